Source: an optimization exercise on an open RTL-to-GDS flow (aim: small area). Production flows keep margins and buffers that such runs may drop. In this exercise RTL edits were held to simulation tests only and were not proved equivalent to the original. Order is by start time. A run may have started before the one above it ended, and the first run may already hold edits. The series may have gaps, and a smaller design here may also do less where the tests do not look. No activity file was given, so power comes from the tool's default toggle rates.

`config.mk`:
```
export PLATFORM = sky130hd
export DESIGN_NAME = fifo_queue_with_search_core
export DESIGN_NICKNAME = fifo_queue_with_search_core
export VERILOG_FILES = /design/flow/design.v
export SDC_FILE = /design/flow/constraint.sdc
export NUM_CORES = 4
export LEC_CHECK = 0
export CAP_MARGIN = 20
export CORE_MARGIN = 2
export CORE_UTILIZATION = 40
export SLEW_MARGIN = 20
```
`constraint.sdc`:
```
create_clock -name core_clock -period 5.0 [get_ports {clock}]
set_input_delay 1.0000 -clock core_clock [delete_from_list [all_inputs] [get_ports {clock}]]
set_output_delay 1.0000 -clock core_clock [all_outputs]
set_load 0.01 [all_outputs]
```
`design.v`:
```
package fqs_pkg;
   localparam int DEPTH  = 16;
   localparam int DATA_W = 32;
   localparam int POS_W  = $clog2(DEPTH);
   localparam int CNT_W  = $clog2(DEPTH + 1);
   localparam logic signed [DATA_W-1:0] NONE_VALUE = -1;
   typedef enum logic [2:0] {
      CMD_ENQUEUE = 3'd0,
      CMD_DEQUEUE = 3'd1,
      CMD_FIND    = 3'd2,
      CMD_READ    = 3'd3,
      CMD_CLEAR   = 3'd4
   } cmd_type;
   typedef enum logic [2:0] {
      ST_OK        = 3'd0,
      ST_EMPTY     = 3'd1,
      ST_NOT_FOUND = 3'd2,
      ST_RANGE     = 3'd3,
      ST_FULL      = 3'd4
   } status_type;
   typedef struct packed {
      logic shift;
      logic load;
   } cell_ctrl_type;
endpackage
module fqs_cell (
   input  logic                                clock,
   input  fqs_pkg::cell_ctrl_type              ctrl,
   input  logic signed [fqs_pkg::DATA_W-1:0]   load_value,
   input  logic signed [fqs_pkg::DATA_W-1:0]   neighbor_value,
   input  logic signed [fqs_pkg::DATA_W-1:0]   key,
   output logic signed [fqs_pkg::DATA_W-1:0]   value,
   output logic                                hit
);
   logic signed [fqs_pkg::DATA_W-1:0] value_ff;
   logic signed [fqs_pkg::DATA_W-1:0] value_in;
   always_comb begin
      priority if (ctrl.shift) begin
         value_in = neighbor_value;
      end else if (ctrl.load) begin
         value_in = load_value;
      end else begin
         value_in = value_ff;
      end
   end
   always_ff @(posedge clock) begin
      value_ff <= value_in;
   end
   assign value = value_ff;
   assign hit   = (value_ff == key);
endmodule
module fifo_queue_with_search_core (
   input  logic                clock,
   input  logic                reset,
   input  logic                req_valid,
   output logic                req_stall,
   input  logic [2:0]          req_command,
   input  logic signed [31:0]  req_item_value,
   input  logic [4:0]          req_position,
   output logic                rsp_valid,
   input  logic                rsp_stall,
   output logic [2:0]          rsp_status,
   output logic signed [31:0]  rsp_read_value,
   output logic [3:0]          rsp_found_position,
   output logic [4:0]          rsp_entry_count,
   output logic                rsp_is_empty_flag
);
   localparam int DEPTH = fqs_pkg::DEPTH;
   localparam int POS_W = fqs_pkg::POS_W;
   localparam int CNT_W = fqs_pkg::CNT_W;
   logic                               accept;
   logic [CNT_W-1:0]                   count_ff;
   logic [CNT_W-1:0]                   count_in;
   logic                               enq_ok;
   logic                               deq_ok;
   logic signed [fqs_pkg::DATA_W-1:0]  cell_value [DEPTH];
   logic [DEPTH-1:0]                   cell_hit;
   logic [DEPTH-1:0]                   live_hit;
   logic [POS_W-1:0]                   found_pos;
   logic                               rsp_valid_ff;
   logic                               rsp_valid_in;
   fqs_pkg::status_type                status_ff;
   fqs_pkg::status_type                status_in;
   logic signed [fqs_pkg::DATA_W-1:0]  read_value_ff;
   logic signed [fqs_pkg::DATA_W-1:0]  read_value_in;
   logic [POS_W-1:0]                   found_ff;
   logic [POS_W-1:0]                   found_in;
   logic [CNT_W-1:0]                   count_out_ff;
   assign req_stall = rsp_valid_ff & rsp_stall;
   assign accept    = req_valid & ~req_stall;
   genvar gi;
   generate
      for (gi = 0; gi < DEPTH; gi++) begin : g_cell
         localparam logic [CNT_W-1:0] IDX = gi;
         logic signed [fqs_pkg::DATA_W-1:0] nbr;
         fqs_pkg::cell_ctrl_type            ctrl;
         if (gi == DEPTH - 1) begin : g_last
            assign nbr = cell_value[gi];
         end else begin : g_mid
            assign nbr = cell_value[gi+1];
         end
         assign ctrl                = {deq_ok, enq_ok & (count_ff == IDX)};
         assign live_hit[gi]        = cell_hit[gi] & (IDX < count_ff);
         fqs_cell u_cell (
            .clock          (clock),
            .ctrl           (ctrl),
            .load_value     (req_item_value),
            .neighbor_value (nbr),
            .key            (req_item_value),
            .value          (cell_value[gi]),
            .hit            (cell_hit[gi])
         );
      end
   endgenerate
   always_comb begin
      found_pos = '0;
      for (int i = DEPTH - 1; i >= 0; i--) begin
         if (live_hit[i]) begin
            found_pos = POS_W'(i);
         end
      end
   end
   always_comb begin
      enq_ok        = 1'b0;
      deq_ok        = 1'b0;
      count_in      = count_ff;
      status_in     = fqs_pkg::ST_OK;
      found_in      = '0;
      read_value_in = (count_ff != '0) ? cell_value[0] : fqs_pkg::NONE_VALUE;
      if (accept) begin
         unique case (req_command)
            fqs_pkg::CMD_ENQUEUE: begin
               if (count_ff >= CNT_W'(DEPTH)) begin
                  status_in = fqs_pkg::ST_FULL;
               end else begin
                  enq_ok   = 1'b1;
                  count_in = count_ff + CNT_W'(1);
               end
            end
            fqs_pkg::CMD_DEQUEUE: begin
               if (count_ff == '0) begin
                  status_in = fqs_pkg::ST_EMPTY;
               end else begin
                  deq_ok   = 1'b1;
                  count_in = count_ff - CNT_W'(1);
               end
            end
            fqs_pkg::CMD_FIND: begin
               if (|live_hit) begin
                  found_in = found_pos;
               end else begin
                  status_in = fqs_pkg::ST_NOT_FOUND;
               end
            end
            fqs_pkg::CMD_READ: begin
               if (CNT_W'(req_position) < count_ff) begin
                  read_value_in = cell_value[req_position[POS_W-1:0]];
               end else begin
                  status_in     = fqs_pkg::ST_RANGE;
                  read_value_in = fqs_pkg::NONE_VALUE;
               end
            end
            fqs_pkg::CMD_CLEAR: begin
               count_in = '0;
            end
            default: begin
            end
         endcase
      end
   end
   always_comb begin
      priority if (accept) begin
         rsp_valid_in = 1'b1;
      end else if (rsp_stall) begin
         rsp_valid_in = rsp_valid_ff;
      end else begin
         rsp_valid_in = 1'b0;
      end
   end
   always_ff @(posedge clock) begin
      if (reset) begin
         count_ff     <= '0;
         rsp_valid_ff <= 1'b0;
      end else begin
         count_ff     <= count_in;
         rsp_valid_ff <= rsp_valid_in;
      end
   end
   always_ff @(posedge clock) begin
      if (accept) begin
         status_ff     <= status_in;
         read_value_ff <= read_value_in;
         found_ff      <= found_in;
         count_out_ff  <= count_in;
      end
   end
   assign rsp_valid          = rsp_valid_ff;
   assign rsp_status         = status_ff;
   assign rsp_read_value     = read_value_ff;
   assign rsp_found_position = found_ff;
   assign rsp_entry_count    = count_out_ff;
   assign rsp_is_empty_flag  = (count_out_ff == '0);
endmodule
```
`run.sh`:
```
#!/bin/bash
# synth_recipe.tcl (not shown) runs the flow's synth.tcl, then flattens the netlist and writes it again
# the make line also repeats each setting of config.mk as NAME=value (left out here)
make -C /OpenROAD-flow-scripts/flow DESIGN_CONFIG=/design/flow/config.mk WORK_HOME=/design/flow/orfs CLKGATE_MAP_FILE= SYNTH_SCRIPT=/design/flow/synth_recipe.tcl finish
```
==> notes.md, run 1 <==
* CP max stage delay at 0.93 ns
* VDD IR max at 0.225 mV
* Antenna violations before repair at 12
* Tmin final at 4.49 ns
* Kind of critical path: in -> reg
* Number of synthesized flops with an enable pin at 556
* Routed WL per cell at 42.4 microns
* Die H at 282 microns
* # IOs at 91
* Total clock sinks at 562
* DRC at 0
* First-pass GRT wire length at 211 mm
* P&R area growth vs syn at 16.5%
* Ratio of cells with drive above 1 in the final layout at 0.113
* Hold_sp: g_cell[14].u_cell.value_ff[3]$_DFFE_PP_
* Synthesized cell area at 0.0310 sq mm
* FP Rows at 102
* Post-Layout Cell Count at 3,760
* Post-Syn Instances at 2,582
* Post-CTS Setup Inserts at 0
* YS warnings at 3
* Total power at 0.0113 W
* CP Max Fanout at 6
* Post-DP HPWL at 113 mm
* Unrepaired setup endpoints after global routing: no
* Total congestion overflow at 0
* CTS buffer count at 67
* R2r startpoint: g_cell[7].u_cell.value_ff[23]$_DFFE_PP_
* Clock Skew at 0.0205 ns
* Hold buffer count at cts at 0
* Hold Vio Cnt, Final at 0
* Async S/R FF share, synth at 0
* Tcrit/Tclk final at 0.898
* Clock transition at the registers of the reported paths at 0.06 ns
* Total power per unit cell area at 314 mW/mm^2
* Port Buf Inserts at 90
* Total GRT Usage at 0.396
* Cell Chain, Critical Path: clkdlybuf4s50_1 > xor2_1 > nor4_1 > buf_4 > nand4_1 > or4_4 > nor4_4 > nor2_1 > and2_4 > nand3_1 > o21ai_1
* Vias at 25,200
* Placer Congestion at 1.09
* Main synth FF type: edfxtp_1
* R2r endpoint: status_ff[1]$_DFFE_PP_
* Vias per cell at 6.70
* Nets at 2,720
* Post-synthesis sequential area ratio at 0.543
* ANT nets after route at 0
* Core area at 0.0771 sq mm
* Drt initial violations at 4,780
* Final Max Tran Viols at 0
* Die X at 282 microns
* Worst Hold Class: reg -> reg
* CTS tree: done
* Post-CTS sizing at 0
* # fillers at 7,142
* Leak at 13.6 nW
* Flop2flop setup slack at 1.09 ns
* CP Launch Type: input port
* CP Capture Type: flip-flop
* DIE AREA at 0.0797 sq mm
* Final setup viols at 0
* Distinct cells, synth at 52
* H-tree levels at 3
* TritonRoute pass-1 iters at 6
* Starting Density at 0.402
* Run status: complete, no violations
* Hold depth at 1
* Number of synthesized register bits at 562
* Vias in the first global route at 23,300
* Worst-skew pair later-pin latency at 0.62 ns
* Clk buf depth at 3
* Worst Path Arrival at 4.81 ns
* CP required at 5.32 ns
* Fmax at 223 MHz
* Worst min-delay path endpoint: g_cell[13].u_cell.value_ff[3]$_DFFE_PP_
* Critical path's slowest cell: nor4_1
* Pin count of the biggest net entering global routing at 117
* Relative slew margins at 0.200
* Placed cell count at 3,638
* DRT Wirelength at 159 mm
* MaxCap Viol Count at 0
* Worst r2r path cells at 10
* Worst-margin pin slew at 1.19 ns
* Avg Cell Area, Syn at 12.0 sq um
* Root cell of the clock tree: clkbuf_16
==> critical path: cells and delay by family <==
family	cells	cell delay (ns)
AND/OR/NAND/NOR	7	2.52
buffers and inverters	2	0.99
XOR/XNOR	1	0.20
AO/OA/AOI/OAI	1	0.08
==> power breakdown <==
part           leakage, nW  internal [W]  switching (W)  total, W
Combinational         7.53      0.000456       0.000842   0.00130
Clock                 1.01       0.00272        0.00206   0.00478
Sequential            5.03       0.00522      0.0000221   0.00525
Total                 13.6       0.00840        0.00292    0.0113
==> logic make-up after synthesis <==
logic type / share of synthesized area
AO/OA/AOI/OAI: 0.195
XOR/XNOR: 0.145
adder cells (fa/ha/maj): 0.00364
buffers and inverters: 0.0367
flip-flops: 0.543
AND/OR/NAND/NOR: 0.0770
==> flip-flops by register name (all words and copies together), names as in the netlist <==
name,count
g_cell.u_cell.value_ff,512
count_out_ff,5
status_ff,3
found_ff,4
rsp_valid_ff,1
count_ff,5
read_value_ff,32
==> per-layer routing <==
| metal | track usage | vias up | wire length, microns | part of all wire |
|---|---|---|---|---|
| met3 | 0.104 | 444 | 20000 | 0.13 |
| met4 | 0.218 | 20 | 11200 | 0.070 |
| met1 | 0.528 | 12700 | 60000 | 0.38 |
| li1 | - | 9946 | - | - |
| met2 | 0.586 | 2080 | 67900 | 0.43 |
| met5 | 0 | - | 165 | 0.0010 |
==> cell usage in the layout, fill, tap and decap left out, drive strengths merged, types with 2 or more instances in the layout <==
cell type,instances
xor2,179
ha,9
xnor2,334
clkinv,33
nor4,58
o31ai,7
a22o,62
nand2b,6
clkinvlp,2
diode,5
nand4,125
dfxtp,6
a31oi,3
nand3,53
buf,173
and2,35
a21oi,17
inv,15
or4,3
a221oi,60
nor2,28
o22ai,33
nor2b,6
a21o,481
a211oi,3
bufinv,4
nor3,24
clkbuf,75
a22oi,104
nand2,99
o21ai,17
edfxtp,556
clkdlybuf4s50,90
==> cells in the mapped netlist, types with 17 or more instances <==
cell | n | area (sq um)
a21oi_1 | 17 | 85.1
and2_1 | 34 | 213
buf_2 | 78 | 390
nor2_1 | 28 | 105
a22o_1 | 62 | 543
xnor2_1 | 334 | 2930
a21o_1 | 481 | 3610
a22oi_1 | 104 | 781
nand4_1 | 125 | 782
edfxtp_1 | 556 | 16700
xor2_1 | 179 | 1570
nand3_1 | 53 | 265
o22ai_1 | 33 | 206
a221oi_1 | 60 | 526
nand2_1 | 99 | 372
nor3_1 | 23 | 115
clkbuf_1 | 151 | 567
nor4_1 | 56 | 350
==> worst max path at each step <==
| stage | from | to | slack (ns) |
|---|---|---|---|
| after floorplan | req_command[2] | g_cell[9].u_cell.value_ff[0]$_DFFE_PP_ | 0.13 |
| after global placement | req_item_value[23] | status_ff[1]$_DFFE_PP_ | -0.04 |
| after detailed placement | req_item_value[1] | status_ff[1]$_DFFE_PP_ | 0.04 |
| after CTS | req_item_value[1] | status_ff[1]$_DFFE_PP_ | 0.68 |
| after global routing | req_item_value[31] | found_ff[0]$_SDFFCE_PP0P_ | 0.55 |
| final | req_item_value[1] | status_ff[1]$_DFFE_PP_ | 0.51 |
==> layout make-up <==
type,instances,area (sq um),share of cell area
antenna,5,12.5,0.000347
inverter,12,45.0,0.00125
multi-input combinational,1761,13300,0.369
timing repair buffer,263,2520,0.0700
clock buffer,75,1750,0.0485
clock inverter,42,310,0.00860
tap,1040,1300,0.0361
sequential,562,16800,0.466
==> per-stage QoR <==
stage / hold WS, ns / TNS (ns) / util / worst slack, ns / instance area [sq um]
after global routing: 0.616 / 0 / 0.468 / 0.551 / 36100
final: 0.590 / 0 / 0.468 / 0.508 / 36100
after detailed placement: 0.590 / 0 / 0.441 / 0.0374 / 34000
after floorplan: 0.559 / 0 / - / 0.126 / 31000
after CTS: 0.602 / 0 / 0.468 / 0.682 / 36100
after global placement: 0.576 / -0.0399 / 0.441 / -0.0399 / 34000
==> run 2: changes to the inputs <==
==> design.v (replaced) <==
package fqs_pkg;
   localparam int DEPTH  = 16;
   localparam int DATA_W = 32;
   localparam int POS_W  = $clog2(DEPTH);
   localparam int CNT_W  = $clog2(DEPTH + 1);
   localparam logic signed [DATA_W-1:0] NONE_VALUE = -1;
   typedef enum logic [2:0] {
      CMD_ENQUEUE = 3'd0,
      CMD_DEQUEUE = 3'd1,
      CMD_FIND    = 3'd2,
      CMD_READ    = 3'd3,
      CMD_CLEAR   = 3'd4
   } cmd_type;
   typedef enum logic [2:0] {
      ST_OK        = 3'd0,
      ST_EMPTY     = 3'd1,
      ST_NOT_FOUND = 3'd2,
      ST_RANGE     = 3'd3,
      ST_FULL      = 3'd4
   } status_type;
   typedef struct packed {
      logic shift;
      logic load;
   } cell_ctrl_type;
endpackage
module fqs_cell (
   input  logic                                clock,
   input  logic                                shift,
   input  logic signed [fqs_pkg::DATA_W-1:0]   shift_value,
   input  logic signed [fqs_pkg::DATA_W-1:0]   key,
   output logic signed [fqs_pkg::DATA_W-1:0]   value,
   output logic                                hit
);
   logic signed [fqs_pkg::DATA_W-1:0] value_ff;
   always_ff @(posedge clock) begin
      if (shift) begin
         value_ff <= shift_value;
      end
   end
   assign value = value_ff;
   assign hit   = (value_ff == key);
endmodule
module fifo_queue_with_search_core (
   input  logic                clock,
   input  logic                reset,
   input  logic                req_valid,
   output logic                req_stall,
   input  logic [2:0]          req_command,
   input  logic signed [31:0]  req_item_value,
   input  logic [4:0]          req_position,
   output logic                rsp_valid,
   input  logic                rsp_stall,
   output logic [2:0]          rsp_status,
   output logic signed [31:0]  rsp_read_value,
   output logic [3:0]          rsp_found_position,
   output logic [4:0]          rsp_entry_count,
   output logic                rsp_is_empty_flag
);
   localparam int DEPTH = fqs_pkg::DEPTH;
   localparam int POS_W = fqs_pkg::POS_W;
   localparam int CNT_W = fqs_pkg::CNT_W;
   logic                               accept;
   logic [CNT_W-1:0]                   count_ff;
   logic [CNT_W-1:0]                   count_in;
   logic [POS_W-1:0]                   last;
   logic                               enq_ok;
   logic                               is_empty;
   logic                               is_full;
   logic signed [fqs_pkg::DATA_W-1:0]  cell_value [DEPTH];
   logic [DEPTH-1:0]                   cell_hit;
   logic [DEPTH-1:0]                   live_hit;
   logic [POS_W-1:0]                   found_slot;
   logic                               rsp_valid_ff;
   logic                               rsp_valid_in;
   fqs_pkg::status_type                status_ff;
   fqs_pkg::status_type                status_in;
   logic [POS_W-1:0]                   rd_slot_ff;
   logic [POS_W-1:0]                   rd_slot_in;
   logic                               rd_none_ff;
   logic                               rd_none_in;
   logic [POS_W-1:0]                   found_ff;
   logic [POS_W-1:0]                   found_in;
   assign req_stall = rsp_valid_ff & rsp_stall;
   assign accept    = req_valid & ~req_stall;
   assign is_empty  = (count_ff == '0);
   assign is_full   = count_ff[CNT_W-1];
   assign last      = count_ff[POS_W-1:0] - POS_W'(1);
   genvar gi;
   generate
      for (gi = 0; gi < DEPTH; gi++) begin : g_cell
         localparam logic [CNT_W-1:0] IDX = gi;
         logic signed [fqs_pkg::DATA_W-1:0] below;
         if (gi == 0) begin : g_first
            assign below = req_item_value;
         end else begin : g_rest
            assign below = cell_value[gi-1];
         end
         assign live_hit[gi] = cell_hit[gi] & (IDX < count_ff);
         fqs_cell u_cell (
            .clock       (clock),
            .shift       (enq_ok),
            .shift_value (below),
            .key         (req_item_value),
            .value       (cell_value[gi]),
            .hit         (cell_hit[gi])
         );
      end
   endgenerate
   always_comb begin
      found_slot = '0;
      for (int i = 0; i < DEPTH; i++) begin
         if (live_hit[i]) begin
            found_slot = POS_W'(i);
         end
      end
   end
   always_comb begin
      enq_ok     = 1'b0;
      count_in   = count_ff;
      status_in  = fqs_pkg::ST_OK;
      found_in   = '0;
      rd_slot_in = last;
      rd_none_in = is_empty;
      if (accept) begin
         unique case (req_command)
            fqs_pkg::CMD_ENQUEUE: begin
               if (is_full) begin
                  status_in = fqs_pkg::ST_FULL;
               end else begin
                  enq_ok     = 1'b1;
                  count_in   = count_ff + CNT_W'(1);
                  rd_slot_in = count_ff[POS_W-1:0];
               end
            end
            fqs_pkg::CMD_DEQUEUE: begin
               if (is_empty) begin
                  status_in = fqs_pkg::ST_EMPTY;
               end else begin
                  count_in = count_ff - CNT_W'(1);
               end
            end
            fqs_pkg::CMD_FIND: begin
               if (|live_hit) begin
                  found_in = last - found_slot;
               end else begin
                  status_in = fqs_pkg::ST_NOT_FOUND;
               end
            end
            fqs_pkg::CMD_READ: begin
               rd_slot_in = last - req_position[POS_W-1:0];
               if (CNT_W'(req_position) >= count_ff) begin
                  status_in  = fqs_pkg::ST_RANGE;
                  rd_none_in = 1'b1;
               end
            end
            fqs_pkg::CMD_CLEAR: begin
               count_in = '0;
            end
            default: begin
            end
         endcase
      end
   end
   always_comb begin
      priority if (accept) begin
         rsp_valid_in = 1'b1;
      end else if (rsp_stall) begin
         rsp_valid_in = rsp_valid_ff;
      end else begin
         rsp_valid_in = 1'b0;
      end
   end
   always_ff @(posedge clock) begin
      if (reset) begin
         count_ff     <= '0;
         rsp_valid_ff <= 1'b0;
      end else begin
         count_ff     <= count_in;
         rsp_valid_ff <= rsp_valid_in;
      end
   end
   always_ff @(posedge clock) begin
      if (accept) begin
         status_ff  <= status_in;
         rd_slot_ff <= rd_slot_in;
         rd_none_ff <= rd_none_in;
         found_ff   <= found_in;
      end
   end
   assign rsp_valid          = rsp_valid_ff;
   assign rsp_status         = status_ff;
   assign rsp_read_value     = rd_none_ff ? fqs_pkg::NONE_VALUE : cell_value[rd_slot_ff];
   assign rsp_found_position = found_ff;
   assign rsp_entry_count    = count_ff;
   assign rsp_is_empty_flag  = is_empty;
endmodule
==> run 2 against run 1 <==
- power down 4.0%
- sequential share of layout area up 3.5 points
- synthesized cell count down 25%
- setup slack worse by 0.38 ns
- combinational power up 8%
- via count down 22%
- hold slack worse by 0.097 ns
- non-clock buffer count up 86
- critical endpoint is now rsp_read_value[20]
- largest cell class unchanged
- largest power group unchanged
==> notes.md, run 2 <==
* Worst Path Arrival at 3.88 ns (-0.93 ns)
* Total GRT Usage at 0.323 (-0.0729)
* Relative slew margins at 0.326 (+0.126)
* Post-synthesis mux area share at 0.000385 (+0.000385)
* Adder-Cell Fraction of Synth Area at 0.00925 (+0.00561)
* Clock Skew at 0.0245 ns (+0.00403 ns)
* Setup tns final at 0 ns (unchanged)
* H-tree levels at 2 (-1)
* First-pass GRT wire length at 151 mm (-29%)
* DIE AREA at 0.0670 sq mm (-16%)
* Largest family of logic cells by synthesized area: XOR/XNOR gates
* Kind of critical path: reg -> out
* # fillers at 5,653 (-21%)
* Final setup viols at 0 (unchanged)
* Max reg flops at 512 (unchanged)
* Post-CTS sizing at 0 (unchanged)
* Placement Setup Slack at -0.274 ns (-0.311 ns)
* CP Max Fanout at 14 (+8)
* Vias per cell at 6.26 (-6.5%)
* Largest cells by area after synthesis: edfxtp_1 (61%), xor2_1 (11%), xnor2_1 (6.3%), a22oi_1 (5.1%), nand4_1 (2.3%)
* Port Buf Inserts at 90 (unchanged)
* Top-count cell post-synth: edfxtp_1
* Final worst slack at 0.124 ns (-0.384 ns)
* Number of synthesized register bits at 530 (-5.7%)
* Hold buffer count at cts at 0 (unchanged)
* Number of synthesized flops with an enable pin at 524 (-5.8%)
* Vias in the first global route at 18,600 (-20%)
* Yosys top cell by area: edfxtp_1
* Area of the multi-input gates at 0.00958 sq mm (-28%)
* Vias at 19,600 (-22%)
* Clk buf depth at 3 (unchanged)
* Die X at 259 microns (-8.3%)
* Storage cell area at 0.0159 sq mm (-5.7%)
* Clock transition at the registers of the reported paths at 0.06 ns (about the same)
* Root cell of the clock tree: clkbuf_16
* Post-synthesis sequential area ratio at 0.610 (+0.0674)
* DRT Wirelength at 110 mm (-31%)
* DRC at 0 (unchanged)
* Leak at 10.6 nW (-22%)
* Antenna violations before repair at 4 (-8)
* Total congestion overflow at 0 (unchanged)
* Reg with most FFs: g_cell.u_cell.value_ff
* Run status: complete, no violations
* Xor/xnor share of the synthesized area at 0.175 (+0.0303)
* CP required at 4.00 ns (-1.32 ns)
* Total power per unit cell area at 344 mW/mm^2 (+9.6%)
* VDD IR max at 0.280 mV (+25%)
* Die H at 259 microns (-8.3%)
* FP Rows at 93 (-8.8%)
* Share of the synthesized area in the top cell type at 0.606 (+0.0667)
* Fmax at 205 MHz (-7.9%)
* P&R area growth vs syn at 21.7%
* MaxCap Viol Count at 0 (unchanged)
* Total clock sinks at 530 (-5.7%)
* Drt initial violations at 3,148 (-34%)
* Async S/R FF share, synth at 0 (unchanged)
* Most frequent cells after synthesis: edfxtp_1 (524), xor2_1 (332), xnor2_1 (188)
* Ratio of cells with drive above 1 in the final layout at 0.166 (+0.0525)
* Pin count of the biggest net entering global routing at 99 (-15%)
* Worst-margin pin slew at 1.00 ns (-0.188 ns)
* ANT nets after route at 0 (unchanged)
* # IOs at 91 (unchanged)
* TritonRoute pass-1 iters at 6 (unchanged)
* Post-Syn Instances at 1,942 (-25%)
* Nets at 2,282 (-16%)
* YS warnings at 3 (unchanged)
* Leading cell type in the layout, fill and taps excluded: edfxtp_1
* Compound-Gate Fraction of Synth Area at 0.0961 (-0.0986)
* Placer Congestion at 1.10 (+1.2%)
* Starting Density at 0.404 (+0.00189)
* CP Launch Type: flip-flop
* CTS buffer count at 59 (-12%)
* Unrepaired setup endpoints after global routing: no
* Top Registers: g_cell.u_cell.value_ff x512, count_ff x5
* Worst-skew pair later-pin latency at 0.66 ns (+0.04 ns)
* Simple-gate area share of the yosys netlist at 0.0829 (+0.00586)
* Hold Vio Cnt, Final at 0 (unchanged)
* CTS tree: done
* Tmin final at 4.88 ns (+0.384 ns)
* Worst Hold Class: reg -> reg
* Distinct cells, synth at 52 (unchanged)
* Tcrit/Tclk final at 0.975 (+0.0767)
* Routed WL per cell at 35.1 microns (-17%)
* Post-DP Area at 0.0297 sq mm (-13%)
* Post-DP HPWL at 80.9 mm (-28%)
* Most frequent cells in the layout: edfxtp_1 (524), xor2_1 (332), buf_4 (237)
* Post-CTS Setup Inserts at 0 (unchanged)
* Synthesized cell area at 0.0260 sq mm (-16%)
* Final Max Tran Viols at 0 (unchanged)
* Finished Cell Area at 0.0316 sq mm (-12%)
* Avg Cell Area, Syn at 13.4 sq um (+12%)
* CP Capture Type: output pin
* Main synth FF type: edfxtp_1
* Core area at 0.0643 sq mm (-17%)
* Layout Utilization at 0.491 (+0.0234)
## run 2: cell count changes after synthesis, sizes merged, moves of 30 or more
| cell | change |
|---|---|
| a221oi | -36 |
| clkbuf | -94 |
| nor4 | +30 |
| and2 | -32 |
| nand2 | -72 |
| nand2b | +34 |
| xor2 | +153 |
| edfxtp | -32 |
| a22oi | +74 |
| xnor2 | -146 |
| a21o | -475 |
| a22o | -39 |
| a21oi | +31 |
## run 2: layout make-up
class	instances	area share
inverters	17	0.00202
clock buffers	67	0.0476
well taps	855	0.0338
clock inverters	45	0.0135
repair buffers	349	0.0985
multi-input cells	1263	0.303
flip-flops and latches	530	0.501
diodes	1	0.0000791
## run 2: stage by stage
step	power [W]	hold slack (ns)	instances
floorplan	0.00572	0.470	1942
global placement	0.00646	0.480	3013
detailed placement	0.00646	0.484	3013
CTS	0.0108	0.495	3125
global route	0.0111	0.516	3126
finish	0.0109	0.493	3127
## run 2: worst max-delay path, cell delays in order, from the launching register on
cell and delay (ns):
edfxtp_1 0.56, nand2b_1 0.42, nor2_4 0.78, buf_4 0.40
a22oi_1 0.15, nand4_1 0.12, o22ai_1 0.12, nand2b_1 0.13
clkdlybuf4s50_1 0.54
## run 2: path summary, 6_finish.rpt
path,cells after the start,endpoint,from,slack (ns)
worst min-delay path,0,g_cell[11].u_cell.value_ff[24]$_DFFE_PP_,g_cell[10].u_cell.value_ff[24]$_DFFE_PP_,0.49
worst max register to register,15,found_ff[3]$_SDFFCE_PN0P_,g_cell[2].u_cell.value_ff[26]$_DFFE_PP_,0.79
worst max-delay path,8,rsp_read_value[20],rd_slot_ff[3]$_DFFE_PP_,0.12
worst min register to register,0,g_cell[11].u_cell.value_ff[24]$_DFFE_PP_,g_cell[10].u_cell.value_ff[24]$_DFFE_PP_,0.49
## run 2: cells by family (layout without fill, tap and decap cells)
kind of cell,Yosys count,after routing
XOR/XNOR,520,520
multiplexers,1,1
AO/OA/AOI/OAI,347,347
adder cells (fa/ha/maj),18,18
flip-flops,530,530
buffers and inverters,149,478
AND/OR/NAND/NOR,377,377
other,0,1
## run 2: power by group
| part | total (W) | internal, W | switching [W] |
|---|---|---|---|
| Clock | 0.00446 | 0.00249 | 0.00197 |
| Sequential | 0.00501 | 0.00493 | 0.0000838 |
| Combinational | 0.00140 | 0.000522 | 0.000877 |
## run 2: per-layer routing
metal	GRT usage	part of all wire	wire (microns)
met5	0	0.00025	27
met4	0.184	0.069	7530
met1	0.445	0.38	42000
met2	0.473	0.43	46900
met3	0.0667	0.12	13200
==> run 3: changes to the inputs <==
--- a/config.mk
+++ b/config.mk
@@ -5,7 +5,9 @@
 export SDC_FILE = /design/flow/constraint.sdc
 export NUM_CORES = 4
 export LEC_CHECK = 0
-export CAP_MARGIN = 20
+export CAP_MARGIN = 0
 export CORE_MARGIN = 2
-export CORE_UTILIZATION = 40
-export SLEW_MARGIN = 20
+export CORE_UTILIZATION = 55
+export CTS_BUF_LIST = sky130_fd_sc_hd__clkbuf_4 sky130_fd_sc_hd__clkbuf_8
+export GPL_TIMING_DRIVEN = 0
+export SLEW_MARGIN = 0
==> run 3 against run 2 <==
- the layout now fails its checks (setup timing)
- highest routed layer unchanged
- setup slack got worse by 0.36 ns
- sequential share of layout area rose by 2.3 points
- fmax fell by 6.9%
- global-route usage rose by 16 points
- largest cell class unchanged
==> notes.md, run 3 <==
* Drt initial violations at 4,544 (+44%)
* Die X at 221 microns (-14%)
* WL met2 at 46.4 mm (-1.2%)
* Vias in the first global route at 19,400 (+4.6%)
* Ratio of cells with drive above 1 in the final layout at 0.144 (-0.0217)
* Share of the synthesized area in the top cell type at 0.606 (unchanged)
* CP Launch Type: flip-flop
* Routed WL per cell at 42.4 microns (+21%)
* Met3 WL at 21.9 mm (+66%)
* Avg Cell Area, Syn at 13.4 sq um (unchanged)
* FP Rows at 79 (-15%)
* Finished Cell Area at 0.0302 sq mm (-4.5%)
* CP Max Fanout at 10 (-4)
* DIE AREA at 0.0490 sq mm (-27%)
* Synthesized cell area at 0.0260 sq mm (unchanged)
* Largest cells by area after synthesis: edfxtp_1 (61%), xor2_1 (11%), xnor2_1 (6.3%), a22oi_1 (5.1%), nand4_1 (2.3%)
* Worst Hold Class: reg -> reg
* Final Max Tran Viols at 0 (unchanged)
* CP required at 4.00 ns (about the same)
* CP Capture Type: output pin
* Yosys top cell by area: edfxtp_1
* Fmax at 191 MHz (-6.9%)
* Post-DP HPWL at 86.3 mm (+6.7%)
* Distinct cells, synth at 52 (unchanged)
* Placer Congestion at 1.14 (+3.7%)
* Clk buf depth at 3 (unchanged)
* Worst Path Arrival at 4.24 ns (+0.36 ns)
* ANT nets after route at 0 (unchanged)
* Starting Density at 0.558 (+0.154)
* Post-Layout Cell Count at 2,827 (-9.6%)
* R2r startpoint: g_cell[2].u_cell.value_ff[30]$_DFFE_PP_
* Total GRT Usage at 0.481 (+0.158)
* Kind of critical path: reg -> out
* Total power per unit cell area at 348 mW/mm^2 (+1.2%)
* Tcrit/Tclk final at 1.05 (+0.0724)
* Top Registers: g_cell.u_cell.value_ff x512, count_ff x5
* Nets at 2,201 (-3.5%)
* DRC at 0 (unchanged)
* Worst-margin pin slew at 1.38 ns (+0.382 ns)
* P&R area growth vs syn at 16.3%
* Max reg flops at 512 (unchanged)
* Most frequent cells in the layout: edfxtp_1 (524), xor2_1 (332), xnor2_1 (181)
* First-pass GRT wire length at 159 mm (+5.6%)
* Reg with most FFs: g_cell.u_cell.value_ff
* Crit. Startpoint: rd_slot_ff[1]$_DFFE_PP_
* Highest routed layer: met5
* Top-count cell post-synth: edfxtp_1
* Pin count of the biggest net entering global routing at 66 (-33%)
* Leading cell type in the layout, fill and taps excluded: edfxtp_1
* Final setup viols at 32 (+32)
* CP max stage delay at 1.12 ns (+0.34 ns)
* Core area at 0.0466 sq mm (-28%)
* # IOs at 91 (unchanged)
* Hold Vio Cnt, Final at 0 (unchanged)
* Number of synthesized register bits at 530 (unchanged)
* H-tree levels at 3 (+1)
* Clock Skew at 0.0317 ns (+0.00715 ns)
* Most frequent cells after synthesis: edfxtp_1 (524), xor2_1 (332), xnor2_1 (188)
* Relative slew margins at 0.0777 (-0.249)
* Number of synthesized flops with an enable pin at 524 (unchanged)
* Total congestion overflow at 0 (unchanged)
* Leak at 10.0 nW (-5.6%)
* Run status: finished with violations
* Async S/R FF share, synth at 0 (unchanged)
* Worst-skew pair later-pin latency at 0.72 ns (+0.06 ns)
* YS warnings at 3 (unchanged)
* Met1 wire length at 39.9 mm (-5.0%)
* Critical path's slowest cell: nor4_2
* Placed cell count at 2,650 (-12%)
* Antenna violations before repair at 13 (+9)
* Tmin final at 5.24 ns (+0.362 ns)
* Final worst slack at -0.237 ns (-0.362 ns)
* Cell Chain, Critical Path: nor4_2 > clkbuf_2 > a21oi_1 > nand4_1 > o22ai_1 > nand2b_1 > clkdlybuf4s50_1
* Clock transition at the registers of the reported paths at 0.06 ns (about the same)
* Die H at 221 microns (-14%)
* Total power at 0.0105 W (-3.3%)
* CTS buffer count at 88 (+49%)
* Port Buf Inserts at 89 (-1.1%)
* Unrepaired setup endpoints after global routing: yes
* Main synth FF type: edfxtp_1
* Setup tns final at -3.36 ns (-3.36 ns)
* Root cell of the clock tree: clkbuf_8
* Post-Syn Instances at 1,942 (unchanged)
* CTS tree: done
* VDD IR max at 0.335 mV (+20%)
* Total clock sinks at 530 (unchanged)
* SO Faults: setup timing
* MaxCap Viol Count at 0 (unchanged)
* Post-DP Area at 0.0280 sq mm (-5.8%)
* Vias at 20,900 (+6.9%)
* Placement Setup Slack at -1.38 ns (-1.10 ns)
* Vias per cell at 7.40 (+18%)
* Hold_sp: g_cell[8].u_cell.value_ff[24]$_DFFE_PP_
* Hold buffer count at cts at 0 (unchanged)
* TritonRoute pass-1 iters at 7 (+1)
* Post-synthesis sequential area ratio at 0.610 (unchanged)
* DRT Wirelength at 120 mm (+9.3%)
## run 3: path summary, 6_finish.rpt
path,endpoint,slack [ns],depth (start not counted)
max,rsp_read_value[21],-0.24,7
min,g_cell[9].u_cell.value_ff[24]$_DFFE_PP_,0.48,0
max reg2reg,found_ff[3]$_SDFFCE_PN0P_,0.46,14
min reg2reg,g_cell[9].u_cell.value_ff[24]$_DFFE_PP_,0.48,0
## run 3: timing repair
| action | CTS | global route |
|---|---|---|
| resized for setup | 133 | 17 |
| setup buffers | 3 | 5 |
| endpoints found under the setup margin | 35 | 22 |
| pin swaps | 1 | 4 |
## run 3: metrics by stage
step / hold WS [ns] / utilization
finish: 0.482 / 0.649
global placement: 0.478 / 0.594
CTS: 0.487 / 0.645
global route: 0.505 / 0.649
floorplan: 0.470 / -
detailed placement: 0.483 / 0.600
## run 3: critical path: cells and delay by family (launching register included)
kind / cells / cell delay [ns]
and+or+nand+nor: 3 / 1.38
DFF: 1 / 0.62
buffers and inverters: 2 / 1.30
AOI/OAI and AO/OA: 2 / 0.24
## run 3: cell families after synthesis
| kind of cell | synth area share |
|---|---|
| AOI/OAI and AO/OA | 0.0961 |
| xor gates and xnor gates | 0.175 |
| adders and majority gates | 0.00925 |
| buffers and inverters | 0.0258 |
| DFF | 0.610 |
| muxes | 0.000385 |
| and+or+nand+nor | 0.0829 |
## run 3: layer usage
| layer | vias up | track usage |
|---|---|---|
| li1 | 7869 | - |
| met1 | 10000 | 0.584 |
| met2 | 2379 | 0.623 |
| met3 | 618 | 0.270 |
| met4 | 18 | 0.371 |
| met5 | - | 0.0420 |
## run 3: final cells by class
cell class                 instances  area [sq um]
fill                            3496         16300
sequential                       530         15900
multi-input combinational       1263          9730
clock buffer                     122          1500
timing repair buffer             110          1230
buffer                           129           777
tap                              607           759
clock inverter                    40           274
inverter                          17          63.8
antenna                            9          22.5
## run 3: report_power, final
| group | total, W | leakage (nW) | internal [W] | switching (W) |
|---|---|---|---|---|
| Sequential | 0.00501 | 4.81 | 0.00493 | 0.0000811 |
| Combinational | 0.00141 | 4.25 | 0.000447 | 0.000963 |
| Clock | 0.00409 | 0.946 | 0.00215 | 0.00194 |
==> run 4: changes to the inputs <==
--- a/config.mk
+++ b/config.mk
@@ -7,7 +7,6 @@
 export LEC_CHECK = 0
 export CAP_MARGIN = 0
 export CORE_MARGIN = 2
-export CORE_UTILIZATION = 55
-export CTS_BUF_LIST = sky130_fd_sc_hd__clkbuf_4 sky130_fd_sc_hd__clkbuf_8
+export CORE_UTILIZATION = 40
 export GPL_TIMING_DRIVEN = 0
 export SLEW_MARGIN = 0
==> run 4 against run 3 <==
- register-to-register slack barely moved
- fails the layout checks on capacitance limit, setup timing
- sequential share of layout area down 1.3 points
- die area rose by 37%
- clock power up 16%
- highest routed layer unchanged
==> notes.md, run 4 <==
* Run status: finished with violations
* SO Faults: capacitance limit, setup timing
* Starting Density at 0.404 (-0.154)
* Total power per unit cell area at 363 mW/mm^2 (+4.2%)
* Flop2flop setup slack at 0.47 ns (about the same)
* Worst-margin pin slew at 1.51 ns (+0.127 ns)
* CP Launch Type: input port
* CTS tree: done
* Die X at 259 microns (+17%)
* Post-DP HPWL at 101 mm (+17%)
* Die H at 259 microns (+17%)
* Leak at 10.1 nW (+1.4%)
* H-tree levels at 2 (-1)
* Placement Setup Slack at -1.13 ns (+0.250 ns)
* Total congestion overflow at 0 (unchanged)
* Hold Vio Cnt, Final at 0 (unchanged)
* Total clock sinks at 530 (unchanged)
* First-pass GRT wire length at 175 mm (+9.9%)
* Avg Cell Area, Syn at 13.4 sq um (unchanged)
* Async S/R FF share, synth at 0 (unchanged)
* Tmin final at 5.10 ns (-0.136 ns)
* Placer Congestion at 1.05 (-7.9%)
* Worst Path Arrival at 5.49 ns (+1.25 ns)
* Fmax at 196 MHz (+2.7%)
* Total power at 0.0112 W (+6.8%)
* Vias in the first global route at 18,700 (-3.5%)
* Largest cells by area after synthesis: edfxtp_1 (61%), xor2_1 (11%), xnor2_1 (6.3%), a22oi_1 (5.1%), nand4_1 (2.3%)
* CP Capture Type: flip-flop
* Number of synthesized register bits at 530 (unchanged)
* Worst Hold Class: reg -> reg
* Kind of critical path: in -> reg
* Top-count cell post-synth: edfxtp_1
* FP Rows at 93 (+18%)
* Post-Syn Instances at 1,942 (unchanged)
* YS warnings at 3 (unchanged)
* Tcrit/Tclk final at 1.02 (-0.0272)
* Relative slew margins at -0.00704 (-0.0847)
* CP required at 5.38 ns (+1.38 ns)
* Drt initial violations at 3,600 (-21%)
* Nets at 2,178 (-1.0%)
* Post-synthesis sequential area ratio at 0.610 (unchanged)
* Number of synthesized flops with an enable pin at 524 (unchanged)
* # fillers at 5,727 (+64%)
* Most frequent cells in the layout: edfxtp_1 (524), xor2_1 (332), xnor2_1 (184)
* Main synth FF type: edfxtp_1
* Post-DP Area at 0.0284 sq mm (+1.5%)
* TritonRoute pass-1 iters at 5 (-2)
* Yosys top cell by area: edfxtp_1
* Share of the synthesized area in the top cell type at 0.606 (unchanged)
* Synthesized cell area at 0.0260 sq mm (unchanged)
* Top Registers: g_cell.u_cell.value_ff x512, count_ff x5
* Clk buf depth at 3 (unchanged)
* Final setup viols at 5 (-84%)
* VDD IR max at 0.277 mV (-17%)
* Clock Skew at 0.0252 ns (-0.00652 ns)
* Pin count of the biggest net entering global routing at 68 (+3.0%)
* Port Buf Inserts at 89 (unchanged)
* Final worst slack at -0.102 ns (+0.136 ns)
* ANT nets after route at 0 (unchanged)
* Core area at 0.0643 sq mm (+38%)
* Finished Cell Area at 0.0310 sq mm (+2.5%)
* Vias at 20,100 (-4.1%)
* Routed WL per cell at 44.1 microns (+4.1%)
* Distinct cells, synth at 52 (unchanged)
* DIE AREA at 0.0670 sq mm (+37%)
* Vias per cell at 6.63 (-10%)
* Most frequent cells after synthesis: edfxtp_1 (524), xor2_1 (332), xnor2_1 (188)
* P&R area growth vs syn at 19.2%
* Layout Utilization at 0.481 (-0.168)
* Hold buffer count at cts at 0 (unchanged)
* Clock transition at the registers of the reported paths at 0.06 ns (about the same)
* DRT Wirelength at 133 mm (+11%)
* Leading cell type in the layout, fill and taps excluded: edfxtp_1
* Root cell of the clock tree: clkbuf_16
* Max reg flops at 512 (unchanged)
* Antenna violations before repair at 11 (-2)
* MaxCap Viol Count at 1 (+1)
* # IOs at 91 (unchanged)
* CTS buffer count at 59 (-33%)
* CP Max Fanout at 10 (unchanged)
* Worst-skew pair later-pin latency at 0.65 ns (-0.07 ns)
* Reg with most FFs: g_cell.u_cell.value_ff
* Final Max Tran Viols at 11 (+11)
* DRC at 0 (unchanged)
* Ratio of cells with drive above 1 in the final layout at 0.130 (-0.0136)
* Total GRT Usage at 0.395 (-0.0857)
-- run 4: cell count changes in the layout (fill, tap and decap cells not counted), sizes merged --
cell / change
inv: +3
bufinv: +8
clkinv: -11
clkinvlp: +5
diode: -3
buf: +15
clkbuf: -65
-- run 4: layout make-up --
type                            count  area [sq um]  share of cell area
Sequential cell                   530         15900               0.512
Multi-Input combinational cell   1263          9830               0.317
Clock buffer                       66          1500              0.0485
Timing Repair Buffer              118          1360              0.0438
Tap cell                          855          1070              0.0345
Buffer                            127           734              0.0237
Clock inverter                     45           539              0.0174
Inverter                           17          63.8             0.00206
Antenna cell                        6          15.0            0.000485
-- run 4: worst paths after layout --
kind,start,end,cells past startpoint
min,g_cell[8].u_cell.value_ff[20]$_DFFE_PP_,g_cell[9].u_cell.value_ff[20]$_DFFE_PP_,0
max,req_item_value[23],found_ff[3]$_SDFFCE_PN0P_,16
min reg2reg,g_cell[8].u_cell.value_ff[20]$_DFFE_PP_,g_cell[9].u_cell.value_ff[20]$_DFFE_PP_,0
max reg2reg,count_ff[0]$_SDFFE_PP0P_,found_ff[3]$_SDFFCE_PN0P_,13
-- run 4: per-stage QoR --
stage / cells / setup TNS, ns / hold slack [ns]
global placement: 2886 / -1469.27 / 0.480
floorplan: 1942 / -285.78 / 0.470
finish: 3027 / -0.210 / 0.488
CTS: 3013 / 0 / 0.492
global route: 3021 / -0.000631 / 0.507
detailed placement: 2901 / -33.38 / 0.483
-- run 4: repair_timing --
action | 4_1_cts | 5_1_grt
setup buffers | 6 | 8
gates resized for setup | 100 | 29
endpoints found under the setup margin | 35 | 35
pin swaps | 2 | 2
-- run 4: critical path, stage by stage --
cell	delay (ns)
clkdlybuf4s50_1	0.54
buf_2	0.27
buf_2	0.38
xnor2_1	0.31
nand4_1	0.48
nor3_2	0.41
nand3_1	0.23
o311a_1	0.18
o311a_1	0.30
o311a_1	0.35
ha_1	0.31
a21o_1	0.16
a21oi_1	0.16
xnor2_1	0.15
xnor2_1	0.15
nor2_1	0.08
-- run 4: per-layer routing --
layer,up-vias,share of wire,track usage
met5,-,0.00011,0
met4,2,0.082,0.257
met3,377,0.12,0.115
met2,1664,0.41,0.556
met1,10200,0.39,0.531
li1,7821,-,-
-- run 4: logic make-up after synthesis --
family / count (synthesis) / synth area share
flip-flops: 530 / 0.610
AND/OR/NAND/NOR: 377 / 0.0829
XOR/XNOR: 520 / 0.175
AO/OA/AOI/OAI: 347 / 0.0961
multiplexers: 1 / 0.000385
adder cells (fa/ha/maj): 18 / 0.00925
buffers and inverters: 149 / 0.0258
-- run 4: power by group --
group | internal (W) | total [W] | switching (W) | leakage, nW
sequential | 0.00493 | 0.00501 | 0.0000799 | 4.81
clock | 0.00278 | 0.00475 | 0.00197 | 0.992
combinational | 0.000456 | 0.00147 | 0.00102 | 4.34
total | 0.00816 | 0.0112 | 0.00307 | 10.1
==> run 5: changes to the inputs <==
--- a/design.v
+++ b/design.v
@@ -80,6 +80,7 @@
    logic                               rd_none_in;
    logic [POS_W-1:0]                   found_ff;
    logic [POS_W-1:0]                   found_in;
+   logic                               found_hit;
    assign req_stall = rsp_valid_ff & rsp_stall;
    assign accept    = req_valid & ~req_stall;
    assign is_empty  = (count_ff == '0);
@@ -107,18 +108,22 @@
       end
    endgenerate
    always_comb begin
-      found_slot = '0;
-      for (int i = 0; i < DEPTH; i++) begin
-         if (live_hit[i]) begin
-            found_slot = POS_W'(i);
-         end
-      end
+      logic [7:0] h8;
+      logic [3:0] h4;
+      logic [1:0] h2;
+      found_slot[3] = |live_hit[15:8];
+      h8            = found_slot[3] ? live_hit[15:8] : live_hit[7:0];
+      found_slot[2] = |h8[7:4];
+      h4            = found_slot[2] ? h8[7:4] : h8[3:0];
+      found_slot[1] = |h4[3:2];
+      h2            = found_slot[1] ? h4[3:2] : h4[1:0];
+      found_slot[0] = h2[1];
    end
    always_comb begin
       enq_ok     = 1'b0;
       count_in   = count_ff;
       status_in  = fqs_pkg::ST_OK;
-      found_in   = '0;
+      found_hit  = 1'b0;
       rd_slot_in = last;
       rd_none_in = is_empty;
       if (accept) begin
@@ -141,7 +146,7 @@
             end
             fqs_pkg::CMD_FIND: begin
                if (|live_hit) begin
-                  found_in = last - found_slot;
+                  found_hit = 1'b1;
                end else begin
                   status_in = fqs_pkg::ST_NOT_FOUND;
                end
@@ -160,6 +165,7 @@
             end
          endcase
       end
+      found_in = found_hit ? ~found_slot : POS_W'(0) - count_in[POS_W-1:0];
    end
    always_comb begin
       priority if (accept) begin
@@ -190,7 +196,7 @@
    assign rsp_valid          = rsp_valid_ff;
    assign rsp_status         = status_ff;
    assign rsp_read_value     = rd_none_ff ? fqs_pkg::NONE_VALUE : cell_value[rd_slot_ff];
-   assign rsp_found_position = found_ff;
+   assign rsp_found_position = count_ff[POS_W-1:0] + found_ff;
    assign rsp_entry_count    = count_ff;
    assign rsp_is_empty_flag  = is_empty;
 endmodule
==> flow/run.sh (new file) <==
#!/bin/bash
# Layout flow: the standard ORFS flow (standard.sh), with these changes:
#  - the input and output ports are buffered with plain buf cells (buf_2 on
#    inputs, buf_1 on outputs) instead of the delay buffer buffer_ports picks;
#  - the buffers ABC inserted are removed at floorplan, so repair_design
#    buffers the nets that need it after placement;
#  - repair_design after placement may not use the largest buffers.
# Every tool's output goes to the ORFS logs under orfs/logs, and make's own
# output to standard.log in this folder.
set -euo pipefail
FLOW_DIR=$(cd "$(dirname "$0")" && pwd)
export DONT_BUFFER_PORTS=1
export PRE_GLOBAL_PLACE_TCL=$FLOW_DIR/buffer_ports.tcl
export PRE_RESIZE_TCL=$FLOW_DIR/resize_cells.tcl
export REMOVE_ABC_BUFFERS=1
bash standard.sh > standard.log 2>&1
==> flow/buffer_ports.tcl (new file) <==
# Buffer every input (but the clock) and every output port.
buffer_ports -inputs -buffer_cell sky130_fd_sc_hd__buf_2
buffer_ports -outputs -buffer_cell sky130_fd_sc_hd__buf_1
==> flow/resize_cells.tcl (new file) <==
# Keep repair_design to small buffers.
set_dont_use {sky130_fd_sc_hd__buf_6 sky130_fd_sc_hd__buf_8 sky130_fd_sc_hd__buf_12 sky130_fd_sc_hd__buf_16 sky130_fd_sc_hd__bufbuf_8 sky130_fd_sc_hd__bufbuf_16 sky130_fd_sc_hd__bufinv_8 sky130_fd_sc_hd__bufinv_16 sky130_fd_sc_hd__clkbuf_8 sky130_fd_sc_hd__clkbuf_16}
==> standard.sh (new file) <==
#!/bin/bash
# synth_recipe.tcl (not shown) runs the flow's synth.tcl, then flattens the netlist and writes it again
# the make line also repeats each setting of config.mk as NAME=value (left out here)
make -C /OpenROAD-flow-scripts/flow DESIGN_CONFIG=/design/flow/config.mk WORK_HOME=/design/flow/orfs CLKGATE_MAP_FILE= SYNTH_SCRIPT=/design/flow/synth_recipe.tcl "${@:-finish}"
--- a/config.mk
+++ b/config.mk
@@ -5,8 +5,12 @@
 export SDC_FILE = /design/flow/constraint.sdc
 export NUM_CORES = 4
 export LEC_CHECK = 0
-export CAP_MARGIN = 0
+export CAP_MARGIN = 20
 export CORE_MARGIN = 2
-export CORE_UTILIZATION = 40
+export CORE_UTILIZATION = 45
+export CTS_BUF_LIST = sky130_fd_sc_hd__clkbuf_16
+export CTS_CLUSTER_DIAMETER = 50
+export CTS_CLUSTER_SIZE = 18
 export GPL_TIMING_DRIVEN = 0
-export SLEW_MARGIN = 0
+export SETUP_SLACK_MARGIN = 0.1
+export SLEW_MARGIN = 20
removed: run.sh
==> run 5 against run 4 <==
- now clean on timing, DRC and antenna
- synthesized cell count decreased by 0.10%
- register-to-register slack improved by 0.33 ns
- via count decreased by 5.6%
- setup slack improved by 0.28 ns
- power decreased by 7.0%
- core utilization increased by 3.2 points
- global-route usage decreased by 4.9 points
- hold slack about the same
- combinational power decreased by 33%
- die area decreased by 10%
- sequential share of layout area increased by 2.5 points
==> notes.md, run 5 <==
* MaxCap Viol Count at 0 (-1)
* Most frequent cells after synthesis: edfxtp_1 (524), xnor2_1 (328), xor2_1 (192)
* CTS tree: done
* Kind of critical path: reg -> out
* Run status: complete, no violations
* CTS buffer count at 58 (-1.7%)
* Share of the synthesized area in the top cell type at 0.602 (-0.00360)
* CP max stage delay at 0.56 ns (+0.02 ns)
* CP delay by family, top: simple AND/OR/NAND/NOR gates
* Leak at 9.42 nW (-7.2%)
* Post-synthesis sequential area ratio at 0.607 (-0.00362)
* Top cell by count, worst path: buf_2
* # IOs at 91 (unchanged)
* Worst Path Arrival at 3.82 ns (-1.67 ns)
* DRC at 0 (unchanged)
* Distinct cells, synth at 58 (+12%)
* Max reg flops at 512 (unchanged)
* Hold buffer count at cts at 0 (unchanged)
* Total clock sinks at 530 (unchanged)
* CP Capture Type: output pin
* Cell Chain, Critical Path: nand2b_1 > nor3_4 > buf_2 > buf_2 > buf_2 > a22oi_1 > nand4_1 > o22ai_1 > nand2b_1 > buf_1
* Post-Syn Instances at 1,940 (-0.10%)
* Flop2flop setup slack at 0.80 ns (+0.33 ns)
* Number of synthesized register bits at 530 (unchanged)
* Vias in the first global route at 17,800 (-4.9%)
* Clock transition at the registers of the reported paths at 0.06 ns (about the same)
* Routed WL per cell at 36.1 microns (-18%)
* Avg Cell Area, Syn at 13.5 sq um (+0.70%)
* Yosys top cell by area: edfxtp_1
* Main synth FF type: edfxtp_1
* Tmin final at 4.82 ns (-0.282 ns)
* TritonRoute pass-1 iters at 8 (+3)
* Placed cell count at 2,782 (-4.1%)
* Clk buf depth at 3 (unchanged)
* Finished Cell Area at 0.0295 sq mm (-4.6%)
* Synthesized cell area at 0.0261 sq mm (+0.60%)
* Number of synthesized flops with an enable pin at 524 (unchanged)
* Worst Hold Class: reg -> reg
* CP Max Fanout at 8 (-2)
* Worst-skew pair later-pin latency at 0.65 ns (about the same)
* CP bufs+invs at 4 (+1)
* Total GRT Usage at 0.346 (-0.0491)
* Unrepaired setup endpoints after global routing: no
* Worst-margin pin slew at 1.16 ns (-0.349 ns)
* Async S/R FF share, synth at 0 (unchanged)
* Fmax at 207 MHz (+5.9%)
* Largest cells by area after synthesis: edfxtp_1 (60%), xnor2_1 (11%), xor2_1 (6.4%), a22oi_1 (5.3%), nand4_1 (3.2%)
* Top Registers: g_cell.u_cell.value_ff x512, count_ff x5
* Drt initial violations at 3,326 (-7.6%)
* Post-DP Area at 0.0275 sq mm (-2.9%)
* DIE AREA at 0.0600 sq mm (-10%)
* H-tree levels at 2 (unchanged)
* Placer Congestion at 1.08 (+2.5%)
* Reg with most FFs: g_cell.u_cell.value_ff
* Starting Density at 0.454 (+0.0501)
* Relative slew margins at 0.219 (+0.226)
* Vias per cell at 6.54 (-1.3%)
* YS warnings at 3 (unchanged)
* Port Buf Inserts at 90 (+1.1%)
* Final Max Tran Viols at 0 (-11)
* Vias at 18,900 (-5.6%)
* DRT Wirelength at 105 mm (-22%)
* P&R area growth vs syn at 13.0%
* Total power at 0.0104 W (-7.0%)
* Most frequent cells in the layout: edfxtp_1 (524), xnor2_1 (328), xor2_1 (192)
* CP Launch Type: flip-flop
* Post-DP HPWL at 80.9 mm (-20%)
* Ratio of cells with drive above 1 in the final layout at 0.138 (+0.00790)
* First-pass GRT wire length at 143 mm (-18%)
* Clock Skew at 0.0266 ns (+0.00144 ns)
* Final setup viols at 0 (-5)
* Core area at 0.0576 sq mm (-11%)
* VDD IR max at 0.273 mV (-1.6%)
* Nets at 2,141 (-1.7%)
* Total congestion overflow at 0 (unchanged)
* ANT nets after route at 0 (unchanged)
* Pin count of the biggest net entering global routing at 21 (-69%)
* Post-Layout Cell Count at 2,895 (-4.4%)
* Die X at 245 microns (-5.4%)
* Antenna violations before repair at 2 (-9)
* Tcrit/Tclk final at 0.964 (-0.0565)
* Critical path's slowest cell: edfxtp_1
* Hold WS at 0.488 ns (-0.000491 ns)
* FP Rows at 88 (-5.4%)
* CP required at 4.00 ns (-1.38 ns)
* Root cell of the clock tree: clkbuf_16
* Total power per unit cell area at 353 mW/mm^2 (-2.5%)
* Die H at 245 microns (-5.4%)
* Leading cell type in the layout, fill and taps excluded: edfxtp_1
* Hold Vio Cnt, Final at 0 (unchanged)
* Top-count cell post-synth: edfxtp_1
## run 5: layout make-up
type,instances,area [sq um]
timing repair buffer,208,1050
multi-input combinational,1264,9640
tap,765,957
inverter,17,63.8
clock inverter,52,527
fill,4909,28000
clock buffer,58,1450
antenna,1,2.50
sequential,530,15900
## run 5: power breakdown
part	internal (W)	switching [W]	total (W)
combinational	0.000286	0.000692	0.000978
sequential	0.00492	0.0000740	0.00500
clock	0.00237	0.00209	0.00447
total	0.00758	0.00286	0.0104
## run 5: worst reg2reg max path, stage by stage (launching register included)
cell and delay, ns:
dfxtp_1 0.31, and2_1 0.15, nand2b_1 0.23, nor3_2 0.56
buf_2 0.40, buf_2 0.31, buf_2 0.27, buf_2 0.28
buf_2 0.30, buf_2 0.26, buf_2 0.30, buf_2 0.28
buf_2 0.25
## run 5: repair_timing
action,CTS,global route
setup buffers,0,2
pin swaps,0,1
gates resized for setup,1,1
gates cloned,0,0
setup endpoints to repair,6,7
hold endpoints to repair,0,0
## run 5: path summary, 6_finish.rpt
path / from / end / cells after the start
min reg2reg: g_cell[3].u_cell.value_ff[4]$_DFFE_PP_ / g_cell[4].u_cell.value_ff[4]$_DFFE_PP_ / 0
max reg2reg: rsp_valid_ff$_SDFFE_PP0P_ / g_cell[1].u_cell.value_ff[26]$_DFFE_PP_ / 12
max: rd_slot_ff[3]$_DFFE_PP_ / rsp_read_value[12] / 10
min: g_cell[3].u_cell.value_ff[4]$_DFFE_PP_ / g_cell[4].u_cell.value_ff[4]$_DFFE_PP_ / 0
## run 5: per-layer routing
layer	global-route usage	wire length, microns	vias up
met5	0	22	-
met4	0.184	7020	4
met3	0.0979	13600	296
met2	0.514	45200	1457
met1	0.461	38700	9445
li1	-	-	7738
## run 5: cell families after synthesis
family,Yosys count,share of synthesized area
flip-flops,530,0.607
XOR/XNOR,521,0.175
AND/OR/NAND/NOR,371,0.0829
AO/OA/AOI/OAI,352,0.0961
buffers and inverters,146,0.0294
adder cells (fa/ha/maj),18,0.00919
multiplexers,2,0.000766
## run 5: stage by stage
stage / worst slack (ns) / TNS, ns / utilization
after global placement: -47.69 / - / 0.465
after CTS: 0.103 / 0 / 0.513
after detailed placement: -0.0228 / -0.182 / 0.478
after global routing: 0.175 / 0 / 0.513
final: 0.181 / 0 / 0.513
after floorplan: -33.06 / - / -
==> run 6: changes to the inputs <==
--- a/config.mk
+++ b/config.mk
@@ -9,8 +9,8 @@
 export CORE_MARGIN = 2
 export CORE_UTILIZATION = 45
 export CTS_BUF_LIST = sky130_fd_sc_hd__clkbuf_16
-export CTS_CLUSTER_DIAMETER = 50
-export CTS_CLUSTER_SIZE = 18
+export CTS_CLUSTER_DIAMETER = 60
+export CTS_CLUSTER_SIZE = 24
 export GPL_TIMING_DRIVEN = 0
 export SETUP_SLACK_MARGIN = 0.1
 export SLEW_MARGIN = 20
==> run 6 against run 5 <==
- hold slack improved by 0.0097 ns
- largest cell class unchanged
- core utilization shrank 0.85 points
- synthesized area unchanged
- sequential power hardly changed
- still clean on timing, DRC and antenna
- die area stayed put
- via count about the same
- critical endpoint is now rsp_read_value[27]
==> notes.md, run 6 <==
* Run status: complete, no violations
* Post-Layout Cell Count at 2,863 (-1.1%)
* Core area at 0.0576 sq mm (unchanged)
* P&R area growth vs syn at 11.2%
* Post-DP HPWL at 80.9 mm (unchanged)
* CP required at 4.00 ns (about the same)
* Final setup viols at 0 (unchanged)
* Root cell of the clock tree: clkbuf_16
* CP Launch Type: flip-flop
* Worst-skew pair later-pin latency at 0.64 ns (about the same)
* Total congestion overflow at 0 (unchanged)
* CP Capture Type: output pin
* Die H at 245 microns (unchanged)
* Tcrit/Tclk final at 0.958 (-0.00602)
* Worst Hold Class: reg -> reg
* Drt initial violations at 3,432 (+3.2%)
* Final worst slack at 0.211 ns (+0.0301 ns)
* Placement Setup Slack at -0.0228 ns (unchanged)
* Vias per cell at 6.61 (+1.1%)
* Cell Chain, Critical Path: nand2b_1 > nor3_4 > buf_2 > buf_2 > buf_2 > buf_4 > a22oi_1 > nand4_1 > o22ai_1 > nand2b_1 > buf_1
* ANT nets after route at 0 (unchanged)
* Max reg flops at 512 (unchanged)
* Most frequent cells in the layout: edfxtp_1 (524), xnor2_1 (328), xor2_1 (192)
* DIE AREA at 0.0600 sq mm (unchanged)
* Worst Path Arrival at 3.79 ns (-0.03 ns)
* Placed cell count at 2,782 (unchanged)
* CTS tree: done
* Top cell by count, worst path: buf_2
* Ratio of cells with drive above 1 in the final layout at 0.125 (-0.0127)
* Flop2flop setup slack at 0.85 ns (+0.05 ns)
* Main synth FF type: edfxtp_1
* Post-Syn Instances at 1,940 (unchanged)
* Layout Utilization at 0.505 (-0.00854)
* Most frequent cells after synthesis: edfxtp_1 (524), xnor2_1 (328), xor2_1 (192)
* Reg with most FFs: g_cell.u_cell.value_ff
* H-tree levels at 2 (unchanged)
* Starting Density at 0.454 (unchanged)
* Total GRT Usage at 0.346 (-0.000654)
* Hold Vio Cnt, Final at 0 (unchanged)
* Fmax at 209 MHz (+0.63%)
* Routed WL per cell at 36.4 microns (+0.73%)
* Top Registers: g_cell.u_cell.value_ff x512, count_ff x5
* Critical path's slowest cell: edfxtp_1
* Leak at 9.19 nW (-2.4%)
* CP Max Fanout at 8 (unchanged)
* MaxCap Viol Count at 0 (unchanged)
* Final Max Tran Viols at 0 (unchanged)
* # IOs at 91 (unchanged)
* Pin count of the biggest net entering global routing at 25 (+19%)
* Clock transition at the registers of the reported paths at 0.09 ns (+0.03 ns)
* Total power per unit cell area at 334 mW/mm^2 (-5.5%)
* Distinct cells, synth at 58 (unchanged)
* CP max stage delay at 0.56 ns (about the same)
* Unrepaired setup endpoints after global routing: no
* Total clock sinks at 530 (unchanged)
* Port Buf Inserts at 90 (unchanged)
* Vias in the first global route at 17,700 (-0.61%)
* YS warnings at 3 (unchanged)
* Worst-margin pin slew at 1.14 ns (-0.0190 ns)
* Relative slew margins at 0.232 (+0.0128)
* Number of synthesized register bits at 530 (unchanged)
* Hold buffer count at cts at 0 (unchanged)
* Die X at 245 microns (unchanged)
* Share of the synthesized area in the top cell type at 0.602 (unchanged)
* Setup tns final at 0 ns (unchanged)
* Post-synthesis sequential area ratio at 0.607 (unchanged)
* Clock Skew at 0.0389 ns (+0.0123 ns)
* Async S/R FF share, synth at 0 (unchanged)
* Vias at 18,900 (-0.042%)
* Top-count cell post-synth: edfxtp_1
* Largest cells by area after synthesis: edfxtp_1 (60%), xnor2_1 (11%), xor2_1 (6.4%), a22oi_1 (5.3%), nand4_1 (3.2%)
* Clk buf depth at 3 (unchanged)
* Total power at 0.00970 W (-7.1%)
* Kind of critical path: reg -> out
* Yosys top cell by area: edfxtp_1
* Synthesized cell area at 0.0261 sq mm (unchanged)
* DRC at 0 (unchanged)
* VDD IR max at 0.237 mV (-13%)
* Number of synthesized flops with an enable pin at 524 (unchanged)
* CTS buffer count at 42 (-28%)
* Antenna violations before repair at 3 (+1)
* DRT Wirelength at 104 mm (-0.39%)
* Avg Cell Area, Syn at 13.5 sq um (unchanged)
* Leading cell type in the layout, fill and taps excluded: edfxtp_1
* Tmin final at 4.79 ns (-0.0301 ns)
* TritonRoute pass-1 iters at 6 (-2)
* Placer Congestion at 1.08 (unchanged)
* Nets at 2,125 (-0.75%)
* First-pass GRT wire length at 143 mm (-0.35%)
* FP Rows at 88 (unchanged)
==> run 6: cell counts after synthesis <==
No cell type changed its count.
==> run 6: worst max-delay path: cells and delay by family, from the launching register on <==
family	cells	cell delay, ns
and+or+nand+nor	4	0.95
AOI/OAI and AO/OA	2	0.22
DFF	1	0.56
buffers and inverters	5	1.45
==> run 6: final timing paths <==
kind,startpoint,end,depth (start not counted)
worst max-delay path,rd_slot_ff[1]$_DFFE_PP_,rsp_read_value[27],11
worst max register to register,rsp_valid_ff$_SDFFE_PP0P_,g_cell[4].u_cell.value_ff[26]$_DFFE_PP_,12
worst min register to register,g_cell[10].u_cell.value_ff[6]$_DFFE_PP_,g_cell[11].u_cell.value_ff[6]$_DFFE_PP_,0
worst min-delay path,g_cell[10].u_cell.value_ff[6]$_DFFE_PP_,g_cell[11].u_cell.value_ff[6]$_DFFE_PP_,0
==> run 6: report_power, final <==
part,internal (W),switching [W]
sequential,0.00492,0.0000737
combinational,0.000286,0.000692
clock,0.00178,0.00196
total,0.00698,0.00272
==> run 6: area by class of cell <==
class | count | area [sq um]
fill | 4948 | 28500
sequential | 530 | 15900
multi-input combinational | 1264 | 9640
timing repair buffer | 208 | 1050
clock buffer | 42 | 1050
tap | 765 | 957
clock inverter | 36 | 435
inverter | 17 | 63.8
antenna | 1 | 2.50
==> run 6: cell families (layout without fill, tap and decap cells) <==
group,Yosys count,count (layout),synth area share
fa+ha+maj,18,18,0.00919
compound gates,352,352,0.0961
buf+inv,146,303,0.0294
other cells,0,1,0
xor+xnor,521,521,0.175
mux,2,2,0.000766
flops,530,530,0.607
simple gates,371,371,0.0829
==> run 6: what timing repair did <==
| action | in CTS | in global routing |
|---|---|---|
| pin swaps | 0 | 1 |
| endpoints found under the setup margin | 6 | 7 |
| resized for setup | 1 | 1 |
| setup buffers | 0 | 2 |
==> run 6: metal layers <==
metal	GRT usage	up-vias	share of wire
met2	0.507	1401	0.43
met5	0.00735	-	0.0010
met1	0.465	9555	0.38
li1	-	7693	-
met4	0.204	8	0.069
met3	0.0855	275	0.12
==> run 6: metrics by stage <==
stage                     hold WS [ns]  cell area (sq um)
final                            0.497              29100
after global routing             0.505              29100
after CTS                        0.494              29000
after detailed placement         0.483              27500
after global placement           0.479              26800
after floorplan                  0.471              25400
==> run 7: changes to the inputs <==
--- a/flow/run.sh
+++ b/flow/run.sh
@@ -4,7 +4,8 @@
 #    inputs, buf_1 on outputs) instead of the delay buffer buffer_ports picks;
 #  - the buffers ABC inserted are removed at floorplan, so repair_design
 #    buffers the nets that need it after placement;
-#  - repair_design after placement may not use the largest buffers.
+#  - repair_design after placement may not use the largest buffers;
+#  - CTS adds no dummy loads to balance the clock tree.
 # Every tool's output goes to the ORFS logs under orfs/logs, and make's own
 # output to standard.log in this folder.
 set -euo pipefail
@@ -13,4 +14,5 @@
 export PRE_GLOBAL_PLACE_TCL=$FLOW_DIR/buffer_ports.tcl
 export PRE_RESIZE_TCL=$FLOW_DIR/resize_cells.tcl
 export REMOVE_ABC_BUFFERS=1
+export CTS_ARGS="-sink_clustering_enable -repair_clock_nets -buf_list sky130_fd_sc_hd__clkbuf_16 -sink_clustering_size 30 -sink_clustering_max_diameter 70 -dont_use_dummy_load"
 bash standard.sh > standard.log 2>&1
==> run 7 against run 6 <==
- clock skew grew 0.0084 ns
- hold slack lost 0.014 ns
- synthesized cell count is the same
- critical path depth shrank 1
- flip-flop and latch count is the same
- highest routed layer unchanged
- still clean on timing, DRC and antenna
- critical endpoint is now rsp_read_value[12]
- critical path type unchanged
- design area shrank 2.4%
==> notes.md, run 7 <==
* Number of synthesized flops with an enable pin at 524 (unchanged)
* Worst Hold Class: reg -> reg
* Fmax at 206 MHz (-1.4%)
* Pin count of the biggest net entering global routing at 28 (+12%)
* Routed WL per cell at 36.8 microns (+1.1%)
* CP Max Fanout at 8 (unchanged)
* First-pass GRT wire length at 142 mm (-0.86%)
* DIE AREA at 0.0600 sq mm (unchanged)
* TritonRoute pass-1 iters at 9 (+3)
* Post-DP HPWL at 80.9 mm (unchanged)
* Antenna violations before repair at 2 (-1)
* ANT nets after route at 0 (unchanged)
* Port Buf Inserts at 90 (unchanged)
* Total clock sinks at 530 (unchanged)
* CTS buffer count at 31 (-26%)
* # fillers at 5,001 (+1.1%)
* Post-synthesis sequential area ratio at 0.607 (unchanged)
* Post-Syn Instances at 1,940 (unchanged)
* DRC at 0 (unchanged)
* Final setup viols at 0 (unchanged)
* Avg Cell Area, Syn at 13.5 sq um (unchanged)
* Total congestion overflow at 0 (unchanged)
* CTS tree: done
* Tmin final at 4.86 ns (+0.0694 ns)
* Vias in the first global route at 17,500 (-1.3%)
* CP Capture Type: output pin
* Root cell of the clock tree: clkbuf_16
* Total power per unit cell area at 301 mW/mm^2 (-9.8%)
* Vias at 18,600 (-1.7%)
* Async S/R FF share, synth at 0 (unchanged)
* Post-Layout Cell Count at 2,817 (-1.6%)
* Top-count cell post-synth: edfxtp_1
* Clock Skew at 0.0473 ns (+0.00839 ns)
* Relative slew margins at 0.189 (-0.0426)
* R2r startpoint: rsp_valid_ff$_SDFFE_PP0P_
* DRT Wirelength at 104 mm (-0.54%)
* Placer Congestion at 1.08 (unchanged)
* Hold_sp: g_cell[1].u_cell.value_ff[10]$_DFFE_PP_
* YS warnings at 3 (unchanged)
* Leak at 8.85 nW (-3.6%)
* Synthesized cell area at 0.0261 sq mm (unchanged)
* Storage cell area at 0.0159 sq mm (unchanged)
* Max reg flops at 512 (unchanged)
* Worst-skew pair later-pin latency at 0.63 ns (about the same)
* Top Registers: g_cell.u_cell.value_ff x512, count_ff x5
* FP Rows at 88 (unchanged)
* Most frequent cells in the layout: edfxtp_1 (524), xnor2_1 (328), xor2_1 (192)
* H-tree levels at 1 (-1)
* Clock transition at the registers of the reported paths at 0.11 ns (+0.02 ns)
* VDD IR max at 0.291 mV (+23%)
* CP required at 4.00 ns (about the same)
* Starting Density at 0.454 (unchanged)
* Layout Utilization at 0.492 (-0.0123)
* Crit. Startpoint: rd_slot_ff[3]$_DFFE_PP_
* Worst Path Arrival at 3.86 ns (+0.07 ns)
* Share of the synthesized area in the top cell type at 0.602 (unchanged)
* Nets at 2,114 (-0.52%)
* Clk buf depth at 3 (unchanged)
* # IOs at 91 (unchanged)
* Vias per cell at 6.61 (about the same)
* Reg with most FFs: g_cell.u_cell.value_ff
* Placed cell count at 2,782 (unchanged)
* Number of synthesized register bits at 530 (unchanged)
* Distinct cells, synth at 58 (unchanged)
* Ratio of cells with drive above 1 in the final layout at 0.107 (-0.0181)
* Unrepaired setup endpoints after global routing: no
* Die X at 245 microns (unchanged)
* Kind of critical path: reg -> out
* Die H at 245 microns (unchanged)
* MaxCap Viol Count at 0 (unchanged)
* Total GRT Usage at 0.341 (-0.00462)
* Hold buffer count at cts at 0 (unchanged)
* Hold WS at 0.483 ns (-0.0145 ns)
* Tcrit/Tclk final at 0.972 (+0.0139)
* Drt initial violations at 3,398 (-0.99%)
* Yosys top cell by area: edfxtp_1
* P&R area growth vs syn at 8.45%
* Total power at 0.00854 W (-12%)
* Run status: complete, no violations
* Leading cell type in the layout, fill and taps excluded: edfxtp_1
* CP Launch Type: flip-flop
* Largest cells by area after synthesis: edfxtp_1 (60%), xnor2_1 (11%), xor2_1 (6.4%), a22oi_1 (5.3%), nand4_1 (3.2%)
* Worst-margin pin slew at 1.21 ns (+0.0634 ns)
* Final Max Tran Viols at 0 (unchanged)
* Setup tns final at 0 ns (unchanged)
* Core area at 0.0576 sq mm (unchanged)
* Most frequent cells after synthesis: edfxtp_1 (524), xnor2_1 (328), xor2_1 (192)
* Area of the multi-input gates at 0.00964 sq mm (unchanged)
* Hold Vio Cnt, Final at 0 (unchanged)
* Main synth FF type: edfxtp_1
==> run 7: cell counts after synthesis <==
No cell type changed its count.
==> run 7: cell type report <==
cell class	instances	area share
multi-input cells	1264	0.340
flip-flops and latches	530	0.559
diodes	2	0.000177
well taps	765	0.0338
clock buffers	31	0.0274
inverters	17	0.00225
repair buffers	208	0.0371
==> run 7: report_power, final <==
group          internal (W)  total (W)  switching, W
Combinational      0.000286   0.000977      0.000691
Sequential          0.00492    0.00499     0.0000738
Clock               0.00109    0.00257       0.00147
==> run 7: path summary, 6_finish.rpt <==
check / to / slack, ns / cells past startpoint
setup / recovery: rsp_read_value[12] / 0.14 / 10
hold / removal: g_cell[2].u_cell.value_ff[10]$_DFFE_PP_ / 0.48 / 0
setup reg to reg: g_cell[1].u_cell.value_ff[26]$_DFFE_PP_ / 0.88 / 12
hold reg to reg: g_cell[2].u_cell.value_ff[10]$_DFFE_PP_ / 0.48 / 0
==> run 7: kinds of logic (layout without fill, tap and decap cells) <==
family,after synthesis,count (layout),share of synthesized area
other cells,0,2,0
simple gates,371,371,0.0829
fa+ha+maj,18,18,0.00919
compound gates,352,352,0.0961
xor+xnor,521,521,0.175
flops,530,530,0.607
mux,2,2,0.000766
buf+inv,146,256,0.0294
==> run 7: layer usage <==
layer	share of wire	global-route usage	wire length [microns]	vias up
li1	-	-	-	7607
met1	0.38	0.465	38900	9341
met2	0.43	0.510	44900	1428
met3	0.13	0.0777	13000	239
met4	0.066	0.177	6790	4
met5	0.00030	0	31	-
==> run 7: worst max-delay path: stages (launching register included) <==
cell and delay, ns:
edfxtp_1 0.57, nand2b_1 0.41, nor3_4 0.55, buf_2 0.37, buf_2 0.34, buf_2 0.33
a22oi_1 0.13, nand4_1 0.12, o22ai_1 0.14, nand2b_1 0.11, buf_1 0.15
==> run 7: per-stage QoR <==
step	area (sq um)	setup slack (ns)
final	28300	0.141
after global routing	28300	0.193
after CTS	28300	0.108
after detailed placement	27500	-0.0228
after global placement	26800	-47.69
after floorplan	25400	-33.06
==> run 7: repair_timing <==
item / in CTS / in global routing
setup endpoints to repair: 6 / 7
setup buffers: 0 / 2
pin swaps: 0 / 1
resized for setup: 1 / 1
==> run 8: changes to the inputs <==
--- a/config.mk
+++ b/config.mk
@@ -7,10 +7,7 @@
 export LEC_CHECK = 0
 export CAP_MARGIN = 20
 export CORE_MARGIN = 2
-export CORE_UTILIZATION = 45
-export CTS_BUF_LIST = sky130_fd_sc_hd__clkbuf_16
-export CTS_CLUSTER_DIAMETER = 60
-export CTS_CLUSTER_SIZE = 24
+export CORE_UTILIZATION = 52
 export GPL_TIMING_DRIVEN = 0
-export SETUP_SLACK_MARGIN = 0.1
+export SETUP_SLACK_MARGIN = 0.3
 export SLEW_MARGIN = 20
==> run 8 against run 7 <==
- still clean
- flip-flop and latch count unchanged
- fmax increased by 8.0%
- power increased by 2.3%
- synthesized area unchanged
- first-iteration DRC count increased by 0.47%
- clock skew increased by 0.026 ns
- sequential power about the same
- global-route usage increased by 5.1 points
- non-clock buffer count decreased by 3
- highest routed layer unchanged
==> notes.md, run 8 <==
* Run status: complete, no violations
* Final worst slack at 0.499 ns (+0.358 ns)
* Main synth FF type: edfxtp_1
* WL met2 at 44.8 mm (-0.15%)
* Root cell of the clock tree: clkbuf_16
* Unrepaired setup endpoints after global routing: no
* Async S/R FF share, synth at 0 (unchanged)
* Number of synthesized flops with an enable pin at 524 (unchanged)
* Avg Cell Area, Syn at 13.5 sq um (unchanged)
* Met1 wire length at 39.7 mm (+2.2%)
* Leak at 8.87 nW (+0.24%)
* CP max stage delay at 0.64 ns (+0.07 ns)
* Vias in the first global route at 17,500 (+0.34%)
* Reg with most FFs: g_cell.u_cell.value_ff
* Met3 WL at 12.1 mm (-6.3%)
* Post-DP HPWL at 81.0 mm (about the same)
* Drt initial violations at 3,414 (+0.47%)
* Flop2flop setup slack at 0.82 ns (-0.06 ns)
* P&R area growth vs syn at 8.40% (about the same)
* Placer Congestion at 1.02 (-4.9%)
* Hold Vio Cnt, Final at 0 (unchanged)
* Starting Density at 0.524 (+0.0703)
* Distinct cells, synth at 58 (unchanged)
* Total GRT Usage at 0.393 (+0.0515)
* Leading cell type in the layout, fill and taps excluded: edfxtp_1
* DIE AREA at 0.0521 sq mm (-13%)
* Max reg flops at 512 (unchanged)
* Die X at 228 microns (-6.9%)
* Placement Setup Slack at -0.0502 ns (-0.0273 ns)
* YS warnings at 3 (unchanged)
* Fmax at 222 MHz (+8.0%)
* Vias at 18,900 (+1.8%)
* Top Registers: g_cell.u_cell.value_ff x512, count_ff x5
* Clock Skew at 0.0738 ns (+0.0264 ns)
* Critical path's slowest cell: nor3_2
* Post-CTS Setup Inserts at 0 (unchanged)
* Share of the synthesized area in the top cell type at 0.602 (unchanged)
* CP Launch Type: flip-flop
* CP Max Fanout at 8 (unchanged)
* Vias per cell at 6.95 (+5.1%)
* Tmin final at 4.50 ns (-0.358 ns)
* Highest routed layer: met5
* Kind of critical path: reg -> out
* # IOs at 91 (unchanged)
* Tcrit/Tclk final at 0.900 (-0.0716)
* Nets at 2,115 (+0.047%)
* Clock transition at the registers of the reported paths at 0.09 ns (-0.02 ns)
* CP Capture Type: output pin
* Cell Chain, Critical Path: nand2b_1 > nor3_2 > buf_2 > buf_2 > a22o_1 > a221oi_1 > nand3_1 > o22ai_1 > nand2b_1 > buf_1
* TritonRoute pass-1 iters at 8 (-1)
* Worst-margin pin slew at 1.07 ns (-0.140 ns)
* Total clock sinks at 530 (unchanged)
* Most frequent cells in the layout: edfxtp_1 (524), xnor2_1 (328), xor2_1 (192)
* H-tree levels at 2 (+1)
* First-pass GRT wire length at 142 mm (+0.17%)
* Yosys top cell by area: edfxtp_1
* Port Buf Inserts at 90 (unchanged)
* Post-synthesis sequential area ratio at 0.607 (unchanged)
* CP required at 4.00 ns (about the same)
* Total congestion overflow at 0 (unchanged)
* CTS tree: done
* Most frequent cells after synthesis: edfxtp_1 (524), xnor2_1 (328), xor2_1 (192)
* Area of the multi-input gates at 0.00964 sq mm (about the same)
* Worst-skew pair later-pin latency at 0.61 ns (-0.02 ns)
* Worst Hold Class: reg -> reg
* CTS buffer count at 35 (+13%)
* VDD IR max at 0.220 mV (-24%)
* # fillers at 4,188 (-16%)
* Total power per unit cell area at 308 mW/mm^2 (+2.4%)
* DRC at 0 (unchanged)
* Largest cells by area after synthesis: edfxtp_1 (60%), xnor2_1 (11%), xor2_1 (6.4%), a22oi_1 (5.3%), nand4_1 (3.2%)
* FP Rows at 82 (-6.8%)
* Top-count cell post-synth: edfxtp_1
* Die H at 228 microns (-6.9%)
* Antenna violations before repair at 3 (+1)
* Post-DP Area at 0.0274 sq mm (-0.40%)
* Pin count of the biggest net entering global routing at 27 (-3.6%)
* Final Max Tran Viols at 0 (unchanged)
* Number of synthesized register bits at 530 (unchanged)
* Ratio of cells with drive above 1 in the final layout at 0.109 (+0.00141)
* Finished Cell Area at 0.0283 sq mm (about the same)
* Relative slew margins at 0.283 (+0.0942)
* Routed WL per cell at 37.9 microns (+3.1%)
* Worst Path Arrival at 3.50 ns (-0.36 ns)
* Storage cell area at 0.0159 sq mm (unchanged)
* MaxCap Viol Count at 0 (unchanged)
* Total power at 0.00874 W (+2.3%)
* DRT Wirelength at 103 mm (-0.17%)
* Final setup viols at 0 (unchanged)
* Core area at 0.0499 sq mm (-13%)
* Post-Syn Instances at 1,940 (unchanged)
* Synthesized cell area at 0.0261 sq mm (unchanged)
* Clk buf depth at 3 (unchanged)
* ANT nets after route at 0 (unchanged)
-- run 8: cell counts after synthesis --
Identical to the previous run, type by type.
-- run 8: final cells by class --
cell class                 count  area share
sequential                   530       0.560
multi-input combinational   1264       0.340
timing repair buffer         205      0.0368
clock buffer                  35      0.0309
tap                          672      0.0297
inverter                      17     0.00225
antenna                        4    0.000353
-- run 8: power breakdown --
group | switching, W | internal, W | leakage, nW | total [W]
clock | 0.00152 | 0.00125 | 0.431 | 0.00277
combinational | 0.000691 | 0.000285 | 3.64 | 0.000976
sequential | 0.0000732 | 0.00492 | 4.80 | 0.00499
total | 0.00228 | 0.00645 | 8.87 | 0.00874
-- run 8: repair_timing --
| action | in CTS | in global routing |
|---|---|---|
| hold buffers | 0 | 0 |
| endpoints found under the setup margin | 0 | 11 |
| gates resized for setup | 0 | 1 |
-- run 8: metrics by stage --
step,setup TNS [ns],utilization,hold WS [ns],instances
6_report,0,0.568,0.485,2727
5_1_grt,0,0.568,0.502,2723
4_1_cts,0,0.568,0.487,2723
3_5_place_dp,-0.549,0.550,0.484,2688
3_3_place_gp,-,0.535,0.477,2573
2_1_floorplan,-,-,0.471,1811
-- run 8: final timing paths --
check | from | endpoint | depth (start not counted)
max | rd_slot_ff[3]$_DFFE_PP_ | rsp_read_value[18] | 10
min | g_cell[2].u_cell.value_ff[6]$_DFFE_PP_ | g_cell[3].u_cell.value_ff[6]$_DFFE_PP_ | 0
max reg2reg | rsp_valid_ff$_SDFFE_PP0P_ | g_cell[11].u_cell.value_ff[24]$_DFFE_PP_ | 12
min reg2reg | g_cell[2].u_cell.value_ff[6]$_DFFE_PP_ | g_cell[3].u_cell.value_ff[6]$_DFFE_PP_ | 0
-- run 8: layer usage --
metal,track usage,vias up
li1,-,7620
met1,0.541,9578
met2,0.582,1469
met3,0.0931,276
met4,0.202,4
met5,0,-
-- run 8: cell families (layout without fill, tap and decap cells) --
kind of cell               Yosys count  after routing  share of synthesized area
and+or+nand+nor                    371            371                     0.0829
adders and majority gates           18             18                    0.00919
muxes                                2              2                   0.000766
AOI/OAI and AO/OA                  352            352                     0.0961
xor gates and xnor gates           521            521                      0.175
other                                0              4                          0
DFF                                530            530                      0.607
buffers and inverters              146            257                     0.0294
-- run 8: critical path: cells and delay by family, from the launching register on --
family / cells / cell delay, ns
AOI/OAI and AO/OA: 3 / 0.33
buffers and inverters: 3 / 0.84
DFF: 1 / 0.53
and+or+nand+nor: 4 / 1.22
==> run 9: changes to the inputs <==
--- a/config.mk
+++ b/config.mk
@@ -7,7 +7,7 @@
 export LEC_CHECK = 0
 export CAP_MARGIN = 20
 export CORE_MARGIN = 2
-export CORE_UTILIZATION = 52
+export CORE_UTILIZATION = 45
 export GPL_TIMING_DRIVEN = 0
 export SETUP_SLACK_MARGIN = 0.3
 export SLEW_MARGIN = 20
==> run 9 against run 8 <==
- still clean on timing, DRC and antenna
- power decreased by 2.2%
- via count decreased by 1.5%
- core utilization decreased by 7.5 points
- synthesized cell count unchanged
- fmax decreased by 3.5%
- global-route usage decreased by 5.1 points
- clock power decreased by 7.2%
- design area increased by 0.19%
- critical path type unchanged
==> notes.md, run 9 <==
* Total congestion overflow at 0 (unchanged)
* Max reg flops at 512 (unchanged)
* Placer Congestion at 1.08 (+5.1%)
* Most frequent cells in the layout: edfxtp_1 (524), xnor2_1 (328), xor2_1 (192)
* Post-Syn Instances at 1,940 (unchanged)
* Vias in the first global route at 17,500 (-0.20%)
* Total clock sinks at 530 (unchanged)
* TritonRoute pass-1 iters at 7 (-1)
* Vias per cell at 6.62 (-4.7%)
* Relative slew margins at 0.197 (-0.0863)
* Die H at 245 microns (+7.4%)
* Adder-Cell Fraction of Synth Area at 0.00919 (unchanged)
* DIE AREA at 0.0600 sq mm (+15%)
* Worst Path Arrival at 3.66 ns (+0.16 ns)
* R2r startpoint: rsp_valid_ff$_SDFFE_PP0P_
* Tmin final at 4.66 ns (+0.162 ns)
* Flop2flop setup slack at 0.83 ns (about the same)
* Share of the synthesized area in the top cell type at 0.602 (unchanged)
* Clk buf depth at 3 (unchanged)
* Largest cells by area after synthesis: edfxtp_1 (60%), xnor2_1 (11%), xor2_1 (6.4%), a22oi_1 (5.3%), nand4_1 (3.2%)
* Worst r2r path cells at 12 (unchanged)
* Xor/xnor share of the synthesized area at 0.175 (unchanged)
* Tcrit/Tclk final at 0.933 (+0.0324)
* Storage cell area at 0.0159 sq mm (unchanged)
* Post-synthesis mux area share at 0.000766 (unchanged)
* # IOs at 91 (unchanged)
* VDD IR max at 0.295 mV (+34%)
* Number of synthesized register bits at 530 (unchanged)
* Most frequent cells after synthesis: edfxtp_1 (524), xnor2_1 (328), xor2_1 (192)
* Worst Hold Class: reg -> reg
* P&R area growth vs syn at 8.61%
* Setup tns final at 0 ns (unchanged)
* Largest family of logic cells by synthesized area: XOR/XNOR gates
* Run status: complete, no violations
* First-pass GRT wire length at 142 mm (-0.13%)
* H-tree levels at 1 (-1)
* Distinct cells, synth at 58 (unchanged)
* Total power per unit cell area at 301 mW/mm^2 (-2.4%)
* CP Capture Type: output pin
* Antenna violations before repair at 2 (-1)
* Reg with most FFs: g_cell.u_cell.value_ff
* Layout Utilization at 0.493 (-0.0752)
* Hold Vio Cnt, Final at 0 (unchanged)
* Kind of critical path: reg -> out
* YS warnings at 3 (unchanged)
* Area of the multi-input gates at 0.00965 sq mm (about the same)
* CTS tree: done
* Hold WS at 0.479 ns (-0.00582 ns)
* Die X at 245 microns (+7.4%)
* Main synth FF type: edfxtp_1
* Top Registers: g_cell.u_cell.value_ff x512, count_ff x5
* Total GRT Usage at 0.341 (-0.0513)
* Unrepaired setup endpoints after global routing: no
* Synthesized cell area at 0.0261 sq mm (unchanged)
* Ratio of cells with drive above 1 in the final layout at 0.110 (+0.000815)
* Yosys top cell by area: edfxtp_1
* Top-count cell post-synth: edfxtp_1
* Final Max Tran Viols at 0 (unchanged)
* R2r endpoint: g_cell[1].u_cell.value_ff[26]$_DFFE_PP_
* # diodes at 0 (-4)
* Number of synthesized flops with an enable pin at 524 (unchanged)
* Async S/R FF share, synth at 0 (unchanged)
* Compound-Gate Fraction of Synth Area at 0.0961 (unchanged)
* DRT Wirelength at 104 mm (+0.23%)
* Worst-margin pin slew at 1.19 ns (+0.128 ns)
* Final setup viols at 0 (unchanged)
* DRC at 0 (unchanged)
* Pin count of the biggest net entering global routing at 28 (+3.7%)
* CP required at 4.00 ns (about the same)
* Fmax at 214 MHz (-3.5%)
* Starting Density at 0.454 (-0.0703)
* Worst-skew pair later-pin latency at 0.63 ns (+0.02 ns)
* CP Launch Type: flip-flop
* CP Max Fanout at 8 (unchanged)
* Root cell of the clock tree: clkbuf_16
* Worst setup endpoint: rsp_read_value[31]
* Port Buf Inserts at 90 (unchanged)
* Hold buffer count at cts at 0 (unchanged)
* Core area at 0.0576 sq mm (+15%)
* Post-synthesis sequential area ratio at 0.607 (unchanged)
* Leading cell type in the layout, fill and taps excluded: edfxtp_1
* MaxCap Viol Count at 0 (unchanged)
* Post-DP HPWL at 80.9 mm (about the same)
* CTS buffer count at 31 (-11%)
* Drt initial violations at 3,542 (+3.7%)
* FP Rows at 88 (+7.3%)
* Crit. Startpoint: rd_slot_ff[3]$_DFFE_PP_
* Clock Skew at 0.0483 ns (-0.0255 ns)
* Nets at 2,118 (+0.14%)
* Routed WL per cell at 36.7 microns (-3.0%)
* Total power at 0.00854 W (-2.2%)
* # fillers at 4,992 (+19%)
* Clock transition at the registers of the reported paths at 0.10 ns (about the same)
* ANT nets after route at 0 (unchanged)
* Vias at 18,700 (-1.5%)
* Avg Cell Area, Syn at 13.5 sq um (unchanged)
* Leak at 8.88 nW (about the same)
* Simple-gate area share of the yosys netlist at 0.0829 (unchanged)
## run 9: repair_timing
| item | 4_1_cts | 5_1_grt |
|---|---|---|
| hold endpoints to repair | 0 | 0 |
| pin swaps | 1 | 1 |
| setup buffers | 1 | 5 |
| endpoints found under the setup margin | 11 | 9 |
| gates resized for setup | 2 | 3 |
## run 9: kinds of logic (layout without fill, tap and decap cells)
family                   Yosys count  count (layout)
multiplexers                       2               2
buffers and inverters            146             260
XOR/XNOR                         521             521
AO/OA/AOI/OAI                    352             352
adder cells (fa/ha/maj)           18              18
AND/OR/NAND/NOR                  371             371
flip-flops                       530             530
## run 9: worst max-delay path: stages, from the launching register on
cell	delay (ns)
edfxtp_1	0.59
nand2_1	0.34
nor3_4	0.38
buf_2	0.36
buf_2	0.33
buf_4	0.27
a22oi_1	0.11
nand4_1	0.12
o22ai_1	0.22
nand2b_1	0.15
buf_1	0.17
## run 9: layout make-up
class	count	area share
flip-flops and latches	530	0.559
well taps	765	0.0337
multi-input cells	1264	0.340
repair buffers	212	0.0381
clock buffers	31	0.0273
inverters	17	0.00225
## run 9: metal layers
| metal | vias to the layer above | track usage | part of all wire |
|---|---|---|---|
| li1 | 7616 | - | - |
| met5 | - | 0 | 0.00030 |
| met2 | 1437 | 0.510 | 0.43 |
| met3 | 233 | 0.0777 | 0.12 |
| met4 | 4 | 0.177 | 0.065 |
| met1 | 9368 | 0.466 | 0.38 |
## run 9: worst min path at each step
stage                     cells past startpoint                                        to  slack [ns]                                     start
final                                         0   g_cell[2].u_cell.value_ff[10]$_DFFE_PP_        0.48   g_cell[1].u_cell.value_ff[10]$_DFFE_PP_
after global routing                          0  g_cell[12].u_cell.value_ff[22]$_DFFE_PP_        0.50  g_cell[11].u_cell.value_ff[22]$_DFFE_PP_
after CTS                                     0   g_cell[2].u_cell.value_ff[10]$_DFFE_PP_        0.48   g_cell[1].u_cell.value_ff[10]$_DFFE_PP_
after detailed placement                      0    g_cell[8].u_cell.value_ff[8]$_DFFE_PP_        0.48    g_cell[7].u_cell.value_ff[8]$_DFFE_PP_
after global placement                        0  g_cell[10].u_cell.value_ff[11]$_DFFE_PP_        0.48   g_cell[9].u_cell.value_ff[11]$_DFFE_PP_
after floorplan                               0  g_cell[11].u_cell.value_ff[23]$_DFFE_PP_        0.47  g_cell[10].u_cell.value_ff[23]$_DFFE_PP_
## run 9: per-stage QoR
stage / area (sq um) / instances / setup slack [ns]
final: 28400 / 2819 / 0.337
after CTS: 28300 / 2814 / 0.322
after detailed placement: 27500 / 2782 / -0.0228
after floorplan: 25400 / 1811 / -33.06
after global routing: 28400 / 2819 / 0.315
after global placement: 26800 / 2666 / -47.69
## run 9: power breakdown
group	leakage (nW)	switching [W]	total, W	internal, W
clock network	0.382	0.00147	0.00257	0.00109
registers	4.80	0.0000728	0.00499	0.00492
logic	3.69	0.000693	0.000982	0.000288
==> run 10: changes to the inputs <==
--- a/design.v
+++ b/design.v
@@ -80,7 +80,6 @@
    logic                               rd_none_in;
    logic [POS_W-1:0]                   found_ff;
    logic [POS_W-1:0]                   found_in;
-   logic                               found_hit;
    assign req_stall = rsp_valid_ff & rsp_stall;
    assign accept    = req_valid & ~req_stall;
    assign is_empty  = (count_ff == '0);
@@ -108,22 +107,18 @@
       end
    endgenerate
    always_comb begin
-      logic [7:0] h8;
-      logic [3:0] h4;
-      logic [1:0] h2;
-      found_slot[3] = |live_hit[15:8];
-      h8            = found_slot[3] ? live_hit[15:8] : live_hit[7:0];
-      found_slot[2] = |h8[7:4];
-      h4            = found_slot[2] ? h8[7:4] : h8[3:0];
-      found_slot[1] = |h4[3:2];
-      h2            = found_slot[1] ? h4[3:2] : h4[1:0];
-      found_slot[0] = h2[1];
+      found_slot = '0;
+      for (int i = 0; i < DEPTH; i++) begin
+         if (live_hit[i]) begin
+            found_slot = POS_W'(i);
+         end
+      end
    end
    always_comb begin
       enq_ok     = 1'b0;
       count_in   = count_ff;
       status_in  = fqs_pkg::ST_OK;
-      found_hit  = 1'b0;
+      found_in   = '0;
       rd_slot_in = last;
       rd_none_in = is_empty;
       if (accept) begin
@@ -146,7 +141,7 @@
             end
             fqs_pkg::CMD_FIND: begin
                if (|live_hit) begin
-                  found_hit = 1'b1;
+                  found_in = last - found_slot;
                end else begin
                   status_in = fqs_pkg::ST_NOT_FOUND;
                end
@@ -165,7 +160,6 @@
             end
          endcase
       end
-      found_in = found_hit ? ~found_slot : POS_W'(0) - count_in[POS_W-1:0];
    end
    always_comb begin
       priority if (accept) begin
@@ -196,7 +190,7 @@
    assign rsp_valid          = rsp_valid_ff;
    assign rsp_status         = status_ff;
    assign rsp_read_value     = rd_none_ff ? fqs_pkg::NONE_VALUE : cell_value[rd_slot_ff];
-   assign rsp_found_position = count_ff[POS_W-1:0] + found_ff;
+   assign rsp_found_position = found_ff;
    assign rsp_entry_count    = count_ff;
    assign rsp_is_empty_flag  = is_empty;
 endmodule
==> run 10 against run 9 <==
- routed wire length fell by 1.9%
- register-to-register slack got worse by 0.29 ns
- first-iteration DRC count fell by 6.0%
- via count fell by 1.3%
- die area decreased by 0.59%
- clock skew up 0.032 ns
- fmax decreased by 4.1%
==> notes.md, run 10 <==
* Kind of critical path: in -> reg
* Tcrit/Tclk final at 0.973 (+0.0400)
* Starting Density at 0.453 (-0.000962)
* MaxCap Viol Count at 0 (unchanged)
* Number of synthesized register bits at 530 (unchanged)
* Die X at 244 microns (-0.29%)
* Final worst slack at 0.137 ns (-0.200 ns)
* Max reg flops at 512 (unchanged)
* # IOs at 91 (unchanged)
* Worst-margin pin slew at 1.12 ns (-0.0718 ns)
* Port Buf Inserts at 90 (unchanged)
* Run status: complete, no violations
* Drt initial violations at 3,331 (-6.0%)
* Final Max Tran Viols at 0 (unchanged)
* Async S/R FF share, synth at 0 (unchanged)
* DRC at 0 (unchanged)
* Reg with most FFs: g_cell.u_cell.value_ff
* # fillers at 5,030 (+0.76%)
* Hold WS at 0.476 ns (-0.00290 ns)
* Core area at 0.0574 sq mm (-0.38%)
* Cell Chain, Critical Path: buf_2 > xor2_1 > nor4_1 > nand4_1 > or4_1 > and4b_1 > a21boi_0 > ha_1 > a21oi_1 > xnor2_1 > xnor2_1 > nor2_1
* Nets at 2,068 (-2.4%)
* Hold buffer count at cts at 0 (unchanged)
* CP Launch Type: input port
* Most frequent cells in the layout: edfxtp_1 (524), xor2_1 (332), xnor2_1 (188)
* Hold Vio Cnt, Final at 0 (unchanged)
* Critical path's slowest cell: nor4_1
* Root cell of the clock tree: clkbuf_16
* Total clock sinks at 530 (unchanged)
* Top-count cell post-synth: edfxtp_1
* Tmin final at 4.86 ns (+0.200 ns)
* Final setup viols at 0 (unchanged)
* Routed WL per cell at 36.7 microns (-0.19%)
* Die H at 244 microns (-0.29%)
* Ratio of cells with drive above 1 in the final layout at 0.0888 (-0.0207)
* Fmax at 206 MHz (-4.1%)
* Clock Skew at 0.0805 ns (+0.0322 ns)
* Leading cell type in the layout, fill and taps excluded: edfxtp_1
* CTS buffer count at 35 (+13%)
* CTS tree: done
* Flop2flop setup slack at 0.54 ns (-0.29 ns)
* Leak at 8.97 nW (+0.97%)
* Relative slew margins at 0.247 (+0.0498)
* Pin count of the biggest net entering global routing at 59 (+110%)
* Vias per cell at 6.64 (+0.36%)
* Largest cells by area after synthesis: edfxtp_1 (61%), xor2_1 (11%), xnor2_1 (6.3%), a22oi_1 (5.1%), nand4_1 (2.3%)
* Main synth FF type: edfxtp_1
* DRT Wirelength at 102 mm (-1.9%)
* Distinct cells, synth at 52 (-10%)
* P&R area growth vs syn at 8.67% (about the same)
* FP Rows at 88 (unchanged)
* CP required at 5.30 ns (+1.30 ns)
* Share of the synthesized area in the top cell type at 0.606 (+0.00360)
* Clk buf depth at 3 (unchanged)
* CP max stage delay at 0.91 ns (+0.32 ns)
* Post-synthesis sequential area ratio at 0.610 (+0.00362)
* CP delay by family, top: simple AND/OR/NAND/NOR gates
* Antenna violations before repair at 6 (+4)
* Top Registers: g_cell.u_cell.value_ff x512, count_ff x5
* CP Max Fanout at 17 (+9)
* Vias at 18,400 (-1.3%)
* Post-DP HPWL at 78.3 mm (-3.2%)
* VDD IR max at 0.266 mV (-10%)
* Placement Setup Slack at -0.590 ns (-0.567 ns)
* Most frequent cells after synthesis: edfxtp_1 (524), xor2_1 (332), xnor2_1 (188)
* Synthesized cell area at 0.0260 sq mm (-0.59%)
* First-pass GRT wire length at 140 mm (-1.6%)
* Clock transition at the registers of the reported paths at 0.08 ns (-0.02 ns)
* CP bufs+invs at 1 (-3)
* Vias in the first global route at 17,300 (-0.86%)
* Worst-skew pair later-pin latency at 0.61 ns (-0.02 ns)
* Number of synthesized flops with an enable pin at 524 (unchanged)
* ANT nets after route at 0 (unchanged)
* Top cell by count, worst path: xnor2_1
* YS warnings at 3 (unchanged)
* H-tree levels at 2 (+1)
* CP Capture Type: flip-flop
* Yosys top cell by area: edfxtp_1
* Placer Congestion at 1.03 (-4.4%)
* TritonRoute pass-1 iters at 6 (-1)
* Worst Path Arrival at 5.17 ns (+1.51 ns)
* Post-Syn Instances at 1,942 (+0.10%)
* Total power per unit cell area at 316 mW/mm^2 (+5.0%)
* Unrepaired setup endpoints after global routing: yes
* Total congestion overflow at 0 (unchanged)
* Avg Cell Area, Syn at 13.4 sq um (-0.70%)
* Total GRT Usage at 0.337 (-0.00397)
* Worst Hold Class: reg -> reg
* DIE AREA at 0.0597 sq mm (-0.59%)
[run 10: cell types whose count changed after synthesis, moves of 5 or more]
cell,delta
buf_4,-36
buf_1,+5
nor4_1,+28
xor2_1,+140
nand3_1,+10
o21ai_0,-5
nand4_1,-37
and3_1,+6
xnor2_1,-140
a22oi_1,-5
nand2_1,+10
buf_2,+34
[run 10: kinds of logic after synthesis]
group,count (synthesis),share of synthesized area
muxes,1,0.000385
xor gates and xnor gates,520,0.175
DFF,530,0.610
adders and majority gates,18,0.00925
AOI/OAI and AO/OA,347,0.0961
and+or+nand+nor,377,0.0829
buffers and inverters,149,0.0258
[run 10: final timing paths]
check	startpoint	endpoint	cells past startpoint
worst max-delay path	req_item_value[5]	found_ff[3]$_SDFFCE_PN0P_	12
worst min-delay path	g_cell[12].u_cell.value_ff[20]$_DFFE_PP_	g_cell[13].u_cell.value_ff[20]$_DFFE_PP_	0
worst max register to register	g_cell[2].u_cell.value_ff[24]$_DFFE_PP_	found_ff[3]$_SDFFCE_PN0P_	14
worst min register to register	g_cell[12].u_cell.value_ff[20]$_DFFE_PP_	g_cell[13].u_cell.value_ff[20]$_DFFE_PP_	0
[run 10: timing repair]
item | 4_1_cts | 5_1_grt
resized for setup | 5 | 5
endpoints found under the hold margin | 0 | 0
setup endpoints to repair | 25 | 56
setup buffers | 0 | 1
pin swaps | 0 | 1
[run 10: per-layer routing]
metal | share of wire | wire (microns) | track usage
met3 | 0.11 | 11600 | 0.0740
met5 | 0.000069 | 7 | 0
met4 | 0.062 | 6290 | 0.171
met2 | 0.44 | 44700 | 0.506
met1 | 0.38 | 39100 | 0.462
[run 10: cell type report]
type	instances	area, sq um	area share
repair buffers	159	828	0.0293
well taps	765	957	0.0339
diodes	3	7.51	0.000266
clock buffers	35	876	0.0310
multi-input cells	1263	9640	0.342
inverters	17	63.8	0.00226
flip-flops and latches	530	15900	0.562
[run 10: power by group]
part / leakage, nW / switching (W) / internal [W]
Combinational: 3.73 / 0.000812 / 0.000341
Clock: 0.431 / 0.00152 / 0.00125
Sequential: 4.81 / 0.0000826 / 0.00492
[run 10: per-stage QoR]
| stage | area, sq um | TNS [ns] | utilization | total power [W] | instances |
|---|---|---|---|---|---|
| 6_report | 28200 | 0 | 0.492 | 0.00892 | 2772 |
| 2_1_floorplan | 25400 | -4687.82 | - | 0.00565 | 1810 |
| 4_1_cts | 28200 | 0 | 0.491 | 0.00887 | 2768 |
| 3_5_place_dp | 27300 | -16.46 | 0.475 | 0.00621 | 2733 |
| 3_3_place_gp | 26700 | -7480.35 | 0.466 | 0.00626 | 2665 |
| 5_1_grt | 28200 | 0 | 0.492 | 0.00910 | 2769 |
==> run 11: changes to the inputs <==
--- a/design.v
+++ b/design.v
@@ -80,6 +80,7 @@
    logic                               rd_none_in;
    logic [POS_W-1:0]                   found_ff;
    logic [POS_W-1:0]                   found_in;
+   logic                               found_hit;
    assign req_stall = rsp_valid_ff & rsp_stall;
    assign accept    = req_valid & ~req_stall;
    assign is_empty  = (count_ff == '0);
@@ -107,18 +108,22 @@
       end
    endgenerate
    always_comb begin
-      found_slot = '0;
-      for (int i = 0; i < DEPTH; i++) begin
-         if (live_hit[i]) begin
-            found_slot = POS_W'(i);
-         end
-      end
+      logic [7:0] h8;
+      logic [3:0] h4;
+      logic [1:0] h2;
+      found_slot[3] = |live_hit[15:8];
+      h8            = found_slot[3] ? live_hit[15:8] : live_hit[7:0];
+      found_slot[2] = |h8[7:4];
+      h4            = found_slot[2] ? h8[7:4] : h8[3:0];
+      found_slot[1] = |h4[3:2];
+      h2            = found_slot[1] ? h4[3:2] : h4[1:0];
+      found_slot[0] = h2[1];
    end
    always_comb begin
       enq_ok     = 1'b0;
       count_in   = count_ff;
       status_in  = fqs_pkg::ST_OK;
-      found_in   = '0;
+      found_hit  = 1'b0;
       rd_slot_in = last;
       rd_none_in = is_empty;
       if (accept) begin
@@ -141,7 +146,7 @@
             end
             fqs_pkg::CMD_FIND: begin
                if (|live_hit) begin
-                  found_in = last - found_slot;
+                  found_hit = 1'b1;
                end else begin
                   status_in = fqs_pkg::ST_NOT_FOUND;
                end
@@ -160,6 +165,7 @@
             end
          endcase
       end
+      found_in = found_hit ? ~found_slot : POS_W'(0) - count_in[POS_W-1:0];
    end
    always_comb begin
       priority if (accept) begin
@@ -190,7 +196,7 @@
    assign rsp_valid          = rsp_valid_ff;
    assign rsp_status         = status_ff;
    assign rsp_read_value     = rd_none_ff ? fqs_pkg::NONE_VALUE : cell_value[rd_slot_ff];
-   assign rsp_found_position = found_ff;
+   assign rsp_found_position = count_ff[POS_W-1:0] + found_ff;
    assign rsp_entry_count    = count_ff;
    assign rsp_is_empty_flag  = is_empty;
 endmodule
--- a/flow/run.sh
+++ b/flow/run.sh
@@ -14,5 +14,5 @@
 export PRE_GLOBAL_PLACE_TCL=$FLOW_DIR/buffer_ports.tcl
 export PRE_RESIZE_TCL=$FLOW_DIR/resize_cells.tcl
 export REMOVE_ABC_BUFFERS=1
-export CTS_ARGS="-sink_clustering_enable -repair_clock_nets -buf_list sky130_fd_sc_hd__clkbuf_16 -sink_clustering_size 30 -sink_clustering_max_diameter 70 -dont_use_dummy_load"
+export CTS_ARGS="-sink_clustering_enable -repair_clock_nets -buf_list sky130_fd_sc_hd__clkbuf_8 -sink_clustering_size 16 -sink_clustering_max_diameter 50 -dont_use_dummy_load"
 bash standard.sh > standard.log 2>&1
==> run 11 against run 10 <==
- still clean
- core utilization increased by 0.21 points
- hold slack worse by 0.029 ns
- design area is 0.82% higher
- synthesized area grew 0.60%
- first-iteration DRC count grew 3.3%
- synthesized cell count decreased by 0.10%
- combinational power fell by 14%
- flip-flop and latch count did not move
- count of clock-buffer cells in the layout grew 25
- non-clock buffer count rose by 55
- critical path depth decreased by 4
- sequential power about the same
- critical path type is now reg -> out
- critical endpoint is now rsp_read_value[15]
- largest cell class unchanged
==> notes.md, run 11 <==
* Placed cell count at 2,782 (+1.8%)
* CP Launch Type: flip-flop
* CP bufs+invs at 2 (+1)
* Synthesized cell area at 0.0261 sq mm (+0.60%)
* Hold depth at 0 (unchanged)
* Drt initial violations at 3,441 (+3.3%)
* P&R area growth vs syn at 8.91%
* Post-DP HPWL at 80.9 mm (+3.4%)
* Total clock sinks at 530 (unchanged)
* Core area at 0.0576 sq mm (+0.38%)
* Vias at 18,900 (+2.8%)
* Pint at 0.00627 W (-3.7%)
* Met1 Track Usage GR at 0.459 (-0.00376)
* Post-Layout Cell Count at 2,853 (+2.9%)
* GR Util met2 at 0.508 (+0.00223)
* Top-count cell post-synth: edfxtp_1
* Die X at 245 microns (+0.29%)
* Flop2flop setup slack at 0.77 ns (+0.23 ns)
* Clock Skew at 0.0748 ns (-0.00570 ns)
* Worst Path Arrival at 3.62 ns (-1.55 ns)
* Clk buf depth at 3 (unchanged)
* Number of synthesized flops with an enable pin at 524 (unchanged)
* CTS tree: done
* CTS buffer count at 60 (+71%)
* Main synth FF type: edfxtp_1
* Hold buffer count at cts at 0 (unchanged)
* Final Max Tran Viols at 0 (unchanged)
* Pin count of the biggest net entering global routing at 21 (-64%)
* H-tree levels at 2 (unchanged)
* Critical path's slowest cell: nor2_4
* Nets at 2,149 (+3.9%)
* Psw at 0.00232 W (-3.7%)
* Port Buf Inserts at 90 (unchanged)
* Sequential power share at 0.581 (+0.020)
* Clock power share at 0.304 (-0.006)
* Async S/R FF share, synth at 0 (unchanged)
* Avg Cell Area, Syn at 13.5 sq um (+0.70%)
* Root cell of the clock tree: clkbuf_8
* Worst min-delay path endpoint: g_cell[4].u_cell.value_ff[4]$_DFFE_PP_
* Reg with most FFs: g_cell.u_cell.value_ff
* GRT met3 Usage at 0.0893 (+0.0154)
* DRT Wirelength at 104 mm (+2.5%)
* CP Max Fanout at 17 (unchanged)
* Layout Utilization at 0.494 (+0.00214)
* Comb power frac at 0.115 (-0.014)
* Clock transition at the registers of the reported paths at 0.08 ns (about the same)
* Ratio of cells with drive above 1 in the final layout at 0.123 (+0.0344)
* Largest cells by area after synthesis: edfxtp_1 (60%), xnor2_1 (11%), xor2_1 (6.4%), a22oi_1 (5.3%), nand4_1 (3.2%)
* Leading cell type in the layout, fill and taps excluded: edfxtp_1
* Cell Chain, Critical Path: nand2_1 > nor2_4 > buf_4 > a22oi_1 > nand4_1 > o22ai_1 > nand2b_1 > buf_1
* Fmax at 216 MHz (+5.2%)
* CP Capture Type: output pin
* Run status: complete, no violations
* Most frequent cells after synthesis: edfxtp_1 (524), xnor2_1 (328), xor2_1 (192)
* CP delay by family, top: simple AND/OR/NAND/NOR gates
* Vias in the first global route at 17,800 (+2.7%)
* Hold Vio Cnt, Final at 0 (unchanged)
* Total GRT Usage at 0.345 (+0.00777)
* Die H at 245 microns (+0.29%)
* First-pass GRT wire length at 143 mm (+2.4%)
* VDD IR max at 0.188 mV (-29%)
* Post-Syn Instances at 1,940 (-0.10%)
* DIE AREA at 0.0600 sq mm (+0.59%)
* Distinct cells, synth at 58 (+12%)
* Max reg flops at 512 (unchanged)
* Gr busiest metal: met2
* Top Registers: g_cell.u_cell.value_ff x512, count_ff x5
* Setup tns final at 0 ns (unchanged)
* Worst-skew pair later-pin latency at 0.75 ns (+0.14 ns)
* # fillers at 5,011 (-0.38%)
* Starting Density at 0.454 (+0.000962)
* Tcrit/Tclk final at 0.925 (-0.0480)
* Total power per unit cell area at 302 mW/mm^2 (-4.5%)
* Relative slew margins at 0.197 (-0.0500)
* Post-synthesis sequential area ratio at 0.607 (-0.00362)
* Placer Congestion at 1.08 (+4.6%)
* # IOs at 91 (unchanged)
* R2r startpoint: rsp_valid_ff$_SDFFE_PP0P_
* FP Rows at 88 (unchanged)
* Yosys top cell by area: edfxtp_1
* Worst-margin pin slew at 1.19 ns (+0.0721 ns)
* YS warnings at 3 (unchanged)
* Most frequent cells in the layout: edfxtp_1 (524), xnor2_1 (328), xor2_1 (192)
* Leak at 8.94 nW (-0.29%)
* DRC at 0 (unchanged)
* MaxCap Viol Count at 0 (unchanged)
* R2r endpoint: g_cell[1].u_cell.value_ff[26]$_DFFE_PP_
* Unrepaired setup endpoints after global routing: no
* CP required at 4.00 ns (-1.30 ns)
* Hold_sp: g_cell[3].u_cell.value_ff[4]$_DFFE_PP_
* Routed WL per cell at 36.5 microns (-0.37%)
* TritonRoute pass-1 iters at 6 (unchanged)
* ANT nets after route at 0 (unchanged)
* Final setup viols at 0 (unchanged)
* Sw Ratio at 0.271 (about the same)
* Share of the synthesized area in the top cell type at 0.602 (-0.00360)
* Antenna violations before repair at 3 (-3)
* Worst r2r path cells at 12 (-2)
* CP max stage delay at 0.77 ns (-0.14 ns)
* Kind of critical path: reg -> out
* Tmin final at 4.62 ns (-0.240 ns)
* Number of synthesized register bits at 530 (unchanged)
* Vias per cell at 6.63 (-0.12%)
* Worst Hold Class: reg -> reg
* Total congestion overflow at 0 (unchanged)
[run 11: cell type report]
cell class,instances,area [sq um],area share
clock buffers,60,826,0.0290
well taps,765,957,0.0336
diodes,3,7.51,0.000264
repair buffers,214,1100,0.0386
multi-input cells,1264,9660,0.339
inverters,17,63.8,0.00224
flip-flops and latches,530,15900,0.557
[run 11: power groups by stage]
stage          sequential, W  combinational, W  clock [W]
2_1_floorplan        0.00518          0.000435          0
4_1_cts              0.00499          0.000945    0.00261
5_1_grt              0.00500           0.00101    0.00274
3_3_place_gp         0.00524          0.000917          0
6_report             0.00499          0.000987    0.00261
3_5_place_dp         0.00509          0.000938          0
[run 11: what timing repair did]
| action | CTS | global route |
|---|---|---|
| setup endpoints to repair | 12 | 13 |
| resized for setup | 2 | 4 |
| pin swaps | 2 | 0 |
| setup buffers | 2 | 6 |
[run 11: cells by family after synthesis]
kind of cell,after synthesis,share of synthesized area
buffers and inverters,146,0.0294
multiplexers,2,0.000766
flip-flops,530,0.607
AO/OA/AOI/OAI,352,0.0961
AND/OR/NAND/NOR,371,0.0829
adder cells (fa/ha/maj),18,0.00919
XOR/XNOR,521,0.175
[run 11: routing by layer]
| metal | vias to the layer above | wire length (microns) |
|---|---|---|
| li1 | 7677 | - |
| met1 | 9453 | 38700 |
| met2 | 1474 | 44700 |
| met3 | 320 | 13200 |
| met4 | 4 | 7590 |
| met5 | - | 26 |
[run 11: worst max-delay path by stage]
stage | from | cells past startpoint | end
2_1_floorplan | rsp_stall | 3 | g_cell[0].u_cell.value_ff[0]$_DFFE_PP_
3_3_place_gp | rsp_stall | 4 | g_cell[0].u_cell.value_ff[17]$_DFFE_PP_
3_5_place_dp | req_command[1] | 12 | g_cell[1].u_cell.value_ff[26]$_DFFE_PP_
4_1_cts | rd_slot_ff[2]$_DFFE_PP_ | 10 | rsp_read_value[26]
5_1_grt | rd_slot_ff[3]$_DFFE_PP_ | 10 | rsp_read_value[31]
6_report | rd_slot_ff[3]$_DFFE_PP_ | 8 | rsp_read_value[15]
[run 11: through the flow]
step	cell area [sq um]	worst slack [ns]	hold slack, ns	total power (W)
final	28500	0.377	0.447	0.00859
after detailed placement	27500	-0.0228	0.483	0.00603
after floorplan	25400	-33.06	0.471	0.00561
after global routing	28500	0.346	0.457	0.00874
after CTS	28400	0.288	0.449	0.00855
after global placement	26800	-47.69	0.479	0.00616
[run 11: worst register-to-register path, cell delays in order, from the launching register on]
cell	delay, ns
dfxtp_1	0.31
and2_1	0.15
nand2b_1	0.23
nor3_2	0.56
buf_2	0.39
buf_2	0.30
buf_2	0.28
buf_2	0.28
buf_2	0.31
buf_2	0.27
buf_2	0.30
buf_2	0.28
buf_2	0.25
==> run 12: changes to the inputs <==
==> flow/run.sh (replaced) <==
#!/bin/bash
# Layout flow: the standard ORFS flow (standard.sh), with these changes:
#  - the input and output ports are buffered with plain buf cells (buf_2 on
#    inputs, buf_1 on outputs) instead of the delay buffer buffer_ports picks;
#  - the buffers ABC inserted are removed at floorplan, so repair_design
#    buffers the nets that need it after placement;
#  - before repair_design after placement, logic gates are set to drive 1
#    and repair_design may not use the largest buffers;
#  - CTS adds no dummy loads to balance the clock tree.
# Every tool's output goes to the ORFS logs under orfs/logs, and make's own
# output to standard.log in this folder.
set -euo pipefail
FLOW_DIR=$(cd "$(dirname "$0")" && pwd)
export DONT_BUFFER_PORTS=1
export PRE_GLOBAL_PLACE_TCL=$FLOW_DIR/buffer_ports.tcl
export PRE_RESIZE_TCL=$FLOW_DIR/resize_cells.tcl
export REMOVE_ABC_BUFFERS=1
export CTS_ARGS="-sink_clustering_enable -repair_clock_nets -buf_list sky130_fd_sc_hd__clkbuf_16 -sink_clustering_size 30 -sink_clustering_max_diameter 70 -dont_use_dummy_load"
bash standard.sh > standard.log 2>&1
==> flow/resize_cells.tcl (replaced) <==
# Keep repair_design to small buffers.
set_dont_use {sky130_fd_sc_hd__buf_6 sky130_fd_sc_hd__buf_8 sky130_fd_sc_hd__buf_12 sky130_fd_sc_hd__buf_16 sky130_fd_sc_hd__bufbuf_8 sky130_fd_sc_hd__bufbuf_16 sky130_fd_sc_hd__bufinv_8 sky130_fd_sc_hd__bufinv_16 sky130_fd_sc_hd__clkbuf_8 sky130_fd_sc_hd__clkbuf_16}

# Start repair from the smallest drive of each logic gate: ABC sized some
# gates up for fanout, which repair_design can do with buffers where needed.
set n_down 0
foreach inst [get_cells *] {
  set master [get_property $inst ref_name]
  if {![regexp {^(sky130_fd_sc_hd__(\w+))_(\d+)$} $master -> stem kind drive]} { continue }
  if {$drive <= 1} { continue }
  if {[regexp {^(buf|clkbuf|dfxtp|edfxtp|dfrtp|tap|fill|decap|conb|clkdlybuf|dlygate)} $kind]} { continue }
  set small [get_lib_cells -quiet */${stem}_1]
  if {$small eq ""} { continue }
  replace_cell $inst [lindex $small 0]
  incr n_down
}
puts "Downsized $n_down gates to drive 1."
==> run 12 against run 11 <==
- flip-flop and latch count stayed put
- clock skew down 0.019 ns
- highest routed layer unchanged
- critical path depth is 2 higher
- largest power group unchanged
- routed wire length decreased by 0.45%
- final cell count down 1.2%
- count of clock-buffer cells in the layout is 26 lower
- via count decreased by 0.56%
- power rose by 1.2%
- core utilization is 0.14 points lower
- still clean
==> notes.md, run 12 <==
* Vias at 18,800 (-0.56%)
* Area of the multi-input gates at 0.00960 sq mm (-0.57%)
* Tcrit/Tclk final at 0.939 (+0.0147)
* Routed WL per cell at 36.8 microns (+0.75%)
* Async S/R FF share, synth at 0 (unchanged)
* Nets at 2,117 (-1.5%)
* Hold Vio Cnt, Final at 0 (unchanged)
* Placer Congestion at 1.08 (unchanged)
* Post-DP HPWL at 80.9 mm (about the same)
* Largest cells by area after synthesis: edfxtp_1 (60%), xnor2_1 (11%), xor2_1 (6.4%), a22oi_1 (5.3%), nand4_1 (3.2%)
* Top Registers: g_cell.u_cell.value_ff x512, count_ff x5
* DIE AREA at 0.0600 sq mm (unchanged)
* H-tree levels at 2 (unchanged)
* Kind of critical path: reg -> out
* Pin count of the biggest net entering global routing at 29 (+38%)
* P&R area growth vs syn at 8.60%
* ANT nets after route at 0 (unchanged)
* Storage cell area at 0.0159 sq mm (unchanged)
* Avg Cell Area, Syn at 13.5 sq um (unchanged)
* CP Capture Type: output pin
* Synthesized cell area at 0.0261 sq mm (unchanged)
* Clk buf depth at 3 (unchanged)
* Layout Utilization at 0.493 (-0.00139)
* Total power at 0.00870 W (+1.2%)
* Hold buffer count at cts at 0 (unchanged)
* Share of the synthesized area in the top cell type at 0.602 (unchanged)
* Run status: complete, no violations
* VDD IR max at 0.212 mV (+13%)
* TritonRoute pass-1 iters at 5 (-1)
* Worst Hold Class: reg -> reg
* First-pass GRT wire length at 143 mm (-0.18%)
* CP Max Fanout at 8 (-9)
* Ratio of cells with drive above 1 in the final layout at 0.105 (-0.0185)
* Fmax at 213 MHz (-1.6%)
* CTS buffer count at 34 (-43%)
* DRT Wirelength at 104 mm (-0.45%)
* Drt initial violations at 3,224 (-6.3%)
* Total power per unit cell area at 306 mW/mm^2 (+1.5%)
* Tmin final at 4.70 ns (+0.0736 ns)
* Top-count cell post-synth: edfxtp_1
* Clock transition at the registers of the reported paths at 0.10 ns (+0.02 ns)
* Number of synthesized register bits at 530 (unchanged)
* # fillers at 5,035 (+0.48%)
* Total congestion overflow at 0 (unchanged)
* Unrepaired setup endpoints after global routing: no
* DRC at 0 (unchanged)
* Worst r2r path cells at 12 (unchanged)
* FP Rows at 88 (unchanged)
* Port Buf Inserts at 90 (unchanged)
* Total clock sinks at 530 (unchanged)
* Most frequent cells after synthesis: edfxtp_1 (524), xnor2_1 (328), xor2_1 (192)
* Worst-skew pair later-pin latency at 0.60 ns (-0.15 ns)
* Total GRT Usage at 0.344 (-0.000900)
* Worst Path Arrival at 3.70 ns (+0.08 ns)
* Vias per cell at 6.68 (+0.64%)
* Core area at 0.0576 sq mm (unchanged)
* Main synth FF type: edfxtp_1
* Final Max Tran Viols at 0 (unchanged)
* Relative slew margins at 0.264 (+0.0670)
* Number of synthesized flops with an enable pin at 524 (unchanged)
* CP Launch Type: flip-flop
* Distinct cells, synth at 58 (unchanged)
* Max reg flops at 512 (unchanged)
* Vias in the first global route at 17,500 (-2.1%)
* # IOs at 91 (unchanged)
* YS warnings at 3 (unchanged)
* Post-Syn Instances at 1,940 (unchanged)
* Die X at 245 microns (unchanged)
* Post-synthesis sequential area ratio at 0.607 (unchanged)
* Die H at 245 microns (unchanged)
* Hold depth at 0 (unchanged)
* Most frequent cells in the layout: edfxtp_1 (524), xnor2_1 (328), xor2_1 (193)
* Yosys top cell by area: edfxtp_1
* Leak at 8.88 nW (-0.70%)
* Antenna violations before repair at 2 (-1)
* Reg with most FFs: g_cell.u_cell.value_ff
* Root cell of the clock tree: clkbuf_16
* CP required at 4.00 ns (about the same)
* CTS tree: done
* Starting Density at 0.454 (unchanged)
* MaxCap Viol Count at 0 (unchanged)
* Worst-margin pin slew at 1.09 ns (-0.0996 ns)
* Leading cell type in the layout, fill and taps excluded: edfxtp_1
* Clock Skew at 0.0557 ns (-0.0191 ns)
* Final setup viols at 0 (unchanged)
## run 12: timing repair
action,in CTS,in global routing
gates resized for setup,2,2
pin swaps,1,1
hold endpoints to repair,0,0
endpoints found under the setup margin,10,5
setup buffers,1,1
## run 12: area by class of cell
class | instances | area share
repair buffers | 208 | 0.0371
flip-flops and latches | 530 | 0.559
clock buffers | 34 | 0.0300
well taps | 765 | 0.0337
inverters | 17 | 0.00225
diodes | 1 | 0.0000882
multi-input cells | 1264 | 0.338
## run 12: kinds of logic (layout without fill, tap and decap cells)
family	count (synthesis)	in the layout	synth area share
XOR/XNOR	521	521	0.175
adder cells (fa/ha/maj)	18	18	0.00919
AND/OR/NAND/NOR	371	371	0.0829
buffers and inverters	146	259	0.0294
flip-flops	530	530	0.607
multiplexers	2	2	0.000766
AO/OA/AOI/OAI	352	352	0.0961
other	0	1	0
## run 12: path summary, 6_finish.rpt
kind,from,to,slack (ns)
worst max register to register,rsp_valid_ff$_SDFFE_PP0P_,g_cell[1].u_cell.value_ff[26]$_DFFE_PP_,0.87
worst min register to register,g_cell[1].u_cell.value_ff[10]$_DFFE_PP_,g_cell[2].u_cell.value_ff[10]$_DFFE_PP_,0.48
worst min-delay path,g_cell[1].u_cell.value_ff[10]$_DFFE_PP_,g_cell[2].u_cell.value_ff[10]$_DFFE_PP_,0.48
worst max-delay path,rd_slot_ff[2]$_DFFE_PP_,rsp_read_value[31],0.30
## run 12: report_power, final
part	switching (W)	internal, W	total [W]
logic	0.000693	0.000286	0.000979
registers	0.0000738	0.00492	0.00499
clock network	0.00151	0.00122	0.00272
total	0.00227	0.00642	0.00870
## run 12: metal layers
layer	up-vias	part of all wire	track usage
met1	9426	0.38	0.468
met4	2	0.067	0.180
li1	7630	-	-
met3	295	0.12	0.0850
met2	1469	0.43	0.511
met5	-	0.00048	0
## run 12: per-stage QoR
step	hold WS, ns	worst slack, ns	area, sq um	setup TNS (ns)	cells
5_1_grt	0.491	0.293	28400	0	2818
3_3_place_gp	0.479	-47.69	26800	-	2666
4_1_cts	0.480	0.374	28400	0	2817
3_5_place_dp	0.485	-0.0133	27500	-0.106	2782
2_1_floorplan	0.471	-33.06	25400	-	1811
6_report	0.476	0.303	28400	0	2819
## run 12: worst max-delay path: stages, from the launching register on
cell and delay, ns:
edfxtp_1 0.55, nand2b_1 0.38, nor3_2 0.70, buf_4 0.35, buf_2 0.31, a22o_1 0.19
a221oi_1 0.06, nand3_1 0.10, o22ai_1 0.17, nand2b_1 0.14, buf_1 0.16
==> run 13: changes to the inputs <==
--- a/flow/run.sh
+++ b/flow/run.sh
@@ -1,11 +1,10 @@
 #!/bin/bash
 # Layout flow: the standard ORFS flow (standard.sh), with these changes:
-#  - the input and output ports are buffered with plain buf cells (buf_2 on
-#    inputs, buf_1 on outputs) instead of the delay buffer buffer_ports picks;
+#  - the input and output ports are buffered with plain buf_1 cells
+#    instead of the delay buffer buffer_ports picks;
 #  - the buffers ABC inserted are removed at floorplan, so repair_design
 #    buffers the nets that need it after placement;
-#  - before repair_design after placement, logic gates are set to drive 1
-#    and repair_design may not use the largest buffers;
+#  - repair_design after placement may not use the largest buffers;
 #  - CTS adds no dummy loads to balance the clock tree.
 # Every tool's output goes to the ORFS logs under orfs/logs, and make's own
 # output to standard.log in this folder.
==> flow/buffer_ports.tcl (replaced) <==
# Buffer every input (but the clock) and every output port.
buffer_ports -inputs -buffer_cell sky130_fd_sc_hd__buf_1
buffer_ports -outputs -buffer_cell sky130_fd_sc_hd__buf_1
==> flow/resize_cells.tcl (replaced) <==
# Keep repair_design to small buffers.
set_dont_use {sky130_fd_sc_hd__buf_6 sky130_fd_sc_hd__buf_8 sky130_fd_sc_hd__buf_12 sky130_fd_sc_hd__buf_16 sky130_fd_sc_hd__bufbuf_8 sky130_fd_sc_hd__bufbuf_16 sky130_fd_sc_hd__bufinv_8 sky130_fd_sc_hd__bufinv_16 sky130_fd_sc_hd__clkbuf_8 sky130_fd_sc_hd__clkbuf_16}
==> run 13 against run 12 <==
- die area did not move
- routed wire length is 1.3% higher
- synthesized cell count did not move
==> notes.md, run 13 <==
* Run status: complete, no violations
* Async S/R FF share, synth at 0 (unchanged)
* Total power per unit cell area at 305 mW/mm^2 (-0.35%)
* Worst Hold Class: reg -> reg
* Number of synthesized flops with an enable pin at 524 (unchanged)
* Yosys top cell by area: edfxtp_1
* Leading cell type in the layout, fill and taps excluded: edfxtp_1
* Top-count cell post-synth: edfxtp_1
* Core area at 0.0576 sq mm (unchanged)
* Tcrit/Tclk final at 0.924 (-0.0150)
* Vias per cell at 6.67 (-0.11%)
* DRC at 0 (unchanged)
* Avg Cell Area, Syn at 13.5 sq um (unchanged)
* Finished Cell Area at 0.0285 sq mm (+0.38%)
* Drt initial violations at 3,370 (+4.5%)
* Clock Skew at 0.0633 ns (+0.00756 ns)
* Root cell of the clock tree: clkbuf_16
* Largest cells by area after synthesis: edfxtp_1 (60%), xnor2_1 (11%), xor2_1 (6.4%), a22oi_1 (5.3%), nand4_1 (3.2%)
* Post-DP HPWL at 82.1 mm (+1.5%)
* Final setup viols at 0 (unchanged)
* Antenna violations before repair at 6 (+4)
* Fmax at 216 MHz (+1.6%)
* Share of the synthesized area in the top cell type at 0.602 (unchanged)
* Final worst slack at 0.378 ns (+0.0748 ns)
* Clk buf depth at 3 (unchanged)
* Hold WS at 0.474 ns (-0.00190 ns)
* R2r endpoint: g_cell[14].u_cell.value_ff[26]$_DFFE_PP_
* Port Buf Inserts at 90 (unchanged)
* First-pass GRT wire length at 144 mm (+0.74%)
* VDD IR max at 0.233 mV (+9.9%)
* Kind of critical path: reg -> out
* Tmin final at 4.62 ns (-0.0748 ns)
* Die X at 245 microns (unchanged)
* Synthesized cell area at 0.0261 sq mm (unchanged)
* CTS buffer count at 34 (unchanged)
* CTS tree: done
* FP Rows at 88 (unchanged)
* ANT nets after route at 0 (unchanged)
* Worst r2r path cells at 12 (unchanged)
* Die H at 245 microns (unchanged)
* Hold depth at 0 (unchanged)
* Clock transition at the registers of the reported paths at 0.08 ns (-0.02 ns)
* Unrepaired setup endpoints after global routing: yes
* CP Max Fanout at 8 (unchanged)
* Worst setup endpoint: rsp_read_value[23]
* Post-DP Area at 0.0275 sq mm (+0.18%)
* # IOs at 91 (unchanged)
* Worst Path Arrival at 3.62 ns (-0.08 ns)
* Ratio of cells with drive above 1 in the final layout at 0.105 (about the same)
* Nets at 2,128 (+0.52%)
* Most frequent cells in the layout: edfxtp_1 (524), xnor2_1 (328), xor2_1 (192)
* Layout Utilization at 0.495 (+0.00187)
* YS warnings at 3 (unchanged)
* Crit. Startpoint: rd_slot_ff[3]$_DFFE_PP_
* Routed WL per cell at 37.2 microns (+0.93%)
* Vias at 18,900 (+0.28%)
* DRT Wirelength at 105 mm (+1.3%)
* DIE AREA at 0.0600 sq mm (unchanged)
* R2r startpoint: rsp_valid_ff$_SDFFE_PP0P_
* Number of synthesized register bits at 530 (unchanged)
* Placer Congestion at 1.03 (-4.6%)
* Vias in the first global route at 17,500 (+0.11%)
* Reg with most FFs: g_cell.u_cell.value_ff
* Placement Setup Slack at -0.202 ns (-0.189 ns)
* Flop2flop setup slack at 1.01 ns (+0.14 ns)
* Worst-skew pair later-pin latency at 0.62 ns (+0.02 ns)
* P&R area growth vs syn at 9.01%
* Total power at 0.00870 W (about the same)
* Total clock sinks at 530 (unchanged)
* Main synth FF type: edfxtp_1
* CP Launch Type: flip-flop
* CP Capture Type: output pin
* Top Registers: g_cell.u_cell.value_ff x512, count_ff x5
* Relative slew margins at 0.230 (-0.0336)
* Final Max Tran Viols at 0 (unchanged)
* H-tree levels at 2 (unchanged)
* CP required at 4.00 ns (about the same)
* Leak at 8.89 nW (+0.16%)
* Post-synthesis sequential area ratio at 0.607 (unchanged)
* Hold buffer count at cts at 0 (unchanged)
* Distinct cells, synth at 58 (unchanged)
* Hold Vio Cnt, Final at 0 (unchanged)
* Worst-margin pin slew at 1.14 ns (+0.0499 ns)
* Max reg flops at 512 (unchanged)
* Post-Syn Instances at 1,940 (unchanged)
* Pin count of the biggest net entering global routing at 29 (unchanged)
* Total GRT Usage at 0.348 (+0.00342)
* TritonRoute pass-1 iters at 6 (+1)
* Starting Density at 0.454 (unchanged)
* MaxCap Viol Count at 0 (unchanged)
* Most frequent cells after synthesis: edfxtp_1 (524), xnor2_1 (328), xor2_1 (192)
* Total congestion overflow at 0 (unchanged)
-- run 13: cell counts after synthesis --
Identical to the previous run, type by type.
-- run 13: worst min-delay path by stage --
stage	start	end
finish	g_cell[4].u_cell.value_ff[7]$_DFFE_PP_	g_cell[5].u_cell.value_ff[7]$_DFFE_PP_
global route	g_cell[11].u_cell.value_ff[10]$_DFFE_PP_	g_cell[12].u_cell.value_ff[10]$_DFFE_PP_
CTS	g_cell[4].u_cell.value_ff[7]$_DFFE_PP_	g_cell[5].u_cell.value_ff[7]$_DFFE_PP_
detailed placement	g_cell[4].u_cell.value_ff[18]$_DFFE_PP_	g_cell[5].u_cell.value_ff[18]$_DFFE_PP_
global placement	g_cell[9].u_cell.value_ff[11]$_DFFE_PP_	g_cell[10].u_cell.value_ff[11]$_DFFE_PP_
floorplan	g_cell[10].u_cell.value_ff[23]$_DFFE_PP_	g_cell[11].u_cell.value_ff[23]$_DFFE_PP_
-- run 13: final cells by class --
class	instances	area, sq um
Fill cell	5057	29100
Sequential cell	530	15900
Multi-Input combinational cell	1264	9640
Timing Repair Buffer	219	1130
Tap cell	765	957
Clock buffer	34	851
Inverter	17	63.8
Antenna cell	1	2.50
-- run 13: per-layer routing --
layer | GRT usage | vias to the layer above | share of wire
li1 | - | 7651 | -
met1 | 0.481 | 9474 | 0.38
met2 | 0.516 | 1466 | 0.43
met3 | 0.0681 | 276 | 0.12
met4 | 0.189 | 8 | 0.067
met5 | 0 | - | 0.00048
-- run 13: through the flow --
step                      instances  TNS [ns]
final                          2830         0
after global routing           2829         0
after CTS                      2823         0
after detailed placement       2789     -3.28
after global placement         2666         -
after floorplan                1811         -
-- run 13: power breakdown --
| part | internal [W] | switching, W | leakage (nW) |
|---|---|---|---|
| clock | 0.00122 | 0.00150 | 0.419 |
| sequential | 0.00492 | 0.0000736 | 4.80 |
| combinational | 0.000289 | 0.000697 | 3.67 |
| total | 0.00642 | 0.00227 | 8.89 |
-- run 13: cells by family (layout without fill, tap and decap cells) --
family	after synthesis	count (layout)	share of synthesized area
buffers and inverters	146	270	0.0294
xor gates and xnor gates	521	521	0.175
adders and majority gates	18	18	0.00919
muxes	2	2	0.000766
and+or+nand+nor	371	371	0.0829
AOI/OAI and AO/OA	352	352	0.0961
other	0	1	0
DFF	530	530	0.607
-- run 13: critical path, cell delays in order (launching register included) --
cell	delay [ns]
edfxtp_1	0.54
nand2b_1	0.40
nor3_4	0.33
buf_2	0.30
buf_2	0.30
buf_2	0.28
buf_4	0.25
a22oi_1	0.11
nand4_1	0.13
o22ai_1	0.13
nand2b_1	0.10
buf_1	0.15
-- run 13: what timing repair did --
action	4_1_cts	5_1_grt
setup buffers	0	4
setup endpoints to repair	0	34
resized for setup	0	2
==> run 14: changes to the inputs <==
==> flow/run.sh (replaced) <==
#!/bin/bash
# Layout flow: the standard ORFS flow (standard.sh), with these changes:
#  - the input and output ports are buffered with plain buf cells (buf_2 on
#    inputs, buf_1 on outputs) instead of the delay buffer buffer_ports picks;
#  - the buffers ABC inserted are removed at floorplan, so repair_design
#    buffers the nets that need it after placement;
#  - repair_design after placement may not use the largest buffers;
#  - CTS adds no dummy loads to balance the clock tree.
# Every tool's output goes to the ORFS logs under orfs/logs, and make's own
# output to standard.log in this folder.
set -euo pipefail
FLOW_DIR=$(cd "$(dirname "$0")" && pwd)
export DONT_BUFFER_PORTS=1
export PRE_GLOBAL_PLACE_TCL=$FLOW_DIR/buffer_ports.tcl
export PRE_RESIZE_TCL=$FLOW_DIR/resize_cells.tcl
export REMOVE_ABC_BUFFERS=1
export CTS_ARGS="-sink_clustering_enable -repair_clock_nets -buf_list sky130_fd_sc_hd__clkbuf_16 -sink_clustering_size 34 -sink_clustering_max_diameter 75 -dont_use_dummy_load"
bash standard.sh > standard.log 2>&1
==> flow/buffer_ports.tcl (replaced) <==
# Buffer every input (but the clock) and every output port.
buffer_ports -inputs -buffer_cell sky130_fd_sc_hd__buf_2
buffer_ports -outputs -buffer_cell sky130_fd_sc_hd__buf_1
==> run 14 against run 13 <==
- still clean on timing, DRC and antenna
- core utilization down 0.18 points
- setup slack lost 0.051 ns
- hold slack improved by 0.012 ns
- die area stayed put
- clock power shrank 6%
- non-clock buffer count shrank 7
- design area decreased by 0.36%
- power decreased by 1.9%
- critical path type unchanged
- largest cell class unchanged
- largest power group unchanged
==> notes.md, run 14 <==
* Avg Cell Area, Syn at 13.5 sq um (unchanged)
* Core area at 0.0576 sq mm (unchanged)
* Xor/xnor share of the synthesized area at 0.175 (unchanged)
* # IOs at 91 (unchanged)
* Starting Density at 0.454 (unchanged)
* Placer Congestion at 1.08 (+4.8%)
* Post-synthesis sequential area ratio at 0.607 (unchanged)
* Antenna violations before repair at 3 (-3)
* CP Launch Type: flip-flop
* Final setup viols at 0 (unchanged)
* Post-DP HPWL at 80.9 mm (-1.4%)
* Relative slew margins at 0.211 (-0.0192)
* Die X at 245 microns (unchanged)
* Fmax at 214 MHz (-1.1%)
* Total GRT Usage at 0.341 (-0.00621)
* Die H at 245 microns (unchanged)
* CP required at 4.00 ns (about the same)
* Placed cell count at 2,782 (-0.25%)
* ANT nets after route at 0 (unchanged)
* Vias in the first global route at 17,500 (+0.052%)
* Largest family of logic cells by synthesized area: XOR/XNOR gates
* Largest cells by area after synthesis: edfxtp_1 (60%), xnor2_1 (11%), xor2_1 (6.4%), a22oi_1 (5.3%), nand4_1 (3.2%)
* FP Rows at 88 (unchanged)
* Hold Vio Cnt, Final at 0 (unchanged)
* Hold WS at 0.486 ns (+0.0125 ns)
* Top Registers: g_cell.u_cell.value_ff x512, count_ff x5
* First-pass GRT wire length at 142 mm (-1.3%)
* Distinct cells, synth at 58 (unchanged)
* Post-synthesis mux area share at 0.000766 (unchanged)
* CP Max Fanout at 8 (unchanged)
* CTS tree: done
* Post-Syn Instances at 1,940 (unchanged)
* Hold buffer count at cts at 0 (unchanged)
* Max reg flops at 512 (unchanged)
* Main synth FF type: edfxtp_1
* CTS buffer count at 31 (-8.8%)
* Tmin final at 4.67 ns (+0.0512 ns)
* Most frequent cells in the layout: edfxtp_1 (524), xnor2_1 (328), xor2_1 (192)
* Most frequent cells after synthesis: edfxtp_1 (524), xnor2_1 (328), xor2_1 (192)
* DRT Wirelength at 103 mm (-1.6%)
* Vias at 18,700 (-1.1%)
* Root cell of the clock tree: clkbuf_16
* Share of the synthesized area in the top cell type at 0.602 (unchanged)
* Worst Hold Class: reg -> reg
* Compound-Gate Fraction of Synth Area at 0.0961 (unchanged)
* Tcrit/Tclk final at 0.935 (+0.0102)
* MaxCap Viol Count at 0 (unchanged)
* Clk buf depth at 3 (unchanged)
* H-tree levels at 1 (-1)
* YS warnings at 3 (unchanged)
* Leak at 8.88 nW (-0.13%)
* Unrepaired setup endpoints after global routing: no
* Vias per cell at 6.62 (-0.77%)
* Nets at 2,118 (-0.47%)
* Kind of critical path: reg -> out
* Number of synthesized flops with an enable pin at 524 (unchanged)
* Post-Layout Cell Count at 2,821 (-0.32%)
* VDD IR max at 0.293 mV (+26%)
* CP Capture Type: output pin
* DIE AREA at 0.0600 sq mm (unchanged)
* Worst Path Arrival at 3.67 ns (+0.05 ns)
* Yosys top cell by area: edfxtp_1
* TritonRoute pass-1 iters at 8 (+2)
* Total power per unit cell area at 301 mW/mm^2 (-1.6%)
* Worst-margin pin slew at 1.17 ns (+0.0285 ns)
* Top-count cell post-synth: edfxtp_1
* Total clock sinks at 530 (unchanged)
* Port Buf Inserts at 90 (unchanged)
* Synthesized cell area at 0.0261 sq mm (unchanged)
* Worst-skew pair later-pin latency at 0.64 ns (+0.02 ns)
* Routed WL per cell at 36.7 microns (-1.3%)
* Setup tns final at 0 ns (unchanged)
* Total congestion overflow at 0 (unchanged)
* Ratio of cells with drive above 1 in the final layout at 0.110 (+0.00489)
* Run status: complete, no violations
* Async S/R FF share, synth at 0 (unchanged)
* Number of synthesized register bits at 530 (unchanged)
* Adder-Cell Fraction of Synth Area at 0.00919 (unchanged)
* Clock Skew at 0.0530 ns (-0.0103 ns)
* Simple-gate area share of the yosys netlist at 0.0829 (unchanged)
* P&R area growth vs syn at 8.63%
* Final Max Tran Viols at 0 (unchanged)
* Leading cell type in the layout, fill and taps excluded: edfxtp_1
* Pin count of the biggest net entering global routing at 30 (+3.4%)
* Reg with most FFs: g_cell.u_cell.value_ff
* Drt initial violations at 3,480 (+3.3%)
* DRC at 0 (unchanged)
* Clock transition at the registers of the reported paths at 0.10 ns (+0.02 ns)
-- run 14: cell counts after synthesis --
Identical to the previous run, type by type.
-- run 14: path summary, 6_finish.rpt --
| path | start | end | slack [ns] | cells after the start |
|---|---|---|---|---|
| worst max-delay path | rd_slot_ff[0]$_DFFE_PP_ | rsp_read_value[27] | 0.33 | 11 |
| worst min-delay path | g_cell[2].u_cell.value_ff[17]$_DFFE_PP_ | g_cell[3].u_cell.value_ff[17]$_DFFE_PP_ | 0.49 | 0 |
| worst max register to register | rsp_valid_ff$_SDFFE_PP0P_ | g_cell[1].u_cell.value_ff[26]$_DFFE_PP_ | 0.84 | 12 |
| worst min register to register | g_cell[2].u_cell.value_ff[17]$_DFFE_PP_ | g_cell[3].u_cell.value_ff[17]$_DFFE_PP_ | 0.49 | 0 |
-- run 14: through the flow --
stage	area (sq um)	util	total power, W	setup slack, ns
5_1_grt	28400	0.493	0.00870	0.319
3_3_place_gp	26800	0.465	0.00616	-47.69
4_1_cts	28300	0.492	0.00848	0.337
2_1_floorplan	25400	-	0.00561	-33.06
6_report	28400	0.493	0.00853	0.327
3_5_place_dp	27500	0.478	0.00603	-0.0228
-- run 14: kinds of logic after synthesis --
kind of cell / Yosys count
xor+xnor: 521
simple gates: 371
mux: 2
flops: 530
buf+inv: 146
compound gates: 352
fa+ha+maj: 18
-- run 14: repair_timing --
action / 4_1_cts / 5_1_grt
resized for setup: 2 / 3
hold endpoints to repair: 0 / 0
pin swaps: 1 / 1
gates cloned: 0 / 0
endpoints found under the setup margin: 11 / 10
setup buffers: 1 / 5
-- run 14: area by class of cell --
type,instances,area [sq um]
diodes,2,5.00
flip-flops and latches,530,15900
fillers,4991,29200
multi-input cells,1264,9650
repair buffers,212,1080
well taps,765,957
clock buffers,31,776
inverters,17,63.8
-- run 14: worst max-delay path, cell delays in order, from the launching register on --
cell and delay (ns):
edfxtp_1 0.65, nand2b_2 0.26, nor3_4 0.28, buf_2 0.32
buf_2 0.32, buf_2 0.35, buf_4 0.28, a22oi_1 0.11
nand4_1 0.12, o22ai_1 0.10, nand2b_1 0.10, buf_1 0.16
-- run 14: where the power goes --
group / internal, W / switching [W] / total [W]
combinational: 0.000288 / 0.000693 / 0.000982
clock: 0.00110 / 0.00146 / 0.00256
sequential: 0.00492 / 0.0000726 / 0.00499
total: 0.00630 / 0.00223 / 0.00853
-- run 14: per-layer routing --
metal | track usage | vias up | wire length (microns)
li1 | - | 7625 | -
met1 | 0.468 | 9434 | 39400
met2 | 0.516 | 1388 | 45500
met3 | 0.0722 | 221 | 12200
met4 | 0.169 | 2 | 6310
met5 | 0 | - | 13
==> run 15: changes to the inputs <==
--- a/flow/run.sh
+++ b/flow/run.sh
@@ -14,5 +14,5 @@
 export PRE_GLOBAL_PLACE_TCL=$FLOW_DIR/buffer_ports.tcl
 export PRE_RESIZE_TCL=$FLOW_DIR/resize_cells.tcl
 export REMOVE_ABC_BUFFERS=1
-export CTS_ARGS="-sink_clustering_enable -repair_clock_nets -buf_list sky130_fd_sc_hd__clkbuf_16 -sink_clustering_size 34 -sink_clustering_max_diameter 75 -dont_use_dummy_load"
+export CTS_ARGS="-sink_clustering_enable -repair_clock_nets -buf_list sky130_fd_sc_hd__clkbuf_16 -sink_clustering_size 30 -sink_clustering_max_diameter 70 -dont_use_dummy_load"
 bash standard.sh > standard.log 2>&1
--- a/config.mk
+++ b/config.mk
@@ -7,7 +7,8 @@
 export LEC_CHECK = 0
 export CAP_MARGIN = 20
 export CORE_MARGIN = 2
-export CORE_UTILIZATION = 45
+export CORE_UTILIZATION = 60
 export GPL_TIMING_DRIVEN = 0
+export PLACE_DENSITY = 0.75
 export SETUP_SLACK_MARGIN = 0.3
 export SLEW_MARGIN = 20
==> run 15 against run 14 <==
- final cell count is 6.5% lower
- flip-flop and latch count unchanged
- core utilization up 16 points
- non-clock buffer count decreased by 12
- critical endpoint is now g_cell[4].u_cell.value_ff[6]$_DFFE_PP_
- sequential power about the same
==> notes.md, run 15 <==
* Root cell of the clock tree: clkbuf_16
* Placed cell count at 2,596 (-6.7%)
* H-tree levels at 2 (+1)
* MaxCap Viol Count at 0 (unchanged)
* Leak at 8.85 nW (-0.41%)
* Reg with most FFs: g_cell.u_cell.value_ff
* Psw at 0.00227 W (+1.8%)
* Clock transition at the registers of the reported paths at 0.10 ns (about the same)
* First-pass GRT wire length at 137 mm (-3.2%)
* CP required at 5.25 ns (+1.25 ns)
* Drt initial violations at 3,872 (+11%)
* Worst Path Arrival at 4.86 ns (+1.19 ns)
* Share of the synthesized area in the top cell type at 0.602 (unchanged)
* Tcrit/Tclk final at 0.924 (-0.0111)
* Unrepaired setup endpoints after global routing: no
* Total power per unit cell area at 310 mW/mm^2 (+3.0%)
* Comb power frac at 0.111 (-0.004)
* Distinct cells, synth at 58 (unchanged)
* Post-DP Area at 0.0273 sq mm (-0.96%)
* Clock power share at 0.317 (+0.017)
* # IOs at 91 (unchanged)
* DRT Wirelength at 99.3 mm (-4.1%)
* Die H at 213 microns (-13%)
* DRC at 0 (unchanged)
* Clock Skew at 0.0791 ns (+0.0261 ns)
* FP Rows at 76 (-14%)
* Final setup viols at 0 (unchanged)
* Vias in the first global route at 17,900 (+2.2%)
* Hold Vio Cnt, Final at 0 (unchanged)
* Fmax at 217 MHz (+1.2%)
* Total congestion overflow at 0 (unchanged)
* CTS tree: done
* Run status: complete, no violations
* Routed WL per cell at 37.6 microns (+2.6%)
* Nets at 2,110 (-0.38%)
* Finished Cell Area at 0.0282 sq mm (-0.77%)
* Port Buf Inserts at 90 (unchanged)
* Xor/xnor share of the synthesized area at 0.175 (unchanged)
* Most frequent cells after synthesis: edfxtp_1 (524), xnor2_1 (328), xor2_1 (192)
* ANT nets after route at 0 (unchanged)
* Setup tns final at 0 ns (unchanged)
* Sw Ratio at 0.260 (-0.00113)
* Post-Layout Cell Count at 2,637 (-6.5%)
* Simple-gate area share of the yosys netlist at 0.0829 (unchanged)
* CP Launch Type: input port
* Starting Density at 0.607 (+0.153)
* Vias per cell at 7.27 (+9.9%)
* Largest family of logic cells by synthesized area: XOR/XNOR gates
* Yosys top cell by area: edfxtp_1
* Sequential power share at 0.572 (-0.013)
* Pin count of the biggest net entering global routing at 31 (+3.3%)
* Post-synthesis sequential area ratio at 0.607 (unchanged)
* Pint at 0.00645 W (+2.4%)
* Adder-Cell Fraction of Synth Area at 0.00919 (unchanged)
* Number of synthesized register bits at 530 (unchanged)
* Number of synthesized flops with an enable pin at 524 (unchanged)
* Relative slew margins at 0.195 (-0.0163)
* Main synth FF type: edfxtp_1
* Vias at 19,200 (+2.7%)
* Total GRT Usage at 0.444 (+0.103)
* Max reg flops at 512 (unchanged)
* Kind of critical path: in -> reg
* Post-Syn Instances at 1,940 (unchanged)
* Ratio of cells with drive above 1 in the final layout at 0.106 (-0.00397)
* TritonRoute pass-1 iters at 7 (-1)
* Worst-skew pair later-pin latency at 0.61 ns (-0.03 ns)
* Total power at 0.00872 W (+2.2%)
* Clk buf depth at 3 (unchanged)
* Most frequent cells in the layout: edfxtp_1 (524), xnor2_1 (328), xor2_1 (192)
* Placer Congestion at 1.09 (+1.3%)
* Top-count cell post-synth: edfxtp_1
* Final Max Tran Viols at 0 (unchanged)
* VDD IR max at 0.245 mV (-16%)
* Tmin final at 4.62 ns (-0.0554 ns)
* Die X at 213 microns (-13%)
* Avg Cell Area, Syn at 13.5 sq um (unchanged)
* YS warnings at 3 (unchanged)
* CP Capture Type: flip-flop
* Top Registers: g_cell.u_cell.value_ff x512, count_ff x5
* Post-synthesis mux area share at 0.000766 (unchanged)
* Async S/R FF share, synth at 0 (unchanged)
* CTS buffer count at 35 (+13%)
* Core area at 0.0431 sq mm (-25%)
* Synthesized cell area at 0.0261 sq mm (unchanged)
* Compound-Gate Fraction of Synth Area at 0.0961 (unchanged)
* Post-DP HPWL at 76.1 mm (-6.0%)
* Largest cells by area after synthesis: edfxtp_1 (60%), xnor2_1 (11%), xor2_1 (6.4%), a22oi_1 (5.3%), nand4_1 (3.2%)
* Worst r2r path cells at 12 (unchanged)
* Hold depth at 0 (unchanged)
* Total clock sinks at 530 (unchanged)
* CP Max Fanout at 12 (+4)
* Antenna violations before repair at 2 (-1)
* DIE AREA at 0.0452 sq mm (-25%)
* Worst Hold Class: reg -> reg
* P&R area growth vs syn at 7.79%
* Leading cell type in the layout, fill and taps excluded: edfxtp_1
* Worst-margin pin slew at 1.20 ns (+0.0243 ns)
==> run 15: cell count changes in the layout (fill, tap and decap cells not counted), moves of 3 or more <==
cell	change
nor3_4	-3
diode_2	+4
clkbuf_16	+4
buf_4	-10
nor3_2	+3
buf_2	-3
==> run 15: cell type report <==
type,count,area [sq um]
Multi-Input combinational cell,1264,9630
Sequential cell,530,15900
Timing Repair Buffer,200,1000
Fill cell,3284,14900
Inverter,17,63.8
Clock buffer,35,876
Tap cell,585,732
Antenna cell,6,15.0
==> run 15: per-stage QoR <==
stage	utilization	setup slack, ns	hold WS, ns
global route	0.654	0.310	0.479
floorplan	-	-33.06	0.471
detailed placement	0.633	-0.194	0.484
global placement	0.616	-46.22	0.478
CTS	0.653	0.390	0.472
finish	0.654	0.382	0.465
==> run 15: worst max-delay path: stages <==
cell and delay, ns:
buf_2 0.16, or3_1 0.49, nor3_4 0.34, buf_2 0.33, buf_2 0.27, buf_2 0.30, buf_2 0.30, buf_2 0.34
clkbuf_4 0.32, buf_2 0.31, buf_2 0.34, buf_2 0.31
==> run 15: layer usage <==
| layer | part of all wire | wire length, microns | vias to the layer above | global-route usage |
|---|---|---|---|---|
| li1 | - | - | 7620 | - |
| met1 | 0.35 | 34700 | 9337 | 0.596 |
| met2 | 0.41 | 40800 | 1834 | 0.622 |
| met3 | 0.15 | 15200 | 385 | 0.138 |
| met4 | 0.087 | 8660 | 0 | 0.298 |
| met5 | 0 | 0 | - | 0.00222 |
==> run 15: cells by family after synthesis <==
family | Yosys count
AND/OR/NAND/NOR | 371
XOR/XNOR | 521
multiplexers | 2
AO/OA/AOI/OAI | 352
buffers and inverters | 146
adder cells (fa/ha/maj) | 18
flip-flops | 530
==> run 15: final timing paths <==
path | startpoint | end | slack [ns]
max | req_command[0] | g_cell[4].u_cell.value_ff[6]$_DFFE_PP_ | 0.38
max reg2reg | rsp_valid_ff$_SDFFE_PP0P_ | g_cell[4].u_cell.value_ff[6]$_DFFE_PP_ | 0.73
min reg2reg | g_cell[9].u_cell.value_ff[8]$_DFFE_PP_ | g_cell[10].u_cell.value_ff[8]$_DFFE_PP_ | 0.46
min | g_cell[9].u_cell.value_ff[8]$_DFFE_PP_ | g_cell[10].u_cell.value_ff[8]$_DFFE_PP_ | 0.46
==> run 15: repair_timing <==
action / in CTS / in global routing
setup buffers: 0 / 0
resized for setup: 0 / 2
endpoints found under the setup margin: 0 / 19
hold buffers: 0 / 0
hold endpoints to repair: 0 / 0
==> run 15: power by group through the flow <==
stage               clock (W)  combinational (W)  sequential, W
CTS                   0.00271           0.000918        0.00499
global route          0.00285           0.000974        0.00500
floorplan                   0           0.000435        0.00518
detailed placement          0           0.000913        0.00509
finish                0.00276           0.000967        0.00499
global placement            0           0.000887        0.00524
==> run 16: changes to the inputs <==
--- a/config.mk
+++ b/config.mk
@@ -7,8 +7,8 @@
 export LEC_CHECK = 0
 export CAP_MARGIN = 20
 export CORE_MARGIN = 2
-export CORE_UTILIZATION = 60
+export CORE_UTILIZATION = 45
 export GPL_TIMING_DRIVEN = 0
-export PLACE_DENSITY = 0.75
+export PLACE_DENSITY = 0.8
 export SETUP_SLACK_MARGIN = 0.3
 export SLEW_MARGIN = 20
==> run 16 against run 15 <==
- clock power is 8.0% lower
- critical endpoint is now rsp_read_value[19]
- highest routed layer is now met5
- combinational power hardly changed
- still clean
- critical path type is now reg -> out
- final cell count is 6.6% higher
==> notes.md, run 16 <==
* Run status: complete, no violations
* Leak at 8.81 nW (-0.39%)
* DRC at 0 (unchanged)
* Most frequent cells after synthesis: edfxtp_1 (524), xnor2_1 (328), xor2_1 (192)
* Fmax at 213 MHz (-1.8%)
* Antenna violations before repair at 5 (+3)
* Reg with most FFs: g_cell.u_cell.value_ff
* FP Rows at 88 (+16%)
* Vias per cell at 6.74 (-7.3%)
* Setup tns final at 0 ns (unchanged)
* Port Buf Inserts at 90 (unchanged)
* Tmin final at 4.70 ns (+0.0865 ns)
* Yosys top cell by area: edfxtp_1
* Distinct cells, synth at 58 (unchanged)
* Main synth FF type: edfxtp_1
* Synthesized cell area at 0.0261 sq mm (unchanged)
* Pin count of the biggest net entering global routing at 33 (+6.5%)
* Clk buf depth at 3 (unchanged)
* # IOs at 91 (unchanged)
* Vias in the first global route at 17,600 (-1.7%)
* Largest cells by area after synthesis: edfxtp_1 (60%), xnor2_1 (11%), xor2_1 (6.4%), a22oi_1 (5.3%), nand4_1 (3.2%)
* Total power at 0.00850 W (-2.6%)
* Worst Hold Class: reg -> reg
* Drt initial violations at 3,840 (-0.83%)
* VDD IR max at 0.294 mV (+20%)
* Post-DP HPWL at 76.4 mm (+0.50%)
* Worst-skew pair later-pin latency at 0.66 ns (+0.05 ns)
* Total power per unit cell area at 300 mW/mm^2 (-3.0%)
* CP Launch Type: flip-flop
* Routed WL per cell at 35.3 microns (-6.1%)
* Share of the synthesized area in the top cell type at 0.602 (unchanged)
* Total congestion overflow at 0 (unchanged)
* # fillers at 4,973 (+51%)
* Top-count cell post-synth: edfxtp_1
* ANT nets after route at 0 (unchanged)
* Total clock sinks at 530 (unchanged)
* DIE AREA at 0.0600 sq mm (+33%)
* H-tree levels at 1 (-1)
* CTS buffer count at 31 (-11%)
* Number of synthesized flops with an enable pin at 524 (unchanged)
* Final worst slack at 0.296 ns (-0.0865 ns)
* Storage cell area at 0.0159 sq mm (unchanged)
* Final Max Tran Viols at 0 (unchanged)
* Hold Vio Cnt, Final at 0 (unchanged)
* Vias at 19,000 (-1.1%)
* Root cell of the clock tree: clkbuf_16
* Tcrit/Tclk final at 0.941 (+0.0173)
* Unrepaired setup endpoints after global routing: no
* Die H at 245 microns (+15%)
* Hold WS at 0.473 ns (+0.00783 ns)
* DRT Wirelength at 99.3 mm (about the same)
* Avg Cell Area, Syn at 13.5 sq um (unchanged)
* Kind of critical path: reg -> out
* Worst Path Arrival at 3.70 ns (-1.16 ns)
* Total GRT Usage at 0.325 (-0.119)
* TritonRoute pass-1 iters at 7 (unchanged)
* YS warnings at 3 (unchanged)
* Max reg flops at 512 (unchanged)
* Post-Syn Instances at 1,940 (unchanged)
* Post-Layout Cell Count at 2,811 (+6.6%)
* MaxCap Viol Count at 0 (unchanged)
* Leading cell type in the layout, fill and taps excluded: edfxtp_1
* Placement Setup Slack at 0.0584 ns (+0.253 ns)
* First-pass GRT wire length at 137 mm (-0.44%)
* Worst-margin pin slew at 1.26 ns (+0.0620 ns)
* Area of the multi-input gates at 0.00964 sq mm (+0.13%)
* Final setup viols at 0 (unchanged)
* Starting Density at 0.454 (-0.153)
* Hold buffer count at cts at 0 (unchanged)
* Die X at 245 microns (+15%)
* CP Capture Type: output pin
* P&R area growth vs syn at 8.29%
* Placer Congestion at 1.10 (+0.64%)
* CP required at 4.00 ns (-1.25 ns)
* Placed cell count at 2,772 (+6.8%)
* Nets at 2,106 (-0.19%)
* Clock transition at the registers of the reported paths at 0.11 ns (about the same)
* CTS tree: done
* Ratio of cells with drive above 1 in the final layout at 0.104 (-0.00126)
* Core area at 0.0576 sq mm (+34%)
* Async S/R FF share, synth at 0 (unchanged)
* Relative slew margins at 0.153 (-0.0417)
* Clock Skew at 0.0618 ns (-0.0173 ns)
* Top Registers: g_cell.u_cell.value_ff x512, count_ff x5
* Most frequent cells in the layout: edfxtp_1 (524), xnor2_1 (328), xor2_1 (192)
* Number of synthesized register bits at 530 (unchanged)
* CP Max Fanout at 17 (+5)
* Post-synthesis sequential area ratio at 0.607 (unchanged)
==> run 16: cell count changes in the layout (fill, tap and decap cells not counted) <==
| cell | delta |
|---|---|
| nor4_2 | +1 |
| clkbuf_4 | -1 |
| buf_2 | +1 |
| nor4_1 | -1 |
| nor3_2 | -1 |
| nor3_4 | +1 |
| clkbuf_16 | -4 |
| diode_2 | -2 |
==> run 16: worst max-delay path, cell delays in order, from the launching register on <==
cell,delay [ns]
edfxtp_1,0.56
nand2b_1,0.40
nor2_4,0.77
buf_4,0.49
a22oi_1,0.20
nand4_1,0.20
o22ai_1,0.15
nand2b_1,0.13
buf_1,0.16
==> run 16: cell type report <==
cell class	instances	area share
Antenna cell	4	0.000354
Tap cell	765	0.0338
Sequential cell	530	0.560
Multi-Input combinational cell	1264	0.341
Timing Repair Buffer	200	0.0352
Clock buffer	31	0.0274
Inverter	17	0.00225
==> run 16: report_power, final <==
group          switching [W]  total (W)  internal [W]
combinational       0.000683   0.000966      0.000283
sequential         0.0000740    0.00499       0.00492
clock                0.00145    0.00254       0.00109
==> run 16: per-layer routing <==
metal  vias to the layer above  track usage  share of wire
met2                      1817        0.467           0.41
met3                       375        0.106           0.16
met4                         6        0.201          0.084
li1                       7606            -              -
met1                      9152        0.427           0.35
met5                         -            0        0.00039
==> run 16: path summary, 6_finish.rpt <==
check / end / slack [ns] / start / cells after the start
hold / removal: g_cell[8].u_cell.value_ff[5]$_DFFE_PP_ / 0.47 / g_cell[7].u_cell.value_ff[5]$_DFFE_PP_ / 0
setup / recovery: rsp_read_value[19] / 0.30 / rd_slot_ff[0]$_DFFE_PP_ / 8
setup reg to reg: g_cell[4].u_cell.value_ff[12]$_DFFE_PP_ / 0.82 / rsp_valid_ff$_SDFFE_PP0P_ / 13
hold reg to reg: g_cell[8].u_cell.value_ff[5]$_DFFE_PP_ / 0.47 / g_cell[7].u_cell.value_ff[5]$_DFFE_PP_ / 0
==> run 16: cells by family (layout without fill, tap and decap cells) <==
kind of cell             after synthesis  in the layout  synth area share
flip-flops                           530            530             0.607
XOR/XNOR                             521            521             0.175
AND/OR/NAND/NOR                      371            371            0.0829
AO/OA/AOI/OAI                        352            352            0.0961
buffers and inverters                146            248            0.0294
adder cells (fa/ha/maj)               18             18           0.00919
multiplexers                           2              2          0.000766
other                                  0              4                 0
==> run 16: what timing repair did <==
item,4_1_cts,5_1_grt
setup buffers,0,4
resized for setup,2,0
pin swaps,0,3
endpoints found under the setup margin,8,8
==> run 16: per-stage QoR <==
step	utilization	area (sq um)
global route	0.491	28300
detailed placement	0.477	27500
floorplan	-	25400
CTS	0.491	28300
global placement	0.465	26800
finish	0.491	28300

==> afterwards: timing with drivers on the ports <==
The results above use ideal ports. As a check the final layouts listed here were re-extracted and re-timed, cells and wires unchanged.
Step 1 sets driving cells, clkbuf_16 on the clock port and buf_2 on the other inputs (assumed; they add their load-dependent delay and slew).
Step 2 times the ports against the registers' clock, not the clock port: input delays grow and output delays shrink by t, the midpoint of the rising clock arrivals with the driver on.
a / b / c = ideal ports / drivers / drivers and shift; a / b = the first two.
run	t (ns)	setup slack, ns	worst slew at a driven data input, ns
run 1	0.675	0.508 / 0.549 / -0.127	0.15
run 2	0.710	0.124 / 0.058 / -0.379	0.04
run 3	0.758	-0.237 / -0.294 / -0.896	0.08
run 4	0.706	-0.102 / -0.116 / -0.773	0.07
run 5	0.704	0.181 / 0.116 / -0.126	0.05
run 6	0.678	0.211 / 0.145 / -0.067	0.05
run 7	0.674	0.141 / 0.076 / -0.058	0.06
run 8	0.634	0.499 / 0.437 / -0.051	0.06
run 9	0.674	0.337 / 0.271 / -0.096	0.06
run 10	0.623	0.137 / 0.130 / -0.493	0.10
run 11	0.757	0.377 / 0.321 / -0.129	0.06
run 12	0.629	0.303 / 0.239 / -0.078	0.07
run 13	0.641	0.378 / 0.315 / -0.094	0.07
run 14	0.672	0.327 / 0.264 / -0.085	0.06
run 15	0.623	0.382 / 0.371 / -0.202	0.08
run 16	0.688	0.296 / 0.230 / -0.098	0.13
Met with ideal ports but missed after step 2: setup timing in 14 of these runs. The setup slack of run 4, which loses most, moves by -0.014 ns with the drivers and by -0.671 ns with both steps.
